From an optimization exercise on the open Yosys and OpenROAD flow, aimed at small area and few clock cycles; shortcuts taken in it are not production practice. At most, simulation tests tie the RTL to the original design; equivalence was not proved. Runs are listed by start time; runs that overlapped did not see each other's results, and the first one shown may already differ from the original design. The series may have gaps, and a smaller design here may also do less where the tests do not look. Only the layout flow was run in run 5; the RTL was not checked for function there.

--- design/flow/run.sh ---
#!/bin/bash
# synth_recipe.tcl (not shown) runs the flow's synth.tcl, then flattens the netlist and writes it again
# the make line also repeats each setting of config.mk as NAME=value (left out here)
make -C /OpenROAD-flow-scripts/flow DESIGN_CONFIG=/design/flow/config.mk WORK_HOME=/design/flow/orfs CLKGATE_MAP_FILE= SYNTH_SCRIPT=/design/flow/synth_recipe.tcl finish
--- design/flow/config.mk ---
export PLATFORM = sky130hd
export DESIGN_NAME = exec_cluster
export DESIGN_NICKNAME = exec_cluster
export VERILOG_FILES = /design/flow/design.v
export SDC_FILE = /design/flow/constraint.sdc
export NUM_CORES = 4
export LEC_CHECK = 0
export CAP_MARGIN = 20
export CORE_MARGIN = 2
export CORE_UTILIZATION = 40
export SLEW_MARGIN = 20
--- design/flow/constraint.sdc ---
create_clock -name core_clock -period 6.0 [get_ports {clk}]
set_input_delay 1.2000 -clock core_clock [delete_from_list [all_inputs] [get_ports {clk}]]
set_output_delay 1.2000 -clock core_clock [all_outputs]
set_load 0.01 [all_outputs]
--- design/flow/design.v ---
package riscv_pkg;
	localparam int xlen    = 32;
	localparam int depth   = 4;                           
	localparam int iq_w    = 12 + 3 + 5 + xlen;           
endpackage
module op_queue #(
	parameter int width = riscv_pkg::iq_w
) (
	input  logic             clk,
	input  logic             rst_n,
	input  logic             push,
	input  logic [width-1:0] push_data,
	input  logic             pop,
	output logic [width-1:0] head,
	output logic             not_empty,
	output logic             empty_nx      
);
	logic [width-1:0] mem [4];
	logic [1:0]       rd_ptr;
	logic [2:0]       count;
	logic [1:0]       wr_ptr;
	logic [2:0]       count_nx;
	assign wr_ptr    = rd_ptr + count[1:0];
	assign head      = mem[rd_ptr];
	assign not_empty = (count != 3'd0);
	assign count_nx  = count + {2'b0, push} - {2'b0, pop};
	assign empty_nx  = (count_nx == 3'd0);
	always_ff @(posedge clk) begin
		if (push)
			mem[wr_ptr] <= push_data;
	end
	always_ff @(posedge clk or negedge rst_n) begin
		if (!rst_n) begin
			rd_ptr <= '0;
			count  <= '0;
		end else begin
			if (pop)
				rd_ptr <= rd_ptr + 2'd1;
			count <= count_nx;
		end
	end
endmodule
module r_type_alu (
	input  logic [31:0] a,          
	input  logic [31:0] b,          
	input  logic [2:0]  f3,         
	input  logic        i30,        
	input  logic        i25,        
	input  logic        is_i,       
	output logic [31:0] d
);
	logic        inv;
	logic [32:0] sum;
	logic        lt;
	logic        ltu;
	logic        left;
	logic [31:0] sh_in;
	logic [31:0] sh_out;
	logic        legal;
	logic [31:0] res;
	assign inv = ~f3[2] & (f3[1] | (i30 & ~is_i));
	assign sum = {1'b0, a} + {1'b0, b ^ {32{inv}}} + {32'b0, inv};
	assign ltu = ~sum[32];
	assign lt  = (a[31] ^ b[31]) ? a[31] : sum[31];
	assign left = ~f3[2];
	always_comb begin
		for (int k = 0; k < 32; k++)
			sh_in[k] = left ? a[31-k] : a[k];
	end
	assign sh_out = $unsigned($signed({i30 & a[31] & ~left, sh_in}) >>> b[4:0]);
	assign legal = is_i ? ~((f3 == 3'b001) & i30)
		: (~i25 & (~i30 | (f3 == 3'b000) | (f3 == 3'b101)));
	always_comb begin
		case (f3)
			3'b000:  res = sum[31:0];
			3'b001: begin
				for (int k = 0; k < 32; k++)
					res[k] = sh_out[31-k];
			end
			3'b010:  res = {31'b0, lt};
			3'b011:  res = {31'b0, ltu};
			3'b100:  res = a ^ b;
			3'b101:  res = sh_out;
			3'b110:  res = a | b;
			default: res = a & b;
		endcase
	end
	assign d = legal ? res : 32'b0;
endmodule
module i_type_alu (
	input  logic [63:0]                 op,     
	output logic [riscv_pkg::iq_w-1:0] packed_op
);
	assign packed_op = {op[63:52], op[46:44], op[43:39], op[31:0]};
endmodule
module wb_arbiter (
	input  logic clk,
	input  logic rst_n,
	input  logic acc_r,         
	input  logic acc_i,         
	input  logic i_queued,      
	input  logic i_empty_nx,    
	output logic take_i,        
	output logic push_i,        
	output logic pop_i,         
	output logic r_credit,
	output logic i_credit,
	output logic wb_valid
);
	logic [2:0] owe_r;          
	logic [2:0] owe_r_acc;
	assign take_i   = ~acc_r & (acc_i | i_queued);
	assign pop_i    = ~acc_r & i_queued;
	assign push_i   = acc_i & (acc_r | i_queued);
	assign wb_valid = acc_r | take_i;
	assign i_credit  = take_i;
	assign owe_r_acc = owe_r + {2'b0, acc_r};
	assign r_credit  = (owe_r_acc != 3'd0) & (i_empty_nx | take_i);
	always_ff @(posedge clk or negedge rst_n) begin
		if (!rst_n)
			owe_r <= '0;
		else
			owe_r <= owe_r_acc - {2'b0, r_credit};
	end
endmodule
module exec_cluster (
	input  logic        clk,
	input  logic        rst_n,
	input  logic        r_valid,
	input  logic [95:0] r_op,
	output logic        r_credit,
	input  logic        i_valid,
	input  logic [63:0] i_op,
	output logic        i_credit,
	output logic        wb_valid,
	output logic [36:0] wb
);
	logic                       acc_r;
	logic                       acc_i;
	logic [riscv_pkg::iq_w-1:0] i_new;
	logic [riscv_pkg::iq_w-1:0] i_head;
	logic [riscv_pkg::iq_w-1:0] i_sel;
	logic                       i_queued;
	logic                       i_empty_nx;
	logic                       take_i;
	logic                       push_i;
	logic                       pop_i;
	logic [31:0]                a;
	logic [31:0]                b;
	logic [2:0]                 f3;
	logic                       i30;
	logic                       i25;
	logic [4:0]                 rd;
	logic [31:0]                d;
	assign acc_r = r_valid & rst_n;
	assign acc_i = i_valid & rst_n;
	i_type_alu u_i_fields (
		.op        (i_op),
		.packed_op (i_new)
	);
	op_queue u_i_queue (
		.clk       (clk),
		.rst_n     (rst_n),
		.push      (push_i),
		.push_data (i_new),
		.pop       (pop_i),
		.head      (i_head),
		.not_empty (i_queued),
		.empty_nx  (i_empty_nx)
	);
	wb_arbiter u_arbiter (
		.clk        (clk),
		.rst_n      (rst_n),
		.acc_r      (acc_r),
		.acc_i      (acc_i),
		.i_queued   (i_queued),
		.i_empty_nx (i_empty_nx),
		.take_i     (take_i),
		.push_i     (push_i),
		.pop_i      (pop_i),
		.r_credit   (r_credit),
		.i_credit   (i_credit),
		.wb_valid   (wb_valid)
	);
	assign i_sel = i_queued ? i_head : i_new;
	always_comb begin
		if (acc_r) begin
			a   = r_op[63:32];
			b   = r_op[31:0];
			f3  = r_op[78:76];
			i30 = r_op[94];
			i25 = r_op[89];
			rd  = r_op[75:71];
		end else begin
			a   = i_sel[31:0];
			b   = {{20{i_sel[51]}}, i_sel[51:40]};
			f3  = i_sel[39:37];
			i30 = i_sel[50];
			i25 = 1'b0;
			rd  = i_sel[36:32];
		end
	end
	r_type_alu u_alu (
		.a    (a),
		.b    (b),
		.f3   (f3),
		.i30  (i30),
		.i25  (i25),
		.is_i (~acc_r),
		.d    (d)
	);
	assign wb = {rd, d};
endmodule
==> results of run 1 <==
==> registers in the layout, indices dropped and copies added, names as in the netlist <==
signal,count
u_arbiter.owe_r,3
u_i_queue.count,3
u_i_queue.rd_ptr,2
u_i_queue.mem,208
==> area by class of cell <==
cell class	instances	area share [%]
multi-input cells	1307	42.6
flip-flops and latches	216	25.5
clock buffers	20	1.90
repair buffers	761	25.4
well taps	539	2.67
diodes	1	0.00990
inverters	85	1.35
clock inverters	14	0.559
==> per-stage QoR <==
stage               setup TNS [ns]  hold WS, ns  area [sq um]  utilization, %
finish                       -3.65        0.602         25300            60.1
global route                 -6.89        0.623         25300            60.1
CTS                          -4.10        0.613         24700            58.6
detailed placement          -34.43        0.593         23200            55.1
global placement            -32.83        0.570         23200            55.1
floorplan                    -5.52        0.551         17200               -
==> placed cells by master (no fill, tap or decap), types with 20 or more instances in the layout <==
cell and instances:
mux2i_1 114, edfxtp_1 208, buf_4 542, a31o_2 20, clkdlybuf4s50_1 129, mux4_2 52, nor3_1 26, a21oi_1 113
nor2_1 145, ha_1 100, a21oi_2 38, o21ai_0 56, nand3_1 43, buf_2 20, o22ai_1 37, buf_6 31
inv_1 76, nand2_1 151, xnor2_1 45, and3_1 31, o211ai_1 23
==> worst max-delay path by stage <==
stage | from | endpoint | slack, ns | depth (start not counted)
final | r_valid | wb[26] | -0.39 | 20
after floorplan | rst_n | u_i_queue.mem[0][0] | -0.05 | 6
after detailed placement | rst_n | wb[29] | -1.43 | 19
after global placement | rst_n | wb[29] | -1.36 | 19
after CTS | u_i_queue.rd_ptr[0] | wb[29] | -0.39 | 20
after global routing | r_valid | wb[28] | -0.59 | 21
==> worst min-delay path: cells and delay by family (launching register included) <==
kind        cells  cell delay, ns
flip-flops      1            0.34
XOR/XNOR        2            0.22
==> kinds of logic (layout without fill, tap and decap cells) <==
kind of cell	after synthesis	in the layout	synth area share (%)
adders and majority gates	104	104	7.73
muxes	193	193	15.2
xor gates and xnor gates	66	66	3.39
AOI/OAI and AO/OA	491	491	18.8
DFF	216	216	37.8
other	0	1	0
buffers and inverters	214	880	5.35
and+or+nand+nor	453	453	11.7
==> routing by layer <==
| layer | up-vias | routed length (um) | GRT usage, % |
|---|---|---|---|
| met5 | - | 30 | 0 |
| met4 | 6 | 4380 | 15.6 |
| met3 | 208 | 5360 | 4.87 |
| met2 | 792 | 37600 | 59.8 |
| met1 | 8583 | 31700 | 44.2 |
| li1 | 7882 | - | - |
==> what timing repair did <==
| item | in CTS | in global routing |
|---|---|---|
| setup endpoints to repair | 33 | 31 |
| resized for setup | 268 | 115 |
| gates cloned | 2 | 0 |
| pin swaps | 51 | 61 |
| setup buffers | 24 | 28 |
==> out/summary.txt, run 1 <==
Dpl hpwl: 61.6 mm
Maximum clock insertion buffer count: 3
Buffers on Ports: 169
Die Area: 44300 sq um
Via density: 5.94
Share of layout cells above drive strength 1: 38.7%
Synth async-reset ratio: 3.70%
FF-to-FF Start: u_i_queue.count[2]
Die width: 210 um
Final WL: 79.1 mm
Blocking Checks: setup timing
Synthesized flop and latch total: 216
FF+latch area: 6450 sq um
# fillers: 3614
Critical path arrival: 5.19 ns
Die Y-Extent: 210 um
GRT Total Usage: 35.0%
Syn_nets: 2005
Final count of hold timing violations: 0
R2r setup slk: 2.29 ns
Worst reg-to-reg path cell count: 18
Slowest CP cell: fa_2
Seq/Total Area, Yosys: 37.8%
NumNets Final: 2658
Setup violations, final: 19
Hold Path Class: reg2reg
Syn-to-layout area delta: 48.4%
Antenna violations before repair: 3
Max Fclk: 156 MHz
Clk slew on worst S/H paths: 0.07 ns
Yosys cell types: 75
Residual DRC count: 0
Grt ovf: 0
Clock H-tree levels: 1
Clk sinks: 216
Crit path largest cell delay: 0.36 ns
Area of the multi-input gates: 10800 sq um
Post-synth top cells: edfxtp_1, nand2_1, nor2_1, a21oi_1, mux2i_1
Final period util: 107%
Main synth FF type: edfxtp_1
Startpoint Class: input port
Mapped Avg Cell Area: 9.81 sq um
Post-Layout Cell Count: 2943
R2R Path End: u_arbiter.owe_r[2]
First-pass DRT Iterations: 7
Final ANT Viol Nets: 0
Vias: 17500
Mapped cell area: 17000 sq um
Vias in the first global route: 17200
Critical Path End Type: output port
Post-Place Cells: 2854
Worst setup path category: in2out
Hold path cells: 2
Slew margin rel.: 51.7%
Share of the synthesized area in the top cell type: 36.7%
Number of enable flip-flop cells after synthesis: 208
CP max FO: 7
First-pass GRT wire length: 114 mm
Largest cells by area after synthesis: edfxtp_1, mux2i_1, ha_1, mux4_2, a21oi_1
Avg WL per Cell: 26.9 um
Core Region: 42000 sq um
CTS root buf: clkbuf_16
Post-Place Setup Slack: -1.43 ns
Worst Path Required: 4.80 ns
Post-layout min period: 6.39 ns
Largest net degree at the start of global routing: 49
Hold Path Origin: u_arbiter.owe_r[2]
Clk latency of the worst-skew pair: 0.52 ns
CP bufs+invs: 5
Crit-path cells: buf_6 -> buf_6 -> nand2_8 -> clkinv_8 -> a211o_1 -> o211a_4 -> mux2_4 -> fa_2 -> a21oi_2 -> o211ai_1 -> o22a_1 -> a311o_1 -> a211o_1 -> a31oi_1 -> buf_4 -> o211ai_1 -> xor2_1 -> a21oi_1 -> a31oi_1 -> buf_2
Worst Tran Pin Value: 0.723 ns
Yosys warning total: 4
Final worst slack: -0.391 ns
Max_cap viols: 0
Status: failed layout checks
Fin Clk Skew: 0.0183 ns
Post-CTS Hold Buffers: 0
CTS tree: done
CTS Buf Count: 19
WHS Endpoint: u_arbiter.owe_r[2]
RSZ-0062 raised after global routing: true
Row Count: 75
Initial DRC count: 1654
RePlAce Congestion: 1.00
Max-slew violations: 0
CP top delay family: compound AO/OA/AOI/OAI gates
# IOs: 204
Most common cell in the synthesized netlist: edfxtp_1
Syn Inst Count: 1737
Initial core utilization: 40.5%
Yosys top cell by area: edfxtp_1
Testbench counts, summed over its fixed seeds: cycles 3,200.
Power of run 1 is not shown: default switching activity piles up to over one toggle a cycle in this logic, so the estimate is an artifact.
==> run 2: changes to the inputs <==
--- a/design/flow/config.mk
+++ b/design/flow/config.mk
@@ -6,6 +6,6 @@
 export NUM_CORES = 4
 export LEC_CHECK = 0
-export CAP_MARGIN = 20
+export CAP_MARGIN = 0
 export CORE_MARGIN = 2
-export CORE_UTILIZATION = 40
-export SLEW_MARGIN = 20
+export CORE_UTILIZATION = 65
+export SLEW_MARGIN = 0
==> run 2 against run 1 <==
The run now fails in global routing (5_1_grt). Synthesized cell count is the same. Area after synthesis is the same.
==> out/summary.txt, run 2 <==
Status: did not finish
Fail Step: global routing (5_1_grt)
Tool error: [ERROR GRT-0116] Global routing finished with congestion. Check the congestion regions in the DRC Viewer.
# IOs: 204
Yosys warning total: 4
Yosys cell types: 75
Synthesized flop and latch total: 216
Syn Inst Count: 1737
CTS Buf Count: 22
Share of the synthesized area in the top cell type: 36.7%
Maximum clock insertion buffer count: 3
Die width: 166 um
Main synth FF type: edfxtp_1
Largest cells by area after synthesis: edfxtp_1, mux2i_1, ha_1, mux4_2, a21oi_1
GRT Total Usage: 78.5%
Post-CTS Hold Buffers: 0
Dpl hpwl: 53.5 mm
Largest net degree at the start of global routing: 49
Synth async-reset ratio: 3.70%
Seq/Total Area, Yosys: 37.8%
RePlAce Congestion: 1.15
Clock H-tree levels: 1
First-pass GRT wire length: 161 mm
Clk sinks: 216
Row Count: 59
CTS root buf: clkbuf_16
Yosys top cell by area: edfxtp_1
Buffers on Ports: 169
Post-synth top cells: edfxtp_1, nand2_1, nor2_1, a21oi_1, mux2i_1
Grt ovf: 18
Most common cell in the synthesized netlist: edfxtp_1
Die Y-Extent: 166 um
Mapped Avg Cell Area: 9.81 sq um
Vias in the first global route: 24000
Mapped cell area: 17000 sq um
Syn_nets: 2005
Initial core utilization: 65.8%
Number of enable flip-flop cells after synthesis: 208
==> run 2: cell counts after synthesis <==
No cell type changed its count.
==> run 2: worst min path at each step <==
stage               slack, ns  cells after the start               start                  to
detailed placement       0.63                      2  u_arbiter.owe_r[2]  u_arbiter.owe_r[2]
global placement         0.57                      2  u_arbiter.owe_r[2]  u_arbiter.owe_r[2]
CTS                      0.65                      2  u_arbiter.owe_r[2]  u_arbiter.owe_r[2]
floorplan                0.55                      2  u_arbiter.owe_r[2]  u_arbiter.owe_r[2]
==> run 2: cell families after synthesis <==
family / after synthesis / share of synthesized area [%]
AO/OA/AOI/OAI: 491 / 18.8
XOR/XNOR: 66 / 3.39
adder cells (fa/ha/maj): 104 / 7.73
buffers and inverters: 214 / 5.35
flip-flops: 216 / 37.8
multiplexers: 193 / 15.2
AND/OR/NAND/NOR: 453 / 11.7
==> run 2: repair_timing <==
action | 4_1_cts
cloned | 2
resized for setup | 274
setup buffers | 28
endpoints found under the setup margin | 33
pin swaps | 68
==> run 2: metal layers <==
layer,GRT overflow,track usage [%]
met1,0,80.8
met2,6,92.4
met3,1,62.7
met4,10,77.2
met5,1,40.7
==> run 2: stage by stage <==
stage | area [sq um] | std cells | setup slack (ns) | hold WS, ns | util [%]
CTS | 24100 | 2668 | -0.503 | 0.651 | 92.9
detailed placement | 22500 | 2601 | -1.50 | 0.629 | 86.9
global placement | 22500 | 2601 | -1.25 | 0.570 | 86.9
floorplan | 17200 | 1737 | -0.0526 | 0.551 | -
==> run 3: changes to the inputs <==
--- a/design/flow/config.mk
+++ b/design/flow/config.mk
@@ -6,6 +6,7 @@
 export NUM_CORES = 4
 export LEC_CHECK = 0
-export CAP_MARGIN = 0
+export ABC_CLOCK_PERIOD_IN_PS = 2000
+export CAP_MARGIN = 20
 export CORE_MARGIN = 2
-export CORE_UTILIZATION = 65
-export SLEW_MARGIN = 0
+export CORE_UTILIZATION = 50
+export SLEW_MARGIN = 20
==> run 3 against run 2 <==
The layout now fails its checks (setup timing). Area after synthesis stayed put. Synthesized cell count did not move.
==> out/summary.txt, run 3 <==
R2r setup slk: 1.88 ns
Worst Tran Pin Value: 0.912 ns
Row Count: 67
Syn Inst Count: 1737
Antenna violations before repair: 4
Blocking Checks: setup timing
Biggest regs: u_i_queue.mem x208, u_arbiter.owe_r x3, u_i_queue.count x3
Final count of hold timing violations: 0
Die Area: 35600 sq um
Core Region: 33500 sq um
Initial core utilization: 50.8%
GRT Total Usage: 45.2%
Yosys top cell by area: edfxtp_1
Most common cell in the synthesized netlist: edfxtp_1
# fillers: 2163
Max Fclk: 155 MHz
Final period util: 108%
Most frequent cells in the layout: buf_4, edfxtp_1, nand2_1
Largest net degree at the start of global routing: 49
Via density: 6.76
Critical path arrival: 5.26 ns
Area of the multi-input gates: 10900 sq um
Main synth FF type: edfxtp_1
Max reg flops: 208
Max_cap viols: 0
CTS tree: done
Setup violations, final: 20
Mapped Avg Cell Area: 9.81 sq um
Final ANT Viol Nets: 0
Biggest register: u_i_queue.mem
Vias: 19200
Post-layout min period: 6.46 ns
Hold WS: 0.725 ns
Critical Path End Type: output port
First-pass DRT Iterations: 10
Status: failed layout checks
Clk sinks: 216
Maximum clock insertion buffer count: 3
NumNets Final: 2644
Syn-to-layout area delta: 47.8%
Initial DRC count: 2670
Die Y-Extent: 189 um
FF+latch area: 6450 sq um
Post-CTS Hold Buffers: 0
First-pass GRT wire length: 119 mm
Vias in the first global route: 18400
RSZ-0062 raised after global routing: true
Syn_nets: 2005
# IOs: 204
Largest cells by area after synthesis: edfxtp_1, mux2i_1, ha_1, mux4_2, a21oi_1
Die width: 189 um
Seq/Total Area, Yosys: 37.8%
Final worst slack: -0.463 ns
Yosys warning total: 4
Clk slew on worst S/H paths: 0.08 ns
Max-slew violations: 0
Clk latency of the worst-skew pair: 0.51 ns
Synthesized flop and latch total: 216
Number of enable flip-flop cells after synthesis: 208
Worst setup path category: reg2out
Final WL: 86.5 mm
Post-synth top cells: edfxtp_1, nand2_1, nor2_1, a21oi_1, mux2i_1
Slew margin rel.: 38.9%
CP max FO: 6
Share of layout cells above drive strength 1: 38.2%
CTS Buf Count: 18
Startpoint Class: flip-flop
Clock H-tree levels: 1
Most common cell after layout, fill and taps aside: buf_4
Dpl hpwl: 59.1 mm
Residual DRC count: 0
CTS root buf: clkbuf_16
Fin Clk Skew: 0.0247 ns
RePlAce Congestion: 1.06
Worst Path Required: 4.80 ns
Avg WL per Cell: 30.4 um
Hold Path Class: reg2reg
Yosys cell types: 75
Share of the synthesized area in the top cell type: 36.7%
Buffers on Ports: 169
Grt ovf: 0
Mapped cell area: 17000 sq um
Synth async-reset ratio: 3.70%
[run 3: cell counts after synthesis]
No cell type changed its count.
[run 3: cells by family (layout without fill, tap and decap cells)]
| group | Yosys count | after routing | synth area share (%) |
|---|---|---|---|
| AOI/OAI and AO/OA | 491 | 491 | 18.8 |
| adders and majority gates | 104 | 104 | 7.73 |
| muxes | 193 | 193 | 15.2 |
| other | 0 | 6 | 0 |
| xor gates and xnor gates | 66 | 66 | 3.39 |
| and+or+nand+nor | 453 | 453 | 11.7 |
| buffers and inverters | 214 | 864 | 5.35 |
| DFF | 216 | 216 | 37.8 |
[run 3: area by class of cell]
class | instances | area share, %
Multi-Input combinational cell | 1307 | 43.3
Sequential cell | 216 | 25.6
Timing Repair Buffer | 748 | 25.1
Tap cell | 448 | 2.23
Clock buffer | 21 | 1.92
Inverter | 85 | 1.34
Clock inverter | 10 | 0.373
Antenna cell | 6 | 0.0596
[run 3: worst max-delay path, cell delays in order, from the launching register on]
cell      delay (ns)
dfrtp_4         0.52
mux4_2          0.57
a211o_1         0.37
o211a_4         0.23
mux2_4          0.31
fa_2            0.37
a21oi_2         0.17
o211ai_1        0.16
o22a_1          0.28
a311o_1         0.33
a211o_1         0.32
a31oi_1         0.17
buf_4           0.15
o211ai_1        0.13
xor2_1          0.18
a21oi_1         0.09
a31oi_1         0.22
buf_2           0.17
[run 3: per-stage QoR]
step / util, % / TNS [ns] / setup slack (ns) / cell area [sq um] / std cells
floorplan: - / -5.52 / -0.0526 / 17200 / 1737
global placement: 68.5 / -28.57 / -1.28 / 23000 / 2761
detailed placement: 68.5 / -31.05 / -1.42 / 23000 / 2761
CTS: 72.2 / -4.95 / -0.368 / 24200 / 2810
global route: 75.1 / -6.52 / -0.540 / 25200 / 2836
finish: 75.1 / -4.87 / -0.463 / 25200 / 2841
[run 3: path summary, 6_finish.rpt]
kind	startpoint	endpoint	cells after the start
setup / recovery	u_i_queue.rd_ptr[0]	wb[26]	17
hold / removal	u_arbiter.owe_r[2]	u_arbiter.owe_r[2]	2
setup reg to reg	u_i_queue.count[0]	u_arbiter.owe_r[2]	18
hold reg to reg	u_arbiter.owe_r[2]	u_arbiter.owe_r[2]	2
max in group asynchronous	rst_n	u_i_queue.count[0]	4
min in group asynchronous	rst_n	u_i_queue.rd_ptr[0]	3
[run 3: repair_timing]
item	in CTS	in global routing
hold endpoints to repair	0	0
setup endpoints to repair	33	33
pin swaps	63	53
resized for setup	199	196
cloned	2	1
setup buffers	16	27
[run 3: layer usage]
metal,GRT usage (%),part of all wire (%),routed length [um]
met1,54.8,34,29500
met2,73.2,45,38500
met3,10.0,12,10300
met4,28.6,9.3,8070
met5,0,0.025,22
Power of run 3 is left out for the same reason.
==> run 4: changes to the inputs <==
--- a/design/flow/config.mk
+++ b/design/flow/config.mk
@@ -6,7 +6,7 @@
 export NUM_CORES = 4
 export LEC_CHECK = 0
-export ABC_CLOCK_PERIOD_IN_PS = 2000
+export ABC_CLOCK_PERIOD_IN_PS = 3000
 export CAP_MARGIN = 20
 export CORE_MARGIN = 2
-export CORE_UTILIZATION = 50
+export CORE_UTILIZATION = 40
 export SLEW_MARGIN = 20
==> run 4 against run 3 <==
The layout still fails its checks (setup timing). First-iteration DRC count is 38% lower. Critical path depth increased by 3. Core utilization fell by 15 points. Non-clock buffer count grew 13. Final cell count up 3.6%. Area after synthesis is the same.
==> out/summary.txt, run 4 <==
Share of the synthesized area in the top cell type: 36.7%
Mapped cell area: 17000 sq um
Biggest register: u_i_queue.mem
RePlAce Congestion: 1.00
Share of layout cells above drive strength 1: 38.7%
Biggest regs: u_i_queue.mem x208, u_arbiter.owe_r x3, u_i_queue.count x3
Synth async-reset ratio: 3.70%
First-pass GRT wire length: 114 mm
Syn_nets: 2005
Die width: 210 um
Syn Inst Count: 1737
Hold Path Class: reg2reg
Residual DRC count: 0
Max_cap viols: 0
Yosys warning total: 4
Slowest CP cell: fa_2
NumNets Final: 2658
Critical Path End Type: output port
Maximum clock insertion buffer count: 3
Final ANT Viol Nets: 0
Number of enable flip-flop cells after synthesis: 208
Antenna violations before repair: 3
Die Y-Extent: 210 um
Worst setup path category: in2out
Post-Layout Cell Count: 2943
CTS Buf Count: 19
Routed length on met2: 37.6 mm
Routed wl met3: 5.36 mm
Most frequent cells in the layout: buf_4, edfxtp_1, nand2_1
Max-slew violations: 0
Final cell utilization of the core: 60.1%
Worst Path Required: 4.80 ns
Critical path arrival: 5.19 ns
Grt ovf: 0
# IOs: 204
RSZ-0062 raised after global routing: true
Startpoint Class: input port
Mapped Avg Cell Area: 9.81 sq um
Yosys cell types: 75
Blocking Checks: setup timing
CTS root buf: clkbuf_16
Initial core utilization: 40.5%
Setup TNS Final: -3.65 ns
Final period util: 107%
Fin Clk Skew: 0.0183 ns
Initial DRC count: 1654
Max layer used: met5
Crit-path cells: buf_6 -> buf_6 -> nand2_8 -> clkinv_8 -> a211o_1 -> o211a_4 -> mux2_4 -> fa_2 -> a21oi_2 -> o211ai_1 -> o22a_1 -> a311o_1 -> a211o_1 -> a31oi_1 -> buf_4 -> o211ai_1 -> xor2_1 -> a21oi_1 -> a31oi_1 -> buf_2
Clk sinks: 216
# fillers: 3614
Worst Tran Pin Value: 0.723 ns
Core Region: 42000 sq um
Clk slew on worst S/H paths: 0.07 ns
Avg WL per Cell: 26.9 um
Setup violations, final: 19
Max reg flops: 208
Final worst slack: -0.391 ns
Post-Place Setup Slack: -1.43 ns
Slew margin rel.: 51.7%
Final WL: 79.1 mm
Largest net degree at the start of global routing: 49
Syn-to-layout area delta: 48.4%
Buffers on Ports: 169
Clk latency of the worst-skew pair: 0.52 ns
Status: failed layout checks
Seq/Total Area, Yosys: 37.8%
Post-layout min period: 6.39 ns
Dpl hpwl: 61.6 mm
Synthesized flop and latch total: 216
Clock H-tree levels: 1
Max Fclk: 156 MHz
GRT Total Usage: 35.0%
Final count of hold timing violations: 0
CP max FO: 7
Most common cell in the synthesized netlist: edfxtp_1
Vias: 17500
Largest cells by area after synthesis: edfxtp_1, mux2i_1, ha_1, mux4_2, a21oi_1
Row Count: 75
Yosys top cell by area: edfxtp_1
Post-synth top cells: edfxtp_1, nand2_1, nor2_1, a21oi_1, mux2i_1
CP bufs+invs: 5
Die Area: 44300 sq um
Crit path largest cell delay: 0.36 ns
CP top delay family: compound AO/OA/AOI/OAI gates
Most common cell after layout, fill and taps aside: buf_4
Main synth FF type: edfxtp_1
Post-Place Cells: 2854
Vias in the first global route: 17200
First-pass DRT Iterations: 7
Via density: 5.94
Met1 wire length: 31.7 mm
CTS tree: done
==> run 4: changes by cell type in the layout (fill, tap and decap cells not counted), sizes merged, moves of 2 or more <==
cell,delta
clkbuf,-6
clkinv,+2
clkdlybuf4s15,+3
dlygate4sd2,+4
buf,+17
dlymetal6s2s,-8
diode,-5
inv,-2
clkinvlp,+3
==> run 4: repair_timing <==
item                                   in CTS  in global routing
setup buffers                              24                 28
hold buffers                                0                  0
gates cloned                                2                  0
endpoints found under the hold margin       0                  0
pin swaps                                  51                 61
setup endpoints to repair                  33                 31
gates resized for setup                   268                115
==> run 4: tightest hold or removal path, cell delays in order, from the launching register on <==
cell	delay (ns)
dfrtp_1	0.34
xor2_1	0.09
xor2_1	0.13
==> run 4: worst paths after layout <==
check	start	end	slack [ns]	cells after the start
max reg2reg	u_i_queue.count[2]	u_arbiter.owe_r[2]	2.29	18
min reg2reg	u_arbiter.owe_r[2]	u_arbiter.owe_r[2]	0.60	2
max	r_valid	wb[26]	-0.39	20
max in group asynchronous	rst_n	u_i_queue.count[2]	4.86	4
min in group asynchronous	rst_n	u_arbiter.owe_r[2]	0.72	2
min	u_arbiter.owe_r[2]	u_arbiter.owe_r[2]	0.60	2
==> run 4: area by class of cell <==
type	count	area (sq um)	share of cell area (%)
multi-input cells	1307	10800	42.6
flip-flops and latches	216	6450	25.5
repair buffers	761	6410	25.4
well taps	539	674	2.67
clock buffers	20	479	1.90
inverters	85	340	1.35
clock inverters	14	141	0.559
diodes	1	2.50	0.00990
==> run 4: per-stage QoR <==
stage	hold WS [ns]	instance area, sq um
6_report	0.602	25300
5_1_grt	0.623	25300
4_1_cts	0.613	24700
3_5_place_dp	0.593	23200
3_3_place_gp	0.570	23200
2_1_floorplan	0.551	17200
==> run 4: logic make-up (layout without fill, tap and decap cells) <==
| logic type | Yosys count | count (layout) | synth area share, % |
|---|---|---|---|
| compound gates | 491 | 491 | 18.8 |
| xor+xnor | 66 | 66 | 3.39 |
| fa+ha+maj | 104 | 104 | 7.73 |
| buf+inv | 214 | 880 | 5.35 |
| flops | 216 | 216 | 37.8 |
| mux | 193 | 193 | 15.2 |
| other cells | 0 | 1 | 0 |
| simple gates | 453 | 453 | 11.7 |
==> run 4: metal layers <==
layer	vias to the layer above	GRT usage, %
li1	7882	-
met1	8583	44.2
met2	792	59.8
met3	208	4.87
met4	6	15.6
met5	-	0
Power of run 4 is left out for the same reason.
==> run 5: changes to the inputs <==
--- a/design/flow/design.v
+++ b/design/flow/design.v
@@ -16,75 +16,59 @@
 	output logic             empty_nx      
 );
-	logic [width-1:0] mem [4];
-	logic [1:0]       rd_ptr;
+	logic [width-1:0] ent [4];
 	logic [2:0]       count;
-	logic [1:0]       wr_ptr;
 	logic [2:0]       count_nx;
-	assign wr_ptr    = rd_ptr + count[1:0];
-	assign head      = mem[rd_ptr];
+	assign head      = ent[0];
 	assign not_empty = (count != 3'd0);
 	assign count_nx  = count + {2'b0, push} - {2'b0, pop};
 	assign empty_nx  = (count_nx == 3'd0);
 	always_ff @(posedge clk) begin
-		if (push)
-			mem[wr_ptr] <= push_data;
+		for (int k = 0; k < 4; k++) begin
+			if (push && (count_nx == 3'(k + 1)))
+				ent[k] <= push_data;
+			else if (pop && k < 3)
+				ent[k] <= ent[(k < 3) ? k + 1 : k];
+		end
 	end
 	always_ff @(posedge clk or negedge rst_n) begin
-		if (!rst_n) begin
-			rd_ptr <= '0;
-			count  <= '0;
-		end else begin
-			if (pop)
-				rd_ptr <= rd_ptr + 2'd1;
+		if (!rst_n)
+			count <= '0;
+		else
 			count <= count_nx;
-		end
 	end
 endmodule
 module r_type_alu (
 	input  logic [31:0] a,          
-	input  logic [31:0] b,          
-	input  logic [2:0]  f3,         
-	input  logic        i30,        
-	input  logic        i25,        
-	input  logic        is_i,       
+	input  logic [31:0] bx,         
+	input  logic        inv,        
+	input  logic        arith,      
+	input  logic        left,       
+	input  logic [7:0]  sel,        
 	output logic [31:0] d
 );
-	logic        inv;
 	logic [32:0] sum;
 	logic        lt;
 	logic        ltu;
-	logic        left;
+	logic        bsign;
 	logic [31:0] sh_in;
-	logic [31:0] sh_out;
-	logic        legal;
-	logic [31:0] res;
-	assign inv = ~f3[2] & (f3[1] | (i30 & ~is_i));
-	assign sum = {1'b0, a} + {1'b0, b ^ {32{inv}}} + {32'b0, inv};
-	assign ltu = ~sum[32];
-	assign lt  = (a[31] ^ b[31]) ? a[31] : sum[31];
-	assign left = ~f3[2];
+	logic [31:0] shr;
+	logic [31:0] shl;
+	assign sum   = {1'b0, a} + {1'b0, bx} + {32'b0, inv};
+	assign ltu   = ~sum[32];
+	assign bsign = ~bx[31];                           
+	assign lt    = (a[31] ^ bsign) ? a[31] : sum[31];
 	always_comb begin
 		for (int k = 0; k < 32; k++)
 			sh_in[k] = left ? a[31-k] : a[k];
 	end
-	assign sh_out = $unsigned($signed({i30 & a[31] & ~left, sh_in}) >>> b[4:0]);
-	assign legal = is_i ? ~((f3 == 3'b001) & i30)
-		: (~i25 & (~i30 | (f3 == 3'b000) | (f3 == 3'b101)));
+	assign shr = $unsigned($signed({arith & a[31], sh_in}) >>> bx[4:0]);
 	always_comb begin
-		case (f3)
-			3'b000:  res = sum[31:0];
-			3'b001: begin
-				for (int k = 0; k < 32; k++)
-					res[k] = sh_out[31-k];
-			end
-			3'b010:  res = {31'b0, lt};
-			3'b011:  res = {31'b0, ltu};
-			3'b100:  res = a ^ b;
-			3'b101:  res = sh_out;
-			3'b110:  res = a | b;
-			default: res = a & b;
-		endcase
-	end
-	assign d = legal ? res : 32'b0;
+		for (int k = 0; k < 32; k++)
+			shl[k] = shr[31-k];
+	end
+	assign d = ({32{sel[0]}} & sum[31:0]) | ({32{sel[1]}} & shl)
+		| {31'b0, (sel[2] & lt) | (sel[3] & ltu)}
+		| ({32{sel[4]}} & (a ^ bx)) | ({32{sel[5]}} & shr)
+		| ({32{sel[6]}} & (a | bx)) | ({32{sel[7]}} & (a & bx));
 endmodule
 module i_type_alu (
@@ -147,8 +131,18 @@
 	logic                       pop_i;
 	logic [31:0]                a;
-	logic [31:0]                b;
-	logic [2:0]                 f3;
-	logic                       i30;
-	logic                       i25;
+	logic [31:0]                bx;
+	logic                       inv;
+	logic                       arith;
+	logic                       left;
+	logic [7:0]                 sel;
+	logic [2:0]                 r_f3;
+	logic                       r_inv;
+	logic                       r_legal;
+	logic [7:0]                 r_sel;
+	logic [2:0]                 i_f3;
+	logic                       i_inv;
+	logic                       i_legal;
+	logic [7:0]                 i_sel8;
+	logic [31:0]                i_b;
 	logic [4:0]                 rd;
 	logic [31:0]                d;
@@ -184,29 +178,40 @@
 	);
 	assign i_sel = i_queued ? i_head : i_new;
+	assign r_f3    = r_op[78:76];
+	assign r_inv   = ~r_f3[2] & (r_f3[1] | r_op[94]);
+	assign r_legal = ~r_op[89] & (~r_op[94] | (r_f3 == 3'b000) | (r_f3 == 3'b101));
+	assign r_sel   = {8{r_legal}} & (8'd1 << r_f3);
+	assign i_f3    = i_sel[39:37];
+	assign i_inv   = ~i_f3[2] & i_f3[1];
+	assign i_legal = ~((i_f3 == 3'b001) & i_sel[50]);
+	assign i_sel8  = {8{i_legal}} & (8'd1 << i_f3);
+	assign i_b     = {{20{i_sel[51]}}, i_sel[51:40]};
 	always_comb begin
 		if (acc_r) begin
-			a   = r_op[63:32];
-			b   = r_op[31:0];
-			f3  = r_op[78:76];
-			i30 = r_op[94];
-			i25 = r_op[89];
-			rd  = r_op[75:71];
+			a     = r_op[63:32];
+			bx    = r_op[31:0] ^ {32{r_inv}};
+			inv   = r_inv;
+			arith = r_op[94];
+			left  = ~r_f3[2];
+			sel   = r_sel;
+			rd    = r_op[75:71];
 		end else begin
-			a   = i_sel[31:0];
-			b   = {{20{i_sel[51]}}, i_sel[51:40]};
-			f3  = i_sel[39:37];
-			i30 = i_sel[50];
-			i25 = 1'b0;
-			rd  = i_sel[36:32];
+			a     = i_sel[31:0];
+			bx    = i_b ^ {32{i_inv}};
+			inv   = i_inv;
+			arith = i_sel[50];
+			left  = ~i_f3[2];
+			sel   = i_sel8;
+			rd    = i_sel[36:32];
 		end
 	end
 	r_type_alu u_alu (
-		.a    (a),
-		.b    (b),
-		.f3   (f3),
-		.i30  (i30),
-		.i25  (i25),
-		.is_i (~acc_r),
-		.d    (d)
+		.a     (a),
+		.bx    (bx),
+		.inv   (inv),
+		.arith (arith),
+		.left  (left),
+		.sel   (sel),
+		.d     (d)
 	);
 	assign wb = {rd, d};
--- a/design/flow/config.mk
+++ b/design/flow/config.mk
@@ -6,5 +6,4 @@
 export NUM_CORES = 4
 export LEC_CHECK = 0
-export ABC_CLOCK_PERIOD_IN_PS = 3000
 export CAP_MARGIN = 20
 export CORE_MARGIN = 2
==> run 5 against run 4 <==
Still fails the layout checks on setup timing. Sequential share of layout area decreased by 0.21 points. Clock skew decreased by 0.012 ns. First-iteration DRC count decreased by 18%. Wire length decreased by 12%. Critical path type unchanged.
==> out/summary.txt, run 5 <==
Status: failed layout checks
Blocking Checks: setup timing
Final WL: 69.3 mm
Syn-to-layout area delta: 47.3%
Initial core utilization: 40.7%
CP max FO: 7
Die Area: 44600 sq um
Most common cell in the synthesized netlist: edfxtp_1
# IOs: 204
Hold Path Class: reg2reg
Grt ovf: 0
Final count of hold timing violations: 0
Die Y-Extent: 211 um
Final period util: 108%
Post-layout min period: 6.51 ns
CTS Buf Count: 19
Syn Inst Count: 1702
Main synth FF type: edfxtp_1
Slew margin rel.: 42.3%
RSZ-0062 raised after global routing: true
Mapped cell area: 17200 sq um
Max Fclk: 154 MHz
Number of enable flip-flop cells after synthesis: 208
RePlAce Congestion: 0.961
Startpoint Class: input port
Fin Clk Skew: 0.00666 ns
Compound-Gate Fraction of Synth Area: 19.6%
Largest net degree at the start of global routing: 53
Yosys cell types: 99
CTS root buf: clkbuf_16
CTS tree: done
Clock H-tree levels: 1
Post-CTS Hold Buffers: 0
Critical Path End Type: output port
Worst reg-to-reg path cell count: 16
R2r setup slk: 1.74 ns
Worst Tran Pin Value: 0.866 ns
Antenna violations before repair: 0
Synth async-reset ratio: 2.80%
Dpl hpwl: 53.5 mm
Avg WL per Cell: 24.3 um
Yosys top cell by area: edfxtp_1
Clk latency of the worst-skew pair: 0.50 ns
Final ANT Viol Nets: 0
Mapped Avg Cell Area: 10.1 sq um
Post-DP Area: 22800 sq um
Core Region: 42100 sq um
Synthesized flop and latch total: 214
Seq/Total Area, Yosys: 37.3%
GRT Total Usage: 30.5%
Clk sinks: 214
Via density: 5.90
Clk slew on worst S/H paths: 0.07 ns
First-pass GRT wire length: 103 mm
Worst setup path category: in2out
Biggest register: u_i_queue.ent
Largest cells by area after synthesis: edfxtp_1, mux2_2, ha_1, mux2i_1, a21oi_1
Maximum clock insertion buffer count: 3
Vias: 16900
NumNets Final: 2544
Max-slew violations: 0
Critical path arrival: 5.31 ns
Buffers on Ports: 169
Most common cell after layout, fill and taps aside: buf_4
Max_cap viols: 0
Initial DRC count: 1352
Ant. Diodes: 0
XOR/XNOR share of the synthesized area: 3.16%
Row Count: 75
Most frequent cells in the layout: buf_4, edfxtp_1, mux2_2
Syn_nets: 1940
Largest family of logic cells by synthesized area: compound AO/OA/AOI/OAI gates
Max reg flops: 208
Share of the synthesized area in the top cell type: 36.4%
# fillers: 3497
Setup violations, final: 5
Adder-Cell Fraction of Synth Area: 5.57%
Final instance area: 25300 sq um
Worst Path Required: 4.80 ns
Residual DRC count: 0
Die width: 211 um
First-pass DRT Iterations: 5
Biggest regs: u_i_queue.ent x208, u_arbiter.owe_r x3, u_i_queue.count x3
Mux share of post-synthesis cell area: 15.2%
Post-synth top cells: edfxtp_1, mux2_2, a21oi_1, nand2_1, nor2_1
Share of layout cells above drive strength 1: 44.2%
Vias in the first global route: 16600
Final worst slack: -0.506 ns
Hold path cells: 1
Yosys warning total: 5
Simple-gate share of the synthesized area: 13.5%
==> run 5: logic make-up (layout without fill, tap and decap cells) <==
logic type                 Yosys count  after routing
adders and majority gates           74             74
DFF                                214            214
and+or+nand+nor                    426            426
buffers and inverters              220            837
xor gates and xnor gates            62             62
AOI/OAI and AO/OA                  474            474
muxes                              232            232
==> run 5: what timing repair did <==
| item | CTS | global route |
|---|---|---|
| gates cloned | 1 | 0 |
| gates resized for setup | 290 | 154 |
| setup buffers | 45 | 30 |
| pin swaps | 64 | 68 |
| setup endpoints to repair | 33 | 31 |
==> run 5: routing by layer <==
metal,GRT usage (%),vias to the layer above,part of all wire (%)
li1,-,7742,-
met1,41.9,8242,43
met2,49.0,707,46
met3,2.05,182,6.0
met4,15.0,0,5.8
met5,0,-,0
==> run 5: worst max-delay path, cell delays in order <==
cell       delay, ns
buf_6           0.09
nor2b_4         0.13
mux2_4          0.31
xor2_2          0.15
and2_4          0.22
buf_6           0.14
a21oi_4         0.13
inv_2           0.06
ha_4            0.22
a211oi_2        0.24
o21ai_1         0.10
o211ai_1        0.15
o21bai_2        0.15
a2111oi_4       0.46
o221ai_2        0.16
a31oi_2         0.26
o21ai_2         0.09
fa_2            0.42
a221oi_2        0.29
nand3_1         0.15
buf_2           0.17
==> run 5: layout make-up <==
| class | instances | area, sq um | area share (%) |
|---|---|---|---|
| clock buffers | 20 | 479 | 1.90 |
| clock inverters | 14 | 124 | 0.490 |
| inverters | 86 | 328 | 1.30 |
| multi-input cells | 1268 | 11200 | 44.3 |
| flip-flops and latches | 214 | 6400 | 25.3 |
| well taps | 539 | 674 | 2.67 |
| repair buffers | 717 | 6090 | 24.1 |
==> run 5: path summary, 6_finish.rpt <==
check                                     start              endpoint
min in group asynchronous                 rst_n    u_arbiter.owe_r[0]
setup reg to reg             u_i_queue.count[1]   u_i_queue.ent[0][6]
hold / removal             u_i_queue.ent[2][49]  u_i_queue.ent[1][49]
max in group asynchronous                 rst_n    u_i_queue.count[2]
setup / recovery                       i_op[45]                wb[31]
hold reg to reg            u_i_queue.ent[2][49]  u_i_queue.ent[1][49]
==> run 5: through the flow <==
step | hold WS (ns) | setup WS, ns | instances | util (%) | TNS, ns
after detailed placement | 0.533 | -1.57 | 2753 | 54.2 | -28.85
after global routing | 0.556 | -0.639 | 2858 | 60.0 | -2.52
final | 0.548 | -0.506 | 2858 | 60.0 | -1.31
after global placement | 0.524 | -1.42 | 2753 | 54.2 | -27.76
after floorplan | 0.523 | -0.338 | 1702 | - | -0.554
after CTS | 0.547 | -0.580 | 2831 | 58.3 | -1.50
Power of run 5 is not shown: the default activity estimate is doubtful for this run.
==> run 6: changes to the inputs <==
==> design/flow/design.v (replaced) <==
package riscv_pkg;
	localparam int xlen    = 32;
	localparam int depth   = 4;                           
	localparam int iq_w    = 12 + 3 + 5 + xlen;           
endpackage
module op_queue #(
	parameter int width = riscv_pkg::iq_w
) (
	input  logic             clk,
	input  logic             rst_n,
	input  logic             push,
	input  logic [width-1:0] push_data,
	input  logic             pop,
	output logic [width-1:0] head,
	output logic             not_empty,
	output logic             empty_nx      
);
	logic [width-1:0] mem [4];
	logic [1:0]       rd_ptr;
	logic [2:0]       count;
	logic [1:0]       wr_ptr;
	logic [2:0]       count_nx;
	assign wr_ptr    = rd_ptr + count[1:0];
	assign head      = mem[rd_ptr];
	assign not_empty = (count != 3'd0);
	assign count_nx  = count + {2'b0, push} - {2'b0, pop};
	assign empty_nx  = (count_nx == 3'd0);
	always_ff @(posedge clk) begin
		if (push)
			mem[wr_ptr] <= push_data;
	end
	always_ff @(posedge clk or negedge rst_n) begin
		if (!rst_n) begin
			rd_ptr <= '0;
			count  <= '0;
		end else begin
			if (pop)
				rd_ptr <= rd_ptr + 2'd1;
			count <= count_nx;
		end
	end
endmodule
module r_type_alu (
	input  logic [31:0] a,          
	input  logic [31:0] b,          
	input  logic [2:0]  f3,         
	input  logic        i30,        
	input  logic        i25,        
	input  logic        is_i,       
	output logic [31:0] d
);
	logic        inv;
	logic [32:0] sum;
	logic        lt;
	logic        ltu;
	logic        left;
	logic [31:0] sh_in;
	logic [31:0] sh_out;
	logic        legal;
	logic [31:0] res;
	assign inv = ~f3[2] & (f3[1] | (i30 & ~is_i));
	assign sum = {1'b0, a} + {1'b0, b ^ {32{inv}}} + {32'b0, inv};
	assign ltu = ~sum[32];
	assign lt  = (a[31] ^ b[31]) ? a[31] : sum[31];
	assign left = ~f3[2];
	always_comb begin
		for (int k = 0; k < 32; k++)
			sh_in[k] = left ? a[31-k] : a[k];
	end
	assign sh_out = $unsigned($signed({i30 & a[31] & ~left, sh_in}) >>> b[4:0]);
	assign legal = is_i ? ~((f3 == 3'b001) & i30)
		: (~i25 & (~i30 | (f3 == 3'b000) | (f3 == 3'b101)));
	always_comb begin
		case (f3)
			3'b000:  res = sum[31:0];
			3'b001: begin
				for (int k = 0; k < 32; k++)
					res[k] = sh_out[31-k];
			end
			3'b010:  res = {31'b0, lt};
			3'b011:  res = {31'b0, ltu};
			3'b100:  res = a ^ b;
			3'b101:  res = sh_out;
			3'b110:  res = a | b;
			default: res = a & b;
		endcase
	end
	assign d = legal ? res : 32'b0;
endmodule
module i_type_alu (
	input  logic [63:0]                 op,     
	output logic [riscv_pkg::iq_w-1:0] packed_op
);
	assign packed_op = {op[63:52], op[46:44], op[43:39], op[31:0]};
endmodule
module wb_arbiter (
	input  logic clk,
	input  logic rst_n,
	input  logic acc_r,         
	input  logic acc_i,         
	input  logic i_queued,      
	input  logic i_empty_nx,    
	output logic take_i,        
	output logic push_i,        
	output logic pop_i,         
	output logic r_credit,
	output logic i_credit,
	output logic wb_valid
);
	logic [2:0] owe_r;          
	logic [2:0] owe_r_acc;
	assign take_i   = ~acc_r & (acc_i | i_queued);
	assign pop_i    = ~acc_r & i_queued;
	assign push_i   = acc_i & (acc_r | i_queued);
	assign wb_valid = acc_r | take_i;
	assign i_credit  = take_i;
	assign owe_r_acc = owe_r + {2'b0, acc_r};
	assign r_credit  = (owe_r_acc != 3'd0) & (i_empty_nx | take_i);
	always_ff @(posedge clk or negedge rst_n) begin
		if (!rst_n)
			owe_r <= '0;
		else
			owe_r <= owe_r_acc - {2'b0, r_credit};
	end
endmodule
module exec_cluster (
	input  logic        clk,
	input  logic        rst_n,
	input  logic        r_valid,
	input  logic [95:0] r_op,
	output logic        r_credit,
	input  logic        i_valid,
	input  logic [63:0] i_op,
	output logic        i_credit,
	output logic        wb_valid,
	output logic [36:0] wb
);
	logic                       acc_r;
	logic                       acc_i;
	logic [riscv_pkg::iq_w-1:0] i_new;
	logic [riscv_pkg::iq_w-1:0] i_head;
	logic [riscv_pkg::iq_w-1:0] i_sel;
	logic                       i_queued;
	logic                       i_empty_nx;
	logic                       take_i;
	logic                       push_i;
	logic                       pop_i;
	logic [31:0]                a;
	logic [31:0]                b;
	logic [2:0]                 f3;
	logic                       i30;
	logic                       i25;
	logic [4:0]                 rd;
	logic [31:0]                d;
	logic                       wb_now;
	assign acc_r = r_valid & rst_n;
	assign acc_i = i_valid & rst_n;
	i_type_alu u_i_fields (
		.op        (i_op),
		.packed_op (i_new)
	);
	op_queue u_i_queue (
		.clk       (clk),
		.rst_n     (rst_n),
		.push      (push_i),
		.push_data (i_new),
		.pop       (pop_i),
		.head      (i_head),
		.not_empty (i_queued),
		.empty_nx  (i_empty_nx)
	);
	wb_arbiter u_arbiter (
		.clk        (clk),
		.rst_n      (rst_n),
		.acc_r      (acc_r),
		.acc_i      (acc_i),
		.i_queued   (i_queued),
		.i_empty_nx (i_empty_nx),
		.take_i     (take_i),
		.push_i     (push_i),
		.pop_i      (pop_i),
		.r_credit   (r_credit),
		.i_credit   (i_credit),
		.wb_valid   (wb_now)
	);
	assign i_sel = i_queued ? i_head : i_new;
	always_comb begin
		if (acc_r) begin
			a   = r_op[63:32];
			b   = r_op[31:0];
			f3  = r_op[78:76];
			i30 = r_op[94];
			i25 = r_op[89];
			rd  = r_op[75:71];
		end else begin
			a   = i_sel[31:0];
			b   = {{20{i_sel[51]}}, i_sel[51:40]};
			f3  = i_sel[39:37];
			i30 = i_sel[50];
			i25 = 1'b0;
			rd  = i_sel[36:32];
		end
	end
	r_type_alu u_alu (
		.a    (a),
		.b    (b),
		.f3   (f3),
		.i30  (i30),
		.i25  (i25),
		.is_i (~acc_r),
		.d    (d)
	);
	always_ff @(posedge clk or negedge rst_n) begin
		if (!rst_n)
			wb_valid <= 1'b0;
		else
			wb_valid <= wb_now;
	end
	always_ff @(posedge clk) begin
		wb <= {rd, d};
	end
endmodule
--- a/design/flow/config.mk
+++ b/design/flow/config.mk
@@ -6,4 +6,5 @@
 export NUM_CORES = 4
 export LEC_CHECK = 0
+export ABC_AREA = 1
 export CAP_MARGIN = 20
 export CORE_MARGIN = 2
==> run 6 against run 5 <==
The run now finishes clean. Sequential cell count grew 40. Global-route usage shrank 2.1 points. Die area grew 0.17%. Count of clock-buffer cells in the layout grew 22. Area after synthesis grew 0.17%. Critical path depth shrank 7. Hold slack gained 0.047 ns. Maximum frequency grew 19%.
==> out/summary.txt, run 6 <==
Status: timing/DRC/antenna clean
Share of layout cells above drive strength 1: 8.23%
Biggest register: u_i_queue.mem
CTS tree: done
Max reg flops: 208
Hold Path Origin: u_arbiter.owe_r[2]
# IOs: 204
Yosys warning total: 4
Clock H-tree levels: 1
Critical Path End Type: output port
Most utilized layer in the global route result: met2
Yosys cell types: 52
Post-synth top cells: nand2_1, nand3_1, edfxtp_1, inv_1, nor2_1
Slew margin rel.: 26.9%
Global-route track usage on met3: 3.83%
Syn-to-layout area delta: 19.8%
Syn Inst Count: 2185
Setup violations, final: 0
Grt ovf: 0
NumNets Final: 2614
Final WL: 64.0 mm
Avg WL per Cell: 22.0 um
Crit-path cells: clkdlybuf4s50_1 -> nand2_2 -> buf_12 -> nand3_2 -> nand2_1 -> ha_1 -> inv_1 -> ha_1 -> inv_1 -> fa_1 -> xor2_1 -> nor3_1 -> o32a_1 -> clkdlybuf4s50_1
Largest cells by area after synthesis: edfxtp_1, nand3_1, nand2_1, ha_1, dfxtp_1
Post-layout min period: 5.49 ns
Gates resized, CTS repair: 0
Clk latency of the worst-skew pair: 0.60 ns
Hold Path Class: reg2reg
FF-to-FF Start: u_i_queue.rd_ptr[0]
CP Launch Point: rst_n
Main synth FF type: edfxtp_1
RePlAce Congestion: 0.968
Row Count: 75
Synthesized flop and latch total: 254
CP bufs+invs: 5
Mapped Avg Cell Area: 7.87 sq um
Max-slew violations: 0
Yosys top cell by area: edfxtp_1
CP max FO: 30
Die Y-Extent: 211 um
Slowest CP cell: clkdlybuf4s50_1
CTS Buf Count: 28
Buffers on Ports: 169
Clk sinks: 254
Initial core utilization: 40.7%
Synth async-reset ratio: 3.54%
Final period util: 91.4%
Syn_nets: 2453
Max Fclk: 182 MHz
Initial DRC count: 1680
First-pass DRT Iterations: 6
Largest net degree at the start of global routing: 105
Dpl hpwl: 46.9 mm
Worst Tran Pin Value: 1.10 ns
Postcts setup bufs: 0
Maximum clock insertion buffer count: 3
Startpoint Class: input port
First-pass GRT wire length: 95.0 mm
Vias: 16300
GRT Total Usage: 28.4%
Global routing usage on met1: 38.8%
Number of enable flip-flop cells after synthesis: 208
Share of the synthesized area in the top cell type: 36.3%
Post-CTS Hold Buffers: 0
Core Region: 42200 sq um
CTS root buf: clkbuf_16
Most common cell after layout, fill and taps aside: nand2_1
RSZ-0062 raised after global routing: false
Critical path arrival: 4.29 ns
Fin Clk Skew: 0.0423 ns
CP top delay family: buffers and inverters
Clk slew on worst S/H paths: 0.06 ns
Worst setup path category: in2out
Worst Path Required: 4.80 ns
Residual DRC count: 0
Crit path largest cell delay: 0.55 ns
Antenna violations before repair: 2
Setup TNS Final: 0 ns
Mapped cell area: 17200 sq um
Final count of hold timing violations: 0
Max_cap viols: 0
Most frequent cells in the layout: nand2_1, nand3_1, edfxtp_1
Met2 Usage GRT: 45.9%
Via density: 5.61
Die Area: 44700 sq um
Seq/Total Area, Yosys: 41.9%
Final ANT Viol Nets: 0
Vias in the first global route: 15400
Most common cell in the synthesized netlist: nand2_1
Biggest regs: u_i_queue.mem x208, wb x37
Die width: 211 um
run 6: final timing paths:
check	to	slack, ns	cells past startpoint
min in group asynchronous	u_i_queue.rd_ptr[0]	0.96	2
max	r_credit	0.51	14
max in group asynchronous	u_i_queue.rd_ptr[1]	4.88	2
min	u_arbiter.owe_r[2]	0.60	2
max reg2reg	wb[22]	1.08	23
min reg2reg	u_arbiter.owe_r[2]	0.60	2
run 6: tightest hold or removal path: stages (launching register included):
cell	delay (ns)
dfrtp_1	0.34
xor2_1	0.09
xor2_1	0.12
run 6: kinds of logic (layout without fill, tap and decap cells):
| kind of cell | after synthesis | in the layout | share of synthesized area, % |
|---|---|---|---|
| xor+xnor | 47 | 47 | 2.39 |
| other cells | 0 | 2 | 0 |
| compound gates | 259 | 259 | 9.11 |
| buf+inv | 301 | 484 | 7.43 |
| fa+ha+maj | 104 | 104 | 7.66 |
| flops | 254 | 254 | 41.9 |
| simple gates | 1220 | 1220 | 31.5 |
run 6: through the flow:
step | setup WS [ns] | cells | utilization, % | area [sq um] | hold WS, ns
2_1_floorplan | 0.107 | 2185 | - | 17200 | 0.549
3_3_place_gp | 0.369 | 2855 | 46.6 | 19700 | 0.569
3_5_place_dp | 0.313 | 2855 | 46.6 | 19700 | 0.581
4_1_cts | 0.500 | 2907 | 48.8 | 20600 | 0.598
5_1_grt | 0.358 | 2908 | 48.8 | 20600 | 0.627
6_report | 0.515 | 2909 | 48.8 | 20600 | 0.595
run 6: final cells by class:
class / instances / area (sq um)
Multi-Input combinational cell: 1630 / 8740
Tap cell: 539 / 674
Antenna cell: 2 / 5.00
Fill cell: 4209 / 21600
Inverter: 183 / 687
Clock buffer: 42 / 825
Sequential cell: 254 / 7210
Timing Repair Buffer: 249 / 2380
Clock inverter: 10 / 80.1
run 6: per-layer routing:
metal | part of all wire, % | vias up
li1 | - | 7805
met1 | 44 | 7768
met2 | 46 | 630
met3 | 6.6 | 123
met4 | 4.2 | 0
met5 | 0 | -
Testbench counts for the RTL of run 6, summed over its fixed seeds: cycles 3,864.
Power of run 6 is left out: the tool's default activity adds up to more than one toggle a clock period on the data nets, which glitch-free logic cannot reach.
==> run 7: changes to the inputs <==
--- a/design/flow/config.mk
+++ b/design/flow/config.mk
@@ -6,5 +6,4 @@
 export NUM_CORES = 4
 export LEC_CHECK = 0
-export ABC_AREA = 1
 export CAP_MARGIN = 20
 export CORE_MARGIN = 2
==> run 7 against run 6 <==
Synthesized cell count decreased by 18%. Non-clock buffer count up 73. Die area up 4.7%. Critical path type unchanged. Register-to-register slack lost 0.36 ns.
==> out/summary.txt, run 7 <==
CP dominant cell by count: inv_1
Max_cap viols: 0
RePlAce Congestion: 0.995
Vias in the first global route: 15300
Largest net degree at the start of global routing: 49
Post-layout min period: 5.75 ns
Hold Path Origin: u_arbiter.owe_r[2]
Clk sinks: 254
Row Count: 77
Final instance area: 21900 sq um
Final ANT Viol Nets: 0
FF-to-FF Start: u_i_queue.count[0]
Fin Clk Skew: 0.0210 ns
Mapped Avg Cell Area: 10.1 sq um
Syn-to-layout area delta: 21.6%
Max-slew violations: 0
Most frequent cells in the layout: edfxtp_1, nand2_1, clkdlybuf4s50_1
Post-CTS Hold Buffers: 0
Setup TNS Final: 0 ns
Initial DRC count: 1393
Die Y-Extent: 216 um
Synthesized flop and latch total: 254
Hold WS: 0.607 ns
Avg WL per Cell: 27.2 um
Crit-path cells: clkdlybuf4s50_1 -> nand2_2 -> buf_12 -> buf_4 -> a21oi_1 -> inv_1 -> ha_1 -> inv_1 -> ha_1 -> inv_1 -> fa_1 -> inv_1 -> nor3_2 -> o32a_1 -> clkdlybuf4s50_1
Slowest CP cell: clkdlybuf4s50_1
CTS Buf Count: 29
Final cell utilization of the core: 49.4%
Crit path largest cell delay: 0.54 ns
Die Area: 46700 sq um
First-pass DRT Iterations: 7
Startpoint Class: input port
Clk slew on worst S/H paths: 0.06 ns
Via density: 5.96
First-pass GRT wire length: 104 mm
CP max FO: 36
NumNets Final: 2271
CTS tree: done
Post-synth top cells: edfxtp_1, nand2_1, mux2i_1, a21oi_1, nor2_1
Worst setup path category: in2out
Clock H-tree levels: 1
# IOs: 204
GRT Total Usage: 29.9%
Biggest regs: u_i_queue.mem x208, wb x37
Max Fclk: 174 MHz
Vias: 15600
Most common cell after layout, fill and taps aside: edfxtp_1
Status: timing/DRC/antenna clean
Most utilized layer in the global route result: met2
Worst Tran Pin Value: 1.04 ns
Worst Path Required: 4.80 ns
Dpl hpwl: 54.4 mm
R2r setup slk: 0.72 ns
Worst reg-to-reg path cell count: 19
WHS Endpoint: u_arbiter.owe_r[2]
Mapped cell area: 18000 sq um
Share of the synthesized area in the top cell type: 34.7%
Biggest register: u_i_queue.mem
Share of layout cells above drive strength 1: 14.9%
Final count of hold timing violations: 0
Slew margin rel.: 30.0%
R2R Path End: wb[20]
Grt ovf: 0
Largest cells by area after synthesis: edfxtp_1, mux2i_1, ha_1, mux4_2, dfxtp_1
Yosys cell types: 94
Core Region: 44300 sq um
Maximum clock insertion buffer count: 3
Final WL: 71.2 mm
Max reg flops: 208
Global routing usage on met1: 39.7%
Synth async-reset ratio: 3.54%
Main synth FF type: edfxtp_1
Antenna violations before repair: 3
Clk latency of the worst-skew pair: 0.57 ns
Final period util: 95.8%
Die width: 216 um
Buffers on Ports: 169
Yosys warning total: 4
Postcts setup bufs: 0
Residual DRC count: 0
Yosys top cell by area: edfxtp_1
Seq/Total Area, Yosys: 40.0%
Hold Path Class: reg2reg
Setup violations, final: 0
Number of enable flip-flop cells after synthesis: 208
Syn_nets: 2052
Global-route track usage on met3: 4.45%
Initial core utilization: 40.6%
CTS root buf: clkbuf_16
RSZ-0062 raised after global routing: false
Most common cell in the synthesized netlist: edfxtp_1
Critical Path End Type: output port
Critical path arrival: 4.55 ns
Syn Inst Count: 1784
Met2 Usage GRT: 48.5%
Post-DP Area: 21000 sq um
Hold path cells: 2
[run 7: layout make-up]
cell class                      count  area (sq um)
Clock buffer                       41           791
Antenna cell                        1          2.50
Clock inverter                     11           100
Multi-Input combinational cell   1314          9840
Timing Repair Buffer              322          2890
Fill cell                        4139         22400
Tap cell                          592           741
Sequential cell                   254          7220
Inverter                           82           317
[run 7: per-stage QoR]
step | std cells | worst slack (ns)
floorplan | 1784 | -0.214
detailed placement | 2564 | 0.111
global route | 2616 | 0.00776
global placement | 2564 | 0.119
finish | 2617 | 0.250
CTS | 2616 | 0.184
[run 7: worst max path at each step]
stage | start | endpoint | slack, ns
final | rst_n | r_credit | 0.25
after global routing | rst_n | r_credit | 0.008
after CTS | rst_n | r_credit | 0.18
after detailed placement | rst_n | wb[30] | 0.11
after global placement | rst_n | wb[30] | 0.12
after floorplan | r_valid | u_i_queue.mem[0][0] | -0.21
[run 7: metal layers]
layer | routed length, um | part of all wire [%] | vias up
met2 | 33100 | 46 | 705
met3 | 5050 | 7.1 | 150
met4 | 3520 | 4.9 | 6
met1 | 29500 | 41 | 7603
met5 | 37 | 0.052 | -
li1 | - | - | 7127
[run 7: worst max-delay path: cells and delay by family]
kind,cells,cell delay (ns)
adders and majority gates,3,0.91
and+or+nand+nor,2,0.33
buffers and inverters,8,1.71
AOI/OAI and AO/OA,2,0.39
[run 7: kinds of logic (layout without fill, tap and decap cells)]
kind of cell	after synthesis	in the layout	synth area share, %
adders and majority gates	104	104	7.31
and+or+nand+nor	460	460	11.4
xor gates and xnor gates	66	66	3.21
AOI/OAI and AO/OA	475	475	16.8
DFF	254	254	40.0
muxes	209	209	15.5
other	0	1	0
buffers and inverters	216	456	5.68
[run 7: timing repair]
item | 4_1_cts | 5_1_grt
gates resized for setup | 0 | 1
hold endpoints to repair | 0 | 0
setup endpoints to repair | 0 | 1
Power of run 7 is left out for the same reason.
==> run 8: changes to the inputs <==
--- a/design/flow/design.v
+++ b/design/flow/design.v
@@ -51,40 +51,70 @@
 );
 	logic        inv;
-	logic [32:0] sum;
+	logic [31:0] bb;
+	logic [31:0] p;
+	logic [31:0] g;
+	logic [31:0] gg;
+	logic [31:0] pp;
+	logic [32:0] c;
+	logic [31:0] sum;
 	logic        lt;
 	logic        ltu;
 	logic        left;
-	logic [31:0] sh_in;
-	logic [31:0] sh_out;
+	logic        fill;
+	logic [31:0] sh [6];
+	logic [31:0] shr;
+	logic [31:0] shl;
 	logic        legal;
-	logic [31:0] res;
+	logic        s_add, s_sll, s_slt, s_sltu, s_xor, s_shr, s_or, s_and;
 	assign inv = ~f3[2] & (f3[1] | (i30 & ~is_i));
-	assign sum = {1'b0, a} + {1'b0, b ^ {32{inv}}} + {32'b0, inv};
-	assign ltu = ~sum[32];
+	assign bb  = b ^ {32{inv}};
+	assign p   = a ^ bb;
+	assign g   = a & bb;
+	always_comb begin
+		gg    = g;
+		pp    = p;
+		gg[0] = g[0] | (p[0] & inv);
+		for (int l = 0; l < 5; l++)
+			for (int i = 0; i < 32; i++)
+				if (((i + 1) % (1 << (l + 1))) == 0) begin
+					gg[i] = gg[i] | (pp[i] & gg[i - (1 << l)]);
+					pp[i] = pp[i] & pp[i - (1 << l)];
+				end
+		for (int l = 3; l >= 0; l--)
+			for (int i = 0; i < 32; i++)
+				if ((((i + 1) % (1 << (l + 1))) == (1 << l)) && (i >= (1 << (l + 1)))) begin
+					gg[i] = gg[i] | (pp[i] & gg[i - (1 << l)]);
+					pp[i] = pp[i] & pp[i - (1 << l)];
+				end
+	end
+	assign c   = {gg, inv};
+	assign sum = p ^ c[31:0];
+	assign ltu = ~c[32];
 	assign lt  = (a[31] ^ b[31]) ? a[31] : sum[31];
 	assign left = ~f3[2];
+	assign fill = i30 & a[31] & ~left;
 	always_comb begin
 		for (int k = 0; k < 32; k++)
-			sh_in[k] = left ? a[31-k] : a[k];
-	end
-	assign sh_out = $unsigned($signed({i30 & a[31] & ~left, sh_in}) >>> b[4:0]);
+			sh[0][k] = left ? a[31-k] : a[k];
+		for (int s = 0; s < 5; s++)
+			for (int k = 0; k < 32; k++)
+				sh[s+1][k] = b[s] ? ((k + (1 << s) < 32) ? sh[s][k + (1 << s)] : fill) : sh[s][k];
+		for (int k = 0; k < 32; k++)
+			shl[k] = sh[5][31-k];
+	end
+	assign shr = sh[5];
 	assign legal = is_i ? ~((f3 == 3'b001) & i30)
 		: (~i25 & (~i30 | (f3 == 3'b000) | (f3 == 3'b101)));
-	always_comb begin
-		case (f3)
-			3'b000:  res = sum[31:0];
-			3'b001: begin
-				for (int k = 0; k < 32; k++)
-					res[k] = sh_out[31-k];
-			end
-			3'b010:  res = {31'b0, lt};
-			3'b011:  res = {31'b0, ltu};
-			3'b100:  res = a ^ b;
-			3'b101:  res = sh_out;
-			3'b110:  res = a | b;
-			default: res = a & b;
-		endcase
-	end
-	assign d = legal ? res : 32'b0;
+	assign s_add  = legal & (f3 == 3'b000);
+	assign s_sll  = legal & (f3 == 3'b001);
+	assign s_slt  = legal & (f3 == 3'b010);
+	assign s_sltu = legal & (f3 == 3'b011);
+	assign s_xor  = legal & (f3 == 3'b100);
+	assign s_shr  = legal & (f3 == 3'b101);
+	assign s_or   = legal & (f3 == 3'b110);
+	assign s_and  = legal & (f3 == 3'b111);
+	assign d = ({32{s_add}} & sum) | ({32{s_sll}} & shl) | ({32{s_shr}} & shr)
+		| ({32{s_xor}} & p) | ({32{s_or}} & (p | g)) | ({32{s_and}} & g)
+		| {31'b0, (s_slt & lt) | (s_sltu & ltu)};
 endmodule
 module i_type_alu (
--- a/design/flow/config.mk
+++ b/design/flow/config.mk
@@ -6,6 +6,7 @@
 export NUM_CORES = 4
 export LEC_CHECK = 0
+export ABC_AREA = 1
 export CAP_MARGIN = 20
 export CORE_MARGIN = 2
-export CORE_UTILIZATION = 40
+export CORE_UTILIZATION = 50
 export SLEW_MARGIN = 20
==> run 8 against run 7 <==
Register-to-register slack better by 0.10 ns. Clock skew up 0.013 ns. Critical path type unchanged. Hold slack worse by 0.033 ns. Largest cell class unchanged. Sequential cell count unchanged. Sequential share of layout area up 4.1 points. Global-route usage up 0.21 points. Die area down 28%. Synthesized cell count up 9.8%. Critical endpoint unchanged. Count of clock-buffer cells in the layout down 8. Via count down 5.8%. Final cell count down 1.8%. Design area down 11%. Still clean.
==> out/summary.txt, run 8 <==
Status: timing/DRC/antenna clean
RSZ-0062 raised after global routing: false
Adder-Cell Fraction of Synth Area: 7.62%
Die Area: 33700 sq um
Final count of hold timing violations: 0
Mapped Avg Cell Area: 8.23 sq um
Clk slew on worst S/H paths: 0.06 ns
CTS tree: done
Maximum clock insertion buffer count: 3
Crit path largest cell delay: 0.54 ns
Residual DRC count: 0
Hold Path Class: reg2reg
First-pass DRT Iterations: 5
Clk latency of the worst-skew pair: 0.58 ns
Vias in the first global route: 14000
# IOs: 204
Row Count: 65
Core Region: 31600 sq um
Mux share of post-synthesis cell area: 0%
Post-CTS Hold Buffers: 0
Share of the synthesized area in the top cell type: 38.7%
Post-synth top cells: nand3_1, nand2_1, edfxtp_1, inv_1, nor2_1
Biggest regs: u_i_queue.mem x208, wb x37
Most common cell after layout, fill and taps aside: nand3_1
Compound-Gate Fraction of Synth Area: 6.35%
Syn_nets: 2211
# fillers: 2857
XOR/XNOR share of the synthesized area: 2.88%
Share of layout cells above drive strength 1: 9.27%
Post-layout min period: 5.77 ns
Final WL: 50.9 mm
Most common cell in the synthesized netlist: nand3_1
Crit-path cells: clkdlybuf4s50_1 -> nand2_2 -> nand3_2 -> buf_4 -> nand2_1 -> ha_1 -> inv_1 -> ha_1 -> inv_1 -> fa_1 -> xnor2_1 -> xnor2_1 -> nor3_1 -> o32a_1 -> clkdlybuf4s50_1
Simple-gate share of the synthesized area: 31.2%
Critical Path End Type: output port
Initial DRC count: 1533
Vias: 14700
Worst Tran Pin Value: 0.992 ns
FF+latch area: 7210 sq um
Clk sinks: 254
Mapped cell area: 16100 sq um
Yosys cell types: 48
Final ANT Viol Nets: 0
Hold WS: 0.574 ns
Worst Path Required: 4.80 ns
Largest net degree at the start of global routing: 71
CP max FO: 15
Via density: 5.71
Syn Inst Count: 1959
GRT Total Usage: 30.2%
Main synth FF type: edfxtp_1
Initial core utilization: 51.0%
Startpoint Class: input port
Buffers on Ports: 169
Die Y-Extent: 184 um
Slowest CP cell: clkdlybuf4s50_1
Biggest register: u_i_queue.mem
Setup violations, final: 0
NumNets Final: 2401
Antenna violations before repair: 0
Clock H-tree levels: 1
Critical path arrival: 4.57 ns
Most frequent cells in the layout: nand3_1, nand2_1, edfxtp_1
Max Fclk: 173 MHz
Worst reg-to-reg path cell count: 30
Grt ovf: 0
Max_cap viols: 0
Hold path cells: 1
Area of the multi-input gates: 7770 sq um
First-pass GRT wire length: 78.2 mm
Max-slew violations: 0
CTS root buf: clkbuf_16
Fin Clk Skew: 0.0343 ns
Max reg flops: 208
Synthesized flop and latch total: 254
CTS Buf Count: 27
Syn-to-layout area delta: 20.7%
Yosys top cell by area: edfxtp_1
Die width: 184 um
Final period util: 96.1%
Ant. Diodes: 0
Slew margin rel.: 33.8%
Dpl hpwl: 36.4 mm
RePlAce Congestion: 0.964
Number of enable flip-flop cells after synthesis: 208
Yosys warning total: 5
Seq/Total Area, Yosys: 44.7%
Avg WL per Cell: 19.8 um
Worst setup path category: in2out
Synth async-reset ratio: 3.54%
Largest cells by area after synthesis: edfxtp_1, nand3_1, nand2_1, ha_1, dfxtp_1
Largest family of logic cells by synthesized area: simple AND/OR/NAND/NOR gates
==> run 8: logic make-up after synthesis <==
logic type | after synthesis
compound gates | 175
buf+inv | 266
flops | 254
fa+ha+maj | 88
simple gates | 1123
xor+xnor | 53
==> run 8: critical path, delay by kind of cell <==
kind,cells,cell delay [ns]
buffers and inverters,5,1.43
XOR/XNOR,2,0.30
AO/OA/AOI/OAI,1,0.20
adder cells (fa/ha/maj),3,0.82
AND/OR/NAND/NOR,4,0.61
==> run 8: final cells by class <==
class	instances	share of cell area [%]
multi-input cells	1439	39.9
flip-flops and latches	254	37.1
repair buffers	272	12.9
clock buffers	33	3.59
inverters	155	3.00
well taps	402	2.58
clock inverters	15	0.926
==> run 8: timing repair <==
| item | in CTS | in global routing |
|---|---|---|
| gates resized for setup | 0 | 2 |
| endpoints found under the setup margin | 0 | 2 |
| setup buffers | 0 | 0 |
==> run 8: metrics by stage <==
| step | utilization [%] | worst slack, ns | std cells | setup TNS (ns) | area (sq um) |
|---|---|---|---|---|---|
| after floorplan | - | 0.0107 | 1959 | 0 | 16100 |
| after global placement | 58.7 | -0.0515 | 2522 | -0.0515 | 18600 |
| after detailed placement | 58.7 | -0.196 | 2522 | -0.245 | 18600 |
| after CTS | 61.5 | 0.000340 | 2570 | 0 | 19500 |
| after global routing | 61.5 | 0.0252 | 2570 | 0 | 19500 |
| final | 61.5 | 0.234 | 2570 | 0 | 19500 |
==> run 8: worst paths after layout <==
| path | start | endpoint | slack [ns] |
|---|---|---|---|
| setup / recovery | rst_n | r_credit | 0.23 |
| hold / removal | u_i_queue.count[2] | u_i_queue.count[2] | 0.57 |
| setup reg to reg | u_i_queue.count[1] | wb[0] | 0.82 |
| hold reg to reg | u_i_queue.count[2] | u_i_queue.count[2] | 0.57 |
| max in group asynchronous | rst_n | u_i_queue.rd_ptr[1] | 4.86 |
| min in group asynchronous | rst_n | u_i_queue.rd_ptr[0] | 0.96 |
==> run 8: metal layers <==
metal	global-route usage (%)	wire [um]
met5	0	0
met4	10.3	1810
met3	3.86	3270
met2	49.3	23700
met1	41.6	22100
Testbench counts for the RTL of run 8, summed over its fixed seeds: cycles 3,864.
Power of run 8 is not shown: the default activity estimate is doubtful for this run.
==> run 9: changes to the inputs <==
==> design/flow/flow/run.sh (new file) <==
#!/bin/bash
# Standard ORFS layout, with plain minimum-size buffers on the ports
# instead of the delay cells buffer_ports picks by default.
cp standard.sh standard_copy.txt
export BUFFER_PORTS_ARGS="-buffer_cell sky130_fd_sc_hd__buf_1"
bash standard.sh > standard.log 2>&1
==> design/flow/standard.sh (new file) <==
#!/bin/bash
# synth_recipe.tcl (not shown) runs the flow's synth.tcl, then flattens the netlist and writes it again
# the make line also repeats each setting of config.mk as NAME=value (left out here)
make -C /OpenROAD-flow-scripts/flow DESIGN_CONFIG=/design/flow/config.mk WORK_HOME=/design/flow/orfs CLKGATE_MAP_FILE= SYNTH_SCRIPT=/design/flow/synth_recipe.tcl "${@:-finish}"
--- a/design/flow/config.mk
+++ b/design/flow/config.mk
@@ -10,3 +10,4 @@
 export CORE_MARGIN = 2
 export CORE_UTILIZATION = 50
+export CTS_BUF_LIST = sky130_fd_sc_hd__clkbuf_4 sky130_fd_sc_hd__clkbuf_8
 export SLEW_MARGIN = 20
removed: design/flow/run.sh
==> run 9 against run 8 <==
Critical path depth rose by 12. Non-clock buffer count fell by 51. Via count fell by 1.7%. Sequential cell count did not move. Synthesized cell count did not move.
==> out/summary.txt, run 9 <==
Status: timing/DRC/antenna clean
Antenna violations before repair: 0
Gates resized, CTS repair: 0
Ant. Diodes: 0
# fillers: 2947
# IOs: 204
Max reg flops: 208
FF-to-FF Start: u_i_queue.rd_ptr[0]
Max_cap viols: 0
Hold WS: 0.555 ns
CTS tree: done
Number of enable flip-flop cells after synthesis: 208
Clock H-tree levels: 2
Seq/Total Area, Yosys: 44.7%
Routed length on met2: 23.4 mm
Adder-Cell Fraction of Synth Area: 7.62%
Startpoint Class: input port
Yosys cell types: 48
Post-Place Cells: 2471
Mux share of post-synthesis cell area: 0%
First-pass GRT wire length: 77.8 mm
Routed wl met3: 3.68 mm
Die Area: 33700 sq um
Max layer used: met4
Vias in the first global route: 13700
Residual DRC count: 0
WHS Endpoint: u_i_queue.count[2]
GRT Total Usage: 30.5%
R2R Path End: wb[0]
R2r setup slk: 0.55 ns
Post-Layout Cell Count: 2546
Postcts setup bufs: 0
Main synth FF type: edfxtp_1
Hold Path Origin: u_i_queue.count[2]
Fin Clk Skew: 0.0313 ns
RSZ-0062 raised after global routing: false
Critical Path End Type: flip-flop
Simple-gate share of the synthesized area: 31.2%
Synthesized flop and latch total: 254
Clk sinks: 254
Yosys warning total: 5
Setup violations, final: 0
Critical path arrival: 6.01 ns
RePlAce Congestion: 0.953
Yosys top cell by area: edfxtp_1
Max-slew violations: 0
Most common cell after layout, fill and taps aside: nand3_1
Clk slew on worst S/H paths: 0.06 ns
Most common cell in the synthesized netlist: nand3_1
NumNets Final: 2367
Slew margin rel.: 36.4%
Hold path cells: 1
Syn_nets: 2211
Worst Tran Pin Value: 0.953 ns
Post-CTS Hold Buffers: 0
Post-layout min period: 5.52 ns
Grt ovf: 0
Final cell utilization of the core: 56.8%
Buffers on Ports: 169
Share of the synthesized area in the top cell type: 38.7%
Setup TNS Final: 0 ns
Initial DRC count: 1268
Max Fclk: 181 MHz
Worst reg-to-reg path cell count: 31
Avg WL per Cell: 20.0 um
Largest net degree at the start of global routing: 51
Syn-to-layout area delta: 11.5%
Final WL: 51.0 mm
Final period util: 92.0%
Dpl hpwl: 36.2 mm
First-pass DRT Iterations: 5
Largest cells by area after synthesis: edfxtp_1, nand3_1, nand2_1, ha_1, dfxtp_1
CTS Buf Count: 44
XOR/XNOR share of the synthesized area: 2.88%
Die Y-Extent: 184 um
Worst setup path category: in2reg
Vias: 14400
Syn Inst Count: 1959
Mapped Avg Cell Area: 8.23 sq um
Clk latency of the worst-skew pair: 0.58 ns
Core Region: 31600 sq um
Compound-Gate Fraction of Synth Area: 6.35%
CP max FO: 20
Final ANT Viol Nets: 0
Most frequent cells in the layout: nand3_1, nand2_1, edfxtp_1
Final count of hold timing violations: 0
Hold Path Class: reg2reg
CTS root buf: clkbuf_8
Biggest regs: u_i_queue.mem x208, wb x37
Post-synth top cells: nand3_1, nand2_1, edfxtp_1, inv_1, nor2_1
Synth async-reset ratio: 3.54%
Share of layout cells above drive strength 1: 8.58%
Row Count: 65
Mapped cell area: 16100 sq um
Largest family of logic cells by synthesized area: simple AND/OR/NAND/NOR gates
Via density: 5.67
Initial core utilization: 51.0%
Biggest register: u_i_queue.mem
Maximum clock insertion buffer count: 3
Die width: 184 um
Met1 wire length: 22.4 mm
Worst Path Required: 6.48 ns
==> run 9: cell counts after synthesis <==
Identical to the previous run, type by type.
==> run 9: kinds of logic (layout without fill, tap and decap cells) <==
family,after synthesis,count (layout)
AO/OA/AOI/OAI,175,175
AND/OR/NAND/NOR,1123,1123
buffers and inverters,266,451
adder cells (fa/ha/maj),88,88
XOR/XNOR,53,53
flip-flops,254,254
==> run 9: layer usage <==
| layer | global-route usage (%) | vias to the layer above |
|---|---|---|
| met5 | 0 | - |
| met2 | 48.7 | 539 |
| met1 | 41.7 | 6800 |
| li1 | - | 6991 |
| met4 | 9.92 | 0 |
| met3 | 6.18 | 97 |
==> run 9: stage by stage <==
stage          area, sq um  setup WS, ns
2_1_floorplan        16100        0.0107
3_3_place_gp         17100       -0.0269
3_5_place_dp         17100        -0.108
4_1_cts              18000         0.441
5_1_grt              18000       0.00882
6_report             18000         0.479
==> run 9: cell type report <==
| type | count | area, sq um | share of cell area (%) |
|---|---|---|---|
| inverters | 155 | 584 | 3.25 |
| repair buffers | 221 | 1050 | 5.84 |
| flip-flops and latches | 254 | 7210 | 40.1 |
| clock inverters | 16 | 136 | 0.758 |
| well taps | 402 | 503 | 2.80 |
| clock buffers | 59 | 731 | 4.06 |
| multi-input cells | 1439 | 7770 | 43.2 |
==> run 9: critical path, stage by stage <==
cell and delay (ns):
buf_1 0.10, nand2_1 0.30, inv_2 0.12, a21oi_4 0.38, a22oi_1 0.16, inv_1 0.53
a21oi_1 0.11, xor2_1 0.21, inv_1 0.07, ha_1 0.35, nand2_1 0.08, o21ai_0 0.19
a211oi_1 0.09, nand2_1 0.11, nand2_1 0.06, nand3_1 0.13, inv_1 0.10, nor2_1 0.11
nor2_1 0.08, o21a_1 0.20, fa_1 0.44, xor2_1 0.19, o21ai_0 0.18, nand4_1 0.09
o21ai_0 0.17, nand2_1 0.12, nand4_1 0.13
==> run 9: worst max path at each step <==
stage | startpoint | end | slack (ns) | depth (start not counted)
floorplan | r_valid | u_i_queue.mem[0][0] | 0.01 | 6
global placement | rst_n | wb[0] | -0.03 | 27
detailed placement | rst_n | wb[0] | -0.11 | 27
CTS | rst_n | wb[0] | 0.44 | 27
global route | rst_n | wb[0] | 0.009 | 27
finish | rst_n | wb[0] | 0.48 | 27
Power of run 9 is not shown: the default activity estimate is doubtful for this run.
==> run 10: changes to the inputs <==
--- a/design/flow/config.mk
+++ b/design/flow/config.mk
@@ -10,4 +10,3 @@
 export CORE_MARGIN = 2
 export CORE_UTILIZATION = 50
-export CTS_BUF_LIST = sky130_fd_sc_hd__clkbuf_4 sky130_fd_sc_hd__clkbuf_8
 export SLEW_MARGIN = 20
==> run 10 against run 9 <==
Still clean. Final cell count decreased by 0.94%. Design area hardly changed. Hold slack improved by 0.0043 ns. Largest cell class unchanged. Highest routed layer unchanged.
==> out/summary.txt, run 10 <==
Status: timing/DRC/antenna clean
Avg WL per Cell: 20.1 um
Largest cells by area after synthesis: edfxtp_1, nand3_1, nand2_1, ha_1, dfxtp_1
Vias in the first global route: 13600
Syn Inst Count: 1959
Syn_nets: 2211
FF+latch area: 7210 sq um
Via density: 5.68
Largest net degree at the start of global routing: 51
Share of the synthesized area in the top cell type: 38.7%
Buffers on Ports: 169
Main synth FF type: edfxtp_1
Initial DRC count: 1296
Die width: 184 um
Seq/Total Area, Yosys: 44.7%
Synthesized flop and latch total: 254
RePlAce Congestion: 0.953
Antenna violations before repair: 0
Grt ovf: 0
Mapped Avg Cell Area: 8.23 sq um
CP max FO: 20
Clk slew on worst S/H paths: 0.06 ns
Post-CTS Hold Buffers: 0
RSZ-0062 raised after global routing: false
CTS Buf Count: 28
Yosys top cell by area: edfxtp_1
First-pass GRT wire length: 77.7 mm
Worst Path Required: 6.50 ns
Final worst slack: 0.477 ns
Final instance area: 18000 sq um
Critical path arrival: 6.02 ns
Most frequent cells in the layout: nand3_1, nand2_1, edfxtp_1
Slew margin rel.: 35.7%
Adder-Cell Fraction of Synth Area: 7.62%
Clk latency of the worst-skew pair: 0.58 ns
Largest family of logic cells by synthesized area: simple AND/OR/NAND/NOR gates
Ant. Diodes: 0
Final cell utilization of the core: 56.9%
Maximum clock insertion buffer count: 3
Worst Tran Pin Value: 0.961 ns
Startpoint Class: input port
Gates resized, CTS repair: 0
Max-slew violations: 0
Fin Clk Skew: 0.0254 ns
Vias: 14300
Final count of hold timing violations: 0
Max Fclk: 181 MHz
Number of enable flip-flop cells after synthesis: 208
CTS tree: done
Final period util: 92.0%
Most common cell in the synthesized netlist: nand3_1
Post-DP Area: 17100 sq um
Worst setup path category: in2reg
CTS root buf: clkbuf_16
Share of layout cells above drive strength 1: 7.12%
XOR/XNOR share of the synthesized area: 2.88%
Row Count: 65
Max reg flops: 208
Setup violations, final: 0
Die Y-Extent: 184 um
Area of the multi-input gates: 7770 sq um
Syn-to-layout area delta: 11.6%
Mux share of post-synthesis cell area: 0%
Most common cell after layout, fill and taps aside: nand3_1
Residual DRC count: 0
Final WL: 50.8 mm
# fillers: 2935
Clock H-tree levels: 1
Post-synth top cells: nand3_1, nand2_1, edfxtp_1, inv_1, nor2_1
Final ANT Viol Nets: 0
Clk sinks: 254
Simple-gate share of the synthesized area: 31.2%
Mapped cell area: 16100 sq um
Biggest register: u_i_queue.mem
NumNets Final: 2351
CP dominant cell by count: nand2_1
Critical Path End Type: flip-flop
Initial core utilization: 51.0%
Postcts setup bufs: 0
Synth async-reset ratio: 3.54%
Dpl hpwl: 36.2 mm
Yosys cell types: 48
Post-layout min period: 5.52 ns
Slowest CP cell: inv_1
Yosys warning total: 5
Compound-Gate Fraction of Synth Area: 6.35%
Max_cap viols: 0
GRT Total Usage: 30.3%
# IOs: 204
Post-Place Setup Slack: -0.108 ns
Crit path largest cell delay: 0.53 ns
Core Region: 31600 sq um
First-pass DRT Iterations: 6
Biggest regs: u_i_queue.mem x208, wb x37
Hold Path Class: reg2reg
Die Area: 33700 sq um
==> run 10: per-layer routing <==
layer	up-vias	track usage, %	wire, um	share of wire (%)
li1	6960	-	-	-
met1	6749	41.8	22000	43
met2	541	48.4	23300	46
met3	85	5.86	3940	7.8
met4	0	9.28	1540	3.0
met5	-	0	0	0
==> run 10: area by class of cell <==
cell class | count | area share [%]
clock buffers | 43 | 4.39
inverters | 155 | 3.25
clock inverters | 8 | 0.494
multi-input cells | 1439 | 43.2
well taps | 402 | 2.79
flip-flops and latches | 254 | 40.1
repair buffers | 221 | 5.83
==> run 10: through the flow <==
stage	cells	setup TNS, ns	hold slack (ns)
2_1_floorplan	1959	0	0.521
3_3_place_gp	2471	-0.0269	0.544
3_5_place_dp	2471	-0.108	0.543
4_1_cts	2522	0	0.551
5_1_grt	2522	0	0.576
6_report	2522	0	0.559
==> run 10: critical path: cells and delay by family <==
kind / cells / cell delay [ns]
and+or+nand+nor: 10 / 1.19
buffers and inverters: 5 / 0.91
xor gates and xnor gates: 2 / 0.40
AOI/OAI and AO/OA: 8 / 1.49
adders and majority gates: 2 / 0.79
==> run 10: kinds of logic after synthesis <==
logic type / after synthesis
buffers and inverters: 266
XOR/XNOR: 53
AO/OA/AOI/OAI: 175
flip-flops: 254
adder cells (fa/ha/maj): 88
AND/OR/NAND/NOR: 1123
==> run 10: worst paths after layout <==
kind | from | endpoint | slack, ns | cells past startpoint
max in group asynchronous | rst_n | u_i_queue.rd_ptr[1] | 5.24 | 2
min | u_i_queue.count[2] | u_i_queue.count[2] | 0.56 | 1
min in group asynchronous | rst_n | u_arbiter.owe_r[2] | 0.61 | 2
min reg2reg | u_i_queue.count[2] | u_i_queue.count[2] | 0.56 | 1
max | rst_n | wb[0] | 0.48 | 27
max reg2reg | u_i_queue.rd_ptr[0] | wb[0] | 0.55 | 31
Power of run 10 is not shown: the default activity estimate is doubtful for this run.
==> run 11: changes to the inputs <==
--- a/design/flow/design.v
+++ b/design/flow/design.v
@@ -48,5 +48,7 @@
 	input  logic        i25,        
 	input  logic        is_i,       
-	output logic [31:0] d
+	output logic [31:0] d,          
+	output logic        fast,       
+	output logic [31:0] d_fast      
 );
 	logic        inv;
@@ -114,7 +116,8 @@
 	assign s_or   = legal & (f3 == 3'b110);
 	assign s_and  = legal & (f3 == 3'b111);
-	assign d = ({32{s_add}} & sum) | ({32{s_sll}} & shl) | ({32{s_shr}} & shr)
-		| ({32{s_xor}} & p) | ({32{s_or}} & (p | g)) | ({32{s_and}} & g)
-		| {31'b0, (s_slt & lt) | (s_sltu & ltu)};
+	assign fast   = ~legal | f3[2] | (f3[1:0] == 2'b01);
+	assign d_fast = ({32{s_sll}} & shl) | ({32{s_shr}} & shr)
+		| ({32{s_xor}} & (a ^ b)) | ({32{s_or}} & (a | b)) | ({32{s_and}} & (a & b));
+	assign d      = d_fast | ({32{s_add}} & sum) | {31'b0, (s_slt & lt) | (s_sltu & ltu)};
 endmodule
 module i_type_alu (
@@ -184,4 +187,9 @@
 	logic [31:0]                d;
 	logic                       wb_now;
+	logic                       fast;
+	logic [31:0]                d_fast;
+	logic                       now_out;
+	logic                       held;
+	logic [36:0]                held_wb;
 	assign acc_r = r_valid & rst_n;
 	assign acc_i = i_valid & rst_n;
@@ -239,14 +247,19 @@
 		.i25  (i25),
 		.is_i (~acc_r),
-		.d    (d)
-	);
+		.d    (d),
+		.fast (fast),
+		.d_fast (d_fast)
+	);
+	assign now_out = wb_now & fast & ~held;
+	assign wb_valid = held | now_out;
+	assign wb       = held ? held_wb : {rd, d_fast};
 	always_ff @(posedge clk or negedge rst_n) begin
 		if (!rst_n)
-			wb_valid <= 1'b0;
+			held <= 1'b0;
 		else
-			wb_valid <= wb_now;
+			held <= wb_now & ~now_out;
 	end
 	always_ff @(posedge clk) begin
-		wb <= {rd, d};
-	end
-endmodule
+		held_wb <= {rd, d};
+	end
+endmodule
==> run 11 against run 10 <==
Still clean on timing, DRC and antenna. First-iteration DRC count up 15%. Via count grew 15%. Non-clock buffer count is 14 higher. Critical path type is now in2out.
==> out/summary.txt, run 11 <==
Status: timing/DRC/antenna clean
Hold WS: 0.576 ns
Final count of hold timing violations: 0
Worst Path Required: 4.80 ns
Startpoint Class: input port
Row Count: 69
Residual DRC count: 0
Mapped Avg Cell Area: 7.68 sq um
Crit-path cells: buf_1 -> nand2_2 -> buf_4 -> buf_4 -> buf_4 -> nand4_1 -> o21ai_0 -> inv_1 -> nand2_1 -> inv_1 -> nand2_1 -> nand3_1 -> nand3_1 -> nand3_1 -> nand3_1 -> nand3_1 -> nand3_1 -> nand3_1 -> nand2_1 -> nand2_1 -> buf_1
Mapped cell area: 17800 sq um
Share of layout cells above drive strength 1: 6.87%
Via density: 5.60
Slew margin rel.: 36.7%
Main synth FF type: edfxtp_1
Slowest CP cell: buf_4
Initial core utilization: 50.5%
NumNets Final: 2738
Syn_nets: 2605
Gates resized, CTS repair: 0
Max-slew violations: 0
CP dominant cell by count: nand3_1
CP top delay family: simple AND/OR/NAND/NOR gates
CTS tree: done
Fin Clk Skew: 0.0175 ns
Synth async-reset ratio: 3.54%
Most common cell after layout, fill and taps aside: nand2_1
Final period util: 95.5%
GRT Total Usage: 32.1%
CTS root buf: clkbuf_16
First-pass GRT wire length: 89.5 mm
Die Y-Extent: 193 um
Worst setup path category: in2out
Seq/Total Area, Yosys: 40.4%
RSZ-0062 raised after global routing: false
Largest net degree at the start of global routing: 56
First-pass DRT Iterations: 5
Max Fclk: 174 MHz
CP bufs+invs: 7
Grt ovf: 0
CP max FO: 17
Setup violations, final: 0
Die width: 193 um
Post-layout min period: 5.73 ns
Post-synth top cells: nand2_1, nand3_1, inv_1, edfxtp_1, nor2_1
Most frequent cells in the layout: nand2_1, nand3_1, inv_1
Maximum clock insertion buffer count: 3
Clk latency of the worst-skew pair: 0.59 ns
Clk slew on worst S/H paths: 0.06 ns
Dpl hpwl: 42.2 mm
Syn-to-layout area delta: 11.3%
Core Region: 35300 sq um
Final ANT Viol Nets: 0
Die Area: 37200 sq um
Avg WL per Cell: 20.2 um
Synthesized flop and latch total: 254
Max reg flops: 208
Crit path largest cell delay: 0.29 ns
Biggest register: u_i_queue.mem
Critical Path End Type: output port
Postcts setup bufs: 0
Largest cells by area after synthesis: edfxtp_1, nand2_1, nand3_1, ha_1, inv_1
CTS Buf Count: 29
Max_cap viols: 0
Yosys warning total: 5
Post-CTS Hold Buffers: 0
Hold Path Class: in2async
Critical path arrival: 4.53 ns
Final WL: 59.5 mm
Vias: 16500
Syn Inst Count: 2323
Most common cell in the synthesized netlist: nand2_1
# IOs: 204
Buffers on Ports: 169
Biggest regs: u_i_queue.mem x208, held_wb x37
Vias in the first global route: 15400
Clk sinks: 254
Antenna violations before repair: 1
Setup TNS Final: 0 ns
Initial DRC count: 1484
Yosys cell types: 48
Yosys top cell by area: edfxtp_1
RePlAce Congestion: 0.985
Number of enable flip-flop cells after synthesis: 208
Worst Tran Pin Value: 0.948 ns
Clock H-tree levels: 1
Share of the synthesized area in the top cell type: 35.0%
R2r setup slk: 0.62 ns
[run 11: path summary, 6_finish.rpt]
kind | start | to | cells past startpoint
hold / removal | rst_n | u_i_queue.count[1] | 2
min in group core_clock | u_i_queue.count[0] | u_i_queue.count[0] | 1
setup / recovery | rst_n | wb[11] | 21
max in group asynchronous | rst_n | u_i_queue.rd_ptr[0] | 2
hold reg to reg | u_i_queue.count[0] | u_i_queue.count[0] | 1
setup reg to reg | u_i_queue.rd_ptr[0] | held_wb[0] | 26
[run 11: cell type report]
type	count	area, sq um
inverter	227	852
clock buffer	38	779
clock inverter	13	105
timing repair buffer	235	1180
sequential	254	7220
antenna	1	2.50
multi-input combinational	1709	9140
fill	3445	15500
tap	461	577
[run 11: cells by family after synthesis]
family	share of synthesized area, %
flops	40.4
simple gates	33.9
buf+inv	8.65
compound gates	5.45
fa+ha+maj	8.99
xor+xnor	2.60
[run 11: layer usage]
layer	vias up	part of all wire, %	track usage [%]
li1	8018	-	-
met4	0	4.9	14.4
met5	-	0	0
met2	668	44	49.8
met1	7650	43	44.2
met3	126	7.8	4.96
[run 11: per-stage QoR]
step | setup WS (ns) | util [%] | std cells | instance area, sq um
floorplan | 0.0427 | - | 2323 | 17800
global placement | 0.216 | 53.7 | 2886 | 19000
detailed placement | 0.176 | 53.7 | 2886 | 19000
CTS | 0.254 | 56.2 | 2937 | 19800
global route | 0.0558 | 56.2 | 2937 | 19900
finish | 0.268 | 56.2 | 2938 | 19900
Testbench counts for the RTL of run 11, summed over its fixed seeds: cycles 3,451.
Power of run 11 is not shown: the default activity estimate is doubtful for this run.
==> run 12: changes to the inputs <==
--- a/design/flow/design.v
+++ b/design/flow/design.v
@@ -118,5 +118,5 @@
 	assign fast   = ~legal | f3[2] | (f3[1:0] == 2'b01);
 	assign d_fast = ({32{s_sll}} & shl) | ({32{s_shr}} & shr)
-		| ({32{s_xor}} & (a ^ b)) | ({32{s_or}} & (a | b)) | ({32{s_and}} & (a & b));
+		| ({32{s_xor}} & p) | ({32{s_or}} & (p | g)) | ({32{s_and}} & g);
 	assign d      = d_fast | ({32{s_add}} & sum) | {31'b0, (s_slt & lt) | (s_sltu & ltu)};
 endmodule
==> run 12 against run 11 <==
Die area shrank 2.2%. Wire length is 1.6% lower. Count of clock-buffer cells in the layout is 5 lower. Worst setup slack worse by 0.084 ns. Clock skew rose by 0.0049 ns. Area after synthesis is 2.2% lower. Hold slack got worse by 0.014 ns. Sequential share of layout area increased by 0.63 points. Global-route usage is 0.12 points higher. Synthesized cell count down 2.7%. Critical path type is now reg2out. Sequential cell count stayed put.
==> out/summary.txt, run 12 <==
Share of the synthesized area in the top cell type: 35.8%
Die Y-Extent: 191 um
Grt ovf: 0
Clk sinks: 254
Core Region: 34500 sq um
Buffers on Ports: 169
Critical path arrival: 4.62 ns
Row Count: 68
Syn-to-layout area delta: 11.9%
CP max FO: 33
Worst Tran Pin Value: 1.01 ns
Number of enable flip-flop cells after synthesis: 208
Synthesized flop and latch total: 254
Mux share of post-synthesis cell area: 0%
Yosys top cell by area: edfxtp_1
Final ANT Viol Nets: 0
Hold Path Origin: u_i_queue.count[2]
Syn Inst Count: 2261
Status: timing/DRC/antenna clean
Synth async-reset ratio: 3.54%
NumNets Final: 2652
Residual DRC count: 0
# fillers: 3306
RSZ-0062 raised after global routing: false
Biggest register: u_i_queue.mem
Adder-Cell Fraction of Synth Area: 7.10%
Die width: 191 um
Antenna violations before repair: 1
R2R Path End: held_wb[0]
First-pass DRT Iterations: 5
Worst setup path category: reg2out
Final WL: 58.5 mm
GRT Total Usage: 32.2%
Setup violations, final: 0
First-pass GRT wire length: 88.4 mm
Mapped Avg Cell Area: 7.72 sq um
Vias: 16200
Avg WL per Cell: 20.3 um
CTS Buf Count: 29
Post-layout min period: 5.82 ns
Clock H-tree levels: 1
Clk latency of the worst-skew pair: 0.59 ns
Largest family of logic cells by synthesized area: simple AND/OR/NAND/NOR gates
Largest net degree at the start of global routing: 61
Via density: 5.61
WHS Endpoint: u_i_queue.count[2]
Critical Path End Type: output port
FF-to-FF Start: u_i_queue.rd_ptr[0]
Hold Path Class: reg2reg
Most frequent cells in the layout: nand2_1, nand3_1, inv_1
Max reg flops: 208
Most common cell in the synthesized netlist: nand2_1
Setup TNS Final: 0 ns
Fin Clk Skew: 0.0224 ns
Worst reg-to-reg path cell count: 24
# IOs: 204
Max-slew violations: 0
Mapped cell area: 17400 sq um
Post-DP Area: 18600 sq um
Biggest regs: u_i_queue.mem x208, held_wb x37
R2r setup slk: 0.65 ns
Final instance area: 19500 sq um
Initial core utilization: 50.6%
Share of layout cells above drive strength 1: 7.26%
Clk slew on worst S/H paths: 0.06 ns
Most common cell after layout, fill and taps aside: nand2_1
Syn_nets: 2513
RePlAce Congestion: 0.961
Max_cap viols: 0
Largest cells by area after synthesis: edfxtp_1, nand2_1, nand3_1, inv_1, ha_1
Startpoint Class: flip-flop
Hold path cells: 1
Main synth FF type: edfxtp_1
Die Area: 36400 sq um
Maximum clock insertion buffer count: 3
Max Fclk: 172 MHz
XOR/XNOR share of the synthesized area: 2.66%
Final period util: 96.9%
Yosys cell types: 51
Final count of hold timing violations: 0
Simple-gate share of the synthesized area: 32.9%
Seq/Total Area, Yosys: 41.3%
Post-CTS Hold Buffers: 0
Slew margin rel.: 32.3%
Final cell utilization of the core: 56.6%
Dpl hpwl: 41.9 mm
CTS tree: done
CTS root buf: clkbuf_16
Yosys warning total: 5
Post-synth top cells: nand2_1, nand3_1, inv_1, edfxtp_1, nor2_1
Initial DRC count: 1731
Worst Path Required: 4.80 ns
Vias in the first global route: 14800
Compound-Gate Fraction of Synth Area: 6.71%
[run 12: timing repair]
item,4_1_cts,5_1_grt
setup buffers,0,0
resized for setup,0,2
endpoints found under the setup margin,0,13
[run 12: cell families after synthesis]
family,Yosys count
buffers and inverters,380
adder cells (fa/ha/maj),89
AND/OR/NAND/NOR,1303
flip-flops,254
AO/OA/AOI/OAI,182
XOR/XNOR,53
[run 12: per-layer routing]
layer  up-vias  global-route usage, %  part of all wire [%]
li1       7830                      -                     -
met4         0                   10.3                   3.3
met2       660                   50.9                    45
met5         -                      0                     0
met1      7582                   45.4                    43
met3        83                   4.84                   8.0
[run 12: stage by stage]
step,hold WS [ns],cells,worst slack (ns)
2_1_floorplan,0.521,2261,0.0681
6_report,0.562,2879,0.184
3_3_place_gp,0.546,2824,0.200
5_1_grt,0.595,2878,0.00382
3_5_place_dp,0.557,2824,0.219
4_1_cts,0.570,2878,0.206
[run 12: cell type report]
cell class	count	area, sq um	share of cell area [%]
Multi-Input combinational cell	1627	8650	44.3
Clock buffer	33	741	3.80
Inverter	252	946	4.85
Timing Repair Buffer	236	1190	6.12
Tap cell	455	569	2.92
Clock inverter	21	199	1.02
Sequential cell	254	7220	37.0
Antenna cell	1	2.50	0.0128
[run 12: critical path, stage by stage (launching register included)]
cell	delay, ns
dfrtp_4	0.49
inv_2	0.39
buf_4	0.43
nor2_1	0.09
o211ai_2	0.18
nand3_2	0.14
buf_4	0.28
inv_2	0.49
nand3_1	0.35
nand3_1	0.18
nand3_1	0.14
nand3_1	0.19
nand3_1	0.16
nand3_1	0.14
nand2_1	0.05
nand2_1	0.12
buf_1	0.17
[run 12: worst max path at each step]
stage	endpoint	slack (ns)	depth (start not counted)	startpoint
global route	wb[31]	0.004	16	u_i_queue.rd_ptr[0]
detailed placement	held_wb[0]	0.22	29	rst_n
finish	wb[31]	0.18	16	u_i_queue.rd_ptr[0]
global placement	wb[31]	0.20	20	rst_n
floorplan	u_i_queue.mem[0][0]	0.07	6	r_valid
CTS	wb[31]	0.21	20	rst_n
Testbench counts for the RTL of run 12, summed over its fixed seeds: cycles 3,451.
Power of run 12 is not shown: default switching activity piles up to over one toggle a cycle in this logic, so the estimate is an artifact.
==> run 13: changes to the inputs <==
--- a/design/flow/config.mk
+++ b/design/flow/config.mk
@@ -7,6 +7,6 @@
 export LEC_CHECK = 0
 export ABC_AREA = 1
-export CAP_MARGIN = 20
+export CAP_MARGIN = 0
 export CORE_MARGIN = 2
-export CORE_UTILIZATION = 50
-export SLEW_MARGIN = 20
+export CORE_UTILIZATION = 55
+export SLEW_MARGIN = 0
==> run 13 against run 12 <==
Critical path depth is 5 higher. Area after synthesis unchanged. Wire length shrank 2.7%. Critical path type is now in2out. Critical endpoint is now wb[14].
==> out/summary.txt, run 13 <==
Biggest regs: u_i_queue.mem x208, held_wb x37
Grt ovf: 0
Share of layout cells above drive strength 1: 7.55%
Max Fclk: 172 MHz
Largest cells by area after synthesis: edfxtp_1, nand2_1, nand3_1, inv_1, ha_1
RSZ-0062 raised after global routing: false
Via density: 5.77
First-pass GRT wire length: 86.0 mm
Setup violations, final: 0
Share of the synthesized area in the top cell type: 35.8%
Seq/Total Area, Yosys: 41.3%
Clk sinks: 254
# IOs: 204
Slowest CP cell: inv_2
RePlAce Congestion: 0.949
Yosys warning total: 5
Post-CTS Hold Buffers: 0
Startpoint Class: input port
Yosys top cell by area: edfxtp_1
Initial DRC count: 1752
Vias in the first global route: 15000
Post-layout min period: 5.80 ns
Vias: 16300
Initial core utilization: 55.6%
Number of enable flip-flop cells after synthesis: 208
Clk latency of the worst-skew pair: 0.56 ns
Final period util: 96.7%
Crit-path cells: buf_1 -> nand2_2 -> inv_2 -> a21oi_4 -> buf_4 -> buf_4 -> o211ai_2 -> nand3_2 -> buf_4 -> inv_2 -> nand3_1 -> nand2_1 -> nand2_1 -> nand2_1 -> nand2_1 -> nand3_1 -> nand3_1 -> nand3_1 -> nand2_1 -> nand2_1 -> buf_1
Max reg flops: 208
CTS tree: done
NumNets Final: 2659
CTS Buf Count: 28
Fin Clk Skew: 0.0173 ns
Max-slew violations: 0
Avg WL per Cell: 20.1 um
CTS root buf: clkbuf_16
Final ANT Viol Nets: 0
Die Y-Extent: 182 um
GRT Total Usage: 34.0%
Buffers on Ports: 169
Status: timing/DRC/antenna clean
Final WL: 56.9 mm
Worst Path Required: 4.80 ns
Worst Tran Pin Value: 0.843 ns
Final count of hold timing violations: 0
Residual DRC count: 0
Die Area: 33200 sq um
Clk slew on worst S/H paths: 0.06 ns
Core Region: 31400 sq um
Max_cap viols: 0
Yosys cell types: 51
Biggest register: u_i_queue.mem
Setup TNS Final: 0 ns
Mapped cell area: 17400 sq um
Largest net degree at the start of global routing: 61
Critical Path End Type: output port
Worst setup path category: in2out
CP dominant cell by count: nand2_1
Clock H-tree levels: 1
Mapped Avg Cell Area: 7.72 sq um
Maximum clock insertion buffer count: 3
First-pass DRT Iterations: 5
Ant. Diodes: 0
Dpl hpwl: 40.5 mm
Die width: 182 um
Synthesized flop and latch total: 254
Crit path largest cell delay: 0.50 ns
Row Count: 65
Post-synth top cells: nand2_1, nand3_1, inv_1, edfxtp_1, nor2_1
Syn-to-layout area delta: 11.1%
Main synth FF type: edfxtp_1
Slew margin rel.: 43.8%
Syn_nets: 2513
Hold Path Class: reg2reg
Synth async-reset ratio: 3.54%
CP max FO: 33
Critical path arrival: 4.60 ns
Most frequent cells in the layout: nand2_1, nand3_1, inv_1
Syn Inst Count: 2261
Most common cell after layout, fill and taps aside: nand2_1
Postcts setup bufs: 0
Most common cell in the synthesized netlist: nand2_1
Antenna violations before repair: 0
==> run 13: cell counts after synthesis <==
No cell type changed its count.
==> run 13: area by class of cell <==
class / count / area (sq um)
tap: 402 / 503
inverter: 252 / 946
clock inverter: 14 / 139
clock buffer: 33 / 729
multi-input combinational: 1627 / 8650
fill: 2828 / 12000
sequential: 254 / 7220
timing repair buffer: 244 / 1200
==> run 13: final timing paths <==
check                      slack, ns                start                  end  cells past startpoint
setup reg to reg                0.59  u_i_queue.rd_ptr[0]           held_wb[0]                     27
setup / recovery                0.20                rst_n               wb[14]                     21
hold reg to reg                 0.56   u_i_queue.count[2]   u_i_queue.count[2]                      1
min in group asynchronous       0.60                rst_n   u_i_queue.count[0]                      2
hold / removal                  0.56   u_i_queue.count[2]   u_i_queue.count[2]                      1
max in group asynchronous       5.24                rst_n  u_i_queue.rd_ptr[0]                      2
==> run 13: routing by layer <==
layer  routed length [um]  track usage (%)
met5                    0                0
met4                 2530             14.0
met3                 5240             6.01
met2                25400             53.1
met1                23800             47.3
==> run 13: cells by family (layout without fill, tap and decap cells) <==
family / count (synthesis) / after routing / share of synthesized area, %
AOI/OAI and AO/OA: 182 / 182 / 6.71
buffers and inverters: 380 / 543 / 9.25
adders and majority gates: 89 / 89 / 7.10
and+or+nand+nor: 1303 / 1303 / 32.9
xor gates and xnor gates: 53 / 53 / 2.66
DFF: 254 / 254 / 41.3
==> run 13: stage by stage <==
stage	hold slack, ns	setup slack [ns]	utilization, %	std cells	instance area (sq um)
4_1_cts	0.558	0.309	61.7	2826	19400
5_1_grt	0.580	0.0217	61.7	2826	19400
3_3_place_gp	0.541	0.155	59.0	2779	18500
6_report	0.556	0.197	61.7	2826	19400
2_1_floorplan	0.521	0.0681	-	2261	17400
3_5_place_dp	0.547	0.0164	59.0	2779	18500
==> run 13: timing repair <==
action / 4_1_cts / 5_1_grt
endpoints found under the hold margin: 0 / 0
setup endpoints to repair: 0 / 1
resized for setup: 0 / 1
==> run 13: critical path: cells and delay by family <==
family / cells / cell delay (ns)
AND/OR/NAND/NOR: 12 / 1.65
buffers and inverters: 7 / 1.57
AO/OA/AOI/OAI: 2 / 0.13
Power of run 13 is left out for the same reason.
==> run 14: changes to the inputs <==
--- a/design/flow/config.mk
+++ b/design/flow/config.mk
@@ -7,6 +7,6 @@
 export LEC_CHECK = 0
 export ABC_AREA = 1
-export CAP_MARGIN = 0
+export CAP_MARGIN = 20
 export CORE_MARGIN = 2
-export CORE_UTILIZATION = 55
-export SLEW_MARGIN = 0
+export CORE_UTILIZATION = 60
+export SLEW_MARGIN = 20
==> run 14 against run 13 <==
Still clean. Non-clock buffer count decreased by 13. Sequential cell count unchanged. Maximum frequency increased by 0.35%. Clock skew about the same. Design area decreased by 0.15%. Sequential share of layout area increased by 0.058 points. Worst setup slack improved by 0.020 ns. Register-to-register slack improved by 0.17 ns. Wire length decreased by 1.5%. Critical path type unchanged.
==> out/summary.txt, run 14 <==
Vias in the first global route: 15200
Clk sinks: 254
Adder-Cell Fraction of Synth Area: 7.10%
Final period util: 96.4%
FF-to-FF Start: u_i_queue.rd_ptr[0]
First-pass DRT Iterations: 7
Startpoint Class: input port
# IOs: 204
Yosys cell types: 51
CTS root buf: clkbuf_16
Final WL: 56.0 mm
R2r setup slk: 0.76 ns
Clock H-tree levels: 1
Post-Layout Cell Count: 2798
Yosys top cell by area: edfxtp_1
Slew margin rel.: 56.3%
Final worst slack: 0.217 ns
CTS Buf Count: 27
Clk latency of the worst-skew pair: 0.56 ns
Biggest register: u_i_queue.mem
Mux share of post-synthesis cell area: 0%
Area of the multi-input gates: 8640 sq um
Synthesized flop and latch total: 254
Final ANT Viol Nets: 0
Die width: 175 um
Max reg flops: 208
Post-CTS Hold Buffers: 0
Mapped cell area: 17400 sq um
Worst Tran Pin Value: 0.656 ns
Fin Clk Skew: 0.0174 ns
Residual DRC count: 0
Ant. Diodes: 0
Syn-to-layout area delta: 10.9%
Share of the synthesized area in the top cell type: 35.8%
RSZ-0062 raised after global routing: false
Yosys warning total: 5
Buffers on Ports: 169
Setup violations, final: 0
GRT Total Usage: 36.4%
WHS Endpoint: u_i_queue.count[2]
Syn Inst Count: 2261
Initial core utilization: 60.8%
Largest cells by area after synthesis: edfxtp_1, nand2_1, nand3_1, inv_1, ha_1
Gates resized, CTS repair: 0
Max-slew violations: 0
Post-Place Cells: 2748
Critical path arrival: 4.58 ns
Clk slew on worst S/H paths: 0.06 ns
Simple-gate share of the synthesized area: 32.9%
Post-Place Setup Slack: 0.195 ns
FF+latch area: 7220 sq um
CP max FO: 37
Crit path largest cell delay: 0.36 ns
Largest family of logic cells by synthesized area: simple AND/OR/NAND/NOR gates
Post-synth top cells: nand2_1, nand3_1, inv_1, edfxtp_1, nor2_1
Crit-path cells: buf_1 -> nand2_2 -> inv_2 -> a21oi_4 -> buf_12 -> buf_4 -> o221ai_1 -> nand3_2 -> buf_4 -> inv_2 -> buf_4 -> nand3_1 -> nand3_1 -> nand3_1 -> nand3_1 -> nand3_1 -> nand2_1 -> nand2_1 -> buf_1
Setup TNS Final: 0 ns
CP dominant cell by count: nand3_1
Number of enable flip-flop cells after synthesis: 208
Final cell utilization of the core: 67.4%
Avg WL per Cell: 20.0 um
NumNets Final: 2645
Maximum clock insertion buffer count: 3
XOR/XNOR share of the synthesized area: 2.66%
Synth async-reset ratio: 3.54%
Most common cell in the synthesized netlist: nand2_1
Largest net degree at the start of global routing: 101
Hold Path Class: reg2reg
Status: timing/DRC/antenna clean
Syn_nets: 2513
Max Fclk: 173 MHz
First-pass GRT wire length: 86.0 mm
Compound-Gate Fraction of Synth Area: 6.71%
Critical Path End Type: output port
Biggest regs: u_i_queue.mem x208, held_wb x37
Hold path cells: 1
Main synth FF type: edfxtp_1
Post-layout min period: 5.78 ns
Core Region: 28700 sq um
Most common cell after layout, fill and taps aside: nand2_1
Worst setup path category: in2out
Worst Path Required: 4.80 ns
Slowest CP cell: buf_4
Initial DRC count: 2274
Max_cap viols: 0
R2R Path End: held_wb[0]
# fillers: 2392
Row Count: 62
Share of layout cells above drive strength 1: 7.04%
CP bufs+invs: 8
Grt ovf: 0
Dpl hpwl: 39.3 mm
CP top delay family: buffers and inverters
CTS tree: done
Mapped Avg Cell Area: 7.72 sq um
Seq/Total Area, Yosys: 41.3%
Antenna violations before repair: 0
Critical path depth: 19
Worst reg-to-reg path cell count: 27
Postcts setup bufs: 0
Most frequent cells in the layout: nand2_1, nand3_1, inv_1
Via density: 5.93
Hold Path Origin: u_i_queue.count[2]
Final count of hold timing violations: 0
Vias: 16600
Die Y-Extent: 175 um
RePlAce Congestion: 0.965
Die Area: 30500 sq um
-- run 14: through the flow --
step                hold slack (ns)  cell area [sq um]
floorplan                     0.521              17400
global placement              0.544              18500
detailed placement            0.555              18500
CTS                           0.596              19300
global route                  0.629              19400
finish                        0.605              19400
-- run 14: cell families (layout without fill, tap and decap cells) --
group	after synthesis	in the layout
AO/OA/AOI/OAI	182	182
adder cells (fa/ha/maj)	89	89
AND/OR/NAND/NOR	1303	1303
XOR/XNOR	53	53
flip-flops	254	254
buffers and inverters	380	533
-- run 14: worst max-delay path by stage --
stage                                    from                   to  slack [ns]
after floorplan                       r_valid  u_i_queue.mem[0][0]        0.07
after global placement                  rst_n           held_wb[0]        0.31
after detailed placement                rst_n           held_wb[0]        0.20
after CTS                 u_i_queue.rd_ptr[0]                wb[0]        0.30
after global routing                    rst_n               wb[27]        0.03
final                                   rst_n               wb[20]        0.22
-- run 14: routing by layer --
metal	track usage, %	routed length [um]	vias up
met4	15.2	2440	0
met1	51.8	22900	7694
met5	0	0	-
li1	-	-	7821
met3	4.37	5350	130
met2	56.6	25300	941
-- run 14: worst reg2reg max path, delay by kind of cell (launching register included) --
kind	cells	cell delay, ns
compound gates	3	0.47
xor+xnor	2	0.51
fa+ha+maj	3	1.18
buf+inv	6	0.86
flops	1	0.57
simple gates	13	1.54
-- run 14: area by class of cell --
cell class,instances,share of cell area (%)
multi-input cells,1627,44.7
flip-flops and latches,254,37.3
repair buffers,231,6.01
inverters,252,4.90
clock buffers,38,3.81
well taps,384,2.48
clock inverters,12,0.840
Power of run 14 is left out for the same reason.
==> run 15: changes to the inputs <==
--- a/design/flow/config.mk
+++ b/design/flow/config.mk
@@ -9,4 +9,6 @@
 export CAP_MARGIN = 20
 export CORE_MARGIN = 2
-export CORE_UTILIZATION = 60
+export CORE_UTILIZATION = 50
+export CTS_CLUSTER_DIAMETER = 100
+export CTS_CLUSTER_SIZE = 30
 export SLEW_MARGIN = 20
==> run 15 against run 14 <==
Synthesized cell count unchanged. Still clean. Final cell count increased by 1.8%. Via count decreased by 4.0%. Critical path depth decreased by 3. First-iteration DRC count decreased by 30%. Sequential cell count unchanged. Count of clock-buffer cells in the layout decreased by 19. Area after synthesis unchanged. Maximum frequency increased by 0.63%. Core utilization decreased by 12 points.
==> out/summary.txt, run 15 <==
Status: timing/DRC/antenna clean
RSZ-0062 raised after global routing: false
Final WL: 57.8 mm
NumNets Final: 2637
Critical Path End Type: output port
Startpoint Class: flip-flop
Critical path arrival: 4.55 ns
Setup TNS Final: 0 ns
Dpl hpwl: 41.9 mm
Postcts setup bufs: 0
# IOs: 204
CTS root buf: clkbuf_16
Max-slew violations: 0
Initial DRC count: 1601
Max Fclk: 174 MHz
Yosys cell types: 51
Most common cell in the synthesized netlist: nand2_1
Biggest regs: u_i_queue.mem x208, held_wb x37
Synthesized flop and latch total: 254
Via density: 5.59
Clock H-tree levels: 1
Hold path cells: 1
FF-to-FF Start: u_i_queue.rd_ptr[0]
Max reg flops: 208
Initial core utilization: 50.6%
Syn-to-layout area delta: 9.26%
Gates resized, CTS repair: 0
Mapped cell area: 17400 sq um
Die Y-Extent: 191 um
Final count of hold timing violations: 0
GRT Total Usage: 31.8%
R2R Path End: held_wb[0]
Number of enable flip-flop cells after synthesis: 208
# fillers: 3358
Slowest CP cell: dfrtp_4
First-pass DRT Iterations: 6
Maximum clock insertion buffer count: 3
Post-synth top cells: nand2_1, nand3_1, inv_1, edfxtp_1, nor2_1
Crit path largest cell delay: 0.51 ns
Main synth FF type: edfxtp_1
Syn Inst Count: 2261
Vias in the first global route: 14700
RePlAce Congestion: 0.961
Final period util: 95.8%
Syn_nets: 2513
Post-CTS Hold Buffers: 0
Hold Path Class: reg2reg
Die width: 191 um
Share of the synthesized area in the top cell type: 35.8%
Buffers on Ports: 169
R2r setup slk: 0.63 ns
Max_cap viols: 0
Worst Tran Pin Value: 1.02 ns
Seq/Total Area, Yosys: 41.3%
CTS tree: done
Antenna violations before repair: 1
Avg WL per Cell: 20.3 um
CP max FO: 33
Yosys top cell by area: edfxtp_1
Die Area: 36400 sq um
Biggest register: u_i_queue.mem
Worst setup path category: reg2out
Clk sinks: 254
Core Region: 34500 sq um
First-pass GRT wire length: 87.5 mm
Vias: 15900
Mapped Avg Cell Area: 7.72 sq um
CP bufs+invs: 5
Clk slew on worst S/H paths: 0.12 ns
Crit-path cells: inv_2 -> buf_4 -> nor2_1 -> o211ai_2 -> nand3_2 -> buf_4 -> inv_2 -> nand3_1 -> nand3_1 -> nand3_1 -> nand3_1 -> nand3_1 -> nand3_1 -> nand2_1 -> nand2_1 -> buf_1
Fin Clk Skew: 0.0309 ns
CTS Buf Count: 14
CP Launch Point: u_i_queue.rd_ptr[0]
Final ANT Viol Nets: 0
Largest net degree at the start of global routing: 61
Post-layout min period: 5.75 ns
Largest cells by area after synthesis: edfxtp_1, nand2_1, nand3_1, inv_1, ha_1
Most common cell after layout, fill and taps aside: nand2_1
CP top delay family: buffers and inverters
Residual DRC count: 0
Slew margin rel.: 31.3%
CP dominant cell by count: nand3_1
Hold Path Origin: u_i_queue.count[2]
Synth async-reset ratio: 3.54%
Yosys warning total: 5
Clk latency of the worst-skew pair: 0.52 ns
Most frequent cells in the layout: nand2_1, nand3_1, inv_1
WHS Endpoint: u_i_queue.count[2]
Worst reg-to-reg path cell count: 24
Setup violations, final: 0
Share of layout cells above drive strength 1: 6.52%
Row Count: 68
Worst Path Required: 4.80 ns
Grt ovf: 0
## run 15: metrics by stage
| stage | instances | setup WS [ns] | util, % | instance area (sq um) | hold WS [ns] |
|---|---|---|---|---|---|
| floorplan | 2261 | 0.0681 | - | 17400 | 0.521 |
| global placement | 2824 | 0.200 | 53.9 | 18600 | 0.546 |
| detailed placement | 2824 | 0.219 | 53.9 | 18600 | 0.557 |
| CTS | 2848 | 0.206 | 55.3 | 19100 | 0.577 |
| global route | 2848 | 0.0186 | 55.3 | 19100 | 0.604 |
| finish | 2849 | 0.254 | 55.3 | 19100 | 0.573 |
## run 15: how the worst max path moves through the flow
stage / end / slack, ns / cells after the start
2_1_floorplan: u_i_queue.mem[0][0] / 0.07 / 6
3_3_place_gp: wb[31] / 0.20 / 20
3_5_place_dp: held_wb[0] / 0.22 / 29
4_1_cts: wb[31] / 0.21 / 20
5_1_grt: wb[31] / 0.02 / 16
6_report: wb[31] / 0.25 / 16
## run 15: routing by layer
layer,part of all wire [%],global-route usage (%)
met4,3.7,10.6
met2,45,50.1
met1,43,44.6
met3,8.0,5.39
met5,0,0
## run 15: final cells by class
| type | count | area [sq um] | share of cell area, % |
|---|---|---|---|
| clock inverter | 5 | 93.8 | 0.492 |
| clock buffer | 19 | 390 | 2.05 |
| sequential | 254 | 7220 | 37.9 |
| timing repair buffer | 236 | 1190 | 6.27 |
| inverter | 252 | 946 | 4.96 |
| antenna | 1 | 2.50 | 0.0131 |
| multi-input combinational | 1627 | 8650 | 45.4 |
| tap | 455 | 569 | 2.99 |
## run 15: worst reg2reg max path, delay by kind of cell, from the launching register on
kind                     cells  cell delay (ns)
AND/OR/NAND/NOR             14             1.59
buffers and inverters        4             1.35
adder cells (fa/ha/maj)      3             1.25
flip-flops                   1             0.51
AO/OA/AOI/OAI                2             0.36
XOR/XNOR                     1             0.17
## run 15: logic make-up after synthesis
family	Yosys count	synth area share (%)
XOR/XNOR	53	2.66
adder cells (fa/ha/maj)	89	7.10
AND/OR/NAND/NOR	1303	32.9
AO/OA/AOI/OAI	182	6.71
flip-flops	254	41.3
buffers and inverters	380	9.25
Power of run 15 is left out for the same reason.
==> run 16: changes to the inputs <==
--- a/design/flow/config.mk
+++ b/design/flow/config.mk
@@ -9,6 +9,5 @@
 export CAP_MARGIN = 20
 export CORE_MARGIN = 2
-export CORE_UTILIZATION = 50
-export CTS_CLUSTER_DIAMETER = 100
-export CTS_CLUSTER_SIZE = 30
+export CORE_UTILIZATION = 55
+export GPL_TIMING_DRIVEN = 0
 export SLEW_MARGIN = 20
==> run 16 against run 15 <==
Sequential cell count did not move. First-iteration DRC count rose by 54%. Area after synthesis did not move. Largest cell class unchanged. Clock skew fell by 0.013 ns. Maximum frequency fell by 0.82%.
==> out/summary.txt, run 16 <==
Status: timing/DRC/antenna clean
Buffers on Ports: 169
Mapped Avg Cell Area: 7.72 sq um
Clk slew on worst S/H paths: 0.07 ns
CTS root buf: clkbuf_16
Final count of hold timing violations: 0
CTS Buf Count: 28
Final WL: 63.0 mm
First-pass DRT Iterations: 11
Clk sinks: 254
Vias in the first global route: 16100
Most common cell in the synthesized netlist: nand2_1
Biggest register: u_i_queue.mem
Worst setup path category: in2out
Synthesized flop and latch total: 254
Die Area: 33200 sq um
Most frequent cells in the layout: nand2_1, nand3_1, inv_1
Max_cap viols: 0
Via density: 5.99
Share of layout cells above drive strength 1: 9.95%
Fin Clk Skew: 0.0177 ns
CP dominant cell by count: buf_4
Mapped cell area: 17400 sq um
Die Y-Extent: 182 um
First-pass GRT wire length: 94.6 mm
Seq/Total Area, Yosys: 41.3%
Worst Path Required: 4.80 ns
Most common cell after layout, fill and taps aside: nand2_1
Ant. Diodes: 0
Max reg flops: 208
Yosys warning total: 5
Final ANT Viol Nets: 0
Dpl hpwl: 48.7 mm
Hold WS: 0.448 ns
Startpoint Class: input port
Max Fclk: 173 MHz
Initial DRC count: 2459
Syn-to-layout area delta: 14.6%
Crit-path cells: buf_4 -> nand2_1 -> buf_4 -> buf_2 -> buf_4 -> o21ai_0 -> nand2_2 -> buf_4 -> xnor2_1 -> inv_1 -> ha_1 -> inv_1 -> o21ai_1 -> nor2_1 -> nand3_1 -> nand2_1 -> nand2_1 -> buf_1
Slew margin rel.: 42.5%
Critical Path End Type: output port
NumNets Final: 2742
Yosys top cell by area: edfxtp_1
RePlAce Congestion: 1.04
Final period util: 96.6%
Post-layout min period: 5.79 ns
Yosys cell types: 51
Die width: 182 um
Share of the synthesized area in the top cell type: 35.8%
Clock H-tree levels: 1
Antenna violations before repair: 0
Hold Path Class: in2async
Synth async-reset ratio: 3.54%
CP max FO: 11
Core Region: 31400 sq um
Initial core utilization: 55.6%
Syn_nets: 2513
Critical path arrival: 4.59 ns
Main synth FF type: edfxtp_1
Avg WL per Cell: 21.6 um
RSZ-0062 raised after global routing: false
CTS tree: done
Worst Tran Pin Value: 0.862 ns
Slowest CP cell: nor2_1
Post-synth top cells: nand2_1, nand3_1, inv_1, edfxtp_1, nor2_1
GRT Total Usage: 37.5%
Residual DRC count: 0
Maximum clock insertion buffer count: 3
Number of enable flip-flop cells after synthesis: 208
Clk latency of the worst-skew pair: 0.57 ns
Row Count: 65
Crit path largest cell delay: 0.36 ns
Largest cells by area after synthesis: edfxtp_1, nand2_1, nand3_1, inv_1, ha_1
Largest net degree at the start of global routing: 15
Syn Inst Count: 2261
Biggest regs: u_i_queue.mem x208, held_wb x37
Setup violations, final: 0
Max-slew violations: 0
# IOs: 204
Vias: 17400
Grt ovf: 0
-- run 16: cell counts after synthesis --
Identical to the previous run, type by type.
-- run 16: final timing paths --
path,from,endpoint,slack (ns),depth (start not counted)
setup / recovery,rst_n,wb[8],0.21,18
hold / removal,rst_n,held,0.45,1
setup reg to reg,u_i_queue.rd_ptr[0],held_wb[0],0.28,27
hold reg to reg,u_i_queue.count[2],u_i_queue.count[2],0.57,1
max in group asynchronous,rst_n,u_arbiter.owe_r[2],5.40,1
min in group core_clock,u_i_queue.count[2],u_i_queue.count[2],0.57,1
-- run 16: per-stage QoR --
stage | instances | area, sq um | TNS (ns) | worst slack, ns | utilization (%)
after floorplan | 2261 | 17400 | 0 | 0.0681 | -
after global placement | 2832 | 18600 | -799.45 | -3.86 | 59.2
after detailed placement | 2860 | 18800 | -21.94 | -1.47 | 60.0
after CTS | 2912 | 19800 | 0 | 0.00802 | 63.0
after global routing | 2914 | 20000 | 0 | 0.00925 | 63.7
final | 2914 | 20000 | 0 | 0.206 | 63.7
-- run 16: worst max-delay path: cells and delay by family --
kind | cells | cell delay, ns
simple gates | 6 | 0.99
xor+xnor | 1 | 0.30
buf+inv | 8 | 1.36
compound gates | 2 | 0.42
fa+ha+maj | 1 | 0.30
-- run 16: metal layers --
metal	track usage (%)	up-vias	wire length (um)
met3	6.09	198	6720
met1	53.2	8159	25800
li1	-	8019	-
met4	16.3	0	3260
met2	57.1	1067	27200
met5	0	-	0
-- run 16: what timing repair did --
item | in CTS | in global routing
resized for setup | 24 | 31
hold buffers | 0 | 0
setup buffers | 0 | 4
hold endpoints to repair | 0 | 0
endpoints found under the setup margin | 46 | 6
pin swaps | 1 | 2
-- run 16: layout make-up --
type	count	area (sq um)
Buffer	126	701
Clock buffer	35	727
Clock inverter	17	130
Fill cell	2815	11400
Inverter	252	951
Multi-Input combinational cell	1627	8860
Sequential cell	254	7210
Tap cell	402	503
Timing Repair Buffer	201	917
-- run 16: logic make-up (layout without fill, tap and decap cells) --
logic type / count (synthesis) / in the layout / share of synthesized area (%)
and+or+nand+nor: 1303 / 1303 / 32.9
xor gates and xnor gates: 53 / 53 / 2.66
DFF: 254 / 254 / 41.3
buffers and inverters: 380 / 631 / 9.25
AOI/OAI and AO/OA: 182 / 182 / 6.71
adders and majority gates: 89 / 89 / 7.10
Power of run 16 is left out for the same reason.
==> run 17: changes to the inputs <==
--- a/design/flow/config.mk
+++ b/design/flow/config.mk
@@ -10,4 +10,6 @@
 export CORE_MARGIN = 2
 export CORE_UTILIZATION = 55
+export CTS_CLUSTER_DIAMETER = 100
+export CTS_CLUSTER_SIZE = 22
 export GPL_TIMING_DRIVEN = 0
 export SLEW_MARGIN = 20
==> run 17 against run 16 <==
Maximum frequency fell by 0.59%. Design area down 1.8%. Count of clock-buffer cells in the layout shrank 10. First-iteration DRC count fell by 10%. Critical path type is now in2reg. Highest routed layer unchanged.
==> out/summary.txt, run 17 <==
Most common cell after layout, fill and taps aside: nand2_1
Avg WL per Cell: 21.6 um
Critical path arrival: 6.22 ns
Vias: 17300
Hold Path Class: in2async
Largest family of logic cells by synthesized area: simple AND/OR/NAND/NOR gates
R2r setup slk: 0.40 ns
Synth async-reset ratio: 3.54%
Post-layout min period: 5.83 ns
Initial core utilization: 55.6%
Ant. Diodes: 0
CP Launch Point: rst_n
Mapped cell area: 17400 sq um
Startpoint Class: input port
Final ANT Viol Nets: 0
Antenna violations before repair: 0
Slowest CP cell: fa_1
NumNets Final: 2732
Post-synth top cells: nand2_1, nand3_1, inv_1, edfxtp_1, nor2_1
End of the critical path: held_wb[0]
Maximum clock insertion buffer count: 3
GRT Total Usage: 37.2%
Largest net degree at the start of global routing: 24
First-pass GRT wire length: 93.7 mm
Die Area: 33200 sq um
CTS tree: done
Residual DRC count: 0
Clk sinks: 254
CP max FO: 11
Setup violations, final: 0
Die width: 182 um
First-pass DRT Iterations: 7
Max_cap viols: 0
Syn_nets: 2513
Worst Path Required: 6.39 ns
Die Y-Extent: 182 um
Max reg flops: 208
Post-Place Cells: 2860
Critical Path End Type: flip-flop
Clk latency of the worst-skew pair: 0.53 ns
Most frequent cells in the layout: nand2_1, nand3_1, inv_1
Synthesized flop and latch total: 254
Mapped Avg Cell Area: 7.72 sq um
Vias in the first global route: 16000
Status: timing/DRC/antenna clean
Dpl hpwl: 48.7 mm
Final count of hold timing violations: 0
Clk slew on worst S/H paths: 0.10 ns
Biggest register: u_i_queue.mem
Number of enable flip-flop cells after synthesis: 208
XOR/XNOR share of the synthesized area: 2.66%
CP dominant cell by count: nand2_1
Final period util: 97.1%
R2R Path End: held_wb[0]
Buffers on Ports: 169
Slew margin rel.: 41.6%
Worst Tran Pin Value: 0.877 ns
Clock H-tree levels: 1
Via density: 5.97
Simple-gate share of the synthesized area: 32.9%
Grt ovf: 0
Yosys cell types: 51
Yosys top cell by area: edfxtp_1
Max-slew violations: 0
Main synth FF type: edfxtp_1
Worst setup path category: in2reg
FF-to-FF Start: u_i_queue.rd_ptr[0]
Most common cell in the synthesized netlist: nand2_1
RePlAce Congestion: 1.04
Max Fclk: 172 MHz
Syn-to-layout area delta: 12.5%
Yosys warning total: 5
# fillers: 2860
Final WL: 62.5 mm
# IOs: 204
Adder-Cell Fraction of Synth Area: 7.10%
Worst reg-to-reg path cell count: 28
Fin Clk Skew: 0.0232 ns
Row Count: 65
Mux share of post-synthesis cell area: 0%
Final instance area: 19600 sq um
CTS Buf Count: 17
Biggest regs: u_i_queue.mem x208, held_wb x37
Compound-Gate Fraction of Synth Area: 6.71%
Post-DP Area: 18800 sq um
Core Region: 31400 sq um
Share of layout cells above drive strength 1: 9.27%
Largest cells by area after synthesis: edfxtp_1, nand2_1, nand3_1, inv_1, ha_1
Initial DRC count: 2206
Syn Inst Count: 2261
Post-Layout Cell Count: 2893
Seq/Total Area, Yosys: 41.3%
Share of the synthesized area in the top cell type: 35.8%
CTS root buf: clkbuf_16
Crit path largest cell delay: 0.48 ns
==> run 17: cell counts after synthesis <==
No cell type changed its count.
==> run 17: layout make-up <==
cell class,count,area [sq um],share of cell area [%]
Clock buffer,25,455,2.32
Inverter,252,951,4.84
Multi-Input combinational cell,1627,8810,44.9
Tap cell,402,503,2.56
Sequential cell,254,7210,36.7
Timing Repair Buffer,202,912,4.65
Clock inverter,5,70.1,0.357
Buffer,126,718,3.66
==> run 17: kinds of logic after synthesis <==
kind of cell,count (synthesis)
simple gates,1303
compound gates,182
flops,254
buf+inv,380
fa+ha+maj,89
xor+xnor,53
==> run 17: per-layer routing <==
metal	share of wire (%)	vias to the layer above	track usage (%)
li1	-	7981	-
met1	41	8101	52.7
met2	44	1015	57.0
met3	10	174	5.97
met4	5.1	0	15.6
met5	0	-	0
==> run 17: worst max-delay path, delay by kind of cell <==
| family | cells | cell delay [ns] |
|---|---|---|
| fa+ha+maj | 3 | 1.21 |
| simple gates | 14 | 1.69 |
| xor+xnor | 2 | 0.36 |
| compound gates | 4 | 0.73 |
| buf+inv | 8 | 0.99 |
==> run 17: how the worst min path moves through the flow <==
stage                     cells after the start  slack (ns)            endpoint                from
after floorplan                               1        0.52  u_i_queue.count[2]  u_i_queue.count[2]
after global placement                        1        0.55  u_i_queue.count[2]  u_i_queue.count[2]
after detailed placement                      1        0.55  u_i_queue.count[2]  u_i_queue.count[2]
after CTS                                     1        0.49                held               rst_n
after global routing                          1        0.49                held               rst_n
final                                         1        0.48                held               rst_n
==> run 17: timing repair <==
| action | CTS | global route |
|---|---|---|
| endpoints found under the hold margin | 0 | 0 |
| hold buffers | 0 | 0 |
| pin swaps | 0 | 2 |
| resized for setup | 27 | 32 |
| endpoints found under the setup margin | 44 | 3 |
| cloned | 0 | 0 |
| setup buffers | 0 | 5 |
==> run 17: through the flow <==
stage	hold WS (ns)	utilization, %	setup WS (ns)	TNS, ns
floorplan	0.521	-	0.0681	0
global placement	0.546	59.2	-3.86	-799.45
detailed placement	0.549	60.0	-1.47	-21.94
CTS	0.490	62.0	0.00342	0
global route	0.491	62.5	-0.0528	-0.0528
finish	0.484	62.5	0.172	0
Power of run 17 is left out for the same reason.
==> run 18: changes to the inputs <==
--- a/design/flow/config.mk
+++ b/design/flow/config.mk
@@ -11,5 +11,4 @@
 export CORE_UTILIZATION = 55
 export CTS_CLUSTER_DIAMETER = 100
-export CTS_CLUSTER_SIZE = 22
-export GPL_TIMING_DRIVEN = 0
+export CTS_CLUSTER_SIZE = 24
 export SLEW_MARGIN = 20
==> run 18 against run 17 <==
Still clean. Final cell count shrank 3.0%. Synthesized cell count did not move. Via count fell by 5.7%. Maximum frequency is 1.0% higher. First-iteration DRC count decreased by 17%. Clock skew rose by 0.0067 ns. Area after synthesis did not move. Design area down 3.4%. Die area is the same. Sequential share of layout area grew 1.3 points. Highest routed layer unchanged.
==> out/summary.txt, run 18 <==
Mux share of post-synthesis cell area: 0%
Post-synth top cells: nand2_1, nand3_1, inv_1, edfxtp_1, nor2_1
Syn_nets: 2513
Simple-gate share of the synthesized area: 32.9%
Hold WS: 0.571 ns
Clk sinks: 254
Setup violations, final: 0
Via density: 5.80
Post-DP Area: 18500 sq um
Grt ovf: 0
Biggest regs: u_i_queue.mem x208, held_wb x37
Status: timing/DRC/antenna clean
Largest cells by area after synthesis: edfxtp_1, nand2_1, nand3_1, inv_1, ha_1
Clk slew on worst S/H paths: 0.09 ns
Slew margin rel.: 43.1%
Most frequent cells in the layout: nand2_1, nand3_1, inv_1
Max-slew violations: 0
Antenna violations before repair: 0
Worst Tran Pin Value: 0.853 ns
Startpoint Class: input port
Worst setup path category: in2out
Residual DRC count: 0
First-pass GRT wire length: 85.4 mm
Initial DRC count: 1828
Dpl hpwl: 40.5 mm
Worst Path Required: 4.80 ns
Final count of hold timing violations: 0
Die Area: 33200 sq um
Mapped Avg Cell Area: 7.72 sq um
Hold Path Class: reg2reg
CTS tree: done
Main synth FF type: edfxtp_1
RePlAce Congestion: 0.949
Yosys top cell by area: edfxtp_1
Die width: 182 um
Post-layout min period: 5.77 ns
Critical Path End Type: output port
Most common cell after layout, fill and taps aside: nand2_1
Synthesized flop and latch total: 254
Vias: 16300
CTS Buf Count: 15
CP max FO: 33
Postcts setup bufs: 0
FF-to-FF Start: u_i_queue.rd_ptr[0]
# fillers: 2883
CTS root buf: clkbuf_16
Post-Layout Cell Count: 2805
Biggest register: u_i_queue.mem
Maximum clock insertion buffer count: 3
Post-Place Cells: 2779
Final period util: 96.1%
XOR/XNOR share of the synthesized area: 2.66%
Setup TNS Final: 0 ns
Share of layout cells above drive strength 1: 6.78%
Largest family of logic cells by synthesized area: simple AND/OR/NAND/NOR gates
Final instance area: 19000 sq um
Seq/Total Area, Yosys: 41.3%
Yosys warning total: 5
Buffers on Ports: 169
Clk latency of the worst-skew pair: 0.52 ns
Initial core utilization: 55.6%
Adder-Cell Fraction of Synth Area: 7.10%
Gates resized, CTS repair: 0
GRT Total Usage: 33.8%
RSZ-0062 raised after global routing: false
Fin Clk Skew: 0.0299 ns
Ant. Diodes: 0
Critical path arrival: 4.57 ns
NumNets Final: 2646
Max Fclk: 173 MHz
Most common cell in the synthesized netlist: nand2_1
Row Count: 65
Syn-to-layout area delta: 8.71%
Number of enable flip-flop cells after synthesis: 208
Max reg flops: 208
Share of the synthesized area in the top cell type: 35.8%
Die Y-Extent: 182 um
Final ANT Viol Nets: 0
Clock H-tree levels: 1
Core Region: 31400 sq um
Largest net degree at the start of global routing: 61
Vias in the first global route: 14800
CP Launch Point: rst_n
Post-CTS Hold Buffers: 0
Syn Inst Count: 2261
First-pass DRT Iterations: 5
Hold Path Origin: u_i_queue.count[2]
Compound-Gate Fraction of Synth Area: 6.71%
Yosys cell types: 51
Synth async-reset ratio: 3.54%
# IOs: 204
Avg WL per Cell: 20.3 um
Max_cap viols: 0
Final WL: 56.9 mm
Mapped cell area: 17400 sq um
-- run 18: final cells by class --
type                            count  area, sq um  share of cell area, %
Clock buffer                       22          402                   2.12
Tap cell                          402          503                   2.65
Timing Repair Buffer              244         1200                   6.31
Inverter                          252          946                   4.99
Sequential cell                   254         7220                   38.1
Multi-Input combinational cell   1627         8650                   45.6
Clock inverter                      4         52.6                  0.277
-- run 18: metrics by stage --
step | setup WS [ns] | utilization [%]
final | 0.231 | 60.4
after global routing | 0.0135 | 60.4
after CTS | 0.308 | 60.4
after detailed placement | 0.0164 | 59.0
after global placement | 0.155 | 59.0
after floorplan | 0.0681 | -
-- run 18: worst paths after layout --
check                      slack (ns)  cells past startpoint                  end
max                              0.23                     21               wb[14]
min                              0.57                      1   u_i_queue.count[2]
max reg2reg                      0.56                     27           held_wb[0]
min reg2reg                      0.57                      1   u_i_queue.count[2]
max in group asynchronous        5.19                      2  u_i_queue.rd_ptr[0]
min in group asynchronous        0.64                      2   u_i_queue.count[0]
-- run 18: kinds of logic after synthesis --
group           after synthesis
compound gates              182
xor+xnor                     53
flops                       254
fa+ha+maj                    89
buf+inv                     380
simple gates               1303
-- run 18: per-layer routing --
layer | global-route usage, % | vias to the layer above | part of all wire, %
li1 | - | 7799 | -
met1 | 47.8 | 7612 | 43
met2 | 52.8 | 755 | 45
met3 | 5.33 | 112 | 8.6
met4 | 12.9 | 0 | 4.0
met5 | 0 | - | 0
-- run 18: critical path, cell delays in order --
cell	delay [ns]
buf_1	0.11
nand2_2	0.12
inv_2	0.13
a21oi_4	0.04
buf_4	0.16
buf_4	0.19
o211ai_2	0.09
nand3_2	0.15
buf_4	0.30
inv_2	0.50
nand3_1	0.36
nand2_1	0.13
nand2_1	0.07
nand2_1	0.08
nand2_1	0.11
nand3_1	0.18
nand3_1	0.12
nand3_1	0.14
nand2_1	0.05
nand2_1	0.12
buf_1	0.17
Power of run 18 is left out for the same reason.
==> run 19: changes to the inputs <==
--- a/design/flow/config.mk
+++ b/design/flow/config.mk
@@ -9,5 +9,5 @@
 export CAP_MARGIN = 20
 export CORE_MARGIN = 2
-export CORE_UTILIZATION = 55
+export CORE_UTILIZATION = 62
 export CTS_CLUSTER_DIAMETER = 100
 export CTS_CLUSTER_SIZE = 24
==> run 19 against run 18 <==
Sequential cell count unchanged. Synthesized cell count unchanged. Wire length fell by 3.3%. Via count rose by 1.8%. Design area fell by 0.46%. Critical path depth is the same. Clock skew rose by 0.0031 ns. Core utilization up 7.5 points. First-iteration DRC count rose by 18%. Critical endpoint is now wb[0]. Highest routed layer unchanged.
==> out/summary.txt, run 19 <==
Syn_nets: 2513
Share of layout cells above drive strength 1: 6.13%
Biggest register: u_i_queue.mem
Clk slew on worst S/H paths: 0.10 ns
Synth async-reset ratio: 3.54%
Crit-path cells: buf_1 -> nand2_2 -> inv_2 -> a21oi_4 -> buf_12 -> o211ai_2 -> nand3_2 -> buf_4 -> inv_2 -> nand2_1 -> nand2_1 -> nand2_1 -> nand2_1 -> nand2_1 -> nand2_1 -> nand2_1 -> nand3_1 -> nand3_1 -> nand2_1 -> nand2_1 -> buf_1
Max reg flops: 208
CP bufs+invs: 6
Die Area: 29500 sq um
Initial core utilization: 62.8%
Max_cap viols: 0
Status: timing/DRC/antenna clean
CP dominant cell by count: nand2_1
Syn Inst Count: 2261
Share of the synthesized area in the top cell type: 35.8%
Post-Place Setup Slack: 0.0384 ns
Seq/Total Area, Yosys: 41.3%
Post-layout min period: 5.75 ns
R2R Path End: held_wb[0]
Crit path largest cell delay: 0.38 ns
Post-DP Area: 18400 sq um
Dpl hpwl: 38.5 mm
# fillers: 2388
Final period util: 95.8%
Post-CTS Hold Buffers: 0
GRT Total Usage: 37.2%
Startpoint Class: input port
First-pass DRT Iterations: 6
Gates resized, CTS repair: 0
Initial DRC count: 2156
Core Region: 27800 sq um
Postcts setup bufs: 0
Buffers on Ports: 169
Area of the multi-input gates: 8670 sq um
Clk latency of the worst-skew pair: 0.53 ns
# IOs: 204
Setup violations, final: 0
Worst setup path category: in2out
Hold Path Class: reg2reg
CTS root buf: clkbuf_16
Number of enable flip-flop cells after synthesis: 208
Row Count: 61
Routed length on met2: 25.0 mm
Yosys cell types: 51
Clock H-tree levels: 1
Synthesized flop and latch total: 254
Most common cell in the synthesized netlist: nand2_1
Residual DRC count: 0
Main synth FF type: edfxtp_1
Post-Layout Cell Count: 2760
NumNets Final: 2629
Maximum clock insertion buffer count: 3
Critical path arrival: 4.55 ns
End of the critical path: wb[0]
Largest cells by area after synthesis: edfxtp_1, nand2_1, nand3_1, inv_1, ha_1
CTS Buf Count: 15
RePlAce Congestion: 0.995
Die Y-Extent: 172 um
Slew margin rel.: 31.2%
Most frequent cells in the layout: nand2_1, nand3_1, inv_1
Final worst slack: 0.253 ns
Final WL: 55.0 mm
Mapped Avg Cell Area: 7.72 sq um
Max Fclk: 174 MHz
Routed wl met3: 5.35 mm
Worst Tran Pin Value: 1.03 ns
CTS tree: done
Fin Clk Skew: 0.0329 ns
Post-synth top cells: nand2_1, nand3_1, inv_1, edfxtp_1, nor2_1
Met1 wire length: 22.3 mm
Final count of hold timing violations: 0
Worst Path Required: 4.80 ns
Slowest CP cell: buf_4
RSZ-0062 raised after global routing: true
Via density: 6.00
Most common cell after layout, fill and taps aside: nand2_1
FF+latch area: 7220 sq um
Critical path depth: 21
Grt ovf: 0
Largest net degree at the start of global routing: 64
FF-to-FF Start: u_i_queue.rd_ptr[0]
Mapped cell area: 17400 sq um
CP top delay family: simple AND/OR/NAND/NOR gates
Max layer used: met4
Clk sinks: 254
Antenna violations before repair: 0
Vias: 16600
Yosys top cell by area: edfxtp_1
Max-slew violations: 0
Avg WL per Cell: 19.9 um
CP Launch Point: rst_n
R2r setup slk: 0.51 ns
Post-Place Cells: 2737
Vias in the first global route: 15200
Biggest regs: u_i_queue.mem x208, held_wb x37
Ant. Diodes: 0
Worst reg-to-reg path cell count: 26
Final instance area: 18900 sq um
Syn-to-layout area delta: 8.21%
Critical Path End Type: output port
CP max FO: 59
Final ANT Viol Nets: 0
Die width: 172 um
First-pass GRT wire length: 83.9 mm
Yosys warning total: 5
run 19: cell counts after synthesis:
Identical to the previous run, type by type.
run 19: logic make-up after synthesis:
family | count (synthesis) | synth area share [%]
AOI/OAI and AO/OA | 182 | 6.71
xor gates and xnor gates | 53 | 2.66
adders and majority gates | 89 | 7.10
buffers and inverters | 380 | 9.25
DFF | 254 | 41.3
and+or+nand+nor | 1303 | 32.9
run 19: worst reg2reg max path: stages (launching register included):
cell     delay (ns)
dfrtp_4        0.67
inv_2          0.37
buf_4          0.38
o21ai_0        0.14
o22ai_1        0.11
nand2_1        0.06
nand2_1        0.22
buf_4          0.26
a21oi_1        0.08
xnor2_1        0.29
inv_1          0.08
ha_1           0.34
inv_1          0.09
nor4_1         0.29
a21oi_1        0.12
nand2_1        0.11
nand2_1        0.06
nand2_1        0.07
a21oi_1        0.08
o31a_1         0.28
fa_1           0.44
xnor2_1        0.16
maj3_1         0.38
nand3_1        0.08
nand2_1        0.06
nand3_1        0.06
nand4_1        0.09
run 19: per-stage QoR:
stage	TNS (ns)	util [%]	hold slack [ns]
floorplan	0	-	0.521
global placement	0	66.2	0.543
detailed placement	0	66.2	0.548
CTS	0	67.8	0.564
global route	-0.0428	67.9	0.583
finish	0	67.9	0.563
run 19: per-layer routing:
metal  GRT usage [%]  vias up
met5               0        -
met1            51.5     7750
met2            59.5      921
li1                -     7763
met3            5.22      131
met4            14.5        0
run 19: cell type report:
| cell class | instances | area share [%] |
|---|---|---|
| multi-input cells | 1628 | 45.9 |
| inverters | 252 | 5.01 |
| flip-flops and latches | 254 | 38.2 |
| repair buffers | 226 | 5.89 |
| clock inverters | 4 | 0.398 |
| well taps | 378 | 2.51 |
| clock buffers | 18 | 2.05 |
run 19: worst min-delay path by stage:
stage                                  start                 end  slack, ns  depth (start not counted)
after floorplan           u_i_queue.count[2]  u_i_queue.count[2]       0.52                          1
after global placement    u_i_queue.count[2]  u_i_queue.count[2]       0.54                          1
after detailed placement  u_i_queue.count[2]  u_i_queue.count[2]       0.55                          1
after CTS                 u_i_queue.count[2]  u_i_queue.count[2]       0.56                          1
after global routing      u_i_queue.count[2]  u_i_queue.count[2]       0.58                          1
final                     u_i_queue.count[2]  u_i_queue.count[2]       0.56                          1
Power of run 19 is left out for the same reason.

-- separate check: timing with driven ports --
In the flow no input, the clock included, has a driving cell. The finished layouts below were timed again as built, in two steps. Step 1 sets driving cells, clkbuf_16 on the clock port and buf_2 on the other inputs (assumed; they add their load-dependent delay and slew). Step 2 also shifts input and output timing later by t, the mid clock arrival at the registers, as if the neighbouring blocks saw the same clock. a / b / c = ideal / step 1 / step 2; a / b = the first two.
run	t, ns	setup slack, ns	clock arrival spread, ns	worst data-port slew with drivers (ns)
run 1	0.554	-0.391 / -0.430 / -0.424	0.018 / 0.018	0.07
run 3	0.544	-0.463 / -0.509 / -0.486	0.026 / 0.025	0.09
run 4	0.554	-0.391 / -0.430 / -0.424	0.018 / 0.018	0.07
run 5	0.536	-0.506 / -0.538 / -0.538	0.010 / 0.010	0.06
run 6	0.630	0.515 / 0.493 / 0.230	0.043 / 0.042	0.07
run 7	0.619	0.250 / 0.226 / 0.033	0.023 / 0.023	0.08
run 8	0.617	0.234 / 0.205 / -0.101	0.035 / 0.035	0.06
run 9	0.612	0.479 / 0.504 / -0.108	0.031 / 0.032	0.09
run 10	0.615	0.477 / 0.504 / -0.110	0.026 / 0.025	0.09
run 11	0.638	0.268 / 0.246 / 0.078	0.017 / 0.018	0.07
run 12	0.633	0.184 / 0.127 / 0.142	0.022 / 0.023	0.08
run 13	0.611	0.197 / 0.168 / -0.015	0.018 / 0.018	0.06
run 14	0.605	0.217 / 0.186 / 0.174	0.017 / 0.017	0.06
run 15	0.565	0.254 / 0.197 / 0.160	0.031 / 0.031	0.07
run 16	0.615	0.206 / 0.182 / -0.311	0.019 / 0.019	0.06
run 17	0.567	0.172 / 0.206 / -0.361	0.029 / 0.029	0.06
run 18	0.557	0.231 / 0.203 / -0.018	0.030 / 0.030	0.06
run 19	0.568	0.253 / 0.233 / -0.037	0.033 / 0.033	0.07
Met with ideal ports but missed after step 2: setup timing in 8 of these runs.
